Background: an optimization exercise with open tools, aiming at small area, a short achievable clock period and few clock cycles. Do not read the settings as production practice. At most, simulation tests tie the RTL to the original design; equivalence was not proved. Runs are listed by start time; runs that overlapped did not see each other's results, and the first one shown may already differ from the original design. Not every run is shown, and edits may drop behaviour that the tests do not exercise. For runs 2 to 4, only the layout was checked, not whether the RTL still works. Power is estimated from default activity; no workload was simulated.

==> flow/design.v <==
package dcache_geom_pkg;
    parameter int NUM_SETS      = 8;
    parameter int WORDS_PER_BLK = 2;
    typedef logic [31:0] word_t;
    typedef logic [25:0] tag_t;
    typedef logic [2:0]  set_idx_t;
    typedef logic [0:0]  blk_off_t;
    typedef logic way_t;
    typedef struct packed {
        tag_t       tag;
        set_idx_t   idx;
        blk_off_t   blkoff;
        logic [1:0] bytoff;
    } dcache_addr_t;
    typedef struct packed {
        logic                         valid;
        logic                         dirty;
        tag_t                         tag;
        word_t [WORDS_PER_BLK-1:0]    data;
    } frame_t;
endpackage
package dcache_bus_pkg;
    typedef struct packed {
        logic  ren;
        logic  wen;
        logic [31:0] addr;
        logic [31:0] wdata;
    } dp_req_t;
    typedef struct packed {
        logic  hit;
        logic [31:0] rdata;
    } dp_rsp_t;
    typedef struct packed {
        logic  ren;
        logic  wen;
        logic [31:0] addr;
        logic [31:0] wdata;
    } mem_req_t;
    typedef struct packed {
        logic  busy;
        logic [31:0] rdata;
    } mem_rsp_t;
endpackage
`timescale 1ns/1ps
module dcache_array (
    input  logic     CLK,
    input  logic     nRST,
    input  dcache_geom_pkg::set_idx_t lookup_set,
    input  dcache_geom_pkg::tag_t     lookup_tag,
    output logic     hit,
    output dcache_geom_pkg::way_t     hit_way,
    output dcache_geom_pkg::way_t     victim_way,
    output dcache_geom_pkg::frame_t   victim_frame,
    output dcache_geom_pkg::frame_t   hit_frame,
    input  logic     upd_en,
    input  dcache_geom_pkg::set_idx_t upd_set,
    input  dcache_geom_pkg::way_t     upd_way,
    input  dcache_geom_pkg::frame_t   upd_frame,
    input  logic     touch_en,
    input  dcache_geom_pkg::set_idx_t touch_set,
    input  dcache_geom_pkg::way_t     touch_way,
    input  dcache_geom_pkg::set_idx_t scan_set,
    input  dcache_geom_pkg::way_t     scan_way,
    output dcache_geom_pkg::frame_t   scan_frame
);
    localparam int FW = 2 + 26 + 32*dcache_geom_pkg::WORDS_PER_BLK;
    logic [2*dcache_geom_pkg::NUM_SETS*FW-1:0] frames;
    logic [dcache_geom_pkg::NUM_SETS-1:0] recent;
    logic [1:0] way_match;
    for (genvar f = 0; f < 2*dcache_geom_pkg::NUM_SETS; f++) begin : g_frame
        dcache_geom_pkg::frame_t frame_q;
        always_ff @(posedge CLK, negedge nRST) begin
            if (!nRST) begin
                frame_q <= '0;
            end else if (upd_en && ({upd_way, upd_set} == f)) begin
                frame_q <= upd_frame;
            end
        end
        assign frames[f*FW +: FW] = frame_q;
    end
    always_ff @(posedge CLK, negedge nRST) begin
        if (!nRST) begin
            recent <= '0;
        end else if (touch_en) begin
            recent[touch_set] <= touch_way;
        end
    end
    dcache_geom_pkg::frame_t lookup_f0, lookup_f1;
    assign lookup_f0 = frames[{1'b0, lookup_set}*FW +: FW];
    assign lookup_f1 = frames[{1'b1, lookup_set}*FW +: FW];
    always_comb begin
        way_match[0] = lookup_f0.valid && (lookup_f0.tag == lookup_tag);
        way_match[1] = lookup_f1.valid && (lookup_f1.tag == lookup_tag);
    end
    assign hit       = |way_match;
    assign hit_way   = way_match[1];
    assign hit_frame = hit_way ? lookup_f1 : lookup_f0;
    assign victim_way   = ~recent[lookup_set];
    assign victim_frame = victim_way ? lookup_f1 : lookup_f0;
    assign scan_frame = frames[{scan_way, scan_set}*FW +: FW];
endmodule
`timescale 1ns/1ps
module dcache_ctrl (
    input  logic     CLK,
    input  logic     nRST,
    input  dcache_bus_pkg::dp_req_t  dp_req,
    output dcache_bus_pkg::dp_rsp_t  dp_rsp,
    input  logic     halt,
    output logic     flushed,
    output dcache_bus_pkg::mem_req_t mem_req,
    input  dcache_bus_pkg::mem_rsp_t mem_rsp,
    output dcache_geom_pkg::set_idx_t lookup_set,
    output dcache_geom_pkg::tag_t     lookup_tag,
    input  logic     hit,
    input  dcache_geom_pkg::way_t     hit_way,
    input  dcache_geom_pkg::way_t     victim_way,
    input  dcache_geom_pkg::frame_t   victim_frame,
    input  dcache_geom_pkg::frame_t   hit_frame,
    output logic     upd_en,
    output dcache_geom_pkg::set_idx_t upd_set,
    output dcache_geom_pkg::way_t     upd_way,
    output dcache_geom_pkg::frame_t   upd_frame,
    output logic     touch_en,
    output dcache_geom_pkg::set_idx_t touch_set,
    output dcache_geom_pkg::way_t     touch_way,
    output dcache_geom_pkg::set_idx_t scan_set,
    output dcache_geom_pkg::way_t     scan_way,
    input  dcache_geom_pkg::frame_t   scan_frame
);
    typedef enum logic [3:0] {
        IDLE,
        WB0,
        WB1,
        ALLOC0,
        ALLOC1,
        FLUSH_SCAN,
        FLUSH_WB0,
        FLUSH_WB1,
        FLUSHED
    } state_t;
    state_t       state, next_state;
    logic [3:0]   slot, next_slot;
    dcache_geom_pkg::dcache_addr_t req_addr;
    logic         req_valid;
    logic         last_slot;
    function automatic logic [31:0] blk_addr(input logic [25:0] tag, input logic [2:0] idx,
                                             input logic off);
        blk_addr = {tag, idx, off, 2'b00};
    endfunction
    assign req_addr  = dp_req.addr;
    assign req_valid = dp_req.ren || dp_req.wen;
    assign lookup_set = req_addr.idx;
    assign lookup_tag = req_addr.tag;
    assign touch_set  = req_addr.idx;
    assign touch_way  = hit_way;
    assign scan_set  = slot[2:0];
    assign scan_way  = slot[3];
    assign last_slot = (slot == 4'hF);
    assign flushed = (state == FLUSHED);
    always_ff @(posedge CLK, negedge nRST) begin
        if (!nRST) begin
            state <= IDLE;
            slot  <= '0;
        end else begin
            state <= next_state;
            slot  <= next_slot;
        end
    end
    always_comb begin
        next_state   = state;
        next_slot    = slot;
        dp_rsp.hit   = 1'b0;
        dp_rsp.rdata = req_addr.blkoff ? hit_frame.data[1] : hit_frame.data[0];
        mem_req      = '0;
        upd_en       = 1'b0;
        upd_set      = req_addr.idx;
        upd_way      = victim_way;
        upd_frame    = victim_frame;
        touch_en     = 1'b0;
        case (state)
            IDLE: begin
                if (halt) begin
                    next_state = FLUSH_SCAN;
                    next_slot  = '0;
                end else if (req_valid) begin
                    if (hit) begin
                        dp_rsp.hit = 1'b1;
                        touch_en   = 1'b1;
                        if (dp_req.wen) begin
                            upd_en    = 1'b1;
                            upd_way   = hit_way;
                            upd_frame = hit_frame;
                            upd_frame.dirty = 1'b1;
                            if (req_addr.blkoff) begin
                                upd_frame.data[1] = dp_req.wdata;
                            end else begin
                                upd_frame.data[0] = dp_req.wdata;
                            end
                        end
                    end else if (victim_frame.valid && victim_frame.dirty) begin
                        next_state = WB0;
                    end else begin
                        next_state = ALLOC0;
                    end
                end
            end
            WB0, WB1: begin
                mem_req.wen = 1'b1;
                mem_req.addr = blk_addr(victim_frame.tag, req_addr.idx, (state == WB1));
                mem_req.wdata = (state == WB1) ? victim_frame.data[1] : victim_frame.data[0];
                if (!mem_rsp.busy) begin
                    next_state = (state == WB0) ? WB1 : ALLOC0;
                end
            end
            ALLOC0: begin
                mem_req.ren  = 1'b1;
                mem_req.addr = blk_addr(req_addr.tag, req_addr.idx, 1'b0);
                if (!mem_rsp.busy) begin
                    upd_en    = 1'b1;
                    upd_frame.valid   = 1'b0;
                    upd_frame.dirty   = 1'b0;
                    upd_frame.data[0] = mem_rsp.rdata;
                    next_state = ALLOC1;
                end
            end
            ALLOC1: begin
                mem_req.ren  = 1'b1;
                mem_req.addr = blk_addr(req_addr.tag, req_addr.idx, 1'b1);
                if (!mem_rsp.busy) begin
                    upd_en    = 1'b1;
                    upd_frame.valid   = 1'b1;
                    upd_frame.dirty   = 1'b0;
                    upd_frame.tag     = req_addr.tag;
                    upd_frame.data[1] = mem_rsp.rdata;
                    next_state = IDLE;
                end
            end
            FLUSH_SCAN: begin
                if (scan_frame.valid && scan_frame.dirty) begin
                    next_state = FLUSH_WB0;
                end else if (last_slot) begin
                    next_state = FLUSHED;
                end else begin
                    next_slot = slot + 4'd1;
                end
            end
            FLUSH_WB0, FLUSH_WB1: begin
                mem_req.wen = 1'b1;
                mem_req.addr = blk_addr(scan_frame.tag, scan_set, (state == FLUSH_WB1));
                mem_req.wdata = (state == FLUSH_WB1) ? scan_frame.data[1] : scan_frame.data[0];
                if (!mem_rsp.busy) begin
                    if (state == FLUSH_WB0) begin
                        next_state = FLUSH_WB1;
                    end else begin
                        upd_en    = 1'b1;
                        upd_set   = scan_set;
                        upd_way   = scan_way;
                        upd_frame = scan_frame;
                        upd_frame.dirty = 1'b0;
                        next_state = last_slot ? FLUSHED : FLUSH_SCAN;
                        next_slot  = last_slot ? slot : slot + 4'd1;
                    end
                end
            end
            FLUSHED: begin
                next_state = FLUSHED;
            end
            default: begin
                next_state = IDLE;
            end
        endcase
    end
endmodule
`timescale 1ns/1ps
module dcache_top (
    input  logic     CLK,
    input  logic     nRST,
    input  dcache_bus_pkg::dp_req_t  dp_req,
    output dcache_bus_pkg::dp_rsp_t  dp_rsp,
    input  logic     halt,
    output logic     flushed,
    output dcache_bus_pkg::mem_req_t mem_req,
    input  dcache_bus_pkg::mem_rsp_t mem_rsp
);
    dcache_geom_pkg::set_idx_t lookup_set;
    dcache_geom_pkg::tag_t     lookup_tag;
    logic     hit;
    dcache_geom_pkg::way_t     hit_way;
    dcache_geom_pkg::way_t     victim_way;
    dcache_geom_pkg::frame_t   victim_frame;
    dcache_geom_pkg::frame_t   hit_frame;
    logic     upd_en;
    dcache_geom_pkg::set_idx_t upd_set;
    dcache_geom_pkg::way_t     upd_way;
    dcache_geom_pkg::frame_t   upd_frame;
    logic     touch_en;
    dcache_geom_pkg::set_idx_t touch_set;
    dcache_geom_pkg::way_t     touch_way;
    dcache_geom_pkg::set_idx_t scan_set;
    dcache_geom_pkg::way_t     scan_way;
    dcache_geom_pkg::frame_t   scan_frame;
    dcache_ctrl i_dcache_ctrl (
        .CLK          (CLK),
        .nRST         (nRST),
        .dp_req       (dp_req),
        .dp_rsp       (dp_rsp),
        .halt         (halt),
        .flushed      (flushed),
        .mem_req      (mem_req),
        .mem_rsp      (mem_rsp),
        .lookup_set   (lookup_set),
        .lookup_tag   (lookup_tag),
        .hit          (hit),
        .hit_way      (hit_way),
        .victim_way   (victim_way),
        .victim_frame (victim_frame),
        .hit_frame    (hit_frame),
        .upd_en       (upd_en),
        .upd_set      (upd_set),
        .upd_way      (upd_way),
        .upd_frame    (upd_frame),
        .touch_en     (touch_en),
        .touch_set    (touch_set),
        .touch_way    (touch_way),
        .scan_set     (scan_set),
        .scan_way     (scan_way),
        .scan_frame   (scan_frame)
    );
    dcache_array i_dcache_array (
        .CLK          (CLK),
        .nRST         (nRST),
        .lookup_set   (lookup_set),
        .lookup_tag   (lookup_tag),
        .hit          (hit),
        .hit_way      (hit_way),
        .victim_way   (victim_way),
        .victim_frame (victim_frame),
        .hit_frame    (hit_frame),
        .upd_en       (upd_en),
        .upd_set      (upd_set),
        .upd_way      (upd_way),
        .upd_frame    (upd_frame),
        .touch_en     (touch_en),
        .touch_set    (touch_set),
        .touch_way    (touch_way),
        .scan_set     (scan_set),
        .scan_way     (scan_way),
        .scan_frame   (scan_frame)
    );
endmodule
`timescale 1ns/1ps
module dcache (
    input  logic        clk,
    input  logic        rst_n,
    input  logic        dp_ren,
    input  logic        dp_wen,
    input  logic [31:0] dp_addr,
    input  logic [31:0] dp_wdata,
    output logic        dp_hit,
    output logic [31:0] dp_rdata,
    input  logic        halt,
    output logic        flushed,
    output logic        mem_ren,
    output logic        mem_wen,
    output logic [31:0] mem_addr,
    output logic [31:0] mem_wdata,
    input  logic        mem_busy,
    input  logic [31:0] mem_rdata
);
    dcache_bus_pkg::dp_req_t  dp_req;
    dcache_bus_pkg::dp_rsp_t  dp_rsp;
    dcache_bus_pkg::mem_req_t mem_req;
    dcache_bus_pkg::mem_rsp_t mem_rsp;
    assign dp_req.ren    = dp_ren;
    assign dp_req.wen    = dp_wen;
    assign dp_req.addr   = dp_addr;
    assign dp_req.wdata  = dp_wdata;
    assign dp_hit        = dp_rsp.hit;
    assign dp_rdata      = dp_rsp.rdata;
    assign mem_ren       = mem_req.ren;
    assign mem_wen       = mem_req.wen;
    assign mem_addr      = mem_req.addr;
    assign mem_wdata     = mem_req.wdata;
    assign mem_rsp.busy  = mem_busy;
    assign mem_rsp.rdata = mem_rdata;
    dcache_top i_dcache_top (
        .CLK     (clk),
        .nRST    (rst_n),
        .dp_req  (dp_req),
        .dp_rsp  (dp_rsp),
        .halt    (halt),
        .flushed (flushed),
        .mem_req (mem_req),
        .mem_rsp (mem_rsp)
    );
endmodule
==> flow/run.sh <==
#!/bin/bash
# synth_recipe.tcl (not shown) runs the flow's synth.tcl, then flattens the netlist and writes it again
# the make line also repeats each setting of config.mk as NAME=value (left out here)
make -C /OpenROAD-flow-scripts/flow DESIGN_CONFIG=/design/flow/config.mk WORK_HOME=/design/flow/orfs CLKGATE_MAP_FILE= SYNTH_SCRIPT=/design/flow/synth_recipe.tcl finish
==> flow/config.mk <==
export PLATFORM = sky130hd
export DESIGN_NAME = dcache
export DESIGN_NICKNAME = dcache
export VERILOG_FILES = /design/flow/design.v
export SDC_FILE = /design/flow/constraint.sdc
export NUM_CORES = 4
export LEC_CHECK = 0
export CAP_MARGIN = 20
export CORE_MARGIN = 2
export CORE_UTILIZATION = 40
export SLEW_MARGIN = 20
==> flow/constraint.sdc <==
create_clock -name core_clock -period 10.0 [get_ports {clk}]
set_input_delay 2.0000 -clock core_clock [delete_from_list [all_inputs] [get_ports {clk}]]
set_output_delay 2.0000 -clock core_clock [all_outputs]
set_load 0.01 [all_outputs]
==> flow_summary_export.csv, run 1 <==
group,metric,value,unit
logic_synthesis,synth_top_area_share,42.2,%
worst_setup_path,cpMostUsedCell,"mux2i_1",
drt,routed_wl,298000,um
die,core,219000,sq um
logic_synthesis,netlist_instances,6437,
logic_synthesis,synth_comb_area_leader,"multiplexers",
sta,fin_crit_sh,89.0,%
sta,worst_hold_slack,503,ps
worst_setup_path,cp.buffers_inverters,4,
clock_network,cts_tree,"done",
global_route,grt_max_degree,160,
clock_network,clkSlewWorstSetupHoldPaths,60,ps
sta,finalSetupTns,0,ps
logic_synthesis,ys_ff_latch,1488,
status,outcome,"timing/DRC/antenna clean",
worst_setup_path,cp.required,8000,ps
sta,fmax,112,MHz
clock_network,h-tree-depth,4,
clock_network,holdBufCountCts,0,
die,start_util,40.2,%
logic_synthesis,synth_area_leaders,"dfrtp_1, mux4_2, mux2_2",
logic_synthesis,async_flop_share,100,%
drt,drt_iter0_markers,6021,
die,die_area,224000,sq um
logic_synthesis,synth_xor_area_share,0.378,%
drt,drc,0,
global_route,grt_usage,26.5,%
logic_synthesis,yosysWarnings,2,
worst_setup_path,critPathArrivalTime,6900,ps
logic_synthesis,synth_mux_area_share,42.1,%
logic_synthesis,synth_edf_count,0,
drt,dr.pass1.iters,7,
worst_setup_path,worstPathMaxFanout,57,
power,peakVddDrop,164,uV
die,num_rows,172,
clock_network,worstSkewPairLatency,850,ps
clock_network,clock_path_buffers,3,
logic_synthesis,synth_seq_area_share,42.2,%
worst_setup_path,crit_slowest_cell,"mux4_2",
power,powerDensity,256,nW/um^2
clock_network,cts_root_buf,"clkbuf_16",
clock_network,clkSinkCount,1488,
global_route,grt_pass1_vias,61700,
drt,vias_per_cell,6.45,
die,num_io_pins,202,
worst_setup_path,path_cells,"buf_8 > mux4_2 > mux2i_1 > xnor2_1 > a2111oi_0 > nand4_1 > nor4_4 > buf_12 > buf_4 > mux2i_1 > nor2_1 > a31o_2 > clkdlybuf4s50_1",
global_route,grt_pass1_wl,436000,um
logic_synthesis,synth_cell_types,95,
sta,min_period,8900,ps
worst_setup_path,crit_path_max_incr_delay,590,ps
power,p_leak,42.7,nW
die,die_h,473,um
sta,max_slew_margin,17.7,%
sta,finalHoldViolations,0,
sta,worstMarginPinSlew,1230,ps
drt,post_drt_wl_per_cell,31.8,um
placed_design,port_buffers,197,
logic_synthesis,synth_fa_ha_area_share,0.0568,%
logic_synthesis,synth_ff_type,"dfrtp_1",
drt,via_count,60500,
logic_synthesis,netlist_area,88200,sq um
sta,rsz0062_at_grt,"no",
sta,drv_slew,0,
logic_synthesis,avgSynthCellArea,13.7,sq um
die,die_w,473,um
finish,nFillCells,19300,
global_route,antenna_found_initial,17,
finish,area_growth,11.6,%
run,cap_violations,0,
drt,detail-route-antenna-nets,0,
placed_design,gp_congestion,0.900,
worst_setup_path,critPathKind,"input port to primary output",
placed_design,dpl.hpwl,175000,um
clock_network,post_cts_buffers,0,
clock_network,numCtsBuffers,164,
worst_setup_path,start_kind,"input port",
min_path,hp-class,"flip-flop to flip-flop",
global_route,overflow,0,
finish,final_net_count,6452,
worst_setup_path,cp-end-kind,"primary output",
logic_synthesis,synth_compound_area_share,6.40,%
sta,finalSetupViolations,0,
finish,drive_gt1_share,43.4,%
clock_network,postCtsResizedCells,0,
logic_synthesis,yosys.area_share.simple,4.94,%
logic_synthesis,yosysTopAreaCell,"dfrtp_1",
sta,clock_skew,65.3,ps
worst_setup_path,path_delay_family,"buffers and inverters",
finish,utilization,44.9,%
==> state kept, by name, indices dropped and copies added (netlist names) <==
register	count
i_dcache_top.i_dcache_ctrl.slot	4
i_dcache_top.i_dcache_array.g_frame.frame_q	1472
i_dcache_top.i_dcache_array.recent	8
i_dcache_top.i_dcache_ctrl.state	4
==> worst paths after layout <==
| kind | slack [ps] | start | cells past startpoint | to |
|---|---|---|---|---|
| max | 1100 | dp_addr[3] | 13 | dp_rdata[5] |
| min | 500 | flip-flop | 1 | flip-flop |
| max reg2reg | 4350 | flip-flop | 11 | flip-flop |
| min in group asynchronous | 1170 | rst_n | 1 | asynchronous set/reset pin |
| max in group asynchronous | 6520 | rst_n | 3 | asynchronous set/reset pin |
| min reg2reg | 500 | flip-flop | 1 | flip-flop |
==> Yosys cell counts (all sizes together) (45+ instances only) <==
cell / count
inv: 51
mux2i: 222
a31oi: 54
nor2: 218
mux2: 1535
nand2: 344
mux4: 780
o21ai: 163
o211ai: 60
nor2b: 45
and2: 47
clkbuf: 248
a21oi: 206
a22oi: 72
dfrtp: 1488
buf: 386
==> through the flow <==
step	area, sq um	power (mW)	instances	setup slack (ps)
after floorplan	88200	15.4	6438	2780
after global routing	98400	26.3	9364	949
final	98400	25.2	9367	1100
after detailed placement	92500	18.6	9042	1170
after CTS	98200	25.1	9342	1170
after global placement	92500	18.3	9041	1160
==> layout make-up <==
cell class	count	area (sq um)	area share (%)
antenna	16	40.0	0.0407
inverter	51	196	0.200
sequential	1488	37300	37.9
clock inverter	56	922	0.937
multi-input combinational	4265	47800	48.5
clock buffer	244	4780	4.85
tap	2871	3590	3.65
timing repair buffer	376	3870	3.93
==> power breakdown <==
group	internal, mW	switching [mW]	total, mW	leakage (nW)
sequential	7.50	1.17	8.67	20.3
combinational	4.38	5.73	10.1	19.6
clock	3.75	2.67	6.42	2.78
==> cell families after synthesis <==
logic type,after synthesis
muxes,2537
DFF,1488
and+or+nand+nor,870
AOI/OAI and AO/OA,814
buffers and inverters,685
xor gates and xnor gates,38
adders and majority gates,4
other,1
==> metal layers <==
metal | global-route usage (%) | wire length [um] | vias up
met5 | 0 | 45 | -
met4 | 13.7 | 17700 | 6
met3 | 5.15 | 22900 | 794
met2 | 41.5 | 137000 | 2769
met1 | 34.9 | 120000 | 32300
li1 | - | - | 24600
==> worst register-to-register path: cells and delay by family, from the launching register on <==
kind	cells	cell delay (ps)
flops	1	390
compound gates	4	2330
simple gates	2	1080
buf+inv	1	320
xor+xnor	1	260
mux	3	1220
==> cell usage in the layout, fill, tap and decap left out, types with 24 or more instances in the layout <==
cell type	synthesis	routed
dfrtp_1	1488	1484
mux2_2	1378	1378
mux4_2	780	780
nand2_1	344	340
mux2i_1	217	216
nor2_1	212	207
a21oi_1	199	198
clkdlybuf4s50_1	0	191
clkbuf_16	0	165
mux2_1	156	156
o21ai_0	138	137
buf_4	102	137
a22oi_1	72	72
o211ai_1	53	53
a31oi_1	53	53
inv_1	48	47
clkbuf_1	243	44
nor2b_1	45	40
and2_1	47	39
or2_2	37	37
clkbuf_8	0	36
buf_12	0	36
a22o_1	30	30
a21o_1	28	28
nor3_1	30	26
nand3_1	25	24
a31o_2	24	24
clkinv_2	0	24
Testbench counts, summed over its fixed seeds: cycles 9,513.
==> run 2, diff against run 1 <==
==> flow/design.v (replaced) <==
package dcache_geom_pkg;
    parameter int NUM_SETS      = 8;
    parameter int WORDS_PER_BLK = 2;
    typedef logic [31:0] word_t;
    typedef logic [25:0] tag_t;
    typedef logic [2:0]  set_idx_t;
    typedef logic [0:0]  blk_off_t;
    typedef logic way_t;
    typedef struct packed {
        tag_t       tag;
        set_idx_t   idx;
        blk_off_t   blkoff;
        logic [1:0] bytoff;
    } dcache_addr_t;
    typedef struct packed {
        logic                         valid;
        logic                         dirty;
        tag_t                         tag;
        word_t [WORDS_PER_BLK-1:0]    data;
    } frame_t;
endpackage
package dcache_bus_pkg;
    typedef struct packed {
        logic  ren;
        logic  wen;
        logic [31:0] addr;
        logic [31:0] wdata;
    } dp_req_t;
    typedef struct packed {
        logic  hit;
        logic [31:0] rdata;
    } dp_rsp_t;
    typedef struct packed {
        logic  ren;
        logic  wen;
        logic [31:0] addr;
        logic [31:0] wdata;
    } mem_req_t;
    typedef struct packed {
        logic  busy;
        logic [31:0] rdata;
    } mem_rsp_t;
endpackage
`timescale 1ns/1ps
module dcache (
    input  logic        clk,
    input  logic        rst_n,
    input  logic        dp_ren,
    input  logic        dp_wen,
    input  logic [31:0] dp_addr,
    input  logic [31:0] dp_wdata,
    output logic        dp_hit,
    output logic [31:0] dp_rdata,
    input  logic        halt,
    output logic        flushed,
    output logic        mem_ren,
    output logic        mem_wen,
    output logic [31:0] mem_addr,
    output logic [31:0] mem_wdata,
    input  logic        mem_busy,
    input  logic [31:0] mem_rdata
);
    localparam logic [2:0] S_IDLE = 3'd0;    
    localparam logic [2:0] S_WB0  = 3'd1;    
    localparam logic [2:0] S_WB1  = 3'd2;    
    localparam logic [2:0] S_F0   = 3'd3;    
    localparam logic [2:0] S_F1   = 3'd4;    
    localparam logic [2:0] S_FS   = 3'd5;    
    localparam logic [2:0] S_FW0  = 3'd6;    
    localparam logic [2:0] S_FW1  = 3'd7;    
    logic [15:0] valid_q, dirty_q;
    logic [7:0]  recent_q;                   
    logic [25:0] tag_q [16];
    logic [31:0] dat_q [32];                 
    logic [2:0]  state_q;
    logic        hit_q;                      
    logic        flushed_q;
    logic        mem_ren_q, mem_wen_q;
    logic [29:0] mem_addr_q;                 
    logic [31:0] mem_wdata_q;
    logic [31:0] rdata_q;
    logic [3:0]  acc_f;                      
    logic        acc_off, acc_wen;
    logic [4:0]  rsel_q;                     
    wire idle   = (state_q == S_IDLE);
    wire fill   = (state_q == S_F0) || (state_q == S_F1);
    wire req    = dp_ren || dp_wen;
    wire go     = idle && !hit_q && req;
    wire go_h   = idle && !hit_q && halt;
    wire [25:0] a_tag = dp_addr[31:6];
    wire [2:0]  a_set = dp_addr[5:3];
    wire        a_off = dp_addr[2];
    logic [15:0] match;
    always_comb begin
        for (int f = 0; f < 16; f++) match[f] = valid_q[f] && (tag_q[f] == a_tag);
    end
    wire m0  = match[{1'b0, a_set}];
    wire m1  = match[{1'b1, a_set}];
    wire hit = m0 || m1;
    wire a_rec = recent_q[a_set];
    wire vway  = ~a_rec;
    wire vdirty = dirty_q[{vway, a_set}];
    wire [3:0] ridx = idle ? dp_addr[5:2] : rsel_q[3:0];
    wire [31:0] w0 = dat_q[{1'b0, ridx}];
    wire [31:0] w1 = dat_q[{1'b1, ridx}];
    wire [25:0] t0 = tag_q[{1'b0, ridx[3:1]}];
    wire [25:0] t1 = tag_q[{1'b1, ridx[3:1]}];
    wire        wway = idle ? vway : rsel_q[4];
    wire [31:0] wsel = wway ? w1 : w0;
    wire [25:0] tsel = wway ? t1 : t0;
    wire [31:0] rhit = m1 ? w1 : w0;
    logic [3:0] pf;
    logic       any_dirty;
    always_comb begin
        pf = 4'd0;
        for (int f = 15; f >= 0; f--) if (dirty_q[f]) pf = 4'(f);
        any_dirty = |dirty_q;
    end
    wire done_w = !mem_busy;
    always_ff @(posedge clk, negedge rst_n) begin
        if (!rst_n) begin
            state_q   <= S_IDLE;
            hit_q     <= 1'b0;
            flushed_q <= 1'b0;
            mem_ren_q <= 1'b0;
            mem_wen_q <= 1'b0;
        end else begin
            hit_q <= 1'b0;
            case (state_q)
                S_IDLE: begin
                    if (go) begin
                        if (hit) begin
                            hit_q <= 1'b1;
                        end else if (vdirty) begin
                            mem_wen_q <= 1'b1;
                            state_q   <= S_WB0;
                        end else begin
                            mem_ren_q <= 1'b1;
                            state_q   <= S_F0;
                        end
                    end else if (go_h) begin
                        if (any_dirty) begin
                            state_q <= S_FS;
                        end else begin
                            flushed_q <= 1'b1;
                            state_q   <= S_FW0;
                        end
                    end
                end
                S_WB0: if (done_w) state_q <= S_WB1;
                S_WB1: if (done_w) begin
                    mem_wen_q <= 1'b0;
                    mem_ren_q <= 1'b1;
                    state_q   <= S_F0;
                end
                S_F0: if (done_w) state_q <= S_F1;
                S_F1: if (done_w) begin
                    mem_ren_q <= 1'b0;
                    hit_q     <= 1'b1;
                    state_q   <= S_IDLE;
                end
                S_FS: begin
                    mem_wen_q <= 1'b1;
                    state_q   <= S_FW0;
                end
                S_FW0: if (done_w && !flushed_q) state_q <= S_FW1;
                S_FW1: if (done_w) begin
                    if (any_dirty) begin
                        state_q <= S_FW0;
                    end else begin
                        mem_wen_q <= 1'b0;
                        flushed_q <= 1'b1;
                        state_q   <= S_FW0;
                    end
                end
                default: state_q <= S_IDLE;
            endcase
        end
    end
    always_ff @(posedge clk) begin
        if (idle) begin
            acc_f   <= {hit ? m1 : vway, a_set};
            acc_off <= a_off;
            acc_wen <= dp_wen;
            rdata_q <= rhit;
            mem_addr_q <= {vdirty ? tsel : a_tag, a_set, a_off};
            rsel_q  <= halt ? {pf, 1'b0} : {vway, a_set, ~a_off};
        end else begin
            if (state_q == S_F0) rdata_q <= mem_rdata;
            case (state_q)
                S_WB0, S_F0, S_FW0: if (done_w) mem_addr_q[0] <= ~mem_addr_q[0];
                S_WB1: if (done_w) mem_addr_q <= {a_tag, a_set, a_off};
                S_FS:  begin
                    mem_addr_q <= {tsel, rsel_q[3:1], 1'b0};
                    rsel_q[0]  <= 1'b1;
                end
                S_FW1: if (done_w) begin
                    mem_addr_q <= {tsel, rsel_q[3:1], 1'b0};
                    rsel_q[0]  <= 1'b1;
                end
                default: ;
            endcase
            if (state_q == S_FW0 && done_w) rsel_q <= {pf, 1'b0};
        end
        if (idle || !mem_busy || state_q == S_FS) mem_wdata_q <= wsel;
    end
    wire [31:0] wbus = fill ? mem_rdata : dp_wdata;
    wire flush_pick = (state_q == S_FS) || (state_q == S_FW1 && done_w);
    for (genvar f = 0; f < 16; f++) begin : g_frame
        wire sel = (acc_f == 4'(f));
        for (genvar w = 0; w < 2; w++) begin : g_word
            wire we = sel && ((fill && mem_addr_q[0] == w[0]) ||
                              (hit_q && acc_wen && acc_off == w[0]));
            always_ff @(posedge clk) begin
                if (we) dat_q[2*f+w] <= wbus;
            end
        end
        always_ff @(posedge clk) begin
            if (fill && sel) tag_q[f] <= a_tag;
        end
        always_ff @(posedge clk, negedge rst_n) begin
            if (!rst_n) begin
                valid_q[f] <= 1'b0;
                dirty_q[f] <= 1'b0;
            end else begin
                if (fill && sel) begin
                    valid_q[f] <= 1'b1;
                    dirty_q[f] <= 1'b0;
                end else if (hit_q && acc_wen && sel) begin
                    dirty_q[f] <= 1'b1;
                end else if (flush_pick && rsel_q[4:1] == 4'(f)) begin
                    dirty_q[f] <= 1'b0;
                end
            end
        end
    end
    always_ff @(posedge clk, negedge rst_n) begin
        if (!rst_n) begin
            recent_q <= '0;
        end else if (hit_q) begin
            recent_q[acc_f[2:0]] <= acc_f[3];
        end
    end
    assign dp_hit    = hit_q;
    assign dp_rdata  = rdata_q;
    assign flushed   = flushed_q;
    assign mem_ren   = mem_ren_q;
    assign mem_wen   = mem_wen_q;
    assign mem_addr  = {mem_addr_q, 2'b00};
    assign mem_wdata = mem_wdata_q;
endmodule
==> run 2 against run 1 <==
Effect of this change: setup slack better by 2800 ps; non-clock buffer count is 39 lower; synthesized area decreased by 25%; clock power down 6.7%; fmax is 45% higher; flip-flop and latch count rose by 104; critical path type is now input port to flip-flop; largest power group is now registers; highest routed layer unchanged.
==> flow_summary_export.csv, run 2 <==
group,metric,value,unit
status,outcome,"timing/DRC/antenna clean",
worst_setup_path,critPathKind,"input port to flip-flop",
power,switching_share,39.1,%
die,start_util,40.4,%
worst_setup_path,cpMostUsedCell,"buf_4",
clock_network,post_cts_buffers,0,
drt,dr.pass1.iters,6,
logic_synthesis,netlist_top_cells_count,"edfxtp_1, nand2_1, a22oi_1, xnor2_1, nor2_1",
logic_synthesis,yosysWarnings,3,
clock_network,clock_path_buffers,3,
logic_synthesis,synth_area_leaders,"edfxtp_1, a22oi_1, xnor2_1",
die,die_h,410,um
drt,drt_iter0_markers,6646,
clock_network,worstSkewPairLatency,810,ps
min_path,hp-start,"valid_q[14]",
worst_setup_path,worstPathMaxFanout,21,
clock_network,numCtsBuffers,167,
clock_network,clkSinkCount,1592,
power,internal_power,14.5,mW
sta,finalHoldViolations,0,
worst_setup_path,reg2reg_depth,10,
worst_setup_path,critPathArrivalTime,6680,ps
global_route,grt_max_degree,74,
power,powerDensity,315,nW/um^2
clock_network,h-tree-depth,4,
die,core,163000,sq um
worst_setup_path,crit_start,"dp_addr[14]",
die,die_w,410,um
worst_setup_path,crit_end,"rdata_q[14]",
logic_synthesis,async_flop_share,2.95,%
sta,drv_slew,0,
logic_synthesis,netlist_instances,4471,
placed_design,dp_slack,3230,ps
finish,final_common_cell,"edfxtp_1",
worst_setup_path,crit_slowest_cell,"clkdlybuf4s50_1",
power,peakVddDrop,243,uV
worst_setup_path,cp-end-kind,"flip-flop",
drt,post_drt_wl_per_cell,32.4,um
worst_setup_path,cp.depth,10,
sta,fmax,163,MHz
power,p_comb_share,36.8,%
logic_synthesis,synth_top_area_share,70.4,%
power,seqPwrFrac,38.1,%
drt,via_count,43100,
global_route,grt_pass1_wl,314000,um
finish,largest_reg_flops,1024,
sta,min_period,6150,ps
drt,drc,0,
logic_synthesis,avgSynthCellArea,14.7,sq um
power,clkPwrFrac,25.1,%
sta,worst_hold_slack,459,ps
logic_synthesis,synth_seq_area_share,72.2,%
sta,worstMarginPinSlew,1170,ps
power,power,23.9,mW
sta,fin_crit_sh,61.5,%
global_route,antenna_found_initial,7,
finish,drive_gt1_share,11.0,%
logic_synthesis,synth_edf_count,1545,
worst_setup_path,cp.required,10540,ps
worst_setup_path,path_delay_family,"buffers and inverters",
logic_synthesis,synth_ff_type,"edfxtp_1",
global_route,overflow,0,
finish,regMostFlops,"dat_q",
clock_network,cts_root_buf,"clkbuf_16",
sta,clock_skew,43.3,ps
drt,vias_per_cell,6.15,
sta,rsz0062_at_grt,"no",
worst_setup_path,r2r-end,"mem_addr_q[14]",
logic_synthesis,ys_ff_latch,1592,
finish,final_net_count,4805,
worst_setup_path,path_cells,"clkdlybuf4s50_1 > buf_4 > xnor2_1 > nand4_1 > nor4_1 > o22ai_1 > nor2_4 > buf_4 > mux2i_1 > o21ai_1",
min_path,hp-class,"flip-flop to flip-flop",
power,power.switching,9.33,mW
worst_setup_path,cp.buffers_inverters,3,
worst_setup_path,reg2reg_slack,4280,ps
sta,finalSetupViolations,0,
logic_synthesis,netlist_area,65900,sq um
worst_setup_path,start_kind,"input port",
die,num_rows,148,
die,die_area,168000,sq um
placed_design,port_buffers,197,
sta,max_slew_margin,21.8,%
sta,finalSetupTns,0,ps
clock_network,clkSlewWorstSetupHoldPaths,60,ps
drt,detail-route-antenna-nets,0,
clock_network,postCtsResizedCells,0,
drt,routed_wl,227000,um
worst_setup_path,crit_path_max_incr_delay,1060,ps
run,cap_violations,0,
finish,area_growth,15.2,%
worst_setup_path,regToRegStartpoint,"state_q[1]",
placed_design,dpl.hpwl,129000,um
placed_design,gp_congestion,0.956,
clock_network,cts_tree,"done",
finish,final_cell_mix,"edfxtp_1, nand2_1, a22oi_1",
die,num_io_pins,202,
finish,top_regs,"dat_q x1024, tag_q x416",
sta,setup_ws,3850,ps
logic_synthesis,post-synth-top-count-cell,"edfxtp_1",
logic_synthesis,synth_cell_types,82,
power,p_leak,24.3,nW
global_route,grt_usage,26.3,%
clock_network,holdBufCountCts,0,
logic_synthesis,yosysTopAreaCell,"edfxtp_1",
global_route,grt_pass1_vias,40700,
## run 2: changes by cell type after synthesis, sizes merged, moves of 191 or more
cell    previous run  this run
dfrtp           1488        47
edfxtp             0      1545
xnor2             21       229
buf              386       195
mux4             780         8
a22oi             72       272
mux2            1535        17
## run 2: metrics by stage
step                utilization (%)  instance area (sq um)  cells
CTS                            46.5                  75800   7007
finish                         46.5                  75900   7014
global placement               43.3                  70600   6698
detailed placement             43.3                  70600   6700
global route                   46.5                  75900   7010
floorplan                         -                  65900   4472
## run 2: worst min path at each step
stage	endpoint	slack, ps	cells after the start
6_report	valid_q[14]	460	1
5_1_grt	valid_q[14]	470	1
4_1_cts	valid_q[14]	460	1
3_5_place_dp	valid_q[10]	450	1
3_3_place_gp	valid_q[10]	450	1
2_1_floorplan	valid_q[10]	430	1
## run 2: cell families after synthesis
kind of cell               synth area share [%]
AOI/OAI and AO/OA                          10.3
xor gates and xnor gates                   5.55
adders and majority gates                 0.114
buffers and inverters                      2.33
DFF                                        72.2
muxes                                      1.51
other                                   0.00569
and+or+nand+nor                            8.04
## run 2: layout make-up
class	count	area [sq um]
Sequential cell	1592	47600
Fill cell	14100	87200
Inverter	18	72.6
Tap cell	2175	2720
Clock buffer	217	4430
Antenna cell	4	10.0
Clock inverter	90	803
Multi-Input combinational cell	2581	17300
Timing Repair Buffer	337	2960
## run 2: power groups by stage
| stage | combinational, mW | sequential, mW | clock [mW] |
|---|---|---|---|
| finish | 8.78 | 9.10 | 5.99 |
| global route | 9.15 | 9.15 | 6.28 |
| CTS | 8.62 | 9.11 | 6.02 |
| detailed placement | 8.59 | 9.24 | 0 |
| global placement | 8.54 | 9.22 | 0 |
| floorplan | 4.69 | 9.20 | 0 |
## run 2: per-layer routing
layer	track usage, %	up-vias	routed length (um)
li1	-	17800	-
met1	36.4	22000	88700
met2	41.2	2848	105000
met3	4.49	438	23700
met4	10.7	6	9790
met5	0	-	34
==> run 3, diff against run 2 <==
--- a/flow/config.mk
+++ b/flow/config.mk
@@ -5,7 +5,9 @@
 export SDC_FILE = /design/flow/constraint.sdc
 export NUM_CORES = 4
 export LEC_CHECK = 0
+export ABC_CLOCK_PERIOD_IN_PS = 3000
 export CAP_MARGIN = 20
 export CORE_MARGIN = 2
 export CORE_UTILIZATION = 40
+export SETUP_SLACK_MARGIN = 5
 export SLEW_MARGIN = 20
==> run 3 against run 2 <==
Effect of this change: first-iteration DRC count is 2.3% higher; sequential power hardly changed; highest routed layer unchanged; count of clock-buffer cells in the layout stayed put; global-route usage is 0.36 points higher; largest power group is now combinational cells; largest cell class unchanged; clock skew hardly changed; synthesized cell count stayed put.
==> flow_summary_export.csv, run 3 <==
group,metric,value,unit
power,seqPwrFrac,37.5,%
die,num_rows,148,
sta,rsz0062_at_grt,"no",
status,outcome,"timing/DRC/antenna clean",
logic_synthesis,netlist_top_cells_count,"edfxtp_1, nand2_1, a22oi_1, xnor2_1, nor2_1",
worst_setup_path,critPathKind,"input port to flip-flop",
power,powerDensity,317,nW/um^2
logic_synthesis,synth_ff_type,"edfxtp_1",
logic_synthesis,synth_area_leaders,"edfxtp_1, a22oi_1, xnor2_1",
global_route,grt_pass1_vias,41000,
finish,final_common_cell,"edfxtp_1",
logic_synthesis,synth_edf_count,1545,
die,die_area,168000,sq um
placed_design,gp_congestion,0.956,
finish,layoutNonFillerInstCount,7045,
worst_setup_path,cp.buffers_inverters,4,
power,switching_share,39.2,%
worst_setup_path,cp-end-kind,"flip-flop",
drt,drt_iter0_markers,6796,
worst_setup_path,worstPathMaxFanout,33,
power,power.switching,9.51,mW
logic_synthesis,yosysTopAreaCell,"edfxtp_1",
drt,detail-route-antenna-nets,0,
finish,drive_gt1_share,12.0,%
sta,max_slew_margin,24.3,%
die,die_w,410,um
global_route,grt_max_degree,75,
placed_design,dpl.hpwl,129000,um
sta,worstMarginPinSlew,1130,ps
logic_synthesis,synth_seq_area_share,72.2,%
global_route,antenna_found_initial,4,
sta,clock_skew,43.6,ps
die,start_util,40.4,%
finish,largest_reg_flops,1024,
placed_design,dp_slack,3230,ps
worst_setup_path,path_cells,"buf_2 > buf_4 > xor2_1 > nor4_1 > nand4_1 > nor4_1 > o22ai_1 > nor2_4 > buf_4 > buf_4 > mux2i_1 > o21ai_1",
finish,final_cell_mix,"edfxtp_1, nand2_1, a22oi_1",
die,num_io_pins,202,
min_path,hp-class,"flip-flop to flip-flop",
worst_setup_path,critPathArrivalTime,5560,ps
sta,min_period,5020,ps
clock_network,h-tree-depth,4,
worst_setup_path,crit_path_max_incr_delay,760,ps
power,clkPwrFrac,24.7,%
worst_setup_path,cp.required,10530,ps
finish,area_growth,16.3,%
global_route,grt_pass1_wl,317000,um
logic_synthesis,synth_cell_types,82,
power,p_leak,24.6,nW
logic_synthesis,netlist_area,65900,sq um
die,die_h,410,um
clock_network,cts_root_buf,"clkbuf_16",
logic_synthesis,post-synth-top-count-cell,"edfxtp_1",
drt,routed_wl,231000,um
logic_synthesis,async_flop_share,2.95,%
worst_setup_path,start_kind,"input port",
clock_network,clkSlewWorstSetupHoldPaths,60,ps
drt,via_count,43500,
sta,fin_crit_sh,50.2,%
global_route,grt_usage,26.7,%
power,internal_power,14.7,mW
worst_setup_path,crit_slowest_cell,"nor4_1",
sta,drv_slew,0,
finish,final_net_count,4839,
clock_network,holdBufCountCts,0,
sta,finalHoldViolations,0,
drt,post_drt_wl_per_cell,32.8,um
clock_network,clock_path_buffers,3,
placed_design,port_buffers,197,
clock_network,clkSinkCount,1592,
logic_synthesis,avgSynthCellArea,14.7,sq um
sta,finalSetupViolations,0,
worst_setup_path,cpMostUsedCell,"buf_4",
logic_synthesis,ys_ff_latch,1592,
logic_synthesis,synth_top_area_share,70.4,%
finish,regMostFlops,"dat_q",
logic_synthesis,yosysWarnings,3,
placed_design,place_inst,6700,
run,cap_violations,0,
drt,drc,0,
drt,vias_per_cell,6.18,
drt,dr.pass1.iters,8,
power,power,24.3,mW
clock_network,numCtsBuffers,167,
global_route,overflow,0,
power,p_comb_share,37.8,%
finish,utilization,47.0,%
sta,fmax,199,MHz
clock_network,worstSkewPairLatency,820,ps
sta,setup_ws,4980,ps
sta,finalSetupTns,0,ps
worst_setup_path,path_delay_family,"simple AND/OR/NAND/NOR gates",
logic_synthesis,netlist_instances,4471,
power,peakVddDrop,251,uV
finish,top_regs,"dat_q x1024, tag_q x416",
die,core,163000,sq um
clock_network,cts_tree,"done",
-- run 3: cell counts after synthesis --
No cell type changed its count.
-- run 3: logic make-up after synthesis --
family	share of synthesized area, %
flip-flops	72.2
AND/OR/NAND/NOR	8.04
AO/OA/AOI/OAI	10.3
XOR/XNOR	5.55
adder cells (fa/ha/maj)	0.114
multiplexers	1.51
other	0.00569
buffers and inverters	2.33
-- run 3: stage by stage --
stage,hold slack [ps],area [sq um]
6_report,460,76600
3_3_place_gp,445,70600
4_1_cts,460,76300
2_1_floorplan,430,65900
3_5_place_dp,446,70600
5_1_grt,466,76600
-- run 3: final cells by class --
cell class                 count  area (sq um)
antenna                        1          2.50
clock buffer                 217          4430
clock inverter                90           803
fill                       14000         86500
inverter                      18          76.3
multi-input combinational   2586         17500
sequential                  1592         47600
tap                         2175          2720
timing repair buffer         366          3510
-- run 3: path summary, 6_finish.rpt --
path / from / endpoint / slack, ps / depth (start not counted)
hold / removal: valid_q[14] / valid_q[14] / 460 / 1
max in group asynchronous: rst_n / state_q[1] / 7910 / 2
hold reg to reg: valid_q[14] / valid_q[14] / 460 / 1
min in group asynchronous: rst_n / valid_q[15] / 1310 / 2
setup / recovery: dp_addr[8] / rdata_q[1] / 4980 / 12
setup reg to reg: state_q[1] / mem_addr_q[25] / 5270 / 11
-- run 3: what timing repair did --
action	CTS	global route
setup buffers	18	8
gates resized for setup	65	36
pin swaps	8	1
setup endpoints to repair	95	37
hold endpoints to repair	0	0
cloned	6	1
-- run 3: power by group through the flow --
stage / registers, mW / logic (mW) / clock network [mW]
final: 9.10 / 9.16 / 6.00
after global routing: 9.15 / 9.51 / 6.27
after CTS: 9.11 / 8.90 / 6.02
after detailed placement: 9.24 / 8.59 / 0
after global placement: 9.22 / 8.54 / 0
after floorplan: 9.20 / 4.69 / 0
-- run 3: metal layers --
layer | share of wire [%] | vias up | global-route usage, %
met3 | 11 | 507 | 4.60
met2 | 46 | 2933 | 41.5
met4 | 4.9 | 4 | 11.9
met5 | 0.0095 | - | 0
li1 | - | 17900 | -
met1 | 39 | 22200 | 36.7
==> run 4, diff against run 3 <==
==> flow/flow/run.sh (new file) <==
#!/bin/bash
set -euo pipefail
bash standard.sh SETUP_SLACK_MARGIN=7.0 finish > standard.log 2>&1
==> flow/standard.sh (new file) <==
#!/bin/bash
# synth_recipe.tcl (not shown) runs the flow's synth.tcl, then flattens the netlist and writes it again
# the make line also repeats each setting of config.mk as NAME=value (left out here)
make -C /OpenROAD-flow-scripts/flow DESIGN_CONFIG=/design/flow/config.mk WORK_HOME=/design/flow/orfs CLKGATE_MAP_FILE= SYNTH_SCRIPT=/design/flow/synth_recipe.tcl "${@:-finish}"
==> flow/config.mk (replaced) <==
export PLATFORM = sky130hd
export DESIGN_NAME = dcache
export DESIGN_NICKNAME = dcache
export VERILOG_FILES = /design/flow/design.v
export SDC_FILE = /design/flow/constraint.sdc
export NUM_CORES = 4
export LEC_CHECK = 0
export CAP_MARGIN = 20
export CORE_MARGIN = 2
export CORE_UTILIZATION = 40
export SLEW_MARGIN = 20
removed: flow/run.sh
==> run 4 against run 3 <==
Effect of this change: count of clock-buffer cells in the layout is 9 lower; fmax increased by 19%; synthesized area did not move; wire length is 20% higher; still clean on timing, DRC and antenna; non-clock buffer count rose by 412; sequential share of layout area fell by 6.7 points; sequential power about the same; register-to-register slack gained 740 ps.
==> flow_summary_export.csv, run 4 <==
group,metric,value,unit
status,outcome,"timing/DRC/antenna clean",
logic_synthesis,avgSynthCellArea,14.7,sq um
drt,via_count,48500,
power,p_leak,28.8,nW
sta,worstMarginPinSlew,1230,ps
placed_design,gp_congestion,0.922,
drt,drc,0,
worst_setup_path,worstPathMaxFanout,33,
logic_synthesis,synth_top_area_share,70.4,%
logic_synthesis,async_flop_share,2.95,%
global_route,gr-usage-met2,46.8,%
global_route,grt_pass1_wl,366000,um
logic_synthesis,synth_cell_types,82,
clock_network,holdBufCountCts,0,
logic_synthesis,synth_seq_area_share,72.2,%
clock_network,clkSlewWorstSetupHoldPaths,60,ps
sta,rsz0062_at_grt,"yes",
drt,detail-route-antenna-nets,0,
run,cap_violations,0,
finish,largest_reg_flops,1024,
logic_synthesis,synth_edf_count,1545,
sta,setup_ws,5780,ps
sta,max_slew_margin,17.5,%
placed_design,placed_area,70800,sq um
clock_network,worstSkewPairLatency,830,ps
finish,nFillCells,13000,
finish,regMostFlops,"dat_q",
die,die_h,410,um
sta,fmax,237,MHz
drt,routed_wl,278000,um
logic_synthesis,synth_area_leaders,"edfxtp_1, a22oi_1, xnor2_1",
power,powerDensity,337,nW/um^2
drt,drt_iter0_markers,9751,
finish,area_growth,30.2,%
finish,top_regs,"dat_q x1024, tag_q x416",
worst_setup_path,start_kind,"input port",
sta,finalSetupViolations,0,
worst_setup_path,critPathArrivalTime,4800,ps
sta,worst_hold_slack,469,ps
logic_synthesis,post-synth-top-count-cell,"edfxtp_1",
logic_synthesis,yosysWarnings,3,
global_route,overflow,0,
clock_network,clkSinkCount,1592,
logic_synthesis,netlist_area,65900,sq um
global_route,busiest_layer,"met2",
clock_network,cts_tree,"done",
global_route,grt.met1_usage,42.1,%
clock_network,h-tree-depth,4,
finish,finalInstanceArea,85800,sq um
finish,final_cell_mix,"edfxtp_1, nand2_1, buf_4",
sta,fin_crit_sh,42.2,%
min_path,holdPathStages,1,
global_route,antenna_found_initial,13,
drt,dr.pass1.iters,8,
logic_synthesis,netlist_top_cells_count,"edfxtp_1, nand2_1, a22oi_1, xnor2_1, nor2_1",
clock_network,numCtsBuffers,167,
sta,finalSetupTns,0,ps
clock_network,cts_root_buf,"clkbuf_16",
logic_synthesis,netlist_instances,4471,
logic_synthesis,yosysTopAreaCell,"edfxtp_1",
finish,final_common_cell,"edfxtp_1",
logic_synthesis,synth_ff_type,"edfxtp_1",
finish,drive_gt1_share,27.7,%
worst_setup_path,critPathKind,"input port to flip-flop",
worst_setup_path,cp.required,10580,ps
power,peakVddDrop,233,uV
global_route,grt_usage,31.6,%
logic_synthesis,ys_ff_latch,1592,
die,start_util,40.4,%
placed_design,dpl.hpwl,130000,um
sta,min_period,4220,ps
sta,drv_slew,0,
min_path,hp-class,"flip-flop to flip-flop",
global_route,grt.met3_usage,9.73,%
placed_design,port_buffers,197,
die,num_rows,148,
clock_network,clock_path_buffers,3,
placed_design,dp_slack,3500,ps
die,die_w,410,um
drt,vias_per_cell,6.50,
die,num_io_pins,202,
worst_setup_path,reg2reg_depth,14,
drt,post_drt_wl_per_cell,37.2,um
finish,final_net_count,5258,
global_route,grt_max_degree,68,
sta,finalHoldViolations,0,
die,core,163000,sq um
die,die_area,168000,sq um
worst_setup_path,cp-end-kind,"flip-flop",
global_route,grt_pass1_vias,44100,
sta,clock_skew,62.8,ps
-- run 4: changes by cell type in the layout (fill, tap and decap cells not counted), moves of 42 or more --
cell,change
buf_12,+109
buf_16,+59
buf_4,+122
a221oi_2,+43
a22oi_2,+48
buf_6,+96
a22oi_1,-48
buf_2,+74
a221oi_1,-52
clkdlybuf4s50_1,-101
o21ai_0,-42
-- run 4: final timing paths --
| kind | startpoint | endpoint | slack [ps] |
|---|---|---|---|
| max reg2reg | state_q[2] | rdata_q[31] | 6010 |
| min reg2reg | valid_q[14] | valid_q[14] | 470 |
| min in group asynchronous | rst_n | valid_q[14] | 980 |
| max | dp_addr[22] | rdata_q[3] | 5780 |
| max in group asynchronous | rst_n | state_q[0] | 7900 |
| min | valid_q[14] | valid_q[14] | 470 |
-- run 4: cell type report --
type / instances / area (sq um) / share of cell area (%)
timing repair buffer: 778 / 10000 / 11.7
clock buffer: 208 / 4370 / 5.09
multi-input combinational: 2593 / 20000 / 23.3
clock inverter: 96 / 1040 / 1.21
tap: 2175 / 2720 / 3.17
inverter: 18 / 87.6 / 0.102
sequential: 1592 / 47600 / 55.4
antenna: 7 / 17.5 / 0.0204
-- run 4: logic make-up (layout without fill, tap and decap cells) --
kind of cell / after synthesis / in the layout / share of synthesized area, %
adders and majority gates: 6 / 6 / 0.114
AOI/OAI and AO/OA: 952 / 954 / 10.3
buffers and inverters: 299 / 1100 / 2.33
xor gates and xnor gates: 418 / 418 / 5.55
other: 1 / 9 / 0.00569
muxes: 84 / 87 / 1.51
and+or+nand+nor: 1119 / 1126 / 8.04
DFF: 1592 / 1592 / 72.2
-- run 4: per-layer routing --
metal / vias up / part of all wire, %
met5: - / 0.025
met4: 12 / 6.6
met3: 886 / 15
met2: 4390 / 43
met1: 24400 / 35
li1: 18800 / -
-- run 4: per-stage QoR --
step | instances | power (mW) | util [%]
6_report | 7467 | 28.9 | 52.6
5_1_grt | 7461 | 29.3 | 52.6
4_1_cts | 7354 | 27.6 | 51.3
3_5_place_dp | 6692 | 17.9 | 43.4
3_3_place_gp | 6691 | 17.8 | 43.4
2_1_floorplan | 4472 | 14.0 | -
-- run 4: timing repair --
action / in CTS / in global routing
setup buffers: 278 / 92
endpoints found under the hold margin: 0 / 0
resized for setup: 1160 / 190
endpoints found under the setup margin: 2686 / 1099
pin swaps: 236 / 188
gates cloned: 80 / 10
-- run 4: power breakdown --
part	internal, mW	total, mW	switching [mW]
clock network	3.45	6.21	2.76
logic	5.01	13.6	8.59
registers	8.80	9.10	0.300
total	17.3	28.9	11.6
-- run 4: worst max-delay path, stage by stage --
cell,delay (ps)
buf_6,190
xnor2_1,380
nand4_1,160
nor4_2,420
nand4_1,140
a22o_2,400
nor2_4,160
buf_12,190
buf_16,230
mux2i_1,350
o21ai_1,110
==> run 5, diff against run 4 <==
--- a/flow/design.v
+++ b/flow/design.v
@@ -61,17 +61,17 @@
     input  logic [31:0] mem_rdata
 );
     localparam logic [2:0] S_IDLE = 3'd0;    
-    localparam logic [2:0] S_WB0  = 3'd1;    
-    localparam logic [2:0] S_WB1  = 3'd2;    
-    localparam logic [2:0] S_F0   = 3'd3;    
-    localparam logic [2:0] S_F1   = 3'd4;    
+    localparam logic [2:0] S_FR   = 3'd1;    
+    localparam logic [2:0] S_WB0  = 3'd2;    
+    localparam logic [2:0] S_WB1  = 3'd3;    
+    localparam logic [2:0] S_FO   = 3'd4;    
     localparam logic [2:0] S_FS   = 3'd5;    
     localparam logic [2:0] S_FW0  = 3'd6;    
     localparam logic [2:0] S_FW1  = 3'd7;    
     logic [15:0] valid_q, dirty_q;
     logic [7:0]  recent_q;                   
     logic [25:0] tag_q [16];
-    logic [31:0] dat_q [32];                 
+    logic [31:0] dat_q [32];
     logic [2:0]  state_q;
     logic        hit_q;                      
     logic        flushed_q;
@@ -81,34 +81,37 @@
     logic [31:0] rdata_q;
     logic [3:0]  acc_f;                      
     logic        acc_off, acc_wen;
+    logic        vdirty_q;                   
     logic [4:0]  rsel_q;                     
-    wire idle   = (state_q == S_IDLE);
-    wire fill   = (state_q == S_F0) || (state_q == S_F1);
-    wire req    = dp_ren || dp_wen;
-    wire go     = idle && !hit_q && req;
-    wire go_h   = idle && !hit_q && halt;
+    wire idle = (state_q == S_IDLE);
+    wire req  = dp_ren || dp_wen;
+    wire go   = idle && !hit_q && req;
+    wire go_h = idle && !hit_q && halt;
     wire [25:0] a_tag = dp_addr[31:6];
     wire [2:0]  a_set = dp_addr[5:3];
     wire        a_off = dp_addr[2];
-    logic [15:0] match;
+    logic [15:0] fsel, fmru, fhit;
     always_comb begin
-        for (int f = 0; f < 16; f++) match[f] = valid_q[f] && (tag_q[f] == a_tag);
-    end
-    wire m0  = match[{1'b0, a_set}];
-    wire m1  = match[{1'b1, a_set}];
-    wire hit = m0 || m1;
-    wire a_rec = recent_q[a_set];
-    wire vway  = ~a_rec;
-    wire vdirty = dirty_q[{vway, a_set}];
-    wire [3:0] ridx = idle ? dp_addr[5:2] : rsel_q[3:0];
-    wire [31:0] w0 = dat_q[{1'b0, ridx}];
-    wire [31:0] w1 = dat_q[{1'b1, ridx}];
-    wire [25:0] t0 = tag_q[{1'b0, ridx[3:1]}];
-    wire [25:0] t1 = tag_q[{1'b1, ridx[3:1]}];
-    wire        wway = idle ? vway : rsel_q[4];
-    wire [31:0] wsel = wway ? w1 : w0;
-    wire [25:0] tsel = wway ? t1 : t0;
-    wire [31:0] rhit = m1 ? w1 : w0;
+        for (int f = 0; f < 16; f++) begin
+            fsel[f] = valid_q[f] && (a_set == 3'(f));
+            fmru[f] = (recent_q[f % 8] == (f >= 8));
+            fhit[f] = fsel[f] && (tag_q[f] == a_tag);
+        end
+    end
+    wire m0      = |fhit[7:0];
+    wire m1      = |fhit[15:8];
+    wire hit     = |fhit;
+    wire mru_hit = |(fhit & fmru);
+    wire lru_hit = |(fhit & ~fmru);
+    wire a_rec   = recent_q[a_set];
+    wire vway    = ~a_rec;
+    wire answer  = mru_hit || (dp_wen && lru_hit);
+    wire swap    = go && dp_ren && lru_hit;
+    wire [3:0]  ridx = idle ? dp_addr[5:2] : rsel_q[3:0];
+    wire [31:0] w0   = dat_q[{1'b0, ridx}];
+    wire [31:0] w1   = dat_q[{1'b1, ridx}];
+    wire [31:0] wsel = (idle ? a_rec : rsel_q[4]) ? w1 : w0;
+    wire [25:0] tsel = tag_q[rsel_q[4:1]];
     logic [3:0] pf;
     logic       any_dirty;
     always_comb begin
@@ -129,14 +132,11 @@
             case (state_q)
                 S_IDLE: begin
                     if (go) begin
-                        if (hit) begin
+                        if (answer) begin
                             hit_q <= 1'b1;
-                        end else if (vdirty) begin
-                            mem_wen_q <= 1'b1;
-                            state_q   <= S_WB0;
-                        end else begin
+                        end else if (!hit) begin
                             mem_ren_q <= 1'b1;
-                            state_q   <= S_F0;
+                            state_q   <= S_FR;
                         end
                     end else if (go_h) begin
                         if (any_dirty) begin
@@ -147,14 +147,22 @@
                         end
                     end
                 end
+                S_FR: if (done_w) begin
+                    if (vdirty_q) begin
+                        mem_ren_q <= 1'b0;
+                        mem_wen_q <= 1'b1;
+                        state_q   <= S_WB0;
+                    end else begin
+                        state_q   <= S_FO;
+                    end
+                end
                 S_WB0: if (done_w) state_q <= S_WB1;
                 S_WB1: if (done_w) begin
                     mem_wen_q <= 1'b0;
                     mem_ren_q <= 1'b1;
-                    state_q   <= S_F0;
-                end
-                S_F0: if (done_w) state_q <= S_F1;
-                S_F1: if (done_w) begin
+                    state_q   <= S_FO;
+                end
+                S_FO: if (done_w) begin
                     mem_ren_q <= 1'b0;
                     hit_q     <= 1'b1;
                     state_q   <= S_IDLE;
@@ -165,13 +173,11 @@
                 end
                 S_FW0: if (done_w && !flushed_q) state_q <= S_FW1;
                 S_FW1: if (done_w) begin
-                    if (any_dirty) begin
-                        state_q <= S_FW0;
-                    end else begin
+                    if (!any_dirty) begin
                         mem_wen_q <= 1'b0;
                         flushed_q <= 1'b1;
-                        state_q   <= S_FW0;
                     end
+                    state_q <= S_FW0;
                 end
                 default: state_q <= S_IDLE;
             endcase
@@ -179,44 +185,50 @@
     end
     always_ff @(posedge clk) begin
         if (idle) begin
-            acc_f   <= {hit ? m1 : vway, a_set};
-            acc_off <= a_off;
-            acc_wen <= dp_wen;
-            rdata_q <= rhit;
-            mem_addr_q <= {vdirty ? tsel : a_tag, a_set, a_off};
-            rsel_q  <= halt ? {pf, 1'b0} : {vway, a_set, ~a_off};
+            acc_f      <= {answer ? m1 : vway, a_set};
+            acc_off    <= a_off;
+            acc_wen    <= dp_wen;
+            vdirty_q   <= dirty_q[{vway, a_set}];
+            mem_addr_q <= {a_tag, a_set, a_off};
+            rsel_q     <= halt ? {pf, 1'b0} : {vway, a_set, a_off};
         end else begin
-            if (state_q == S_F0) rdata_q <= mem_rdata;
             case (state_q)
-                S_WB0, S_F0, S_FW0: if (done_w) mem_addr_q[0] <= ~mem_addr_q[0];
-                S_WB1: if (done_w) mem_addr_q <= {a_tag, a_set, a_off};
-                S_FS:  begin
-                    mem_addr_q <= {tsel, rsel_q[3:1], 1'b0};
+                S_FR: if (done_w) begin
+                    if (vdirty_q) mem_addr_q <= {tsel, rsel_q[3:0]};
+                    else mem_addr_q[0] <= ~mem_addr_q[0];
+                    rsel_q[0] <= ~rsel_q[0];
+                end
+                S_WB0, S_FW0: if (done_w) mem_addr_q[0] <= ~mem_addr_q[0];
+                S_WB1: if (done_w) mem_addr_q <= {a_tag, a_set, ~a_off};
+                S_FS: begin
+                    mem_addr_q <= {tsel, rsel_q[3:0]};
                     rsel_q[0]  <= 1'b1;
                 end
                 S_FW1: if (done_w) begin
-                    mem_addr_q <= {tsel, rsel_q[3:1], 1'b0};
+                    mem_addr_q <= {tsel, rsel_q[3:0]};
                     rsel_q[0]  <= 1'b1;
                 end
                 default: ;
             endcase
             if (state_q == S_FW0 && done_w) rsel_q <= {pf, 1'b0};
         end
-        if (idle || !mem_busy || state_q == S_FS) mem_wdata_q <= wsel;
-    end
-    wire [31:0] wbus = fill ? mem_rdata : dp_wdata;
+        if (!idle && (!mem_busy || state_q == S_FS)) mem_wdata_q <= wsel;
+        if (idle) rdata_q <= wsel;
+        else if (state_q == S_FR) rdata_q <= mem_rdata;
+    end
+    wire fill = (state_q == S_FO);
+    wire [31:0] wbus = fill ? mem_rdata : (acc_wen ? dp_wdata : rdata_q);
     wire flush_pick = (state_q == S_FS) || (state_q == S_FW1 && done_w);
     for (genvar f = 0; f < 16; f++) begin : g_frame
         wire sel = (acc_f == 4'(f));
         for (genvar w = 0; w < 2; w++) begin : g_word
-            wire we = sel && ((fill && mem_addr_q[0] == w[0]) ||
-                              (hit_q && acc_wen && acc_off == w[0]));
+            wire we = sel && (fill ? (acc_off != w[0]) : (hit_q && acc_off == w[0]));
             always_ff @(posedge clk) begin
                 if (we) dat_q[2*f+w] <= wbus;
             end
         end
         always_ff @(posedge clk) begin
-            if (fill && sel) tag_q[f] <= a_tag;
+            if (fill && sel) tag_q[f] <= mem_addr_q[29:4];
         end
         always_ff @(posedge clk, negedge rst_n) begin
             if (!rst_n) begin
@@ -239,6 +251,8 @@
             recent_q <= '0;
         end else if (hit_q) begin
             recent_q[acc_f[2:0]] <= acc_f[3];
+        end else if (swap) begin
+            recent_q[a_set] <= ~a_rec;
         end
     end
     assign dp_hit    = hit_q;
==> flow/flow/run.sh (replaced) <==
#!/bin/bash
set -euo pipefail
bash standard.sh SETUP_SLACK_MARGIN=6.6 finish > standard.log 2>&1
==> run 5 against run 4 <==
Effect of this change: combinational power is about 60% lower; sequential power decreased by 12%; clock power fell by 3%; critical path depth increased by 2; power down 33%; final cell count decreased by 2.3%; largest cell class unchanged.
==> flow_summary_export.csv, run 5 <==
group,metric,value,unit
logic_synthesis,synth_seq_area_share,72.1,%
logic_synthesis,ys_ff_latch,1593,
drt,drt_iter0_markers,8602,
finish,final-seq-area,47600,sq um
sta,drv_slew,0,
worst_setup_path,critPathKind,"input port to flip-flop",
min_path,hp-class,"flip-flop to flip-flop",
clock_network,cts_tree,"done",
logic_synthesis,synth_edf_count,1546,
clock_network,clkSinkCount,1593,
worst_setup_path,r2r-end,"rdata_q[22]",
logic_synthesis,netlist_instances,4324,
die,num_io_pins,202,
logic_synthesis,synth_cell_types,69,
sta,fin_crit_sh,39.0,%
drt,dr.pass1.iters,6,
die,num_rows,149,
finish,regMostFlops,"dat_q",
placed_design,placed_area,71900,sq um
worst_setup_path,reg2reg_depth,8,
worst_setup_path,cp-end-kind,"flip-flop",
global_route,grt_pass1_wl,383000,um
finish,top_regs,"dat_q x1024, tag_q x416",
logic_synthesis,post-synth-top-count-cell,"edfxtp_1",
global_route,grt_max_degree,59,
die,die_w,410,um
placed_design,dp_slack,3750,ps
logic_synthesis,avgSynthCellArea,15.3,sq um
min_path,whs_endpoint,"valid_q[6]",
drt,via_count,48300,
drt,vias_per_cell,6.62,
die,die_area,168000,sq um
sta,finalHoldViolations,0,
sta,fmax,257,MHz
finish,final_common_cell,"edfxtp_1",
power,powerDensity,222,nW/um^2
die,core,164000,sq um
min_path,hp-start,"valid_q[6]",
drt,post_drt_wl_per_cell,39.4,um
finish,drive_gt1_share,33.4,%
global_route,overflow,0,
logic_synthesis,synth_area_leaders,"edfxtp_1, xor2_1, a22oi_1",
logic_synthesis,synth_comb_area_leader,"compound AO/OA/AOI/OAI gates",
logic_synthesis,synth_compound_area_share,11.1,%
finish,largest_reg_flops,1024,
worst_setup_path,cp.required,10580,ps
clock_network,clkSlewWorstSetupHoldPaths,60,ps
finish,area_growth,32.9,%
worst_setup_path,critPathArrivalTime,4470,ps
clock_network,numCtsBuffers,167,
drt,routed_wl,288000,um
sta,setup_ws,6100,ps
finish,layoutNonFillerInstCount,7296,
drt,detail-route-antenna-nets,0,
logic_synthesis,synth_ff_type,"edfxtp_1",
die,die_h,410,um
clock_network,worstSkewPairLatency,830,ps
logic_synthesis,yosysTopAreaCell,"edfxtp_1",
logic_synthesis,yosysWarnings,3,
worst_setup_path,reg2reg_slack,6220,ps
drt,drc,0,
placed_design,place_inst,6581,
finish,final_net_count,5079,
placed_design,dpl.hpwl,147000,um
worst_setup_path,worstPathMaxFanout,7,
logic_synthesis,async_flop_share,2.95,%
sta,clock_skew,57.7,ps
clock_network,h-tree-depth,4,
global_route,grt_pass1_vias,45400,
power,peakVddDrop,188,uV
die,start_util,40.1,%
sta,rsz0062_at_grt,"yes",
run,cap_violations,0,
finish,finalInstanceArea,87800,sq um
finish,multi_input_area,23400,sq um
logic_synthesis,yosys.area_share.simple,6.90,%
global_route,grt_usage,33.2,%
worst_setup_path,start_kind,"input port",
sta,max_slew_margin,14.2,%
logic_synthesis,netlist_top_cells_count,"edfxtp_1, a22oi_1, xor2_1, nand2_1",
logic_synthesis,synth_xor_area_share,5.56,%
power,p_leak,28.6,nW
placed_design,gp_congestion,0.992,
clock_network,clock_path_buffers,3,
status,outcome,"timing/DRC/antenna clean",
logic_synthesis,synth_mux_area_share,2.02,%
logic_synthesis,synth_top_area_share,70.3,%
logic_synthesis,synth_fa_ha_area_share,0.208,%
worst_setup_path,regToRegStartpoint,"state_q[2]",
clock_network,cts_root_buf,"clkbuf_16",
min_path,holdPathStages,1,
logic_synthesis,netlist_area,66000,sq um
sta,worstMarginPinSlew,1280,ps
global_route,antenna_found_initial,15,
sta,finalSetupViolations,0,
placed_design,port_buffers,197,
sta,finalSetupTns,0,ps
finish,nFillCells,13100,
finish,final_cell_mix,"edfxtp_1, a22oi_1, buf_4",
sta,min_period,3900,ps
run 5: metal layers:
| layer | track usage [%] | up-vias | wire length (um) |
|---|---|---|---|
| met2 | 49.5 | 4239 | 125000 |
| met3 | 9.76 | 961 | 39000 |
| li1 | - | 18500 | - |
| met4 | 19.1 | 18 | 21100 |
| met1 | 43.2 | 24600 | 102000 |
| met5 | 0.517 | - | 218 |
run 5: logic make-up (layout without fill, tap and decap cells):
kind of cell	count (synthesis)	count (layout)
flip-flops	1593	1593
XOR/XNOR	419	419
AND/OR/NAND/NOR	879	883
multiplexers	115	122
AO/OA/AOI/OAI	1001	1002
other	1	6
buffers and inverters	305	1071
adder cells (fa/ha/maj)	11	11
run 5: worst max-delay path by stage:
stage,startpoint,end
detailed placement,dp_addr[2],rdata_q[3]
floorplan,dp_addr[4],acc_f[3]
global route,dp_addr[5],rdata_q[11]
global placement,dp_addr[2],rdata_q[14]
finish,dp_addr[5],rdata_q[11]
CTS,dp_addr[3],rdata_q[22]
run 5: power breakdown:
part           internal, mW  switching, mW  leakage (nW)  total [mW]
Combinational          2.05           3.39          11.5        5.44
Clock                  3.31           2.72          2.52        6.03
Sequential             7.83          0.214          14.5        8.04
run 5: area by class of cell:
class	count	share of cell area, %
antenna	4	0.0114
clock buffer	219	5.10
clock inverter	87	0.858
inverter	29	0.163
multi-input combinational	2439	26.7
sequential	1593	54.2
tap	2189	3.12
timing repair buffer	736	9.79
run 5: stage by stage:
stage               utilization [%]  total power [mW]  hold slack, ps
floorplan                         -              10.2             439
global placement               43.7              11.9             453
detailed placement             43.7              11.9             455
CTS                            52.2              19.0             473
global route                   53.4              19.9             482
finish                         53.4              19.5             467
run 5: what timing repair did:
item                                     CTS  global route
pin swaps                                172           117
gates resized for setup                 1348           172
gates cloned                              68            12
hold buffers                               0             0
endpoints found under the setup margin  1699           200
setup buffers                            265            60
run 5: critical path: stages:
cell	delay, ps
buf_12	130
buf_16	140
buf_12	120
nand4_1	100
mux2i_4	180
buf_12	220
buf_12	150
a22o_1	220
a221oi_2	340
nand4_1	200
o221ai_2	200
o21ai_2	150
mux2_2	300
Testbench counts for the RTL of run 5, summed over its fixed seeds: cycles 11,253.
==> run 6, diff against run 5 <==
==> flow/run.sh (new file) <==
#!/bin/bash
# synth_recipe.tcl (not shown) runs the flow's synth.tcl, then flattens the netlist and writes it again
# the make line also repeats each setting of config.mk as NAME=value (left out here)
make -C /OpenROAD-flow-scripts/flow DESIGN_CONFIG=/design/flow/config.mk WORK_HOME=/design/flow/orfs CLKGATE_MAP_FILE= SYNTH_SCRIPT=/design/flow/synth_recipe.tcl finish
--- a/flow/config.mk
+++ b/flow/config.mk
@@ -8,4 +8,5 @@
 export CAP_MARGIN = 20
 export CORE_MARGIN = 2
 export CORE_UTILIZATION = 40
+export SETUP_SLACK_MARGIN = 5
 export SLEW_MARGIN = 20
removed: flow/flow/run.sh
removed: flow/standard.sh
==> run 6 against run 5 <==
Effect of this change: critical endpoint is now recent_q[6]; count of clock-buffer cells in the layout is 4 lower; still clean on timing, DRC and antenna; sequential share of layout area is 7.5 points higher; sequential power up 2%; power shrank 7.8%; die area unchanged; combinational power down 33%; fmax shrank 23%; global-route usage decreased by 4.2 points; via count fell by 8.5%; critical path type unchanged.
==> flow_summary_export.csv, run 6 <==
group,metric,value,unit
worst_setup_path,crit_path_max_incr_delay,850,ps
sta,fin_crit_sh,50.6,%
drt,drc,0,
die,core,164000,sq um
drt,vias_per_cell,6.42,
clock_network,h-tree-depth,4,
worst_setup_path,critPathKind,"input port to flip-flop",
drt,drt_iter0_markers,7410,
run,cap_violations,0,
power,powerDensity,233,nW/um^2
placed_design,gp_congestion,1.02,
sta,drv_slew,0,
clock_network,clkSinkCount,1593,
clock_network,numCtsBuffers,166,
logic_synthesis,post-synth-top-count-cell,"edfxtp_1",
drt,routed_wl,249000,um
finish,final_net_count,4674,
logic_synthesis,synth_top_area_share,70.3,%
worst_setup_path,critPathArrivalTime,5740,ps
drt,detail-route-antenna-nets,0,
logic_synthesis,synth_area_leaders,"edfxtp_1, xor2_1, a22oi_1",
global_route,overflow,0,
finish,drive_gt1_share,13.0,%
die,die_w,410,um
logic_synthesis,yosysTopAreaCell,"edfxtp_1",
sta,finalSetupTns,0,ps
finish,finalInstanceArea,77100,sq um
sta,finalSetupViolations,0,
finish,largest_reg_flops,1024,
min_path,hp-start,"mem_addr_q[18]",
logic_synthesis,synth_cell_types,69,
logic_synthesis,yosysWarnings,3,
status,outcome,"timing/DRC/antenna clean",
clock_network,clkSlewWorstSetupHoldPaths,60,ps
global_route,grt_pass1_wl,341000,um
sta,clock_skew,78.5,ps
finish,regMostFlops,"dat_q",
finish,area_growth,16.7,%
power,p_leak,24.5,nW
logic_synthesis,netlist_area,66000,sq um
logic_synthesis,avgSynthCellArea,15.3,sq um
worst_setup_path,start_kind,"input port",
finish,top_regs,"dat_q x1024, tag_q x416",
worst_setup_path,path_cells,"dlygate4sd2_1 > xor2_1 > nor4_1 > nand4_1 > o32ai_1 > nor4_4 > a21oi_2 > mux2i_1 > o311ai_0",
worst_setup_path,regToRegStartpoint,"state_q[2]",
global_route,antenna_found_initial,15,
sta,max_slew_margin,12.6,%
global_route,grt_pass1_vias,41600,
drt,dr.pass1.iters,6,
worst_setup_path,crit_slowest_cell,"nor4_1",
sta,rsz0062_at_grt,"yes",
finish,final_cell_mix,"edfxtp_1, a22oi_1, xor2_1",
worst_setup_path,cp.required,10680,ps
clock_network,cts_tree,"done",
logic_synthesis,synth_seq_area_share,72.1,%
worst_setup_path,cp-end-kind,"flip-flop",
placed_design,placed_area,71300,sq um
clock_network,worstSkewPairLatency,850,ps
global_route,grt_usage,29.0,%
logic_synthesis,netlist_top_cells_count,"edfxtp_1, a22oi_1, xor2_1, nand2_1",
logic_synthesis,ys_ff_latch,1593,
die,num_io_pins,202,
global_route,grt_max_degree,64,
clock_network,holdBufCountCts,0,
finish,utilization,46.9,%
placed_design,dpl.hpwl,145000,um
finish,final_common_cell,"edfxtp_1",
drt,via_count,44200,
power,peakVddDrop,205,uV
worst_setup_path,crit_start,"dp_addr[12]",
worst_setup_path,worstPathMaxFanout,17,
clock_network,cts_root_buf,"clkbuf_16",
drt,post_drt_wl_per_cell,36.2,um
worst_setup_path,cp.buffers_inverters,1,
worst_setup_path,path_delay_family,"simple AND/OR/NAND/NOR gates",
logic_synthesis,synth_edf_count,1546,
die,die_area,168000,sq um
die,start_util,40.1,%
sta,finalHoldViolations,0,
die,die_h,410,um
logic_synthesis,netlist_instances,4324,
sta,min_period,5060,ps
clock_network,clock_path_buffers,3,
die,num_rows,149,
power,power,18.0,mW
min_path,hp-class,"flip-flop to flip-flop",
sta,worstMarginPinSlew,1300,ps
placed_design,port_buffers,197,
sta,fmax,198,MHz
logic_synthesis,async_flop_share,2.95,%
logic_synthesis,synth_ff_type,"edfxtp_1",
## run 6: final cells by class
class | instances | area, sq um
antenna | 4 | 10.0
clock buffer | 215 | 4450
clock inverter | 83 | 907
fill | 14300 | 87400
inverter | 29 | 110
multi-input combinational | 2427 | 18100
sequential | 1593 | 47600
tap | 2189 | 2740
timing repair buffer | 344 | 3180
## run 6: report_power, final
group | internal (mW) | switching [mW] | total [mW]
sequential | 7.83 | 0.355 | 8.19
combinational | 1.18 | 2.47 | 3.66
clock | 3.47 | 2.67 | 6.15
## run 6: worst reg2reg max path: cells and delay by family, from the launching register on
family                 cells  cell delay (ps)
AND/OR/NAND/NOR            4             1720
multiplexers               1              280
AO/OA/AOI/OAI              3              960
flip-flops                 1              820
buffers and inverters      3             1050
## run 6: timing repair
action	CTS	global route
setup buffers	2	0
endpoints found under the setup margin	38	17
pin swaps	0	1
resized for setup	33	7
gates cloned	0	0
## run 6: per-layer routing
metal	GRT usage [%]	wire length, um	up-vias
met1	40.7	97900	22700
met2	43.3	110000	3138
met5	0	56	-
met4	12.6	12000	8
met3	6.59	28800	581
li1	-	-	17800
## run 6: cells by family (layout without fill, tap and decap cells)
family	count (synthesis)	in the layout	share of synthesized area, %
multiplexers	115	115	2.02
adder cells (fa/ha/maj)	11	11	0.208
AO/OA/AOI/OAI	1001	1001	11.1
AND/OR/NAND/NOR	879	879	6.90
buffers and inverters	305	671	2.11
XOR/XNOR	419	419	5.56
other	1	6	0.00568
flip-flops	1593	1593	72.1
## run 6: final timing paths
| path | endpoint | slack (ps) | cells after the start |
|---|---|---|---|
| hold / removal | tag_q[0][14] | 450 | 0 |
| max in group asynchronous | valid_q[1] | 8170 | 2 |
| min in group asynchronous | recent_q[2] | 1310 | 2 |
| setup / recovery | recent_q[6] | 4940 | 9 |
| setup reg to reg | rdata_q[13] | 5030 | 11 |
| hold reg to reg | tag_q[0][14] | 450 | 0 |
## run 6: through the flow
stage | setup slack [ps] | cells | hold slack [ps]
floorplan | 5240 | 4325 | 439
detailed placement | 3470 | 6578 | 436
global route | 4990 | 6882 | 465
global placement | 3500 | 6575 | 432
finish | 4940 | 6884 | 453
CTS | 4990 | 6878 | 450
==> run 7, diff against run 6 <==
--- a/flow/design.v
+++ b/flow/design.v
@@ -79,14 +79,16 @@
     logic [29:0] mem_addr_q;                 
     logic [31:0] mem_wdata_q;
     logic [31:0] rdata_q;
-    logic [3:0]  acc_f;                      
+    logic [2:0]  acc_set;                    
+    logic        acc_rec, acc_mru;           
+    logic        sw_q;                       
     logic        acc_off, acc_wen;
     logic        vdirty_q;                   
     logic [4:0]  rsel_q;                     
     wire idle = (state_q == S_IDLE);
     wire req  = dp_ren || dp_wen;
-    wire go   = idle && !hit_q && req;
-    wire go_h = idle && !hit_q && halt;
+    wire go   = idle && !hit_q && !sw_q && req;
+    wire go_h = idle && !hit_q && !sw_q && halt;
     wire [25:0] a_tag = dp_addr[31:6];
     wire [2:0]  a_set = dp_addr[5:3];
     wire        a_off = dp_addr[2];
@@ -106,11 +108,18 @@
     wire a_rec   = recent_q[a_set];
     wire vway    = ~a_rec;
     wire answer  = mru_hit || (dp_wen && lru_hit);
-    wire swap    = go && dp_ren && lru_hit;
-    wire [3:0]  ridx = idle ? dp_addr[5:2] : rsel_q[3:0];
-    wire [31:0] w0   = dat_q[{1'b0, ridx}];
-    wire [31:0] w1   = dat_q[{1'b1, ridx}];
-    wire [31:0] wsel = (idle ? a_rec : rsel_q[4]) ? w1 : w0;
+    wire [7:0] rview = recent_q ^ {8{sw_q}};
+    wire [3:0] acc_f = {acc_mru ? acc_rec : ~acc_rec, acc_set};
+    logic [31:0] wsel_oh;
+    logic [31:0] wsel;
+    always_comb begin
+        wsel = '0;
+        for (int i = 0; i < 32; i++) begin
+            wsel_oh[i] = idle ? (a_set == 3'(i / 2 % 8) && a_off == i[0] && rview[i / 2 % 8] == (i >= 16))
+                              : (rsel_q == 5'(i));
+            wsel = wsel | ({32{wsel_oh[i]}} & dat_q[i]);
+        end
+    end
     wire [25:0] tsel = tag_q[rsel_q[4:1]];
     logic [3:0] pf;
     logic       any_dirty;
@@ -124,17 +133,21 @@
         if (!rst_n) begin
             state_q   <= S_IDLE;
             hit_q     <= 1'b0;
+            sw_q      <= 1'b0;
             flushed_q <= 1'b0;
             mem_ren_q <= 1'b0;
             mem_wen_q <= 1'b0;
         end else begin
-            hit_q <= 1'b0;
+            hit_q <= sw_q;
+            sw_q  <= 1'b0;
             case (state_q)
                 S_IDLE: begin
                     if (go) begin
                         if (answer) begin
                             hit_q <= 1'b1;
-                        end else if (!hit) begin
+                        end else if (hit) begin
+                            sw_q <= 1'b1;
+                        end else begin
                             mem_ren_q <= 1'b1;
                             state_q   <= S_FR;
                         end
@@ -185,7 +198,9 @@
     end
     always_ff @(posedge clk) begin
         if (idle) begin
-            acc_f      <= {answer ? m1 : vway, a_set};
+            acc_set    <= a_set;
+            acc_rec    <= a_rec;
+            acc_mru    <= mru_hit;
             acc_off    <= a_off;
             acc_wen    <= dp_wen;
             vdirty_q   <= dirty_q[{vway, a_set}];
@@ -251,8 +266,6 @@
             recent_q <= '0;
         end else if (hit_q) begin
             recent_q[acc_f[2:0]] <= acc_f[3];
-        end else if (swap) begin
-            recent_q[a_set] <= ~a_rec;
         end
     end
     assign dp_hit    = hit_q;
==> flow/flow/run.sh (new file) <==
#!/bin/bash
set -euo pipefail
bash standard.sh SETUP_SLACK_MARGIN=6.6 finish > standard.log 2>&1
==> flow/standard.sh (new file) <==
#!/bin/bash
# synth_recipe.tcl (not shown) runs the flow's synth.tcl, then flattens the netlist and writes it again
# the make line also repeats each setting of config.mk as NAME=value (left out here)
make -C /OpenROAD-flow-scripts/flow DESIGN_CONFIG=/design/flow/config.mk WORK_HOME=/design/flow/orfs CLKGATE_MAP_FILE= SYNTH_SCRIPT=/design/flow/synth_recipe.tcl "${@:-finish}"
--- a/flow/config.mk
+++ b/flow/config.mk
@@ -7,6 +7,5 @@
 export LEC_CHECK = 0
 export CAP_MARGIN = 20
 export CORE_MARGIN = 2
-export CORE_UTILIZATION = 40
-export SETUP_SLACK_MARGIN = 5
+export CORE_UTILIZATION = 55
 export SLEW_MARGIN = 20
removed: flow/run.sh
==> run 7 against run 6 <==
Effect of this change: critical endpoint is now rdata_q[23]; combinational power is 37% lower; final cell count fell by 8.3%; via count increased by 5.1%; synthesized area is 2.3% lower; largest cell class unchanged.
==> flow_summary_export.csv, run 7 <==
group,metric,value,unit
worst_setup_path,critPathKind,"input port to flip-flop",
power,peakVddDrop,174,uV
clock_network,numCtsBuffers,162,
drt,routed_wl,277000,um
sta,finalSetupTns,0,ps
logic_synthesis,synth_edf_count,1547,
sta,fmax,255,MHz
global_route,antenna_found_initial,8,
die,start_util,55.5,%
finish,final_common_cell,"edfxtp_1",
global_route,grt_pass1_wl,366000,um
worst_setup_path,start_kind,"input port",
worst_setup_path,crit_slowest_cell,"or4_4",
global_route,grt_max_degree,57,
finish,regMostFlops,"dat_q",
drt,post_drt_wl_per_cell,43.8,um
worst_setup_path,cp.required,10540,ps
sta,max_slew_margin,30.3,%
placed_design,dpl.hpwl,133000,um
clock_network,holdBufCountCts,0,
logic_synthesis,synth_ff_type,"edfxtp_1",
logic_synthesis,netlist_area,64500,sq um
global_route,grt_usage,45.3,%
clock_network,cts_root_buf,"clkbuf_16",
min_path,hp-class,"flip-flop to flip-flop",
die,die_area,120000,sq um
global_route,overflow,0,
drt,drt_iter0_markers,10100,
worst_setup_path,path_cells,"buf_12 > buf_16 > nand3b_1 > buf_6 > o32ai_4 > buf_12 > buf_6 > buf_8 > a22o_1 > a221oi_2 > nand3_1 > or4_4 > mux2_4",
placed_design,port_buffers,197,
placed_design,place_inst,5641,
logic_synthesis,yosysWarnings,3,
drt,dr.pass1.iters,8,
die,die_w,346,um
logic_synthesis,post-synth-top-count-cell,"edfxtp_1",
logic_synthesis,synth_seq_area_share,73.9,%
run,cap_violations,0,
finish,layoutNonFillerInstCount,6314,
power,p_leak,27.2,nW
finish,area_growth,28.2,%
logic_synthesis,ys_ff_latch,1595,
sta,finalHoldViolations,0,
worst_setup_path,worstPathMaxFanout,6,
logic_synthesis,async_flop_share,3.01,%
placed_design,gp_congestion,0.991,
logic_synthesis,avgSynthCellArea,16.1,sq um
drt,vias_per_cell,7.36,
finish,final_net_count,4755,
worst_setup_path,critPathArrivalTime,4470,ps
finish,largest_reg_flops,1024,
die,die_h,346,um
logic_synthesis,synth_top_area_share,72.0,%
die,num_io_pins,202,
finish,top_regs,"dat_q x1024, tag_q x416",
die,num_rows,125,
die,core,116000,sq um
worst_setup_path,crit_path_max_incr_delay,520,ps
drt,drc,0,
sta,finalSetupViolations,0,
logic_synthesis,yosysTopAreaCell,"edfxtp_1",
sta,min_period,3930,ps
sta,worst_hold_slack,469,ps
logic_synthesis,synth_area_leaders,"edfxtp_1, xnor2_1, a22oi_1",
sta,rsz0062_at_grt,"yes",
clock_network,clkSinkCount,1595,
power,power,16.0,mW
power,powerDensity,193,nW/um^2
clock_network,clkSlewWorstSetupHoldPaths,60,ps
global_route,grt_pass1_vias,43400,
sta,drv_slew,0,
finish,drive_gt1_share,29.8,%
logic_synthesis,netlist_instances,4016,
drt,via_count,46500,
clock_network,worstSkewPairLatency,800,ps
worst_setup_path,cp-end-kind,"flip-flop",
sta,clock_skew,30.0,ps
clock_network,clock_path_buffers,3,
status,outcome,"timing/DRC/antenna clean",
drt,detail-route-antenna-nets,0,
finish,final_cell_mix,"edfxtp_1, a22oi_1, xnor2_1",
logic_synthesis,netlist_top_cells_count,"edfxtp_1, a22oi_1, xnor2_1, nand4_1, a22o_1",
logic_synthesis,synth_cell_types,75,
clock_network,cts_tree,"done",
clock_network,h-tree-depth,4,
sta,worstMarginPinSlew,1050,ps
sta,fin_crit_sh,39.3,%
run 7: cell types whose count changed in the layout (fill, tap and decap cells not counted), sizes merged, moves of 56 or more:
cell,delta
nand3,-56
nand4,+116
nor4,-142
clkdlybuf4s50,-120
xnor2,+395
buf,+474
xor2,-381
nand2,-71
run 7: critical path, delay by kind of cell:
| kind | cells | cell delay [ps] |
|---|---|---|
| AOI/OAI and AO/OA | 3 | 490 |
| buffers and inverters | 6 | 860 |
| muxes | 1 | 290 |
| and+or+nand+nor | 3 | 800 |
run 7: kinds of logic after synthesis:
group | count (synthesis) | synth area share [%]
flip-flops | 1595 | 73.9
AO/OA/AOI/OAI | 946 | 11.0
AND/OR/NAND/NOR | 680 | 5.64
XOR/XNOR | 433 | 5.88
buffers and inverters | 270 | 1.87
multiplexers | 85 | 1.53
adder cells (fa/ha/maj) | 6 | 0.113
other | 1 | 0.00582
run 7: per-layer routing:
metal	routed length, um	part of all wire, %	global-route usage, %	vias up
met5	96	0.035	0	-
li1	-	-	-	17600
met1	96900	35	62.8	23600
met4	13900	5.0	18.2	10
met3	51600	19	19.5	783
met2	114000	41	62.9	4540
run 7: final cells by class:
cell class	instances	area [sq um]
sequential	1595	47700
tap	1524	1910
clock buffer	209	4340
timing repair buffer	715	8350
fill	7344	33500
multi-input combinational	2153	19400
inverter	21	91.3
clock inverter	91	892
antenna	6	15.0
run 7: worst paths after layout:
check                            start          end  slack, ps  cells after the start
setup / recovery            dp_addr[3]  rdata_q[23]       6070                     13
hold / removal             valid_q[11]  valid_q[11]        470                      1
setup reg to reg            state_q[0]  rdata_q[30]       6160                     12
hold reg to reg            valid_q[11]  valid_q[11]        470                      1
max in group asynchronous        rst_n   state_q[0]       7970                      2
min in group asynchronous        rst_n  dirty_q[15]       1410                      2
run 7: what timing repair did:
item / 4_1_cts / 5_1_grt
gates cloned: 39 / 2
setup buffers: 272 / 52
setup endpoints to repair: 1268 / 110
pin swaps: 182 / 121
resized for setup: 1150 / 116
run 7: where the power goes:
part / total [mW] / internal, mW / switching (mW)
clock: 6.04 / 3.40 / 2.64
combinational: 2.29 / 0.918 / 1.37
sequential: 7.62 / 7.52 / 0.108
total: 16.0 / 11.8 / 4.12
run 7: through the flow:
stage                     utilization (%)  setup slack (ps)  instance area (sq um)
after CTS                            70.1              6150                  81400
after global placement               59.9              3720                  69600
final                                71.2              6070                  82700
after detailed placement             59.9              3630                  69600
after floorplan                         -              5870                  65500
after global routing                 71.1              6050                  82700
Testbench counts for the RTL of run 7, summed over its fixed seeds: cycles 11,253.
==> run 8, diff against run 7 <==
==> flow/flow/run.sh (replaced) <==
#!/bin/bash
set -euo pipefail
bash standard.sh SETUP_SLACK_MARGIN=6.2 finish > standard.log 2>&1
==> run 8 against run 7 <==
Effect of this change: largest power group unchanged; utilization decreased by 0.23 points; largest cell class unchanged; still clean on timing, DRC and antenna; power decreased by 1.4%; register-to-register slack gained 90 ps; flip-flop and latch count stayed put; sequential share of layout area rose by 0.19 points; clock power down 5.0%; critical endpoint is now rdata_q[6]; fmax decreased by 0.11%; design area down 0.32%; synthesized area is the same; global-route usage is 0.090 points lower; synthesized cell count stayed put.
==> flow_summary_export.csv, run 8 <==
group,metric,value,unit
finish,top_regs,"dat_q x1024, tag_q x416",
drt,routed_wl,281000,um
logic_synthesis,avgSynthCellArea,16.1,sq um
placed_design,dpl.hpwl,134000,um
power,power.switching,4.13,mW
finish,drive_gt1_share,26.7,%
sta,finalSetupViolations,0,
sta,worstMarginPinSlew,1130,ps
die,die_area,120000,sq um
logic_synthesis,ys_ff_latch,1595,
power,p_leak,26.9,nW
worst_setup_path,critPathArrivalTime,4460,ps
logic_synthesis,synth_cell_types,75,
clock_network,worstSkewPairLatency,800,ps
sta,fin_crit_sh,39.3,%
logic_synthesis,yosysWarnings,3,
worst_setup_path,worstPathMaxFanout,7,
drt,vias_per_cell,7.42,
clock_network,clkSlewWorstSetupHoldPaths,70,ps
drt,post_drt_wl_per_cell,44.4,um
clock_network,h-tree-depth,4,
min_path,hp-class,"flip-flop to flip-flop",
finish,final-seq-area,47700,sq um
global_route,grt_pass1_vias,43200,
logic_synthesis,post-synth-top-count-cell,"edfxtp_1",
die,die_w,346,um
worst_setup_path,critPathKind,"input port to flip-flop",
sta,min_period,3930,ps
sta,clock_skew,37.8,ps
die,num_rows,125,
finish,utilization,70.9,%
sta,rsz0062_at_grt,"yes",
finish,largest_reg_flops,1024,
finish,final_net_count,4774,
drt,detail-route-antenna-nets,0,
clock_network,clkSinkCount,1595,
die,num_io_pins,202,
drt,drt_iter0_markers,9769,
logic_synthesis,synth_ff_type,"edfxtp_1",
worst_setup_path,reg2reg_slack,6250,ps
logic_synthesis,async_flop_share,3.01,%
worst_setup_path,cp-end-kind,"flip-flop",
logic_synthesis,synth_top_area_share,72.0,%
power,powerDensity,191,nW/um^2
placed_design,gp_congestion,1.00,
logic_synthesis,netlist_top_cells_count,"edfxtp_1, a22oi_1, xnor2_1, nand4_1, a22o_1",
logic_synthesis,netlist_instances,4016,
worst_setup_path,cp.required,10530,ps
status,outcome,"timing/DRC/antenna clean",
die,die_h,346,um
clock_network,clock_path_buffers,3,
die,core,116000,sq um
placed_design,port_buffers,197,
global_route,grt_pass1_wl,365000,um
power,internal_power,11.6,mW
power,clkPwrFrac,36.5,%
sta,finalSetupTns,0,ps
global_route,antenna_found_initial,25,
drt,drc,0,
finish,final_common_cell,"edfxtp_1",
clock_network,cts_root_buf,"clkbuf_16",
power,seqPwrFrac,48.5,%
power,p_comb_share,15.0,%
power,switching_share,26.3,%
global_route,grt_usage,45.2,%
finish,multi_input_area,19100,sq um
finish,nFillCells,7355,
clock_network,numCtsBuffers,161,
run,cap_violations,0,
finish,area_growth,27.8,%
sta,fmax,254,MHz
power,peakVddDrop,170,uV
sta,finalHoldViolations,0,
die,start_util,55.5,%
drt,via_count,47000,
global_route,grt_max_degree,58,
drt,dr.pass1.iters,6,
global_route,overflow,0,
clock_network,cts_tree,"done",
worst_setup_path,start_kind,"input port",
logic_synthesis,yosysTopAreaCell,"edfxtp_1",
logic_synthesis,netlist_area,64500,sq um
finish,final_cell_mix,"edfxtp_1, a22oi_1, buf_4",
finish,regMostFlops,"dat_q",
sta,max_slew_margin,24.7,%
clock_network,holdBufCountCts,0,
logic_synthesis,synth_seq_area_share,73.9,%
logic_synthesis,synth_area_leaders,"edfxtp_1, xnor2_1, a22oi_1",
logic_synthesis,synth_edf_count,1547,
sta,drv_slew,0,
==> run 8: cell count changes in the layout (fill, tap and decap cells not counted), moves of 12 or more <==
cell / previous run / this run
buf_2: 95 / 2
clkdlybuf4s50_1: 67 / 149
buf_4: 281 / 326
buf_6: 78 / 34
xnor2_2: 82 / 53
xnor2_1: 299 / 324
dlygate4sd2_1: 1 / 23
mux2_2: 15 / 27
mux2_4: 26 / 14
==> run 8: kinds of logic (layout without fill, tap and decap cells) <==
logic type / Yosys count / after routing / share of synthesized area (%)
DFF: 1595 / 1595 / 73.9
other: 1 / 16 / 0.00582
AOI/OAI and AO/OA: 946 / 946 / 11.0
xor gates and xnor gates: 433 / 433 / 5.88
muxes: 85 / 85 / 1.53
adders and majority gates: 6 / 6 / 0.113
buffers and inverters: 270 / 1051 / 1.87
and+or+nand+nor: 680 / 681 / 5.64
==> run 8: metrics by stage <==
step	setup slack [ps]	instances	power, mW	area [sq um]	hold slack, ps
2_1_floorplan	5870	4017	8.63	65400	439
3_3_place_gp	3570	5642	9.44	69600	451
3_5_place_dp	3530	5642	9.46	69600	453
4_1_cts	6130	6226	15.4	80400	469
5_1_grt	6070	6323	16.0	82400	481
6_report	6070	6337	15.7	82400	473
==> run 8: worst max-delay path, cell delays in order <==
cell,delay (ps)
buf_12,110
buf_12,120
nand3b_1,130
buf_6,130
nand2b_4,160
o22ai_4,110
buf_12,190
buf_12,170
a22o_1,250
a221oi_2,200
nand3_1,140
or4_4,460
mux2_4,270
==> run 8: power by group through the flow <==
stage | Sequential (mW) | Clock (mW) | Combinational (mW)
2_1_floorplan | 7.79 | 0 | 0.840
3_3_place_gp | 7.83 | 0 | 1.61
3_5_place_dp | 7.84 | 0 | 1.62
4_1_cts | 7.63 | 5.71 | 2.09
5_1_grt | 7.63 | 6.00 | 2.37
6_report | 7.63 | 5.74 | 2.36
==> run 8: final timing paths <==
check / startpoint / endpoint / cells past startpoint
worst min-delay path: valid_q[12] / valid_q[12] / 1
min in group asynchronous: rst_n / dirty_q[13] / 2
max in group asynchronous: rst_n / state_q[1] / 2
worst min register to register: valid_q[12] / valid_q[12] / 1
worst max register to register: state_q[0] / rdata_q[19] / 13
worst max-delay path: dp_addr[4] / rdata_q[6] / 13
==> run 8: area by class of cell <==
class                           instances  area share (%)
Clock inverter                         89           0.836
Clock buffer                          206            5.14
Timing Repair Buffer                  735            10.5
Inverter                               21           0.105
Antenna cell                           14          0.0425
Tap cell                             1524            2.31
Multi-Input combinational cell       2153            23.2
Sequential cell                      1595            57.8
==> run 8: metal layers <==
| layer | global-route usage [%] | vias up | part of all wire (%) |
|---|---|---|---|
| li1 | - | 17600 | - |
| met1 | 62.0 | 23600 | 34 |
| met2 | 62.0 | 4908 | 41 |
| met3 | 20.9 | 865 | 19 |
| met4 | 19.3 | 30 | 5.1 |
| met5 | 0 | - | 0.085 |
==> run 8: timing repair <==
item                                    in CTS  in global routing
gates cloned                                34                 10
endpoints found under the setup margin     131                 40
gates resized for setup                    555                178
pin swaps                                  138                122
setup buffers                              255                 86
==> run 9, diff against run 8 <==
==> flow/flow/run.sh (replaced) <==
#!/bin/bash
set -euo pipefail
bash standard.sh SETUP_SLACK_MARGIN=6.4 finish > standard.log 2>&1
==> run 9 against run 8 <==
Effect of this change: synthesized cell count unchanged; synthesized area unchanged; utilization is 0.19 points lower; non-clock buffer count decreased by 68; power increased by 1.5%; setup slack got worse by 17 ps; via count fell by 0.98%; first-iteration DRC count shrank 3.5%; critical path depth unchanged; still clean; clock power grew 5.9%; critical path type unchanged; design area shrank 0.27%; final cell count shrank 1.1%.
==> flow_summary_export.csv, run 9 <==
group,metric,value,unit
finish,utilization,70.7,%
worst_setup_path,crit_path_max_incr_delay,620,ps
sta,worst_hold_slack,470,ps
worst_setup_path,path_cells,"buf_12 > buf_16 > nor3b_4 > nand3_2 > o22ai_4 > buf_12 > buf_12 > buf_6 > a22o_1 > a221oi_2 > nand3_1 > or4_4 > mux2_4",
drt,drt-met1-wl,96200,um
sta,fin_crit_sh,39.5,%
sta,rsz0062_at_grt,"yes",
power,clkPwrFrac,38.1,%
die,core,116000,sq um
finish,final-seq-area,47700,sq um
global_route,antenna_found_initial,16,
min_path,hp-start,"valid_q[7]",
logic_synthesis,netlist_area,64500,sq um
status,outcome,"timing/DRC/antenna clean",
clock_network,numCtsBuffers,163,
worst_setup_path,r2r-end,"rdata_q[25]",
drt,dr.pass1.iters,8,
power,power.switching,4.09,mW
worst_setup_path,crit_slowest_cell,"or4_4",
finish,multi_input_area,19300,sq um
logic_synthesis,async_flop_share,3.01,%
logic_synthesis,netlist_top_cells_count,"edfxtp_1, a22oi_1, xnor2_1, nand4_1, a22o_1",
drt,drc,0,
finish,final_common_cell,"edfxtp_1",
die,num_io_pins,202,
sta,worstMarginPinSlew,1180,ps
sta,drv_slew,0,
logic_synthesis,synth_area_leaders,"edfxtp_1, xnor2_1, a22oi_1",
worst_setup_path,cp.depth,13,
run,cap_violations,0,
sta,min_period,3950,ps
min_path,hp-class,"flip-flop to flip-flop",
finish,final_cell_mix,"edfxtp_1, a22oi_1, xnor2_1",
clock_network,clock_path_buffers,3,
sta,max_slew_margin,21.6,%
finish,final_net_count,4707,
worst_setup_path,path_delay_family,"simple AND/OR/NAND/NOR gates",
min_path,holdPathStages,1,
logic_synthesis,synth_top_area_share,72.0,%
power,peakVddDrop,192,uV
power,p_comb_share,14.1,%
power,power,16.0,mW
worst_setup_path,reg2reg_depth,9,
logic_synthesis,post-synth-top-count-cell,"edfxtp_1",
placed_design,gp_congestion,0.994,
power,seqPwrFrac,47.9,%
power,internal_power,11.9,mW
finish,finalInstanceArea,82200,sq um
worst_setup_path,cp.required,10530,ps
placed_design,dpl.hpwl,134000,um
logic_synthesis,yosysTopAreaCell,"edfxtp_1",
logic_synthesis,synth_cell_types,75,
global_route,grt_usage,45.0,%
logic_synthesis,synth_seq_area_share,73.9,%
finish,regMostFlops,"dat_q",
worst_setup_path,critPathKind,"input port to flip-flop",
worst_setup_path,start_kind,"input port",
power,p_leak,26.8,nW
sta,finalSetupViolations,0,
drt,via_count,46600,
power,switching_share,25.6,%
drt,highest_layer,"met5",
clock_network,h-tree-depth,4,
drt,post_drt_wl_per_cell,44.2,um
logic_synthesis,yosysWarnings,3,
global_route,grt_pass1_vias,42900,
power,powerDensity,194,nW/um^2
clock_network,clkSlewWorstSetupHoldPaths,60,ps
die,die_h,346,um
finish,nFillCells,7406,
worst_setup_path,regToRegStartpoint,"sw_q",
clock_network,cts_tree,"done",
finish,largest_reg_flops,1024,
drt,detail-route-antenna-nets,0,
logic_synthesis,avgSynthCellArea,16.1,sq um
clock_network,worstSkewPairLatency,790,ps
drt,vias_per_cell,7.43,
finish,top_regs,"dat_q x1024, tag_q x416",
drt,drt_iter0_markers,9431,
die,die_area,120000,sq um
placed_design,placed_area,69600,sq um
sta,finalSetupTns,0,ps
worst_setup_path,cp-end-kind,"flip-flop",
sta,finalHoldViolations,0,
finish,area_growth,27.5,%
sta,clock_skew,26.6,ps
drt,routed_wl,277000,um
worst_setup_path,critPathArrivalTime,4480,ps
worst_setup_path,worstPathMaxFanout,7,
die,start_util,55.5,%
global_route,grt_max_degree,53,
logic_synthesis,netlist_instances,4016,
worst_setup_path,reg2reg_slack,6200,ps
worst_setup_path,cpMostUsedCell,"buf_12",
min_path,whs_endpoint,"valid_q[7]",
die,die_w,346,um
placed_design,port_buffers,197,
die,num_rows,125,
finish,drive_gt1_share,27.0,%
logic_synthesis,synth_ff_type,"edfxtp_1",
drt,route.met3.wl,52100,um
drt,met2_length,114000,um
clock_network,cts_root_buf,"clkbuf_16",
logic_synthesis,ys_ff_latch,1595,
global_route,overflow,0,
sta,fmax,253,MHz
global_route,grt_pass1_wl,365000,um
worst_setup_path,cp.buffers_inverters,5,
clock_network,clkSinkCount,1595,
logic_synthesis,synth_edf_count,1547,
-- run 9: cell families (layout without fill, tap and decap cells) --
kind of cell             after synthesis  in the layout  share of synthesized area [%]
multiplexers                          85             85                           1.53
buffers and inverters                270            983                           1.87
other                                  1             15                        0.00582
XOR/XNOR                             433            433                           5.88
flip-flops                          1595           1595                           73.9
AND/OR/NAND/NOR                      680            680                           5.64
adder cells (fa/ha/maj)                6              6                          0.113
AO/OA/AOI/OAI                        946            946                           11.0
-- run 9: metrics by stage --
stage	instances	setup WS, ps
2_1_floorplan	4017	5870
3_3_place_gp	5634	3630
3_5_place_dp	5634	3550
4_1_cts	6196	6140
5_1_grt	6254	6030
6_report	6267	6050
-- run 9: metal layers --
layer	global-route usage (%)	vias to the layer above
met5	0	-
met3	19.3	881
met2	62.5	4640
met1	62.5	23600
li1	-	17500
met4	18.3	20
-- run 9: repair_timing --
| item | 4_1_cts | 5_1_grt |
|---|---|---|
| gates cloned | 37 | 5 |
| pin swaps | 175 | 117 |
| hold buffers | 0 | 0 |
| endpoints found under the setup margin | 1133 | 534 |
| resized for setup | 754 | 163 |
| endpoints found under the hold margin | 0 | 0 |
| setup buffers | 230 | 51 |
-- run 9: power by group through the flow --
stage | combinational (mW) | sequential [mW] | clock, mW
3_5_place_dp | 1.61 | 7.84 | 0
5_1_grt | 2.28 | 7.65 | 6.32
2_1_floorplan | 0.845 | 7.79 | 0
6_report | 2.24 | 7.64 | 6.08
4_1_cts | 2.06 | 7.64 | 6.06
3_3_place_gp | 1.59 | 7.83 | 0
-- run 9: worst max path at each step --
stage / start / endpoint / slack (ps)
after global routing: dp_addr[5] / rdata_q[13] / 6030
after floorplan: dp_addr[3] / rdata_q[27] / 5870
after CTS: state_q[2] / rdata_q[2] / 6140
final: dp_addr[5] / rdata_q[12] / 6050
after detailed placement: dp_addr[4] / rdata_q[12] / 3550
after global placement: dp_addr[4] / rdata_q[12] / 3630
-- run 9: area by class of cell --
class / count / share of cell area (%)
clock inverters: 81 / 0.964
flip-flops and latches: 1595 / 58.0
clock buffers: 214 / 5.41
multi-input cells: 2152 / 23.5
inverters: 21 / 0.105
diodes: 13 / 0.0396
well taps: 1524 / 2.32
repair buffers: 667 / 9.69
==> run 10, diff against run 9 <==
--- a/flow/config.mk
+++ b/flow/config.mk
@@ -8,4 +8,5 @@
 export CAP_MARGIN = 20
 export CORE_MARGIN = 2
 export CORE_UTILIZATION = 55
+export CTS_BUF_LIST = sky130_fd_sc_hd__clkbuf_8
 export SLEW_MARGIN = 20
==> run 10 against run 9 <==
Effect of this change: wire length up 0.23%; still clean on timing, DRC and antenna; clock skew grew 76 ps; clock power decreased by 11%; flip-flop and latch count unchanged; largest power group unchanged; via count up 1.2%; count of clock-buffer cells in the layout grew 71; fmax up 3.0%; hold slack got worse by 1.3 ps; critical path type unchanged; design area is 1.0% lower; largest cell class unchanged.
==> flow_summary_export.csv, run 10 <==
group,metric,value,unit
clock_network,clock_path_buffers,4,
worst_setup_path,reg2reg_slack,6270,ps
sta,finalHoldViolations,0,
clock_network,numCtsBuffers,276,
worst_setup_path,cpMostUsedCell,"buf_12",
drt,routed_wl,277000,um
logic_synthesis,yosys.area_share.simple,5.64,%
logic_synthesis,async_flop_share,3.01,%
sta,worstMarginPinSlew,1180,ps
sta,drv_slew,0,
logic_synthesis,synth_comb_area_leader,"compound AO/OA/AOI/OAI gates",
global_route,antenna_found_initial,19,
clock_network,h-tree-depth,5,
logic_synthesis,post-synth-top-count-cell,"edfxtp_1",
worst_setup_path,crit_path_max_incr_delay,430,ps
min_path,holdPathStages,1,
logic_synthesis,synth_area_leaders,"edfxtp_1, xnor2_1, a22oi_1",
drt,detail-route-antenna-nets,0,
power,p_leak,26.9,nW
logic_synthesis,synth_ff_type,"edfxtp_1",
worst_setup_path,start_kind,"input port",
drt,dr.pass1.iters,6,
logic_synthesis,synth_cell_types,75,
power,internal_power,11.2,mW
die,die_w,346,um
drt,met2_length,114000,um
logic_synthesis,synth_compound_area_share,11.0,%
global_route,grt_pass1_vias,43600,
power,peakVddDrop,180,uV
power,power.switching,4.12,mW
global_route,overflow,0,
drt,via_count,47100,
drt,drt_iter0_markers,9835,
placed_design,gp_congestion,0.994,
power,seqPwrFrac,50.0,%
clock_network,clkSlewWorstSetupHoldPaths,60,ps
worst_setup_path,cp.required,10690,ps
clock_network,cts_tree,"done",
worst_setup_path,worstPathMaxFanout,7,
clock_network,clkSinkCount,1595,
global_route,grt_pass1_wl,359000,um
min_path,hp-start,"valid_q[10]",
logic_synthesis,netlist_instances,4016,
logic_synthesis,synth_edf_count,1547,
sta,clock_skew,102,ps
finish,final_net_count,4857,
worst_setup_path,critPathKind,"input port to flip-flop",
logic_synthesis,synth_top_area_share,72.0,%
logic_synthesis,synth_seq_area_share,73.9,%
placed_design,port_buffers,197,
min_path,hp-class,"flip-flop to flip-flop",
finish,regMostFlops,"dat_q",
die,start_util,55.5,%
placed_design,placed_area,69600,sq um
worst_setup_path,r2r-end,"rdata_q[29]",
min_path,whs_endpoint,"valid_q[10]",
logic_synthesis,netlist_top_cells_count,"edfxtp_1, a22oi_1, xnor2_1, nand4_1, a22o_1",
sta,finalSetupTns,0,ps
die,num_io_pins,202,
global_route,grt_max_degree,53,
finish,final_cell_mix,"edfxtp_1, a22oi_1, buf_4",
finish,final_common_cell,"edfxtp_1",
sta,fin_crit_sh,38.4,%
worst_setup_path,crit_slowest_cell,"or3_4",
sta,finalSetupViolations,0,
die,num_rows,125,
logic_synthesis,synth_fa_ha_area_share,0.113,%
global_route,grt_usage,44.0,%
logic_synthesis,netlist_area,64500,sq um
finish,largest_reg_flops,1024,
worst_setup_path,path_cells,"buf_12 > buf_12 > nand3b_1 > buf_4 > nand2b_4 > o22ai_4 > buf_12 > buf_12 > buf_6 > a22o_1 > a221oi_2 > nand4_1 > or3_4 > mux2_4",
clock_network,cts_root_buf,"clkbuf_8",
logic_synthesis,synth_mux_area_share,1.53,%
die,die_h,346,um
worst_setup_path,cp-end-kind,"flip-flop",
die,core,116000,sq um
logic_synthesis,ys_ff_latch,1595,
finish,finalInstanceArea,81300,sq um
worst_setup_path,regToRegStartpoint,"state_q[2]",
drt,route.met3.wl,52500,um
run,cap_violations,0,
worst_setup_path,critPathArrivalTime,4520,ps
power,clkPwrFrac,35.4,%
logic_synthesis,avgSynthCellArea,16.1,sq um
drt,drc,0,
power,switching_share,27.0,%
drt,vias_per_cell,7.29,
sta,max_slew_margin,21.2,%
sta,rsz0062_at_grt,"yes",
finish,drive_gt1_share,29.4,%
drt,highest_layer,"met5",
die,die_area,120000,sq um
finish,top_regs,"dat_q x1024, tag_q x416",
logic_synthesis,yosysTopAreaCell,"edfxtp_1",
finish,layoutNonFillerInstCount,6466,
status,outcome,"timing/DRC/antenna clean",
power,p_comb_share,14.6,%
placed_design,place_inst,5634,
clock_network,worstSkewPairLatency,1000,ps
placed_design,dpl.hpwl,134000,um
finish,area_growth,26.2,%
drt,post_drt_wl_per_cell,42.9,um
logic_synthesis,synth_xor_area_share,5.88,%
logic_synthesis,yosysWarnings,3,
sta,worst_hold_slack,468,ps
worst_setup_path,reg2reg_depth,9,
drt,drt-met1-wl,96800,um
sta,min_period,3840,ps
power,powerDensity,188,nW/um^2
sta,fmax,261,MHz
-- run 10: layout make-up --
type	count	area (sq um)
sequential	1595	47700
fill	7532	34900
multi-input combinational	2153	19000
timing repair buffer	703	7870
clock buffer	285	3920
tap	1524	1910
clock inverter	173	855
inverter	21	93.8
antenna	12	30.0
-- run 10: critical path, delay by kind of cell --
family,cells,cell delay (ps)
AOI/OAI and AO/OA,3,480
muxes,1,270
buffers and inverters,6,830
and+or+nand+nor,4,920
-- run 10: power groups by stage --
stage               Clock, mW  Sequential (mW)  Combinational (mW)
global route             5.67             7.65                2.26
CTS                      5.37             7.64                1.97
global placement            0             7.83                1.59
detailed placement          0             7.84                1.61
finish                   5.40             7.64                2.23
floorplan                   0             7.79               0.845
-- run 10: logic make-up after synthesis --
group | Yosys count
xor gates and xnor gates | 433
adders and majority gates | 6
muxes | 85
buffers and inverters | 270
AOI/OAI and AO/OA | 946
and+or+nand+nor | 680
DFF | 1595
other | 1
-- run 10: how the worst max path moves through the flow --
stage | end | cells past startpoint | from | slack, ps
after floorplan | rdata_q[27] | 10 | dp_addr[3] | 5870
after global placement | rdata_q[12] | 10 | dp_addr[4] | 3630
after detailed placement | rdata_q[12] | 10 | dp_addr[4] | 3550
after CTS | mem_wdata[12] | 1 | mem_wdata_q[12] | 6270
after global routing | rdata_q[22] | 14 | dp_addr[5] | 6150
final | rdata_q[22] | 14 | dp_addr[5] | 6160
-- run 10: per-stage QoR --
step	utilization, %	setup WS, ps	total power [mW]
after detailed placement	59.9	3550	9.45
final	70.0	6160	15.3
after global routing	70.0	6150	15.6
after floorplan	-	5870	8.64
after global placement	59.9	3630	9.42
after CTS	68.0	6270	15.0
-- run 10: timing repair --
item,CTS,global route
endpoints found under the setup margin,1095,255
resized for setup,871,183
setup buffers,213,104
pin swaps,103,130
hold buffers,0,0
cloned,27,16
-- run 10: layer usage --
layer  GRT usage (%)  up-vias
li1                -    17800
met1            61.0    23800
met2            61.5     4734
met5               0        -
met4            17.3       20
met3            19.0      855
==> run 11, diff against run 10 <==
--- a/flow/config.mk
+++ b/flow/config.mk
@@ -7,6 +7,7 @@
 export LEC_CHECK = 0
 export CAP_MARGIN = 20
 export CORE_MARGIN = 2
-export CORE_UTILIZATION = 55
+export CORE_UTILIZATION = 65
 export CTS_BUF_LIST = sky130_fd_sc_hd__clkbuf_8
+export PLACE_DENSITY = 0.72
 export SLEW_MARGIN = 20
==> run 11 against run 10 <==
Effect of this change: largest power group unchanged; synthesized area stayed put; highest routed layer unchanged; clock skew fell by 48 ps; flip-flop and latch count stayed put; still clean.
==> flow_summary_export.csv, run 11 <==
group,metric,value,unit
placed_design,port_buffers,197,
drt,drt_iter0_markers,11000,
logic_synthesis,synth_area_leaders,"edfxtp_1, xnor2_1, a22oi_1",
drt,route.met3.wl,54100,um
logic_synthesis,yosysTopAreaCell,"edfxtp_1",
logic_synthesis,ys_ff_latch,1595,
drt,via_count,47100,
status,outcome,"timing/DRC/antenna clean",
clock_network,cts_tree,"done",
die,die_h,319,um
sta,finalSetupViolations,0,
drt,drt-met1-wl,83900,um
drt,met2_length,107000,um
logic_synthesis,post-synth-top-count-cell,"edfxtp_1",
logic_synthesis,avgSynthCellArea,16.1,sq um
clock_network,cts_root_buf,"clkbuf_8",
logic_synthesis,netlist_top_cells_count,"edfxtp_1, a22oi_1, xnor2_1, nand4_1, a22o_1",
sta,fin_crit_sh,37.7,%
worst_setup_path,worstPathMaxFanout,10,
sta,finalHoldViolations,0,
power,peakVddDrop,197,uV
drt,routed_wl,263000,um
die,die_w,319,um
finish,final-seq-area,47700,sq um
logic_synthesis,synth_edf_count,1547,
worst_setup_path,cp-end-kind,"flip-flop",
die,num_io_pins,202,
global_route,grt_usage,49.0,%
sta,drv_slew,0,
power,power.switching,4.03,mW
placed_design,dpl.hpwl,126000,um
drt,highest_layer,"met5",
global_route,grt_max_degree,56,
drt,vias_per_cell,7.72,
min_path,hp-class,"flip-flop to flip-flop",
worst_setup_path,critPathKind,"input port to flip-flop",
clock_network,clkSinkCount,1595,
clock_network,worstSkewPairLatency,950,ps
power,powerDensity,187,nW/um^2
clock_network,clock_path_buffers,3,
logic_synthesis,synth_seq_area_share,73.9,%
sta,max_slew_margin,27.0,%
logic_synthesis,synth_ff_type,"edfxtp_1",
global_route,antenna_found_initial,24,
global_route,grt_pass1_wl,338000,um
finish,final_net_count,4721,
finish,drive_gt1_share,25.5,%
power,p_comb_share,14.4,%
finish,area_growth,22.2,%
global_route,grt_pass1_vias,43100,
drt,dr.pass1.iters,8,
power,switching_share,27.3,%
sta,worstMarginPinSlew,1100,ps
sta,fmax,266,MHz
drt,detail-route-antenna-nets,0,
worst_setup_path,start_kind,"input port",
finish,final_cell_mix,"edfxtp_1, a22oi_1, xnor2_1",
sta,finalSetupTns,0,ps
drt,post_drt_wl_per_cell,43.1,um
die,core,98400,sq um
sta,rsz0062_at_grt,"yes",
power,p_leak,25.8,nW
run,cap_violations,0,
placed_design,dp_slack,3520,ps
finish,regMostFlops,"dat_q",
power,clkPwrFrac,33.9,%
placed_design,gp_congestion,1.06,
sta,min_period,3770,ps
logic_synthesis,synth_top_area_share,72.0,%
power,power,14.8,mW
global_route,overflow,0,
sta,clock_skew,54.4,ps
logic_synthesis,yosysWarnings,3,
finish,top_regs,"dat_q x1024, tag_q x416",
clock_network,clkSlewWorstSetupHoldPaths,70,ps
sta,setup_ws,6230,ps
logic_synthesis,netlist_area,64500,sq um
logic_synthesis,synth_cell_types,75,
power,internal_power,10.7,mW
worst_setup_path,critPathArrivalTime,4430,ps
die,die_area,102000,sq um
die,start_util,65.5,%
finish,nFillCells,5318,
placed_design,place_inst,5392,
clock_network,h-tree-depth,4,
finish,largest_reg_flops,1024,
finish,multi_input_area,18400,sq um
finish,final_common_cell,"edfxtp_1",
worst_setup_path,cp.required,10670,ps
finish,layoutNonFillerInstCount,6105,
drt,drc,0,
clock_network,numCtsBuffers,239,
power,seqPwrFrac,51.7,%
die,num_rows,115,
logic_synthesis,async_flop_share,3.01,%
logic_synthesis,netlist_instances,4016,
-- run 11: cell types whose count changed in the layout (fill, tap and decap cells not counted), sizes merged --
cell           change
clkinv             -5
nand2b             -1
bufinv             -2
dlymetal6s2s       -3
buf              -118
clkbuf            -31
clkinvlp           -7
clkdlybuf4s15     +17
inv               +27
diode              -2
dlygate4sd2        -4
bufbuf             +5
-- run 11: cells by family (layout without fill, tap and decap cells) --
family          count (synthesis)  in the layout  share of synthesized area (%)
compound gates                946            946                           11.0
xor+xnor                      433            433                           5.88
buf+inv                       270           1061                           1.87
flops                        1595           1595                           73.9
mux                            85             85                           1.53
fa+ha+maj                       6              6                          0.113
simple gates                  680            680                           5.64
other cells                     1             12                        0.00582
-- run 11: what timing repair did --
| item | CTS | global route |
|---|---|---|
| gates cloned | 20 | 12 |
| pin swaps | 54 | 60 |
| setup buffers | 145 | 88 |
| endpoints found under the hold margin | 0 | 0 |
| setup endpoints to repair | 223 | 76 |
| hold buffers | 0 | 0 |
| resized for setup | 745 | 170 |
-- run 11: power by group through the flow --
stage               registers [mW]  logic (mW)  clock network, mW
floorplan                     7.79       0.845                  0
global placement              7.81        1.57                  0
detailed placement            7.82        1.59                  0
CTS                           7.61        1.85               4.91
global route                  7.63        2.13               5.23
finish                        7.62        2.13               5.00
-- run 11: final timing paths --
path | start | end | slack [ps] | depth (start not counted)
max | dp_addr[4] | rdata_q[9] | 6230 | 11
min | valid_q[4] | valid_q[4] | 470 | 1
max reg2reg | rsel_q[3] | rdata_q[26] | 6320 | 8
min reg2reg | valid_q[4] | valid_q[4] | 470 | 1
max in group asynchronous | rst_n | state_q[0] | 7990 | 2
min in group asynchronous | rst_n | valid_q[12] | 1280 | 2
-- run 11: metal layers --
| layer | up-vias | track usage [%] |
|---|---|---|
| met4 | 32 | 23.1 |
| met5 | - | 1.75 |
| li1 | 17500 | - |
| met3 | 1163 | 24.1 |
| met2 | 5417 | 67.3 |
| met1 | 23000 | 65.4 |
-- run 11: final cells by class --
type / instances / share of cell area, %
multi-input cells: 2152 / 23.3
flip-flops and latches: 1595 / 60.5
clock inverters: 186 / 1.18
inverters: 21 / 0.119
diodes: 10 / 0.0318
clock buffers: 249 / 4.35
repair buffers: 605 / 8.42
well taps: 1287 / 2.04
-- run 11: worst max-delay path, cell delays in order --
cell	delay, ps
buf_16	120
nand3b_1	180
buf_6	160
o32ai_4	130
buf_12	210
buf_4	150
a22o_4	260
a221oi_4	220
nand3_2	130
or4_4	570
mux2_4	280
-- run 11: through the flow --
step / util, % / area (sq um) / hold WS, ps
finish: 80.1 / 78800 / 470
global route: 80.0 / 78800 / 484
CTS: 78.0 / 76800 / 469
detailed placement: 70.4 / 69200 / 454
global placement: 70.4 / 69200 / 451
floorplan: - / 65500 / 439
==> run 12, diff against run 11 <==
--- a/flow/config.mk
+++ b/flow/config.mk
@@ -7,7 +7,7 @@
 export LEC_CHECK = 0
 export CAP_MARGIN = 20
 export CORE_MARGIN = 2
-export CORE_UTILIZATION = 65
+export CORE_UTILIZATION = 55
 export CTS_BUF_LIST = sky130_fd_sc_hd__clkbuf_8
-export PLACE_DENSITY = 0.72
 export SLEW_MARGIN = 20
+export TNS_END_PERCENT = 10
==> run 12 against run 11 <==
Effect of this change: count of clock-buffer cells in the layout grew 31; sequential share of layout area shrank 0.27 points; clock power grew 6.0%; synthesized area is the same; hold slack lost 0.87 ps; critical path type unchanged; fmax shrank 1.4%; synthesized cell count is the same.
==> flow_summary_export.csv, run 12 <==
group,metric,value,unit
status,outcome,"timing/DRC/antenna clean",
sta,max_slew_margin,28.7,%
logic_synthesis,synth_compound_area_share,11.0,%
logic_synthesis,post-synth-top-count-cell,"edfxtp_1",
power,p_leak,25.9,nW
global_route,grt_pass1_vias,43000,
logic_synthesis,yosysTopAreaCell,"edfxtp_1",
finish,regMostFlops,"dat_q",
drt,via_count,46100,
worst_setup_path,start_kind,"input port",
logic_synthesis,yosysWarnings,3,
logic_synthesis,synth_ff_type,"edfxtp_1",
finish,final_cell_mix,"edfxtp_1, a22oi_1, xnor2_1",
clock_network,cts_root_buf,"clkbuf_8",
logic_synthesis,synth_top_area_share,72.0,%
power,powerDensity,190,nW/um^2
clock_network,h-tree-depth,5,
finish,top_regs,"dat_q x1024, tag_q x416",
logic_synthesis,ys_ff_latch,1595,
sta,clock_skew,81.0,ps
finish,final-seq-area,47700,sq um
worst_setup_path,cp.required,10860,ps
drt,drc,0,
logic_synthesis,synth_area_leaders,"edfxtp_1, xnor2_1, a22oi_1",
die,die_h,346,um
logic_synthesis,synth_edf_count,1547,
worst_setup_path,critPathKind,"input port to flip-flop",
finish,final_common_cell,"edfxtp_1",
die,num_io_pins,202,
sta,rsz0062_at_grt,"yes",
logic_synthesis,synth_seq_area_share,73.9,%
drt,vias_per_cell,7.26,
worst_setup_path,worstPathMaxFanout,17,
finish,nFillCells,7924,
logic_synthesis,synth_fa_ha_area_share,0.113,%
clock_network,clkSinkCount,1595,
placed_design,port_buffers,197,
finish,drive_gt1_share,24.2,%
sta,finalHoldViolations,0,
power,peakVddDrop,131,uV
clock_network,clkSlewWorstSetupHoldPaths,60,ps
drt,dr.pass1.iters,8,
drt,post_drt_wl_per_cell,42.6,um
die,start_util,55.5,%
finish,multi_input_area,18300,sq um
logic_synthesis,async_flop_share,3.01,%
finish,final_net_count,4743,
drt,routed_wl,271000,um
global_route,overflow,0,
sta,fin_crit_sh,38.2,%
clock_network,cts_tree,"done",
min_path,hp-class,"flip-flop to flip-flop",
sta,min_period,3820,ps
logic_synthesis,avgSynthCellArea,16.1,sq um
global_route,grt_usage,43.5,%
sta,finalSetupViolations,0,
finish,area_growth,22.7,%
clock_network,clock_path_buffers,4,
logic_synthesis,netlist_top_cells_count,"edfxtp_1, a22oi_1, xnor2_1, nand4_1, a22o_1",
run,cap_violations,0,
finish,largest_reg_flops,1024,
global_route,antenna_found_initial,14,
sta,worstMarginPinSlew,1070,ps
placed_design,dpl.hpwl,132000,um
global_route,grt_pass1_wl,354000,um
drt,drt_iter0_markers,8856,
placed_design,dp_slack,3240,ps
global_route,grt_max_degree,50,
logic_synthesis,netlist_instances,4016,
die,num_rows,125,
die,die_area,120000,sq um
sta,fmax,262,MHz
die,core,116000,sq um
clock_network,numCtsBuffers,274,
die,die_w,346,um
logic_synthesis,yosys.area_share.simple,5.64,%
placed_design,gp_congestion,1.01,
logic_synthesis,synth_cell_types,75,
logic_synthesis,synth_xor_area_share,5.88,%
sta,drv_slew,0,
worst_setup_path,cp-end-kind,"flip-flop",
sta,setup_ws,6180,ps
logic_synthesis,netlist_area,64500,sq um
clock_network,worstSkewPairLatency,990,ps
logic_synthesis,synth_mux_area_share,1.53,%
logic_synthesis,synth_comb_area_leader,"compound AO/OA/AOI/OAI gates",
drt,detail-route-antenna-nets,0,
worst_setup_path,critPathArrivalTime,4680,ps
sta,finalSetupTns,0,ps
run 12: routing by layer:
| metal | share of wire [%] | GRT usage, % | routed length [um] | up-vias |
|---|---|---|---|---|
| li1 | - | - | - | 17600 |
| met1 | 35 | 60.7 | 95900 | 23300 |
| met2 | 42 | 60.7 | 113000 | 4533 |
| met3 | 18 | 18.5 | 49800 | 779 |
| met4 | 4.5 | 16.7 | 12200 | 10 |
| met5 | 0.020 | 0 | 55 | - |
run 12: cell families after synthesis:
logic type               count (synthesis)
other                                    1
flip-flops                            1595
XOR/XNOR                               433
AO/OA/AOI/OAI                          946
multiplexers                            85
AND/OR/NAND/NOR                        680
buffers and inverters                  270
adder cells (fa/ha/maj)                  6
run 12: final cells by class:
class	count	share of cell area, %
flip-flops and latches	1595	60.2
multi-input cells	2153	23.1
repair buffers	591	8.14
clock buffers	280	4.87
well taps	1524	2.41
clock inverters	182	1.08
inverters	21	0.115
diodes	11	0.0348
run 12: worst max-delay path, cell delays in order:
cell and delay (ps):
buf_2 470, xnor2_1 160, nand4_1 380, nor2_1 120, nand4_1 110, buf_4 150
nand4_1 110, or4_4 590, a211oi_1 310, o221a_2 250
run 12: what timing repair did:
action / CTS / global route
endpoints found under the hold margin: 0 / 0
resized for setup: 591 / 93
hold buffers: 0 / 0
pin swaps: 59 / 65
endpoints found under the setup margin: 743 / 297
setup buffers: 143 / 79
gates cloned: 21 / 11
run 12: final timing paths:
path	start	endpoint	slack, ps	depth (start not counted)
max	dp_addr[19]	state_q[1]	6180	10
min	valid_q[14]	valid_q[14]	470	1
max reg2reg	acc_rec	dat_q[19][13]	6340	5
min reg2reg	valid_q[14]	valid_q[14]	470	1
max in group asynchronous	rst_n	state_q[0]	8020	2
min in group asynchronous	rst_n	dirty_q[11]	1210	2
run 12: report_power, final:
part	internal, mW	leakage [nW]	switching, mW
clock	2.67	2.72	2.63
combinational	0.785	8.66	1.32
sequential	7.52	14.6	0.0961
total	11.0	25.9	4.04
run 12: per-stage QoR:
stage	hold WS [ps]	instance area, sq um	util [%]	power (mW)	std cells
2_1_floorplan	439	65300	-	8.63	4017
3_3_place_gp	451	69500	59.8	9.42	5628
3_5_place_dp	453	69500	59.8	9.45	5628
4_1_cts	470	77600	66.8	14.8	6254
5_1_grt	486	79100	68.1	15.4	6349
6_report	469	79100	68.1	15.0	6357
==> run 13, diff against run 12 <==
--- a/flow/config.mk
+++ b/flow/config.mk
@@ -7,7 +7,8 @@
 export LEC_CHECK = 0
 export CAP_MARGIN = 20
 export CORE_MARGIN = 2
-export CORE_UTILIZATION = 55
+export CORE_UTILIZATION = 65
 export CTS_BUF_LIST = sky130_fd_sc_hd__clkbuf_8
+export PLACE_DENSITY = 0.72
 export SLEW_MARGIN = 20
 export TNS_END_PERCENT = 10
==> run 13 against run 12 <==
Effect of this change: still clean on timing, DRC and antenna; fmax decreased by 0.29%; register-to-register slack got worse by 100 ps; clock power is 6.4% lower; global-route usage is 6.9 points higher; final cell count decreased by 2.7%; via count up 4.5%; synthesized area unchanged; flip-flop and latch count did not move; synthesized cell count did not move; sequential power about the same; combinational power grew 5%; critical path type unchanged; largest cell class unchanged; largest power group unchanged.
==> flow_summary_export.csv, run 13 <==
group,metric,value,unit
logic_synthesis,netlist_instances,4016,
finish,multi_input_area,18700,sq um
drt,post_drt_wl_per_cell,43.5,um
clock_network,worstSkewPairLatency,960,ps
die,start_util,65.5,%
finish,largest_reg_flops,1024,
sta,finalSetupTns,0,ps
placed_design,gp_congestion,1.09,
sta,min_period,3830,ps
worst_setup_path,cpMostUsedCell,"buf_12",
clock_network,h-tree-depth,4,
worst_setup_path,worstPathMaxFanout,20,
worst_setup_path,path_cells,"buf_8 > nand3b_1 > nand2b_4 > o22ai_4 > buf_12 > buf_12 > buf_4 > a221oi_1 > nand3_1 > or4_4 > mux2_2",
die,die_w,319,um
power,switching_share,27.6,%
logic_synthesis,synth_edf_count,1547,
sta,fin_crit_sh,38.3,%
logic_synthesis,avgSynthCellArea,16.1,sq um
logic_synthesis,yosysTopAreaCell,"edfxtp_1",
drt,via_count,48200,
logic_synthesis,synth_ff_type,"edfxtp_1",
worst_setup_path,cp.required,10690,ps
clock_network,holdBufCountCts,0,
status,outcome,"timing/DRC/antenna clean",
placed_design,port_buffers,197,
drt,vias_per_cell,7.79,
clock_network,cts_tree,"done",
placed_design,placed_area,69200,sq um
global_route,antenna_found_initial,23,
power,peakVddDrop,165,uV
power,p_leak,26.4,nW
clock_network,clkSlewWorstSetupHoldPaths,60,ps
logic_synthesis,post-synth-top-count-cell,"edfxtp_1",
logic_synthesis,synth_cell_types,75,
worst_setup_path,critPathArrivalTime,4520,ps
logic_synthesis,yosysWarnings,3,
sta,rsz0062_at_grt,"yes",
worst_setup_path,crit_path_max_incr_delay,460,ps
global_route,grt_pass1_vias,43100,
worst_setup_path,start_kind,"input port",
sta,worstMarginPinSlew,1220,ps
worst_setup_path,crit_slowest_cell,"or4_4",
sta,fmax,261,MHz
die,core,98400,sq um
logic_synthesis,synth_seq_area_share,73.9,%
global_route,grt_usage,50.4,%
drt,drc,0,
drt,routed_wl,269000,um
finish,nFillCells,5116,
sta,max_slew_margin,18.6,%
sta,worst_hold_slack,472,ps
global_route,overflow,0,
power,power.switching,4.08,mW
finish,drive_gt1_share,26.5,%
clock_network,cts_root_buf,"clkbuf_8",
sta,drv_slew,0,
die,num_rows,115,
power,p_comb_share,15.0,%
drt,dr.pass1.iters,9,
worst_setup_path,cp-end-kind,"flip-flop",
finish,finalInstanceArea,79900,sq um
finish,final_net_count,4778,
logic_synthesis,netlist_top_cells_count,"edfxtp_1, a22oi_1, xnor2_1, nand4_1, a22o_1",
die,num_io_pins,202,
logic_synthesis,netlist_area,64500,sq um
logic_synthesis,synth_area_leaders,"edfxtp_1, xnor2_1, a22oi_1",
logic_synthesis,synth_top_area_share,72.0,%
power,powerDensity,185,nW/um^2
power,clkPwrFrac,33.5,%
clock_network,clock_path_buffers,3,
worst_setup_path,cp.buffers_inverters,4,
global_route,grt_pass1_wl,346000,um
worst_setup_path,critPathKind,"input port to flip-flop",
finish,final_common_cell,"edfxtp_1",
finish,regMostFlops,"dat_q",
run,cap_violations,0,
finish,top_regs,"dat_q x1024, tag_q x416",
power,seqPwrFrac,51.5,%
sta,finalSetupViolations,0,
drt,drt_iter0_markers,11000,
global_route,grt_max_degree,49,
min_path,hp-class,"flip-flop to flip-flop",
placed_design,dpl.hpwl,124000,um
die,die_area,102000,sq um
finish,final-seq-area,47700,sq um
sta,clock_skew,45.1,ps
worst_setup_path,path_delay_family,"simple AND/OR/NAND/NOR gates",
logic_synthesis,ys_ff_latch,1595,
logic_synthesis,async_flop_share,3.01,%
clock_network,clkSinkCount,1595,
clock_network,numCtsBuffers,235,
finish,final_cell_mix,"edfxtp_1, a22oi_1, xnor2_1",
drt,detail-route-antenna-nets,0,
finish,area_growth,23.9,%
sta,finalHoldViolations,0,
die,die_h,319,um
power,internal_power,10.7,mW
-- run 13: layer usage --
| layer | GRT usage (%) | up-vias | wire length, um |
|---|---|---|---|
| li1 | - | 17700 | - |
| met1 | 66.7 | 23200 | 83900 |
| met2 | 67.2 | 5872 | 107000 |
| met3 | 26.5 | 1355 | 57800 |
| met4 | 26.6 | 42 | 19500 |
| met5 | 4.21 | - | 1180 |
-- run 13: metrics by stage --
stage,worst slack (ps),instances,utilization [%],power (mW)
2_1_floorplan,5870,4017,-,8.63
3_3_place_gp,3830,5394,70.3,9.38
3_5_place_dp,3820,5394,70.3,9.41
4_1_cts,6310,6073,79.3,14.4
5_1_grt,6180,6162,81.1,15.0
6_report,6170,6188,81.2,14.8
-- run 13: worst register-to-register path: cells and delay by family, from the launching register on --
family	cells	cell delay [ps]
buffers and inverters	2	370
and+or+nand+nor	3	1270
DFF	1	550
muxes	1	290
AOI/OAI and AO/OA	4	1050
-- run 13: layout make-up --
type / count / area share (%)
Clock buffer: 241 / 4.15
Tap cell: 1287 / 2.02
Multi-Input combinational cell: 2152 / 23.4
Inverter: 21 / 0.114
Sequential cell: 1595 / 59.7
Timing Repair Buffer: 666 / 9.33
Clock inverter: 192 / 1.23
Antenna cell: 34 / 0.107
-- run 13: timing repair --
action / CTS / global route
endpoints found under the hold margin: 0 / 0
pin swaps: 81 / 87
gates cloned: 34 / 9
setup buffers: 212 / 72
endpoints found under the setup margin: 1122 / 673
resized for setup: 679 / 163
-- run 13: path summary, 6_finish.rpt --
check	end	slack (ps)	start	cells past startpoint
worst max register to register	rdata_q[29]	6240	state_q[1]	10
max in group asynchronous	state_q[1]	8150	rst_n	2
worst min-delay path	valid_q[9]	470	valid_q[9]	1
worst max-delay path	rdata_q[8]	6170	dp_addr[4]	11
worst min register to register	valid_q[9]	470	valid_q[9]	1
min in group asynchronous	valid_q[14]	1220	rst_n	2
-- run 13: cells by family after synthesis --
group | count (synthesis) | share of synthesized area (%)
other | 1 | 0.00582
adder cells (fa/ha/maj) | 6 | 0.113
buffers and inverters | 270 | 1.87
XOR/XNOR | 433 | 5.88
AO/OA/AOI/OAI | 946 | 11.0
AND/OR/NAND/NOR | 680 | 5.64
multiplexers | 85 | 1.53
flip-flops | 1595 | 73.9
-- run 13: power by group through the flow --
stage | Clock [mW] | Sequential [mW] | Combinational [mW]
finish | 4.96 | 7.62 | 2.21
global route | 5.18 | 7.63 | 2.21
global placement | 0 | 7.81 | 1.57
floorplan | 0 | 7.79 | 0.839
CTS | 4.86 | 7.61 | 1.95
detailed placement | 0 | 7.82 | 1.59
==> run 14, diff against run 13 <==
--- a/flow/config.mk
+++ b/flow/config.mk
@@ -7,8 +7,7 @@
 export LEC_CHECK = 0
 export CAP_MARGIN = 20
 export CORE_MARGIN = 2
-export CORE_UTILIZATION = 65
+export CORE_UTILIZATION = 68
 export CTS_BUF_LIST = sky130_fd_sc_hd__clkbuf_8
-export PLACE_DENSITY = 0.72
+export PLACE_DENSITY = 0.76
 export SLEW_MARGIN = 20
-export TNS_END_PERCENT = 10
==> run 14 against run 13 <==
Effect of this change: still clean on timing, DRC and antenna; sequential power about the same; combinational power about the same; hold slack about the same; die area down 4.4%; clock power up 1%; register-to-register slack better by 50 ps; count of clock-buffer cells in the layout up 4; critical path type unchanged; critical endpoint is now rdata_q[24]; largest power group unchanged.
==> flow_summary_export.csv, run 14 <==
group,metric,value,unit
logic_synthesis,yosysWarnings,3,
sta,finalSetupTns,0,ps
drt,detail-route-antenna-nets,0,
power,peakVddDrop,186,uV
power,p_leak,26.4,nW
finish,nFillCells,4242,
finish,regMostFlops,"dat_q",
clock_network,clkSinkCount,1595,
sta,finalSetupViolations,0,
logic_synthesis,async_flop_share,3.01,%
worst_setup_path,path_delay_family,"simple AND/OR/NAND/NOR gates",
power,clkPwrFrac,33.7,%
clock_network,clock_path_buffers,3,
drt,via_count,48600,
logic_synthesis,netlist_top_cells_count,"edfxtp_1, a22oi_1, xnor2_1, nand4_1, a22o_1",
power,switching_share,27.4,%
finish,finalInstanceArea,79900,sq um
die,start_util,68.9,%
finish,layoutNonFillerInstCount,6150,
drt,vias_per_cell,7.90,
finish,top_regs,"dat_q x1024, tag_q x416",
logic_synthesis,post-synth-top-count-cell,"edfxtp_1",
clock_network,clkSlewWorstSetupHoldPaths,60,ps
logic_synthesis,synth_area_leaders,"edfxtp_1, xnor2_1, a22oi_1",
sta,finalHoldViolations,0,
power,powerDensity,186,nW/um^2
logic_synthesis,synth_seq_area_share,73.9,%
logic_synthesis,yosysTopAreaCell,"edfxtp_1",
clock_network,cts_root_buf,"clkbuf_8",
sta,rsz0062_at_grt,"yes",
power,internal_power,10.8,mW
global_route,grt_pass1_wl,349000,um
placed_design,dp_slack,3600,ps
sta,fin_crit_sh,37.6,%
worst_setup_path,crit_path_max_incr_delay,390,ps
worst_setup_path,crit_start,"dp_addr[3]",
clock_network,cts_tree,"done",
logic_synthesis,synth_top_area_share,72.0,%
finish,final-seq-area,47700,sq um
finish,final_common_cell,"edfxtp_1",
placed_design,dpl.hpwl,124000,um
min_path,hp-class,"flip-flop to flip-flop",
global_route,overflow,0,
placed_design,placed_area,69300,sq um
die,die_w,312,um
drt,dr.pass1.iters,8,
die,die_area,97300,sq um
drt,post_drt_wl_per_cell,43.5,um
worst_setup_path,regToRegStartpoint,"rsel_q[2]",
finish,area_growth,23.9,%
clock_network,numCtsBuffers,234,
global_route,grt_pass1_vias,44400,
sta,clock_skew,54.5,ps
drt,routed_wl,267000,um
logic_synthesis,synth_edf_count,1547,
logic_synthesis,synth_cell_types,75,
sta,min_period,3760,ps
clock_network,h-tree-depth,4,
min_path,hp-start,"valid_q[9]",
logic_synthesis,ys_ff_latch,1595,
logic_synthesis,synth_ff_type,"edfxtp_1",
worst_setup_path,path_cells,"buf_16 > nand3b_1 > nand2b_4 > o22ai_4 > clkbuf_16 > buf_6 > a22o_1 > a221oi_2 > nand4_1 > or3_1 > mux2_4",
sta,setup_ws,6240,ps
global_route,grt_max_degree,56,
logic_synthesis,avgSynthCellArea,16.1,sq um
clock_network,holdBufCountCts,0,
placed_design,place_inst,5372,
sta,drv_slew,0,
sta,worst_hold_slack,472,ps
worst_setup_path,critPathArrivalTime,4450,ps
power,power.switching,4.07,mW
finish,utilization,85.3,%
sta,fmax,266,MHz
power,p_comb_share,15.0,%
finish,drive_gt1_share,26.6,%
finish,final_net_count,4791,
finish,largest_reg_flops,1024,
run,cap_violations,0,
drt,drt_iter0_markers,11400,
sta,max_slew_margin,26.8,%
finish,multi_input_area,18600,sq um
placed_design,gp_congestion,1.06,
power,seqPwrFrac,51.3,%
die,num_io_pins,202,
status,outcome,"timing/DRC/antenna clean",
die,num_rows,112,
worst_setup_path,crit_slowest_cell,"or3_1",
clock_network,worstSkewPairLatency,960,ps
finish,final_cell_mix,"edfxtp_1, a22oi_1, xnor2_1",
placed_design,port_buffers,197,
worst_setup_path,cp.required,10690,ps
worst_setup_path,critPathKind,"input port to flip-flop",
worst_setup_path,cp.buffers_inverters,3,
logic_synthesis,netlist_area,64500,sq um
worst_setup_path,start_kind,"input port",
die,core,93600,sq um
worst_setup_path,cp-end-kind,"flip-flop",
global_route,antenna_found_initial,23,
die,die_h,312,um
sta,worstMarginPinSlew,1100,ps
drt,drc,0,
worst_setup_path,worstPathMaxFanout,10,
logic_synthesis,netlist_instances,4016,
global_route,grt_usage,53.0,%
power,power,14.9,mW
[run 14: cell counts after synthesis]
Identical to the previous run, type by type.
[run 14: worst reg2reg max path: stages (launching register included)]
cell and delay [ps]:
edfxtp_1 320, buf_4 270, nand2b_1 790, o22ai_4 200, buf_4 230, bufbuf_16 350
a22oi_2 280, nand4_1 140, or4_4 580, mux2_4 280
[run 14: what timing repair did]
item                                    4_1_cts  5_1_grt
gates cloned                                 30       11
endpoints found under the setup margin      246       59
pin swaps                                    65      109
gates resized for setup                     726      192
setup buffers                               205       84
[run 14: logic make-up (layout without fill, tap and decap cells)]
logic type | after synthesis | count (layout) | share of synthesized area, %
compound gates | 946 | 946 | 11.0
xor+xnor | 433 | 433 | 5.88
fa+ha+maj | 6 | 6 | 0.113
buf+inv | 270 | 1128 | 1.87
flops | 1595 | 1595 | 73.9
mux | 85 | 85 | 1.53
other cells | 1 | 22 | 0.00582
simple gates | 680 | 681 | 5.64
[run 14: layout make-up]
cell class	count	share of cell area [%]
Clock inverter	183	1.21
Timing Repair Buffer	679	9.50
Antenna cell	20	0.0626
Clock buffer	245	4.22
Multi-Input combinational cell	2153	23.3
Inverter	21	0.114
Sequential cell	1595	59.7
Tap cell	1254	1.96
[run 14: final timing paths]
path	end	slack (ps)	cells after the start
worst max-delay path	rdata_q[24]	6240	11
worst min-delay path	valid_q[9]	470	1
worst max register to register	rdata_q[18]	6290	9
worst min register to register	valid_q[9]	470	1
max in group asynchronous	state_q[0]	8070	2
min in group asynchronous	valid_q[8]	1230	2
[run 14: metal layers]
metal | GRT usage (%) | part of all wire (%) | vias to the layer above
li1 | - | - | 17700
met1 | 67.4 | 30 | 23300
met2 | 70.6 | 40 | 6071
met3 | 31.6 | 22 | 1535
met4 | 29.0 | 7.8 | 33
met5 | 2.37 | 0.27 | -
[run 14: power groups by stage]
| stage | Sequential [mW] | Clock, mW | Combinational [mW] |
|---|---|---|---|
| 2_1_floorplan | 7.79 | 0 | 0.845 |
| 3_3_place_gp | 7.79 | 0 | 1.58 |
| 3_5_place_dp | 7.80 | 0 | 1.61 |
| 4_1_cts | 7.60 | 4.87 | 1.95 |
| 5_1_grt | 7.62 | 5.19 | 2.22 |
| 6_report | 7.61 | 5.01 | 2.23 |

## what the ideal ports hide
The flow's constraints put no driver on any port. The routed layouts listed below were extracted and timed again, unchanged, in two steps. Step 1, drivers: a clkbuf_16 drives clk and a buf_2 each remaining input, both assumed. Step 2 also shifts input and output timing later by t, the mid clock arrival at the registers, as if the neighbouring blocks saw the same clock. Three values: ideal, step 1, step 2; two values: the first two.
run	t, ns	slack for setup (ns)	hold slack, ns
run 1	0.910	1.100 / 1.051 / 1.051	0.503 / 0.503 / 0.503
run 2	0.883	3.855 / 3.918 / 3.036	0.459 / 0.459 / 0.459
run 3	0.883	4.977 / 5.038 / 4.156	0.460 / 0.460 / 0.460
run 4	0.882	5.776 / 5.776 / 4.894	0.469 / 0.469 / 0.469
run 5	0.891	6.103 / 6.086 / 5.195	0.467 / 0.467 / 0.467
run 6	0.893	4.944 / 5.014 / 4.120	0.453 / 0.453 / 0.453
run 7	0.866	6.072 / 6.089 / 5.223	0.469 / 0.469 / 0.469
run 8	0.858	6.068 / 6.084 / 5.226	0.473 / 0.473 / 0.473
run 9	0.859	6.050 / 6.073 / 5.215	0.470 / 0.470 / 0.470
run 10	1.014	6.164 / 6.175 / 5.164	0.468 / 0.468 / 0.468
run 11	1.008	6.234 / 6.142 / 5.134	0.470 / 0.470 / 0.470
run 12	1.022	6.178 / 6.172 / 5.150	0.469 / 0.469 / 0.469
run 13	1.022	6.167 / 6.178 / 5.156	0.472 / 0.472 / 0.472
run 14	1.002	6.238 / 6.091 / 5.089	0.472 / 0.472 / 0.472
After both steps setup and hold are still met in every run listed. The setup slack of run 14, which loses most, moves by -0.147 ns with the drivers and by -1.149 ns with both steps.
